This is an optimization exercise on Yosys and OpenROAD, whose aim is small area and a short achievable clock period, not a production implementation.
Where RTL was checked, it was by simulation tests only, not by an equivalence proof against the original.
Order is by start time. A run may have started before the one above it ended, and the first run may already hold edits.
Some runs may be left out. An edit can pass the tests and still lose a function that they never use.
Function not checked in runs 2 to 5, 8 and 11: the RTL went through the layout flow alone.
No activity file was given, so power comes from the tool's default toggle rates.

<file path="flow/run.sh">
#!/bin/bash
# synth_recipe.tcl (not shown) runs the flow's synth.tcl, then flattens the netlist and writes it again
# the make line also repeats each setting of config.mk as NAME=value (left out here)
make -C /OpenROAD-flow-scripts/flow DESIGN_CONFIG=/design/flow/config.mk WORK_HOME=/design/flow/orfs CLKGATE_MAP_FILE= SYNTH_SCRIPT=/design/flow/synth_recipe.tcl finish
</file>
<file path="flow/config.mk">
export PLATFORM = sky130hd
export DESIGN_NAME = systolic_row
export DESIGN_NICKNAME = systolic_row
export VERILOG_FILES = /design/flow/design.v
export SDC_FILE = /design/flow/constraint.sdc
export NUM_CORES = 4
export LEC_CHECK = 0
export CAP_MARGIN = 20
export CORE_MARGIN = 2
export CORE_UTILIZATION = 40
export SLEW_MARGIN = 20
</file>
<file path="flow/constraint.sdc">
create_clock -name core_clock -period 10.5 [get_ports {i_clk}]
set_input_delay 2.1000 -clock core_clock [delete_from_list [all_inputs] [get_ports {i_clk}]]
set_output_delay 2.1000 -clock core_clock [all_outputs]
set_load 0.01 [all_outputs]
</file>
<file path="flow/design.v">
package sa_pkg;
    typedef logic [8-1:0]    pixel_t;       
    typedef logic [8-1:0]    weight_t;      
    typedef logic [(8 + 8 + $clog2(3))-1:0] acc_t;         
    typedef struct packed {
        logic [3-1:0]                     shamt;   
        logic [4-1:0]                      mant;    
        logic [8-3-4-1:0]   pad;     
    } drum_pair_t;
    typedef union packed {
        pixel_t     plain;
        drum_pair_t pair;
    } operand_word_u;
endpackage
`timescale 1ns/10ps
module drum_encoder (
    input  sa_pkg::pixel_t     i_value,         
    output sa_pkg::drum_pair_t o_pair           
);
    logic [3-1:0] lead_pos;            
    logic [3-1:0] shamt;               
    logic [8-1:0]      shifted;             
    always_comb begin
        lead_pos = '0;
        for (int i = 0; i < 8; i++) begin
            if (i_value[i]) begin
                lead_pos = 3'(i);
            end
        end
    end
    assign shamt   = lead_pos - 3'(4 - 1);
    assign shifted = i_value >> shamt;
    always_comb begin
        o_pair.pad = '0;
        if (lead_pos < 3'(4)) begin
            o_pair.shamt = '0;
            o_pair.mant  = i_value[4-1:0];
        end else begin
            o_pair.shamt = shamt;
            o_pair.mant  = {shifted[4-1:1], 1'b1};   
        end
    end
endmodule
`timescale 1ns/10ps
module mac_pe (
    input  logic                  i_clk,
    input  logic                  i_rst_n,
    input  logic                  i_approx,      
    input  sa_pkg::operand_word_u i_operand,     
    input  sa_pkg::weight_t       i_weight,
    input  logic                  i_clear,       
    output sa_pkg::operand_word_u o_operand,     
    output sa_pkg::weight_t       o_weight,      
    output sa_pkg::acc_t          o_acc
);
    localparam int PROD_W = 8 + 8;
    sa_pkg::drum_pair_t         w_pair;          
    logic [2*4-1:0]    mant_prod;
    logic [3:0]       shift_sum;
    logic [PROD_W-1:0]          exact_prod;
    logic [PROD_W-1:0]          approx_prod;
    logic [PROD_W-1:0]          product;
    sa_pkg::acc_t               acc_q;
    drum_encoder u_weight_enc (
        .i_value (i_weight),
        .o_pair  (w_pair)
    );
    assign exact_prod = i_operand.plain * i_weight;
    assign mant_prod = i_operand.pair.mant * w_pair.mant;
    assign shift_sum = {1'b0, i_operand.pair.shamt} + {1'b0, w_pair.shamt};
    assign approx_prod = {{(PROD_W - 2*4){1'b0}}, mant_prod} << shift_sum;
    assign product = i_approx ? approx_prod : exact_prod;
    always_ff @(posedge i_clk or negedge i_rst_n) begin
        if (!i_rst_n) begin
            o_operand <= '0;
            o_weight  <= '0;
        end else begin
            o_operand <= i_operand;      
            o_weight  <= i_weight;
        end
    end
    always_ff @(posedge i_clk or negedge i_rst_n) begin
        if (!i_rst_n) begin
            acc_q <= '0;
        end else if (i_clear) begin
            acc_q <= '0;
        end else begin
            acc_q <= acc_q + {{((8 + 8 + $clog2(3)) - PROD_W){1'b0}}, product};
        end
    end
    assign o_acc = acc_q;
endmodule
`timescale 1ns/10ps
module systolic_row (
    input  logic                          i_clk,
    input  logic                          i_rst_n,
    input  logic                          i_approx,        
    input  sa_pkg::pixel_t                i_pixel,         
    input  logic [8*8-1:0]       i_weight,        
    input  logic [8-1:0]              i_clear,         
    output logic [8*(8 + 8 + $clog2(3))-1:0]    o_acc_result,    
    output logic [8-1:0]             o_pass_pixel,    
    output logic [8*8-1:0]       o_pass_weight    
);
    sa_pkg::drum_pair_t    pixel_pair;                     
    sa_pkg::operand_word_u entry_word;
    logic [8:0][8-1:0] operand_chain;             
    drum_encoder u_pixel_enc (
        .i_value (i_pixel),
        .o_pair  (pixel_pair)
    );
    always_comb begin
        entry_word.plain = i_pixel;
        if (i_approx) begin
            entry_word.pair = pixel_pair;    
        end
    end
    assign operand_chain[0] = entry_word;
    genvar n;
    generate
        for (n = 0; n < 8; n++) begin : g_pe
            mac_pe u_mac_pe (
                .i_clk      (i_clk),
                .i_rst_n    (i_rst_n),
                .i_approx   (i_approx),
                .i_operand  (operand_chain[n]),
                .i_weight   (i_weight[n*8 +: 8]),
                .i_clear    (i_clear[n]),
                .o_operand  (operand_chain[n+1]),
                .o_weight   (o_pass_weight[n*8 +: 8]),
                .o_acc      (o_acc_result[n*(8 + 8 + $clog2(3)) +: (8 + 8 + $clog2(3))])
            );
        end
    endgenerate
    assign o_pass_pixel = operand_chain[8];
endmodule
</file>
==> results of run 1 <==
layout by cell type (no fill, tap or decap), types with 15 or more instances in the layout:
| master | instances |
|---|---|
| o31ai_1 | 19 |
| nand2_1 | 452 |
| nand4_1 | 15 |
| nor2_1 | 373 |
| nand3_1 | 57 |
| fa_1 | 336 |
| xnor2_1 | 120 |
| nor2b_1 | 106 |
| o311ai_0 | 18 |
| dfrtp_1 | 272 |
| o21bai_1 | 18 |
| nand2b_1 | 62 |
| ha_1 | 555 |
| o21a_1 | 40 |
| a21oi_1 | 289 |
| clkdlybuf4s50_1 | 296 |
| or3_1 | 15 |
| o211ai_1 | 27 |
| mux2_2 | 31 |
| clkbuf_16 | 41 |
| nor3_1 | 81 |
| a31oi_1 | 43 |
| buf_4 | 73 |
| a211oi_1 | 31 |
| mux2i_1 | 47 |
| and3_1 | 20 |
| o2bb2ai_1 | 22 |
| xor2_1 | 92 |
| and2_1 | 318 |
| a21o_1 | 94 |
| inv_1 | 546 |
| o21ai_0 | 240 |
| o22ai_1 | 49 |
path summary, 6_finish.rpt:
path	end	slack [ns]	depth (start not counted)
setup / recovery	g_pe[0].u_mac_pe.acc_q[15]$_DFF_PN0_	0.62	34
hold / removal	g_pe[2].u_mac_pe.acc_q[17]$_DFF_PN0_	0.55	2
setup reg to reg	g_pe[4].u_mac_pe.acc_q[17]$_DFF_PN0_	3.96	24
hold reg to reg	g_pe[2].u_mac_pe.acc_q[17]$_DFF_PN0_	0.55	2
max in group asynchronous	g_pe[2].u_mac_pe.acc_q[12]$_DFF_PN0_	7.45	2
min in group asynchronous	g_pe[6].u_mac_pe.o_weight[4]$_DFF_PN0_	1.56	1
logic make-up after synthesis:
kind of cell    share of synthesized area
compound gates                     0.1689
xor+xnor                          0.04559
fa+ha+maj                          0.3356
flops                              0.1671
simple gates                       0.1887
buf+inv                           0.06890
mux                               0.02510
sequential cells by signal (all words and copies together) (netlist names):
name,flops
g_pe.u_mac_pe.o_operand,64
g_pe.u_mac_pe.acc_q,144
g_pe.u_mac_pe.o_weight,64
tightest hold or removal path: stages (launching register included):
cell     delay (ns)
dfrtp_1        0.36
xnor2_1        0.08
nor2_1         0.07
power by group through the flow:
stage	Clock [mW]	Sequential [mW]	Combinational [mW]
4_1_cts	1.48	1.56	8.89
3_5_place_dp	0	1.58	8.81
3_3_place_gp	0	1.58	8.75
2_1_floorplan	0	1.52	6.56
5_1_grt	1.52	1.58	10.1
6_report	1.42	1.55	8.89
Yosys cell counts (31+ instances only):
master | number | area [um2]
mux2_2 | 31 | 349.1
clkbuf_1 | 180 | 675.7
nor3_1 | 81 | 405.4
nor2_1 | 373 | 1400
a31oi_1 | 43 | 269.0
nand2b_1 | 62 | 387.9
fa_1 | 336 | 6726
o22ai_1 | 49 | 306.5
ha_1 | 555 | 6944
a21o_1 | 94 | 705.7
nand3_1 | 57 | 285.3
mux2i_1 | 47 | 470.5
nand2_1 | 452 | 1697
xnor2_1 | 120 | 1051
a21oi_1 | 289 | 1446
nor2b_1 | 106 | 663.1
a211oi_1 | 31 | 232.7
xor2_1 | 92 | 805.8
dfrtp_1 | 272 | 6807
o21ai_0 | 240 | 1201
o21a_1 | 40 | 300.3
and2_1 | 318 | 1989
inv_1 | 546 | 2049
layer usage:
metal / vias up / global-route usage / part of all wire
li1: 16892 / - / -
met1: 16839 / 0.2947 / 0.46
met2: 753 / 0.3710 / 0.47
met3: 137 / 0.02786 / 0.045
met4: 2 / 0.05251 / 0.023
met5: - / 0 / 0.00012
area by class of cell:
cell class / instances / share of cell area
Tap cell: 1368 / 0.03673
Timing Repair Buffer: 371 / 0.07590
Inverter: 549 / 0.04425
Clock inverter: 17 / 0.003893
Antenna cell: 1 / 0.00005370
Multi-Input combinational cell: 3818 / 0.6679
Clock buffer: 54 / 0.02521
Sequential cell: 272 / 0.1461
==> impl_summary.log, run 1 <==
INFO  metric synth.lib_cells_used.distinct = 88
INFO  metric synth-seq-area-share = 0.1671
INFO  metric core = 0.1014 mm2
INFO  metric worst_setup_path_end_kind = register
INFO  metric via_count = 34.62k
INFO  metric die_area = 0.1044 mm2
INFO  metric area_delta_synth_final = 14.41%
INFO  metric powerDensity = 254.4 mW/mm2
INFO  metric initial_core_util = 0.4015
INFO  metric cp_max_fo = 8
INFO  metric setup.worst_path.start = i_pixel[2]
INFO  metric rsz0062_at_grt = false
INFO  metric post_cts_setup_buffer_count = 0
INFO  metric root_buffer = clkbuf_16
INFO  metric floorplan.die.width = 323.1 um
INFO  metric setup_viol_count_final = 0
INFO  metric post_route_cells_drive_above_1_share = 0.04389
INFO  metric antenna_violations_before_repair = 2
INFO  metric max-slew-margin-rel = 0.2838
INFO  metric hold_buffers = 0
INFO  metric synth_edf_count = 0
INFO  metric detailedRoute.firstPassIterationCount = 6
INFO  metric die_y = 323.1 um
INFO  metric num_rows = 117
INFO  metric p_leak = 22.44 nW
INFO  metric launch_point_of_the_worst_hold_path = g_pe[2].u_mac_pe.acc_q[17]$_DFF_PN0_
INFO  metric p_sw_frac = 0.4902
INFO  metric dr.first_iter.drc_count = 2099
INFO  metric startpoint_type = input pin
INFO  metric first_global_vias = 34.81k
INFO  metric post-place-ws = 0.1303 ns
INFO  metric power_frac_clock = 0.120
INFO  metric ff_latch_area = 0.006807 mm2
INFO  metric placed_cell_area = 0.04524 mm2
INFO  metric class_of_the_most_critical_hold_timing_path = reg -> reg
INFO  metric ys_async_sr_fraction = 1.000
INFO  metric layoutNonFillerInstCount = 6450
INFO  metric io-pin-count = 299
INFO  metric syn_area_per_cell = 8.423 um2
INFO  metric worst_pin_slew = 1.067 ns
INFO  metric max_clock_freq = 101.3 MHz
INFO  metric finish.utilization = 0.4594
INFO  metric dp.cells = 6378
INFO  metric number_of_maximum_capacitance_violations = 0
INFO  metric antenna_violating_nets_post_route = 0
INFO  metric synth_nets = 5810
INFO  metric timing.setup.tns = 0 ns
INFO  metric synthCells = 4836
INFO  metric cts_inserted_buffers = 41
INFO  metric final_critical_path_setup_slack = 0.6244 ns
INFO  metric report.final.slew_viol_count = 0
INFO  metric grt_overflow = 0
INFO  metric gpl.final_weighted_congestion = 0.8946
INFO  metric routed_wirelength = 113.0 mm
INFO  metric cts_max_level = 2
INFO  metric power.combinational.fraction = 0.750
INFO  metric multiInputGateArea = 0.03112 mm2
INFO  metric total_power_after_layout = 11.86 mW
INFO  metric hold_violations = 0
INFO  metric drc = 0
INFO  metric post_cts_resize_count = 0
INFO  metric final.fill_count = 9991
INFO  metric critPathBufInv = 6
INFO  metric max_stage_delay = 0.56 ns
INFO  metric worstReg2RegStart = g_pe[3].u_mac_pe.o_operand[4]$_DFF_PN0_
INFO  metric highest_ir_drop_seen_on_vdd = 165.8 uV
INFO  metric min_period = 9.876 ns
INFO  metric fin_hold_ws = 0.5521 ns
INFO  metric power.share.sequential = 0.131
INFO  metric timing_worst_setup_path_type = in -> reg
INFO  metric dp.final_hpwl = 88.95 mm
INFO  metric route.detailed.wl_per_inst = 17.51 um
INFO  metric port_bufs = 298
INFO  metric yosysWarningCount = 3
INFO  metric status = complete, no violations
INFO  metric skew = 0.03053 ns
INFO  metric synth-main-ff-cell = dfrtp_1
INFO  metric post_synthesis_register_bit_count = 272
INFO  metric required = 10.96 ns
INFO  metric cts.clk_slew.worst_paths = 0.06 ns
INFO  metric min_period_over_period = 0.9405
INFO  metric grt_max_degree = 107
INFO  metric routed_via_density = 5.368
INFO  metric global_route.usage.total = 0.2185
INFO  metric cell_with_the_largest_stage_delay_on_the_worst_path = clkdlybuf4s50_1
INFO  metric cp_data_arrival_time = 10.33 ns
INFO  metric clock_sinks = 272
INFO  metric design.final.nets = 6027
INFO  metric design_area = 0.04660 mm2
INFO  metric switchingPower = 5.812 mW
INFO  metric power.internal = 6.044 mW
INFO  metric critical_path.top_delay_family = adder cells
INFO  metric area_of_the_mapped_netlist = 0.04073 mm2
INFO  metric ctsLongestPathBuffers = 3
INFO  metric cts_tree = built
INFO  metric worstSkewPairLatency = 0.61 ns
INFO  metric grt_pass1_wl = 184.4 mm
==> run 2, diff against run 1 <==
==> flow/design.v (replaced) <==
package sa_pkg;
    typedef logic [8-1:0]    pixel_t;       
    typedef logic [8-1:0]    weight_t;      
    typedef logic [(8 + 8 + $clog2(3))-1:0] acc_t;         
    typedef struct packed {
        logic [3-1:0]                     shamt;   
        logic [4-1:0]                      mant;    
        logic [8-3-4-1:0]   pad;     
    } drum_pair_t;
    typedef union packed {
        pixel_t     plain;
        drum_pair_t pair;
    } operand_word_u;
endpackage
`timescale 1ns/10ps
module drum_encoder (
    input  sa_pkg::pixel_t     i_value,         
    output sa_pkg::drum_pair_t o_pair,          
    output sa_pkg::pixel_t     o_dec            
);
    logic [7:0] v;
    logic       h4, h5, h6, h7;                  
    assign v  = i_value;
    assign h7 = v[7];
    assign h6 = v[7] | v[6];
    assign h5 = h6 | v[5];
    assign h4 = h5 | v[4];
    assign o_pair.shamt[2] = h7;
    assign o_pair.shamt[1] = ~h7 & (v[6] | v[5]);
    assign o_pair.shamt[0] = (~h7 & v[6]) | (~h5 & v[4]);
    assign o_pair.pad      = 1'b0;
    assign o_pair.mant[3] = v[7] | v[6] | v[5] | v[4] | v[3];
    assign o_pair.mant[2] = h7 ? v[6] : h6 ? v[5] : h5 ? v[4] : h4 ? v[3] : v[2];
    assign o_pair.mant[1] = h7 ? v[5] : h6 ? v[4] : h5 ? v[3] : h4 ? v[2] : v[1];
    assign o_pair.mant[0] = h4 | v[0];
    assign o_dec[7:5] = v[7:5];
    assign o_dec[4]   = v[4] | v[7];
    assign o_dec[3]   = (v[3] & ~h6) | (v[6] & ~h7);
    assign o_dec[2]   = (v[2] & ~h5) | (v[5] & ~h6);
    assign o_dec[1]   = (v[1] & ~h4) | (v[4] & ~h5);
    assign o_dec[0]   =  v[0] & ~h4;
endmodule
`timescale 1ns/10ps
module mac_pe_first (
    input  logic                  i_clk,
    input  logic                  i_rst_n,
    input  logic                  i_approx,      
    input  sa_pkg::operand_word_u i_operand,     
    input  sa_pkg::pixel_t        i_dec,         
    input  sa_pkg::weight_t       i_weight,
    input  logic                  i_clear,       
    output sa_pkg::operand_word_u o_operand,     
    output sa_pkg::weight_t       o_weight,      
    output sa_pkg::acc_t          o_acc
);
    sa_pkg::drum_pair_t   w_pair;              
    sa_pkg::weight_t      w_dec;               
    logic [7:0]           a_fac, b_fac;
    logic [7:0]           pp0;
    logic [7:0]           pp1;
    logic [7:0]           pp2;
    logic [7:0]           pp3;
    logic [7:0]           pp4;
    logic [7:0]           pp5;
    logic [7:0]           pp6;
    logic [7:0]           pp7;
    logic [17:0]          r_s, r_c;            
    logic [17:0]          acc_sum;
    sa_pkg::acc_t         acc_q;
    logic                 t0;
    logic                 t1;
    logic                 t2;
    logic                 t3;
    logic                 t4;
    logic                 t5;
    logic                 t6;
    logic                 t7;
    logic                 t8;
    logic                 t9;
    logic                 t10;
    logic                 t11;
    logic                 t12;
    logic                 t13;
    logic                 t14;
    logic                 t15;
    logic                 t16;
    logic                 t17;
    logic                 t18;
    logic                 t19;
    logic                 t20;
    logic                 t21;
    logic                 t22;
    logic                 t23;
    logic                 t24;
    logic                 t25;
    logic                 t26;
    logic                 t27;
    logic                 t28;
    logic                 t29;
    logic                 t30;
    logic                 t31;
    logic                 t32;
    logic                 t33;
    logic                 t34;
    logic                 t35;
    logic                 t36;
    logic                 t37;
    logic                 t38;
    logic                 t39;
    logic                 t40;
    logic                 t41;
    logic                 t42;
    logic                 t43;
    logic                 t44;
    logic                 t45;
    logic                 t46;
    logic                 t47;
    logic                 t48;
    logic                 t49;
    logic                 t50;
    logic                 t51;
    logic                 t52;
    logic                 t53;
    logic                 t54;
    logic                 t55;
    logic                 t56;
    logic                 t57;
    logic                 t58;
    logic                 t59;
    logic                 t60;
    logic                 t61;
    logic                 t62;
    logic                 t63;
    logic                 t64;
    logic                 t65;
    logic                 t66;
    logic                 t67;
    logic                 t68;
    logic                 t69;
    logic                 t70;
    logic                 t71;
    logic                 t72;
    logic                 t73;
    logic                 t74;
    logic                 t75;
    logic                 t76;
    logic                 t77;
    logic                 t78;
    logic                 t79;
    logic                 t80;
    logic                 t81;
    logic                 t82;
    logic                 t83;
    logic                 t84;
    logic                 t85;
    logic                 t86;
    logic                 t87;
    logic                 t88;
    logic                 t89;
    logic                 t90;
    logic                 t91;
    logic                 t92;
    logic                 t93;
    logic                 t94;
    logic                 t95;
    logic                 t96;
    logic                 t97;
    logic                 t98;
    logic                 t99;
    logic                 t100;
    logic                 t101;
    logic                 t102;
    logic                 t103;
    logic                 t104;
    logic                 t105;
    logic                 t106;
    logic                 t107;
    logic                 t108;
    logic                 t109;
    logic                 t110;
    logic                 t111;
    drum_encoder u_weight_enc (
        .i_value (i_weight),
        .o_pair  (w_pair),
        .o_dec   (w_dec)
    );
    assign b_fac = i_approx ? w_dec : i_weight;
    assign a_fac = i_approx ? i_dec : i_operand.plain;
    assign pp0 = a_fac[0] ? b_fac : 8'h00;
    assign pp1 = a_fac[1] ? b_fac : 8'h00;
    assign pp2 = a_fac[2] ? b_fac : 8'h00;
    assign pp3 = a_fac[3] ? b_fac : 8'h00;
    assign pp4 = a_fac[4] ? b_fac : 8'h00;
    assign pp5 = a_fac[5] ? b_fac : 8'h00;
    assign pp6 = a_fac[6] ? b_fac : 8'h00;
    assign pp7 = a_fac[7] ? b_fac : 8'h00;
    assign t0 = acc_q[5] ^ pp0[5];
    assign t1 = acc_q[5] & pp0[5];
    assign t2 = acc_q[6] ^ pp0[6] ^ pp1[5];
    assign t3 = (acc_q[6] & pp0[6]) | (acc_q[6] & pp1[5]) | (pp0[6] & pp1[5]);
    assign t4 = pp2[4] ^ pp3[3];
    assign t5 = pp2[4] & pp3[3];
    assign t6 = acc_q[7] ^ pp0[7] ^ pp1[6];
    assign t7 = (acc_q[7] & pp0[7]) | (acc_q[7] & pp1[6]) | (pp0[7] & pp1[6]);
    assign t8 = pp2[5] ^ pp3[4] ^ pp4[3];
    assign t9 = (pp2[5] & pp3[4]) | (pp2[5] & pp4[3]) | (pp3[4] & pp4[3]);
    assign t10 = pp5[2] ^ pp6[1];
    assign t11 = pp5[2] & pp6[1];
    assign t12 = acc_q[8] ^ pp1[7] ^ pp2[6];
    assign t13 = (acc_q[8] & pp1[7]) | (acc_q[8] & pp2[6]) | (pp1[7] & pp2[6]);
    assign t14 = pp3[5] ^ pp4[4] ^ pp5[3];
    assign t15 = (pp3[5] & pp4[4]) | (pp3[5] & pp5[3]) | (pp4[4] & pp5[3]);
    assign t16 = pp6[2] ^ pp7[1];
    assign t17 = pp6[2] & pp7[1];
    assign t18 = acc_q[9] ^ pp2[7] ^ pp3[6];
    assign t19 = (acc_q[9] & pp2[7]) | (acc_q[9] & pp3[6]) | (pp2[7] & pp3[6]);
    assign t20 = pp4[5] ^ pp5[4] ^ pp6[3];
    assign t21 = (pp4[5] & pp5[4]) | (pp4[5] & pp6[3]) | (pp5[4] & pp6[3]);
    assign t22 = acc_q[10] ^ pp3[7] ^ pp4[6];
    assign t23 = (acc_q[10] & pp3[7]) | (acc_q[10] & pp4[6]) | (pp3[7] & pp4[6]);
    assign t24 = acc_q[3] ^ pp0[3];
    assign t25 = acc_q[3] & pp0[3];
    assign t26 = acc_q[4] ^ pp0[4] ^ pp1[3];
    assign t27 = (acc_q[4] & pp0[4]) | (acc_q[4] & pp1[3]) | (pp0[4] & pp1[3]);
    assign t28 = pp2[2] ^ pp3[1];
    assign t29 = pp2[2] & pp3[1];
    assign t30 = pp1[4] ^ pp2[3] ^ pp3[2];
    assign t31 = (pp1[4] & pp2[3]) | (pp1[4] & pp3[2]) | (pp2[3] & pp3[2]);
    assign t32 = pp4[1] ^ pp5[0] ^ t0;
    assign t33 = (pp4[1] & pp5[0]) | (pp4[1] & t0) | (pp5[0] & t0);
    assign t34 = pp4[2] ^ pp5[1] ^ pp6[0];
    assign t35 = (pp4[2] & pp5[1]) | (pp4[2] & pp6[0]) | (pp5[1] & pp6[0]);
    assign t36 = t1 ^ t4 ^ t2;
    assign t37 = (t1 & t4) | (t1 & t2) | (t4 & t2);
    assign t38 = pp7[0] ^ t5 ^ t10;
    assign t39 = (pp7[0] & t5) | (pp7[0] & t10) | (t5 & t10);
    assign t40 = t3 ^ t6 ^ t8;
    assign t41 = (t3 & t6) | (t3 & t8) | (t6 & t8);
    assign t42 = t11 ^ t16 ^ t7;
    assign t43 = (t11 & t16) | (t11 & t7) | (t16 & t7);
    assign t44 = t9 ^ t12 ^ t14;
    assign t45 = (t9 & t12) | (t9 & t14) | (t12 & t14);
    assign t46 = pp7[2] ^ t17 ^ t13;
    assign t47 = (pp7[2] & t17) | (pp7[2] & t13) | (t17 & t13);
    assign t48 = t15 ^ t18 ^ t20;
    assign t49 = (t15 & t18) | (t15 & t20) | (t18 & t20);
    assign t50 = pp5[5] ^ pp6[4] ^ pp7[3];
    assign t51 = (pp5[5] & pp6[4]) | (pp5[5] & pp7[3]) | (pp6[4] & pp7[3]);
    assign t52 = t19 ^ t21 ^ t22;
    assign t53 = (t19 & t21) | (t19 & t22) | (t21 & t22);
    assign t54 = acc_q[11] ^ pp4[7] ^ pp5[6];
    assign t55 = (acc_q[11] & pp4[7]) | (acc_q[11] & pp5[6]) | (pp4[7] & pp5[6]);
    assign t56 = pp6[5] ^ pp7[4] ^ t23;
    assign t57 = (pp6[5] & pp7[4]) | (pp6[5] & t23) | (pp7[4] & t23);
    assign t58 = acc_q[12] ^ pp5[7] ^ pp6[6];
    assign t59 = (acc_q[12] & pp5[7]) | (acc_q[12] & pp6[6]) | (pp5[7] & pp6[6]);
    assign t60 = acc_q[2] ^ pp0[2];
    assign t61 = acc_q[2] & pp0[2];
    assign t62 = pp1[2] ^ pp2[1] ^ pp3[0];
    assign t63 = (pp1[2] & pp2[1]) | (pp1[2] & pp3[0]) | (pp2[1] & pp3[0]);
    assign t64 = pp4[0] ^ t25 ^ t28;
    assign t65 = (pp4[0] & t25) | (pp4[0] & t28) | (t25 & t28);
    assign t66 = t29 ^ t27 ^ t30;
    assign t67 = (t29 & t27) | (t29 & t30) | (t27 & t30);
    assign t68 = t31 ^ t34 ^ t33;
    assign t69 = (t31 & t34) | (t31 & t33) | (t34 & t33);
    assign t70 = t35 ^ t38 ^ t37;
    assign t71 = (t35 & t38) | (t35 & t37) | (t38 & t37);
    assign t72 = t39 ^ t41 ^ t42;
    assign t73 = (t39 & t41) | (t39 & t42) | (t41 & t42);
    assign t74 = t43 ^ t45 ^ t46;
    assign t75 = (t43 & t45) | (t43 & t46) | (t45 & t46);
    assign t76 = t50 ^ t47 ^ t49;
    assign t77 = (t50 & t47) | (t50 & t49) | (t47 & t49);
    assign t78 = t51 ^ t54 ^ t53;
    assign t79 = (t51 & t54) | (t51 & t53) | (t54 & t53);
    assign t80 = pp7[5] ^ t55 ^ t58;
    assign t81 = (pp7[5] & t55) | (pp7[5] & t58) | (t55 & t58);
    assign t82 = acc_q[13] ^ pp6[7] ^ pp7[6];
    assign t83 = (acc_q[13] & pp6[7]) | (acc_q[13] & pp7[6]) | (pp6[7] & pp7[6]);
    assign t84 = acc_q[1] ^ pp0[1];
    assign t85 = acc_q[1] & pp0[1];
    assign t86 = pp1[1] ^ pp2[0] ^ t60;
    assign t87 = (pp1[1] & pp2[0]) | (pp1[1] & t60) | (pp2[0] & t60);
    assign t88 = t61 ^ t24 ^ t62;
    assign t89 = (t61 & t24) | (t61 & t62) | (t24 & t62);
    assign t90 = t63 ^ t26 ^ t64;
    assign t91 = (t63 & t26) | (t63 & t64) | (t26 & t64);
    assign t92 = t65 ^ t32 ^ t66;
    assign t93 = (t65 & t32) | (t65 & t66) | (t32 & t66);
    assign t94 = t67 ^ t36 ^ t68;
    assign t95 = (t67 & t36) | (t67 & t68) | (t36 & t68);
    assign t96 = t40 ^ t69 ^ t70;
    assign t97 = (t40 & t69) | (t40 & t70) | (t69 & t70);
    assign t98 = t44 ^ t71 ^ t72;
    assign t99 = (t44 & t71) | (t44 & t72) | (t71 & t72);
    assign t100 = t48 ^ t73 ^ t74;
    assign t101 = (t48 & t73) | (t48 & t74) | (t73 & t74);
    assign t102 = t52 ^ t75 ^ t76;
    assign t103 = (t52 & t75) | (t52 & t76) | (t75 & t76);
    assign t104 = t56 ^ t77 ^ t78;
    assign t105 = (t56 & t77) | (t56 & t78) | (t77 & t78);
    assign t106 = t57 ^ t80 ^ t79;
    assign t107 = (t57 & t80) | (t57 & t79) | (t80 & t79);
    assign t108 = t59 ^ t82 ^ t81;
    assign t109 = (t59 & t82) | (t59 & t81) | (t82 & t81);
    assign t110 = acc_q[14] ^ pp7[7] ^ t83;
    assign t111 = (acc_q[14] & pp7[7]) | (acc_q[14] & t83) | (pp7[7] & t83);
    assign r_s[0] = acc_q[0];
    assign r_c[0] = pp0[0];
    assign r_s[1] = pp1[0];
    assign r_c[1] = t84;
    assign r_s[2] = t85;
    assign r_c[2] = t86;
    assign r_s[3] = t87;
    assign r_c[3] = t88;
    assign r_s[4] = t89;
    assign r_c[4] = t90;
    assign r_s[5] = t91;
    assign r_c[5] = t92;
    assign r_s[6] = t93;
    assign r_c[6] = t94;
    assign r_s[7] = t95;
    assign r_c[7] = t96;
    assign r_s[8] = t97;
    assign r_c[8] = t98;
    assign r_s[9] = t99;
    assign r_c[9] = t100;
    assign r_s[10] = t101;
    assign r_c[10] = t102;
    assign r_s[11] = t103;
    assign r_c[11] = t104;
    assign r_s[12] = t105;
    assign r_c[12] = t106;
    assign r_s[13] = t108;
    assign r_c[13] = t107;
    assign r_s[14] = t110;
    assign r_c[14] = t109;
    assign r_s[15] = acc_q[15];
    assign r_c[15] = t111;
    assign r_s[16] = acc_q[16];
    assign r_c[16] = 1'b0;
    assign r_s[17] = acc_q[17];
    assign r_c[17] = 1'b0;
    assign acc_sum = r_s + r_c;
    always_ff @(posedge i_clk or negedge i_rst_n) begin
        if (!i_rst_n) begin
            o_operand <= '0;
            o_weight  <= '0;
        end else begin
            o_operand <= i_operand;      
            o_weight  <= i_weight;
        end
    end
    always_ff @(posedge i_clk or negedge i_rst_n) begin
        if (!i_rst_n) begin
            acc_q <= '0;
        end else if (i_clear) begin
            acc_q <= '0;
        end else begin
            acc_q <= acc_sum;
        end
    end
    assign o_acc = acc_q;
endmodule
`timescale 1ns/10ps
module mac_pe (
    input  logic                  i_clk,
    input  logic                  i_rst_n,
    input  logic                  i_approx,      
    input  sa_pkg::operand_word_u i_operand,     
    input  sa_pkg::weight_t       i_weight,
    input  logic                  i_clear,       
    output sa_pkg::operand_word_u o_operand,     
    output sa_pkg::weight_t       o_weight,      
    output sa_pkg::acc_t          o_acc
);
    sa_pkg::drum_pair_t   w_pair;              
    sa_pkg::weight_t      w_dec;               
    logic [7:0]           b_fac;               
    logic [9:0]           op3;                 
    logic [5:0]           mant3;               
    logic [10:0]          x1;                  
    logic [12:0]          x3;                  
    logic [12:0]          rowv [4];
    logic [15:0]          p_s, p_c;            
    logic                 p_ovf;               
    logic [15:0]          m_s;
    logic [16:0]          m_c;                 
    logic [16:0]          lo_sum;
    logic [1:0]           hi_base;
    logic [17:0]          acc_sum;
    sa_pkg::acc_t         acc_q;
    logic                 t0;
    logic                 t1;
    logic                 t2;
    logic                 t3;
    logic                 t4;
    logic                 t5;
    logic                 t6;
    logic                 t7;
    logic                 t8;
    logic                 t9;
    logic                 t10;
    logic                 t11;
    logic                 t12;
    logic                 t13;
    logic                 t14;
    logic                 t15;
    logic                 t16;
    logic                 t17;
    logic                 t18;
    logic                 t19;
    logic                 t20;
    logic                 t21;
    logic                 t22;
    logic                 t23;
    logic                 t24;
    logic                 t25;
    logic                 t26;
    logic                 t27;
    logic                 t28;
    logic                 t29;
    logic                 t30;
    logic                 t31;
    logic                 t32;
    logic                 t33;
    logic                 t34;
    logic                 t35;
    logic                 t36;
    logic                 t37;
    logic                 t38;
    logic                 t39;
    logic                 t40;
    logic                 t41;
    logic                 t42;
    logic                 t43;
    logic                 t44;
    logic                 t45;
    logic                 t46;
    logic                 t47;
    logic                 t48;
    logic                 t49;
    logic                 t50;
    logic                 t51;
    logic                 t52;
    logic                 t53;
    logic                 t54;
    logic                 t55;
    logic                 t56;
    logic                 t57;
    logic                 t58;
    logic                 t59;
    logic                 t60;
    logic                 t61;
    logic                 t62;
    logic                 t63;
    logic                 t64;
    logic                 t65;
    logic                 t66;
    logic                 t67;
    logic                 t68;
    logic                 t69;
    drum_encoder u_weight_enc (
        .i_value (i_weight),
        .o_pair  (w_pair),
        .o_dec   (w_dec)
    );
    assign b_fac = i_approx ? w_dec : i_weight;
    assign t0 = i_operand.plain[0] ^ 1'b0;
    assign t1 = i_operand.plain[0] & 1'b0;
    assign t2 = i_operand.plain[1] ^ i_operand.plain[0] ^ t1;
    assign t3 = (i_operand.plain[1] & i_operand.plain[0]) | (i_operand.plain[1] & t1) | (i_operand.plain[0] & t1);
    assign t4 = i_operand.plain[2] ^ i_operand.plain[1] ^ t3;
    assign t5 = (i_operand.plain[2] & i_operand.plain[1]) | (i_operand.plain[2] & t3) | (i_operand.plain[1] & t3);
    assign t6 = i_operand.plain[3] ^ i_operand.plain[2] ^ t5;
    assign t7 = (i_operand.plain[3] & i_operand.plain[2]) | (i_operand.plain[3] & t5) | (i_operand.plain[2] & t5);
    assign t8 = i_operand.plain[4] ^ i_operand.plain[3] ^ t7;
    assign t9 = (i_operand.plain[4] & i_operand.plain[3]) | (i_operand.plain[4] & t7) | (i_operand.plain[3] & t7);
    assign t10 = i_operand.plain[5] ^ i_operand.plain[4] ^ t9;
    assign t11 = (i_operand.plain[5] & i_operand.plain[4]) | (i_operand.plain[5] & t9) | (i_operand.plain[4] & t9);
    assign t12 = i_operand.plain[6] ^ i_operand.plain[5] ^ t11;
    assign t13 = (i_operand.plain[6] & i_operand.plain[5]) | (i_operand.plain[6] & t11) | (i_operand.plain[5] & t11);
    assign t14 = i_operand.plain[7] ^ i_operand.plain[6] ^ t13;
    assign t15 = (i_operand.plain[7] & i_operand.plain[6]) | (i_operand.plain[7] & t13) | (i_operand.plain[6] & t13);
    assign t16 = i_operand.plain[7] ^ t15;
    assign t17 = i_operand.plain[7] & t15;
    assign t18 = i_operand.pair.mant[0] ^ 1'b0;
    assign t19 = i_operand.pair.mant[0] & 1'b0;
    assign t20 = i_operand.pair.mant[1] ^ i_operand.pair.mant[0] ^ t19;
    assign t21 = (i_operand.pair.mant[1] & i_operand.pair.mant[0]) | (i_operand.pair.mant[1] & t19) | (i_operand.pair.mant[0] & t19);
    assign t22 = i_operand.pair.mant[2] ^ i_operand.pair.mant[1] ^ t21;
    assign t23 = (i_operand.pair.mant[2] & i_operand.pair.mant[1]) | (i_operand.pair.mant[2] & t21) | (i_operand.pair.mant[1] & t21);
    assign t24 = i_operand.pair.mant[3] ^ i_operand.pair.mant[2] ^ t23;
    assign t25 = (i_operand.pair.mant[3] & i_operand.pair.mant[2]) | (i_operand.pair.mant[3] & t23) | (i_operand.pair.mant[2] & t23);
    assign t26 = i_operand.pair.mant[3] ^ t25;
    assign t27 = i_operand.pair.mant[3] & t25;
    assign op3   = {t17, t16, t14, t12, t10, t8, t6, t4, t2, t0};
    assign mant3 = {t27, t26, t24, t22, t20, t18};
    assign x1 = i_approx ? {7'b0, i_operand.pair.mant} << i_operand.pair.shamt
                         : {3'b000, i_operand.plain};
    assign x3 = i_approx ? {7'b0, mant3} << i_operand.pair.shamt
                         : {3'b000, op3};
    always_comb begin
        for (int k = 0; k < 4; k++) begin
            case (b_fac[2*k +: 2])
                2'd0: rowv[k] = '0;
                2'd1: rowv[k] = {2'b00, x1};
                2'd2: rowv[k] = {1'b0, x1, 1'b0};
                default: rowv[k] = x3;
            endcase
        end
    end
    assign t28 = rowv[0][6] ^ rowv[1][4];
    assign t29 = rowv[0][6] & rowv[1][4];
    assign t30 = rowv[0][7] ^ rowv[1][5] ^ rowv[2][3];
    assign t31 = (rowv[0][7] & rowv[1][5]) | (rowv[0][7] & rowv[2][3]) | (rowv[1][5] & rowv[2][3]);
    assign t32 = rowv[0][8] ^ rowv[1][6] ^ rowv[2][4];
    assign t33 = (rowv[0][8] & rowv[1][6]) | (rowv[0][8] & rowv[2][4]) | (rowv[1][6] & rowv[2][4]);
    assign t34 = rowv[0][9] ^ rowv[1][7] ^ rowv[2][5];
    assign t35 = (rowv[0][9] & rowv[1][7]) | (rowv[0][9] & rowv[2][5]) | (rowv[1][7] & rowv[2][5]);
    assign t36 = rowv[0][10] ^ rowv[1][8] ^ rowv[2][6];
    assign t37 = (rowv[0][10] & rowv[1][8]) | (rowv[0][10] & rowv[2][6]) | (rowv[1][8] & rowv[2][6]);
    assign t38 = rowv[0][11] ^ rowv[1][9] ^ rowv[2][7];
    assign t39 = (rowv[0][11] & rowv[1][9]) | (rowv[0][11] & rowv[2][7]) | (rowv[1][9] & rowv[2][7]);
    assign t40 = rowv[0][12] ^ rowv[1][10] ^ rowv[2][8];
    assign t41 = (rowv[0][12] & rowv[1][10]) | (rowv[0][12] & rowv[2][8]) | (rowv[1][10] & rowv[2][8]);
    assign t42 = rowv[1][11] ^ rowv[2][9];
    assign t43 = rowv[1][11] & rowv[2][9];
    assign t44 = rowv[1][12] ^ rowv[2][10];
    assign t45 = rowv[1][12] & rowv[2][10];
    assign t46 = rowv[0][4] ^ rowv[1][2];
    assign t47 = rowv[0][4] & rowv[1][2];
    assign t48 = rowv[0][5] ^ rowv[1][3] ^ rowv[2][1];
    assign t49 = (rowv[0][5] & rowv[1][3]) | (rowv[0][5] & rowv[2][1]) | (rowv[1][3] & rowv[2][1]);
    assign t50 = rowv[2][2] ^ rowv[3][0] ^ t28;
    assign t51 = (rowv[2][2] & rowv[3][0]) | (rowv[2][2] & t28) | (rowv[3][0] & t28);
    assign t52 = rowv[3][1] ^ t29 ^ t30;
    assign t53 = (rowv[3][1] & t29) | (rowv[3][1] & t30) | (t29 & t30);
    assign t54 = rowv[3][2] ^ t31 ^ t32;
    assign t55 = (rowv[3][2] & t31) | (rowv[3][2] & t32) | (t31 & t32);
    assign t56 = rowv[3][3] ^ t33 ^ t34;
    assign t57 = (rowv[3][3] & t33) | (rowv[3][3] & t34) | (t33 & t34);
    assign t58 = rowv[3][4] ^ t35 ^ t36;
    assign t59 = (rowv[3][4] & t35) | (rowv[3][4] & t36) | (t35 & t36);
    assign t60 = rowv[3][5] ^ t37 ^ t38;
    assign t61 = (rowv[3][5] & t37) | (rowv[3][5] & t38) | (t37 & t38);
    assign t62 = rowv[3][6] ^ t39 ^ t40;
    assign t63 = (rowv[3][6] & t39) | (rowv[3][6] & t40) | (t39 & t40);
    assign t64 = rowv[3][7] ^ t42 ^ t41;
    assign t65 = (rowv[3][7] & t42) | (rowv[3][7] & t41) | (t42 & t41);
    assign t66 = rowv[3][8] ^ t43 ^ t44;
    assign t67 = (rowv[3][8] & t43) | (rowv[3][8] & t44) | (t43 & t44);
    assign t68 = rowv[2][11] ^ rowv[3][9] ^ t45;
    assign t69 = (rowv[2][11] & rowv[3][9]) | (rowv[2][11] & t45) | (rowv[3][9] & t45);
    assign p_s[0] = rowv[0][0];
    assign p_c[0] = 1'b0;
    assign p_s[1] = rowv[0][1];
    assign p_c[1] = 1'b0;
    assign p_s[2] = rowv[0][2];
    assign p_c[2] = rowv[1][0];
    assign p_s[3] = rowv[0][3];
    assign p_c[3] = rowv[1][1];
    assign p_s[4] = rowv[2][0];
    assign p_c[4] = t46;
    assign p_s[5] = t47;
    assign p_c[5] = t48;
    assign p_s[6] = t49;
    assign p_c[6] = t50;
    assign p_s[7] = t51;
    assign p_c[7] = t52;
    assign p_s[8] = t53;
    assign p_c[8] = t54;
    assign p_s[9] = t55;
    assign p_c[9] = t56;
    assign p_s[10] = t57;
    assign p_c[10] = t58;
    assign p_s[11] = t59;
    assign p_c[11] = t60;
    assign p_s[12] = t61;
    assign p_c[12] = t62;
    assign p_s[13] = t63;
    assign p_c[13] = t64;
    assign p_s[14] = t66;
    assign p_c[14] = t65;
    assign p_s[15] = t67;
    assign p_c[15] = t68;
    assign p_ovf = 17'({1'b0, p_s} + {1'b0, p_c}) >> 16;
    assign m_s = acc_q[15:0] ^ p_s ^ p_c;
    assign m_c = {(acc_q[15:0] & p_s) | (acc_q[15:0] & p_c) | (p_s & p_c), 1'b0};
    assign lo_sum = 17'(m_s) + 17'(m_c[15:0]);
    assign hi_base[0] = acc_q[16] ^ m_c[16] ^ p_ovf;
    assign hi_base[1] = acc_q[17] ^ ((acc_q[16] & m_c[16] & ~p_ovf) | (~acc_q[16] & ~m_c[16] & p_ovf));
    assign acc_sum[15:0] = lo_sum[15:0];
    assign acc_sum[16]   = hi_base[0] ^ lo_sum[16];
    assign acc_sum[17]   = lo_sum[16] ? hi_base[1] ^ hi_base[0] : hi_base[1];
    always_ff @(posedge i_clk or negedge i_rst_n) begin
        if (!i_rst_n) begin
            o_operand <= '0;
            o_weight  <= '0;
        end else begin
            o_operand <= i_operand;      
            o_weight  <= i_weight;
        end
    end
    always_ff @(posedge i_clk or negedge i_rst_n) begin
        if (!i_rst_n) begin
            acc_q <= '0;
        end else if (i_clear) begin
            acc_q <= '0;
        end else begin
            acc_q <= acc_sum;
        end
    end
    assign o_acc = acc_q;
endmodule
`timescale 1ns/10ps
module systolic_row (
    input  logic                          i_clk,
    input  logic                          i_rst_n,
    input  logic                          i_approx,        
    input  sa_pkg::pixel_t                i_pixel,         
    input  logic [8*8-1:0]       i_weight,        
    input  logic [8-1:0]              i_clear,         
    output logic [8*(8 + 8 + $clog2(3))-1:0]    o_acc_result,    
    output logic [8-1:0]             o_pass_pixel,    
    output logic [8*8-1:0]       o_pass_weight    
);
    sa_pkg::drum_pair_t    pixel_pair;                     
    sa_pkg::pixel_t        pixel_dec;                      
    sa_pkg::operand_word_u entry_word;
    logic [8:0][8-1:0] operand_chain;             
    drum_encoder u_pixel_enc (
        .i_value (i_pixel),
        .o_pair  (pixel_pair),
        .o_dec   (pixel_dec)
    );
    always_comb begin
        entry_word.plain = i_pixel;
        if (i_approx) begin
            entry_word.pair = pixel_pair;    
        end
    end
    assign operand_chain[0] = entry_word;
    genvar n;
    generate
        for (n = 0; n < 8; n++) begin : g_pe
            if (n == 0) begin : g_first
                mac_pe_first u_mac_pe (
                    .i_clk      (i_clk),
                    .i_rst_n    (i_rst_n),
                    .i_approx   (i_approx),
                    .i_operand  (operand_chain[n]),
                    .i_dec      (pixel_dec),
                    .i_weight   (i_weight[n*8 +: 8]),
                    .i_clear    (i_clear[n]),
                    .o_operand  (operand_chain[n+1]),
                    .o_weight   (o_pass_weight[n*8 +: 8]),
                    .o_acc      (o_acc_result[n*(8 + 8 + $clog2(3)) +: (8 + 8 + $clog2(3))])
                );
            end else begin : g_rest
                mac_pe u_mac_pe (
                    .i_clk      (i_clk),
                    .i_rst_n    (i_rst_n),
                    .i_approx   (i_approx),
                    .i_operand  (operand_chain[n]),
                    .i_weight   (i_weight[n*8 +: 8]),
                    .i_clear    (i_clear[n]),
                    .o_operand  (operand_chain[n+1]),
                    .o_weight   (o_pass_weight[n*8 +: 8]),
                    .o_acc      (o_acc_result[n*(8 + 8 + $clog2(3)) +: (8 + 8 + $clog2(3))])
                );
            end
        end
    endgenerate
    assign o_pass_pixel = operand_chain[8];
endmodule
==> impl_summary.log, run 2 <==
INFO  metric cp_max_fo = 20 (+12)
INFO  metric post_route_cells_drive_above_1_share = 0.04034 (-0.003545)
INFO  metric synthDominantAreaCellType = dfrtp_1
INFO  metric yosysWarningCount = 4 (+1)
INFO  metric max-slew-margin-rel = 0.2961 (+0.01225)
INFO  metric launch_point_of_the_worst_hold_path = g_pe[1].g_rest.u_mac_pe.o_operand[0]$_DFF_PN0_
INFO  metric post_cts_setup_buffer_count = 0 (unchanged)
INFO  metric final.fill_count = 8618 (-14%)
INFO  metric antenna_cells = 0 (-1)
INFO  metric final_cell_mix = nor2_1 (500), nand2_1 (389), inv_1 (363), ha_1 (340), a21oi_1 (331)
INFO  metric synth-main-ff-cell = dfrtp_1
INFO  metric grt_max_degree = 98 (-8.4%)
INFO  metric top_regs = g_pe.g_rest.u_mac_pe.acc_q (126), g_pe.g_rest.u_mac_pe.o_operand (56), g_pe.g_rest.u_mac_pe.o_weight (56)
INFO  metric crit_chain = clkdlybuf4s50_1, a21oi_1, nor2_1, a22o_1, fa_1, fa_1, fa_1, ha_1, or4_1, o21a_1, a41o_1, o41ai_1, nand2b_1, mux2i_1, a32oi_1, mux2_2
INFO  metric powerDensity = 214.5 mW/mm2 (-16%)
INFO  metric max_clock_freq = 118.5 MHz (+17%)
INFO  metric xor_xnor_share_of_the_synthesized_area = 0.03788 (-0.007701)
INFO  metric top_post_synthesis_cells_by_count = nor2_1 (500), nand2_1 (389), inv_1 (363), ha_1 (340), a21oi_1 (331)
INFO  metric critical_path.reg2reg.endpoint = g_pe[6].g_rest.u_mac_pe.acc_q[17]$_DFF_PN0_
INFO  metric ctsLongestPathBuffers = 3 (unchanged)
INFO  metric cts_tree = built
INFO  metric switchingPower = 4.013 mW (-31%)
INFO  metric synthAdderAreaFrac = 0.2765 (-0.05911)
INFO  metric mostFrequentLayoutCell = nor2_1
INFO  metric timing_worst_setup_path_type = in -> reg
INFO  metric min_period = 8.438 ns (-1.438 ns)
INFO  metric total_power_after_layout = 8.726 mW (-26%)
INFO  metric worstSkewPairLatency = 0.59 ns (-0.02 ns)
INFO  metric min_period_over_period = 0.8036 (-0.1369)
INFO  metric dr.first_iter.drc_count = 2443 (+16%)
INFO  metric worst_setup_path_end_kind = register
INFO  metric via_count = 31.91k (-7.8%)
INFO  metric max_flop_register = g_pe.g_rest.u_mac_pe.acc_q
INFO  metric dp.final_hpwl = 80.37 mm (-9.7%)
INFO  metric report.final.slew_viol_count = 0 (unchanged)
INFO  metric reg2reg_depth = 28 (+17%)
INFO  metric initial_core_util = 0.4021 (+0.0006054)
INFO  metric setup.worst_path.start = i_weight[31]
INFO  metric cts.clk_slew.worst_paths = 0.06 ns (about the same)
INFO  metric synth_edf_count = 0 (unchanged)
INFO  metric synth_comb_area_leader = adder cells
INFO  metric post_synth_main_area_contributors = dfrtp_1 (19%), fa_1 (15%), ha_1 (12%)
INFO  metric status = complete, no violations
INFO  metric floorplan.die.width = 301.4 um (-6.7%)
INFO  metric num_rows = 109 (-6.8%)
INFO  metric placed_cell_area = 0.03942 mm2 (-13%)
INFO  metric io-pin-count = 299 (unchanged)
INFO  metric hold_violations = 0 (unchanged)
INFO  metric synth-compound-area-share = 0.2262 (+0.05723)
INFO  metric die_y = 301.4 um (-6.7%)
INFO  metric skew = 0.02164 ns (-0.008889 ns)
INFO  metric cts_inserted_buffers = 38 (-7.3%)
INFO  metric first_global_vias = 30.75k (-12%)
INFO  metric synth.mux.area_fraction = 0.03230 (+0.007199)
INFO  metric yosys_top_cell_area_share = 0.1924 (+0.02194)
INFO  metric synth.lib_cells_used.distinct = 99 (+13%)
INFO  metric worstReg2RegStart = g_pe[5].g_rest.u_mac_pe.o_operand[1]$_DFF_PN0_
INFO  metric setup_viol_count_final = 0 (unchanged)
INFO  metric multiInputGateArea = 0.02646 mm2 (-15%)
INFO  metric max_stage_delay = 0.97 ns (+0.41 ns)
INFO  metric timing.setup.tns = 0 ns (unchanged)
INFO  metric worst_pin_slew = 1.056 ns (-0.01071 ns)
INFO  metric area_of_the_mapped_netlist = 0.03537 mm2 (-13%)
INFO  metric p_sw_frac = 0.4599 (-0.03034)
INFO  metric cts_max_level = 2 (unchanged)
INFO  metric grt_overflow = 0 (unchanged)
INFO  metric rsz0062_at_grt = false
INFO  metric routed_via_density = 5.597 (+4.3%)
INFO  metric clock_sinks = 272 (unchanged)
INFO  metric hold_buffers = 0 (unchanged)
INFO  metric syn_area_per_cell = 8.197 um2 (-2.7%)
INFO  metric cp_data_arrival_time = 8.90 ns (-1.43 ns)
INFO  metric grt_pass1_wl = 167.6 mm (-9.1%)
INFO  metric synthCells = 4315 (-11%)
INFO  metric gpl.final_weighted_congestion = 0.9341 (+4.4%)
INFO  metric dp.cells = 5636 (-12%)
INFO  metric route.detailed.wl_per_inst = 18.12 um (+3.5%)
INFO  metric antenna_violations_before_repair = 0 (-2)
INFO  metric final_critical_path_setup_slack = 2.062 ns (+1.438 ns)
INFO  metric p_leak = 18.57 nW (-17%)
INFO  metric global_route.usage.total = 0.2247 (+0.006227)
INFO  metric cell_with_the_largest_stage_delay_on_the_worst_path = a21oi_1
INFO  metric ff_latch_area = 0.006807 mm2 (unchanged)
INFO  metric design.final.nets = 5207 (-14%)
INFO  metric ys_async_sr_fraction = 1.000 (unchanged)
INFO  metric drc = 0 (unchanged)
INFO  metric power_frac_clock = 0.151 (+0.031)
INFO  metric power.share.sequential = 0.175 (+0.044)
INFO  metric design_area = 0.04068 mm2 (-13%)
INFO  metric post-place-ws = 1.665 ns (+1.535 ns)
INFO  metric startpoint_type = input pin
INFO  metric antenna_violating_nets_post_route = 0 (unchanged)
INFO  metric layoutNonFillerInstCount = 5701 (-12%)
INFO  metric area_delta_synth_final = 15.00%
INFO  metric highest_ir_drop_seen_on_vdd = 200.3 uV (+21%)
INFO  metric max_ffs_per_register = 126 (-13%)
INFO  metric required = 10.96 ns (about the same)
INFO  metric synth-seq-area-share = 0.1924 (+0.02532)
INFO  metric root_buffer = clkbuf_16
INFO  metric routed_wirelength = 103.3 mm (-8.6%)
INFO  metric synth_nets = 5011 (-14%)
INFO  metric synth.most_common_cell = nor2_1
INFO  metric number_of_maximum_capacitance_violations = 0 (unchanged)
INFO  metric die_area = 0.09082 mm2 (-13%)
INFO  metric critPathCapture = g_pe[3].g_rest.u_mac_pe.acc_q[17]$_DFF_PN0_
INFO  metric finish.utilization = 0.4624 (+0.003059)
INFO  metric detailedRoute.firstPassIterationCount = 6 (unchanged)
INFO  metric core = 0.08797 mm2 (-13%)
INFO  metric port_bufs = 298 (unchanged)
INFO  metric post_synthesis_register_bit_count = 272 (unchanged)
INFO  metric synth_simple_gate_area_share = 0.1751 (-0.01367)
INFO  metric class_of_the_most_critical_hold_timing_path = reg -> reg
INFO  metric post_cts_resize_count = 0 (unchanged)
INFO  metric internal_reg_to_reg_setup_slack = 2.49 ns (-1.47 ns)
INFO  metric power.internal = 4.713 mW (-22%)
INFO  metric power.combinational.fraction = 0.674 (-0.076)
INFO  metric fin_hold_ws = 0.4546 ns (-0.09755 ns)
INFO  metric critical-path-top-cell-by-count = fa_1
-- run 2: layer usage --
| metal | track usage | vias to the layer above | wire (um) |
|---|---|---|---|
| met2 | 0.3695 | 945 | 48270 |
| met4 | 0.05591 | 0 | 2342 |
| met3 | 0.03040 | 151 | 5854 |
| met1 | 0.3112 | 15268 | 46830 |
| met5 | 0 | - | 0 |
| li1 | - | 15544 | - |
-- run 2: cells by family after synthesis --
kind of cell	after synthesis
xor gates and xnor gates	153
adders and majority gates	619
buffers and inverters	555
and+or+nand+nor	1353
muxes	107
DFF	272
AOI/OAI and AO/OA	1256
-- run 2: final cells by class --
class,count,area share
Sequential cell,272,0.1673
Clock inverter,18,0.005014
Multi-Input combinational cell,3488,0.6504
Clock buffer,47,0.02596
Inverter,372,0.03436
Tap cell,1165,0.03584
Timing Repair Buffer,339,0.08111
-- run 2: worst max-delay path, delay by kind of cell --
| kind | cells | cell delay, ns |
|---|---|---|
| simple gates | 3 | 1.03 |
| mux | 2 | 0.43 |
| fa+ha+maj | 4 | 1.83 |
| compound gates | 6 | 2.65 |
| buf+inv | 1 | 0.85 |
-- run 2: how the worst min path moves through the flow --
stage / endpoint / slack [ns] / cells past startpoint
finish: g_pe[2].g_rest.u_mac_pe.o_operand[0]$_DFF_PN0_ / 0.45 / 0
global placement: g_pe[2].g_rest.u_mac_pe.o_operand[0]$_DFF_PN0_ / 0.44 / 0
CTS: g_pe[2].g_rest.u_mac_pe.o_operand[0]$_DFF_PN0_ / 0.45 / 0
global route: g_pe[5].g_rest.u_mac_pe.o_operand[0]$_DFF_PN0_ / 0.47 / 0
detailed placement: g_pe[2].g_rest.u_mac_pe.o_operand[0]$_DFF_PN0_ / 0.45 / 0
floorplan: g_pe[6].g_rest.u_mac_pe.o_operand[6]$_DFF_PN0_ / 0.35 / 0
-- run 2: power groups by stage --
stage,sequential (mW),clock (mW),combinational [mW]
floorplan,1.56,0,4.29
finish,1.52,1.32,5.88
detailed placement,1.55,0,5.83
CTS,1.53,1.37,5.90
global placement,1.55,0,5.80
global route,1.56,1.41,6.67
==> run 3, diff against run 2 <==
--- a/flow/config.mk
+++ b/flow/config.mk
@@ -7,5 +7,5 @@
 export LEC_CHECK = 0
 export CAP_MARGIN = 20
 export CORE_MARGIN = 2
-export CORE_UTILIZATION = 40
+export CORE_UTILIZATION = 65
 export SLEW_MARGIN = 20
==> impl_summary.log, run 3 <==
INFO  metric reg2reg_depth = 28 (unchanged)
INFO  metric synthDominantAreaCellType = dfrtp_1
INFO  metric initial_core_util = 0.6573 (+0.2552)
INFO  metric rsz0062_at_grt = false
INFO  metric worstReg2RegStart = g_pe[5].g_rest.u_mac_pe.o_operand[1]$_DFF_PN0_
INFO  metric critical_path.reg2reg.endpoint = g_pe[6].g_rest.u_mac_pe.acc_q[17]$_DFF_PN0_
INFO  metric max-slew-margin-rel = 0.2888 (-0.007243)
INFO  metric powerDensity = 219.1 mW/mm2 (+2.1%)
INFO  metric die_area = 0.05630 mm2 (-38%)
INFO  metric max_clock_freq = 118.0 MHz (-0.41%)
INFO  metric worstSkewPairLatency = 0.58 ns (about the same)
INFO  metric synth-main-ff-cell = dfrtp_1
INFO  metric grt_overflow = 0 (unchanged)
INFO  metric timing_worst_setup_path_type = in -> reg
INFO  metric synth-seq-area-share = 0.1924 (unchanged)
INFO  metric yosysWarningCount = 4 (unchanged)
INFO  metric ctsLongestPathBuffers = 3 (unchanged)
INFO  metric routed_wirelength = 99.25 mm (-3.9%)
INFO  metric post_synthesis_register_bit_count = 272 (unchanged)
INFO  metric cts_max_level = 2 (unchanged)
INFO  metric required = 10.93 ns (-0.03 ns)
INFO  metric worst_setup_path_end_kind = register
INFO  metric route.detailed.wl_per_inst = 19.05 um (+5.1%)
INFO  metric top_post_synthesis_cells_by_count = nor2_1 (500), nand2_1 (389), inv_1 (363), ha_1 (340), a21oi_1 (331)
INFO  metric critPathCapture = g_pe[4].g_rest.u_mac_pe.acc_q[17]$_DFF_PN0_
INFO  metric post-place-ws = 1.542 ns (-0.1236 ns)
INFO  metric max_ffs_per_register = 126 (unchanged)
INFO  metric worst_pin_slew = 1.067 ns (+0.01087 ns)
INFO  metric first_global_vias = 32.36k (+5.2%)
INFO  metric grt_pass1_wl = 163.8 mm (-2.3%)
INFO  metric setup_viol_count_final = 0 (unchanged)
INFO  metric dp.final_hpwl = 75.60 mm (-5.9%)
INFO  metric io-pin-count = 299 (unchanged)
INFO  metric cts_tree = built
INFO  metric report.final.slew_viol_count = 0 (unchanged)
INFO  metric design.final.nets = 5188 (-0.36%)
INFO  metric floorplan.die.width = 237.3 um (-21%)
INFO  metric mostFrequentLayoutCell = nor2_1
INFO  metric antenna_violations_before_repair = 2 (+2)
INFO  metric final_cell_mix = nor2_1 (500), nand2_1 (389), inv_1 (363), ha_1 (340), a21oi_1 (331)
INFO  metric synth_nets = 5011 (unchanged)
INFO  metric die_y = 237.3 um (-21%)
INFO  metric timing.setup.tns = 0 ns (unchanged)
INFO  metric synth.most_common_cell = nor2_1
INFO  metric core = 0.05381 mm2 (-39%)
INFO  metric synth.lib_cells_used.distinct = 99 (unchanged)
INFO  metric post_cts_resize_count = 0 (unchanged)
INFO  metric cts.clk_slew.worst_paths = 0.06 ns (about the same)
INFO  metric synthCells = 4315 (unchanged)
INFO  metric cts_inserted_buffers = 35 (-7.9%)
INFO  metric area_of_the_mapped_netlist = 0.03537 mm2 (unchanged)
INFO  metric port_bufs = 298 (unchanged)
INFO  metric antenna_violating_nets_post_route = 0 (unchanged)
INFO  metric final_critical_path_setup_slack = 2.027 ns (-0.03491 ns)
INFO  metric setup.worst_path.start = i_approx
INFO  metric hold_buffers = 0 (unchanged)
INFO  metric cp_data_arrival_time = 8.90 ns (about the same)
INFO  metric gpl.final_weighted_congestion = 0.9853 (+5.5%)
INFO  metric skew = 0.01965 ns (-0.001995 ns)
INFO  metric synth_edf_count = 0 (unchanged)
INFO  metric p_leak = 18.44 nW (-0.69%)
INFO  metric detailedRoute.firstPassIterationCount = 6 (unchanged)
INFO  metric post_synth_main_area_contributors = dfrtp_1 (19%), fa_1 (15%), ha_1 (12%)
INFO  metric via_count = 33.07k (+3.6%)
INFO  metric root_buffer = clkbuf_16
INFO  metric drc = 0 (unchanged)
INFO  metric highest_ir_drop_seen_on_vdd = 304.5 uV (+52%)
INFO  metric num_rows = 85 (-22%)
INFO  metric clock_sinks = 272 (unchanged)
INFO  metric top_regs = g_pe.g_rest.u_mac_pe.acc_q (126), g_pe.g_rest.u_mac_pe.o_operand (56), g_pe.g_rest.u_mac_pe.o_weight (56)
INFO  metric hold_violations = 0 (unchanged)
INFO  metric min_period = 8.473 ns (+0.03491 ns)
INFO  metric status = complete, no violations
INFO  metric cp_max_fo = 123 (+520%)
INFO  metric post_cts_setup_buffer_count = 0 (unchanged)
INFO  metric routed_via_density = 6.346 (+13%)
INFO  metric antenna_cells = 0 (unchanged)
INFO  metric startpoint_type = input pin
INFO  metric final.fill_count = 4266 (-50%)
INFO  metric internal_reg_to_reg_setup_slack = 2.56 ns (+0.07 ns)
INFO  metric class_of_the_most_critical_hold_timing_path = reg -> reg
INFO  metric min_period_over_period = 0.8069 (+0.003325)
INFO  metric global_route.usage.total = 0.3517 (+0.1270)
INFO  metric post_route_cells_drive_above_1_share = 0.03544 (-0.004906)
INFO  metric yosys_top_cell_area_share = 0.1924 (unchanged)
INFO  metric grt_max_degree = 124 (+27%)
INFO  metric number_of_maximum_capacitance_violations = 0 (unchanged)
INFO  metric syn_area_per_cell = 8.197 um2 (unchanged)
INFO  metric ys_async_sr_fraction = 1.000 (unchanged)
INFO  metric max_flop_register = g_pe.g_rest.u_mac_pe.acc_q
INFO  metric area_delta_synth_final = 12.71%
INFO  metric dr.first_iter.drc_count = 3204 (+31%)
-- run 3: cell counts after synthesis --
Identical to the previous run, type by type.
-- run 3: area by class of cell --
class,count,area (um2),area share
well taps,696,870.8,0.02184
clock buffers,45,985.9,0.02473
repair buffers,323,3179,0.07975
clock inverters,15,171.4,0.004300
inverters,372,1398,0.03506
flip-flops and latches,272,6807,0.1707
multi-input cells,3488,26460,0.6636
-- run 3: kinds of logic (layout without fill, tap and decap cells) --
logic type      after synthesis  in the layout  synth area share
simple gates               1353           1353            0.1751
buf+inv                     555            755           0.05964
fa+ha+maj                   619            619            0.2765
flops                       272            272            0.1924
xor+xnor                    153            153           0.03788
compound gates             1256           1256            0.2262
mux                         107            107           0.03230
-- run 3: through the flow --
stage	cell area, um2	std cells	hold slack [ns]	util	power [mW]
5_1_grt	39870	5211	0.4306	0.7408	9.553
3_5_place_dp	38710	5151	0.4070	0.7193	7.362
3_3_place_gp	38710	5151	0.4027	0.7193	7.197
4_1_cts	39870	5211	0.4210	0.7408	8.707
2_1_floorplan	35370	4315	0.3487	-	5.847
6_report	39870	5211	0.4216	0.7408	8.736
-- run 3: power by group --
group | internal, mW | total (mW) | switching [mW]
Clock | 0.739 | 1.24 | 0.506
Combinational | 2.64 | 5.95 | 3.31
Sequential | 1.29 | 1.54 | 0.248
Total | 4.67 | 8.74 | 4.07
-- run 3: worst min path at each step --
stage | from | endpoint | cells after the start | slack, ns
after floorplan | g_pe[5].g_rest.u_mac_pe.o_operand[6]$_DFF_PN0_ | g_pe[6].g_rest.u_mac_pe.o_operand[6]$_DFF_PN0_ | 0 | 0.35
after global placement | g_pe[1].g_rest.u_mac_pe.o_operand[0]$_DFF_PN0_ | g_pe[2].g_rest.u_mac_pe.o_operand[0]$_DFF_PN0_ | 0 | 0.40
after detailed placement | g_pe[1].g_rest.u_mac_pe.o_operand[0]$_DFF_PN0_ | g_pe[2].g_rest.u_mac_pe.o_operand[0]$_DFF_PN0_ | 0 | 0.41
after CTS | g_pe[1].g_rest.u_mac_pe.o_operand[0]$_DFF_PN0_ | g_pe[2].g_rest.u_mac_pe.o_operand[0]$_DFF_PN0_ | 0 | 0.42
after global routing | g_pe[1].g_rest.u_mac_pe.o_operand[0]$_DFF_PN0_ | g_pe[2].g_rest.u_mac_pe.o_operand[0]$_DFF_PN0_ | 0 | 0.43
final | g_pe[1].g_rest.u_mac_pe.o_operand[0]$_DFF_PN0_ | g_pe[2].g_rest.u_mac_pe.o_operand[0]$_DFF_PN0_ | 0 | 0.42
-- run 3: worst max-delay path, cell delays in order --
cell and delay (ns):
clkbuf_8 0.58, clkinv_2 0.71, buf_4 0.48, a21oi_1 0.58
nor2_1 0.08, a21oi_1 0.13, o22ai_1 0.11, fa_1 0.46
ha_1 0.22, o41ai_1 0.56, inv_1 0.13, ha_1 0.31
xnor2_1 0.13, ha_1 0.38, a21o_1 0.16, a21oi_1 0.12
o2111a_1 0.30, o31ai_1 0.62, nand2_1 0.11, mux2i_1 0.15
a2bb2oi_1 0.21, xor2_1 0.16, nor2_1 0.05
-- run 3: metal layers --
metal / part of all wire / routed length [um] / global-route usage / up-vias
met4: 0.034 / 3375 / 0.1246 / 4
met5: 0.00030 / 30 / 0 / -
met3: 0.077 / 7656 / 0.05748 / 290
li1: - / - / - / 15490
met1: 0.42 / 41710 / 0.4711 / 15702
met2: 0.47 / 46470 / 0.5798 / 1583
==> run 4, diff against run 3 <==
--- a/flow/config.mk
+++ b/flow/config.mk
@@ -8,4 +8,5 @@
 export CAP_MARGIN = 20
 export CORE_MARGIN = 2
 export CORE_UTILIZATION = 65
+export CTS_BUF_LIST = sky130_fd_sc_hd__clkbuf_4 sky130_fd_sc_hd__clkbuf_8
 export SLEW_MARGIN = 20
==> impl_summary.log, run 4 <==
INFO  metric status = complete, no violations
INFO  metric area_of_the_mapped_netlist = 0.03537 mm2 (unchanged)
INFO  metric power.combinational.fraction = 0.687 (+0.006)
INFO  metric routed_wirelength = 99.02 mm (-0.24%)
INFO  metric p_sw_frac = 0.4670 (+0.001561)
INFO  metric skew = 0.02336 ns (+0.003711 ns)
INFO  metric post_route_cells_drive_above_1_share = 0.04333 (+0.007888)
INFO  metric class_of_the_most_critical_hold_timing_path = reg -> reg
INFO  metric min_period = 8.386 ns (-0.08705 ns)
INFO  metric clock_sinks = 272 (unchanged)
INFO  metric mostFrequentLayoutCell = nor2_1
INFO  metric ys_async_sr_fraction = 1.000 (unchanged)
INFO  metric drc = 0 (unchanged)
INFO  metric switchingPower = 4.029 mW (-0.90%)
INFO  metric max_ffs_per_register = 126 (unchanged)
INFO  metric top_regs = g_pe.g_rest.u_mac_pe.acc_q (126), g_pe.g_rest.u_mac_pe.o_operand (56), g_pe.g_rest.u_mac_pe.o_weight (56)
INFO  metric area_delta_synth_final = 12.66% (about the same)
INFO  metric power.internal = 4.599 mW (-1.5%)
INFO  metric via_count = 33.24k (+0.51%)
INFO  metric max_clock_freq = 119.3 MHz (+1.0%)
INFO  metric post_synthesis_register_bit_count = 272 (unchanged)
INFO  metric multiInputGateArea = 0.02646 mm2 (unchanged)
INFO  metric cts.clk_slew.worst_paths = 0.06 ns (about the same)
INFO  metric core = 0.05381 mm2 (unchanged)
INFO  metric die_y = 237.3 um (unchanged)
INFO  metric design.final.nets = 5204 (+0.31%)
INFO  metric timing.setup.tns = 0 ns (unchanged)
INFO  metric grt_overflow = 0 (unchanged)
INFO  metric use_met3 = 0.05319 (-0.004297)
INFO  metric max_flop_register = g_pe.g_rest.u_mac_pe.acc_q
INFO  metric grt_pass1_wl = 163.6 mm (-0.13%)
INFO  metric io-pin-count = 299 (unchanged)
INFO  metric post_cts_resize_count = 0 (unchanged)
INFO  metric power.share.sequential = 0.178 (+0.002)
INFO  metric hold_buffers = 0 (unchanged)
INFO  metric syn_area_per_cell = 8.197 um2 (unchanged)
INFO  metric dr.first_iter.drc_count = 3460 (+8.0%)
INFO  metric use_met1 = 0.4722 (+0.001109)
INFO  metric worst_setup_path_end_kind = register
INFO  metric synthDominantAreaCellType = dfrtp_1
INFO  metric dp.cells = 5151 (unchanged)
INFO  metric port_bufs = 298 (unchanged)
INFO  metric power_frac_clock = 0.135 (-0.008)
INFO  metric required = 11.04 ns (+0.11 ns)
INFO  metric yosysWarningCount = 4 (unchanged)
INFO  metric root_buffer = clkbuf_8
INFO  metric cts_max_level = 2 (unchanged)
INFO  metric antenna_violating_nets_post_route = 0 (unchanged)
INFO  metric post_cts_setup_buffer_count = 0 (unchanged)
INFO  metric top_post_synthesis_cells_by_count = nor2_1 (500), nand2_1 (389), inv_1 (363), ha_1 (340), a21oi_1 (331)
INFO  metric detailedRoute.firstPassIterationCount = 6 (unchanged)
INFO  metric yosys_top_cell_area_share = 0.1924 (unchanged)
INFO  metric powerDensity = 216.5 mW/mm2 (-1.2%)
INFO  metric ff_latch_area = 0.006807 mm2 (unchanged)
INFO  metric cp_data_arrival_time = 8.93 ns (+0.03 ns)
INFO  metric synth.lib_cells_used.distinct = 99 (unchanged)
INFO  metric num_rows = 85 (unchanged)
INFO  metric internal_reg_to_reg_setup_slack = 2.54 ns (-0.02 ns)
INFO  metric global_route.usage.total = 0.3508 (-0.0008980)
INFO  metric final_cell_mix = nor2_1 (500), nand2_1 (389), inv_1 (363), ha_1 (340), a21oi_1 (331)
INFO  metric worst_pin_slew = 1.097 ns (+0.03072 ns)
INFO  metric route.detailed.wl_per_inst = 18.88 um (-0.86%)
INFO  metric grt_max_degree = 124 (unchanged)
INFO  metric antenna_violations_before_repair = 3 (+1)
INFO  metric startpoint_type = input pin
INFO  metric placed_cell_area = 0.03871 mm2 (unchanged)
INFO  metric timing_worst_setup_path_type = in -> reg
INFO  metric synth-seq-area-share = 0.1924 (unchanged)
INFO  metric synth-main-ff-cell = dfrtp_1
INFO  metric ctsLongestPathBuffers = 3 (unchanged)
INFO  metric gpl.final_weighted_congestion = 0.9853 (unchanged)
INFO  metric rsz0062_at_grt = false
INFO  metric worstSkewPairLatency = 0.66 ns (+0.08 ns)
INFO  metric setup_viol_count_final = 0 (unchanged)
INFO  metric p_leak = 18.48 nW (+0.19%)
INFO  metric design_area = 0.03985 mm2 (about the same)
INFO  metric report.final.slew_viol_count = 0 (unchanged)
INFO  metric cts_tree = built
INFO  metric grt_busiest_layer = met2
INFO  metric gr-usage-met2 = 0.5752 (-0.004532)
INFO  metric synth.most_common_cell = nor2_1
INFO  metric routed_via_density = 6.338 (-0.12%)
INFO  metric initial_core_util = 0.6573 (unchanged)
INFO  metric cp_max_fo = 20 (-84%)
INFO  metric cts_inserted_buffers = 51 (+46%)
INFO  metric dp.final_hpwl = 75.60 mm (unchanged)
INFO  metric max-slew-margin-rel = 0.2683 (-0.02048)
INFO  metric min_period_over_period = 0.7986 (-0.008290)
INFO  metric synth_edf_count = 0 (unchanged)
INFO  metric die_area = 0.05630 mm2 (unchanged)
INFO  metric synth_nets = 5011 (unchanged)
INFO  metric number_of_maximum_capacitance_violations = 0 (unchanged)
INFO  metric floorplan.die.width = 237.3 um (unchanged)
INFO  metric final.fill_count = 4258 (-0.19%)
INFO  metric first_global_vias = 32.41k (+0.15%)
INFO  metric highest_ir_drop_seen_on_vdd = 285.4 uV (-6.3%)
INFO  metric synthCells = 4315 (unchanged)
INFO  metric total_power_after_layout = 8.628 mW (-1.2%)
INFO  metric layoutNonFillerInstCount = 5244 (+0.63%)
INFO  metric hold_violations = 0 (unchanged)
INFO  metric post_synth_main_area_contributors = dfrtp_1 (19%), fa_1 (15%), ha_1 (12%)
## run 4: cell counts after synthesis
Identical to the previous run, type by type.
## run 4: per-layer routing
layer	share of wire	routed length, um	vias up
li1	-	-	15531
met1	0.42	41450	15855
met2	0.47	46450	1571
met3	0.078	7710	276
met4	0.034	3369	4
met5	0.00030	30	-
## run 4: logic make-up after synthesis
logic type / Yosys count / synth area share
AOI/OAI and AO/OA: 1256 / 0.2262
xor gates and xnor gates: 153 / 0.03788
adders and majority gates: 619 / 0.2765
buffers and inverters: 555 / 0.05964
DFF: 272 / 0.1924
muxes: 107 / 0.03230
and+or+nand+nor: 1353 / 0.1751
## run 4: worst paths after layout
kind / cells past startpoint / endpoint / start
max in group asynchronous: 2 / g_pe[0].g_first.u_mac_pe.acc_q[11]$_DFF_PN0_ / i_rst_n
worst max-delay path: 16 / g_pe[3].g_rest.u_mac_pe.acc_q[17]$_DFF_PN0_ / i_weight[31]
worst max register to register: 28 / g_pe[6].g_rest.u_mac_pe.acc_q[17]$_DFF_PN0_ / g_pe[5].g_rest.u_mac_pe.o_operand[1]$_DFF_PN0_
min in group asynchronous: 1 / g_pe[5].g_rest.u_mac_pe.acc_q[17]$_DFF_PN0_ / i_rst_n
worst min-delay path: 0 / g_pe[2].g_rest.u_mac_pe.o_operand[0]$_DFF_PN0_ / g_pe[1].g_rest.u_mac_pe.o_operand[0]$_DFF_PN0_
worst min register to register: 0 / g_pe[2].g_rest.u_mac_pe.o_operand[0]$_DFF_PN0_ / g_pe[1].g_rest.u_mac_pe.o_operand[0]$_DFF_PN0_
## run 4: per-stage QoR
stage | setup slack (ns) | hold slack [ns] | utilization
6_report | 2.114 | 0.4281 | 0.7405
2_1_floorplan | 1.936 | 0.3487 | -
4_1_cts | 2.260 | 0.4213 | 0.7405
3_5_place_dp | 1.542 | 0.4070 | 0.7193
3_3_place_gp | 1.687 | 0.4027 | 0.7193
5_1_grt | 1.591 | 0.4338 | 0.7405
## run 4: final cells by class
cell class	instances	share of cell area
Multi-Input combinational cell	3488	0.6639
Sequential cell	272	0.1708
Timing Repair Buffer	323	0.07978
Inverter	372	0.03507
Clock buffer	78	0.02474
Tap cell	696	0.02185
Clock inverter	14	0.003799
Antenna cell	1	0.00006280
## run 4: power groups by stage
stage,Combinational [mW],Sequential (mW),Clock [mW]
floorplan,4.29,1.56,0
global placement,5.65,1.55,0
finish,5.93,1.54,1.16
CTS,5.88,1.54,1.19
detailed placement,5.81,1.55,0
global route,6.67,1.57,1.24
## run 4: critical path, cell delays in order
cell	delay, ns
clkdlybuf4s50_1	0.85
a21oi_1	1.01
nor2_1	0.32
a22o_1	0.35
fa_1	0.53
fa_1	0.61
fa_1	0.43
ha_1	0.26
or4_1	0.51
o21a_1	0.21
a41o_1	0.26
o41ai_1	0.67
nand2b_1	0.20
mux2i_1	0.07
a32oi_1	0.18
mux2_2	0.36
==> run 5, diff against run 4 <==
--- a/flow/config.mk
+++ b/flow/config.mk
@@ -8,5 +8,5 @@
 export CAP_MARGIN = 20
 export CORE_MARGIN = 2
 export CORE_UTILIZATION = 65
-export CTS_BUF_LIST = sky130_fd_sc_hd__clkbuf_4 sky130_fd_sc_hd__clkbuf_8
+export SETUP_SLACK_MARGIN = 3
 export SLEW_MARGIN = 20
==> impl_summary.log, run 5 <==
INFO  metric status = complete, no violations
INFO  metric final_cell_mix = nor2_1 (496), nand2_1 (381), inv_1 (363), ha_1 (336), a21oi_1 (309)
INFO  metric dp.final_hpwl = 74.95 mm (-0.85%)
INFO  metric first_global_vias = 31.62k (-2.4%)
INFO  metric cts_tree = built
INFO  metric io-pin-count = 299 (unchanged)
INFO  metric placed_cell_area = 0.03881 mm2 (+0.26%)
INFO  metric antenna_violations_before_repair = 1 (-2)
INFO  metric floorplan.die.width = 237.3 um (unchanged)
INFO  metric final_critical_path_setup_slack = 3.138 ns (+1.024 ns)
INFO  metric global_route.usage.total = 0.3483 (-0.002462)
INFO  metric required = 10.96 ns (-0.08 ns)
INFO  metric post_synthesis_register_bit_count = 272 (unchanged)
INFO  metric cp_data_arrival_time = 7.82 ns (-1.11 ns)
INFO  metric class_of_the_most_critical_hold_timing_path = reg -> reg
INFO  metric dp.cells = 5139 (-0.23%)
INFO  metric post_route_cells_drive_above_1_share = 0.06138 (+0.01806)
INFO  metric synth-seq-area-share = 0.1924 (unchanged)
INFO  metric ys_async_sr_fraction = 1.000 (unchanged)
INFO  metric powerDensity = 221.5 mW/mm2 (+2.3%)
INFO  metric die_y = 237.3 um (unchanged)
INFO  metric synth_nets = 5011 (unchanged)
INFO  metric routed_wirelength = 100.2 mm (+1.2%)
INFO  metric cts_max_level = 2 (unchanged)
INFO  metric syn_area_per_cell = 8.197 um2 (unchanged)
INFO  metric via_count = 33.17k (-0.19%)
INFO  metric number_of_maximum_capacitance_violations = 0 (unchanged)
INFO  metric synth.lib_cells_used.distinct = 99 (unchanged)
INFO  metric initial_core_util = 0.6573 (unchanged)
INFO  metric critical-path-top-cell-by-count = ha_1
INFO  metric layoutNonFillerInstCount = 5226 (-0.34%)
INFO  metric route.detailed.wl_per_inst = 19.17 um (+1.5%)
INFO  metric min_period = 7.362 ns (-1.024 ns)
INFO  metric synth_edf_count = 0 (unchanged)
INFO  metric fin_hold_ws = 0.4158 ns (-0.01229 ns)
INFO  metric rsz0062_at_grt = true
INFO  metric port_bufs = 298 (unchanged)
INFO  metric cts_inserted_buffers = 35 (-31%)
INFO  metric post_synth_main_area_contributors = dfrtp_1 (19%), fa_1 (15%), ha_1 (12%)
INFO  metric grt_pass1_wl = 161.8 mm (-1.1%)
INFO  metric max_clock_freq = 135.8 MHz (+14%)
INFO  metric cp_max_fo = 20 (unchanged)
INFO  metric finish.utilization = 0.7553 (+0.01476)
INFO  metric highest_ir_drop_seen_on_vdd = 287.8 uV (+0.83%)
INFO  metric synthDominantAreaCellType = dfrtp_1
INFO  metric crit_chain = clkdlybuf4s50_1, buf_4, or2_1, a21o_4, a21oi_1, o22ai_1, fa_2, ha_4, a2111oi_2, a221o_1, inv_1, ha_1, xnor2_1, ha_1, and2_4, a221oi_2, o21ai_1, nor3_2, a21oi_2, a31o_4, and2_1, mux4_2, o31a_1, o21ba_1
INFO  metric grt_max_degree = 122 (-1.6%)
INFO  metric max_stage_delay = 0.48 ns (-0.53 ns)
INFO  metric post-place-ws = 1.696 ns (+0.1544 ns)
INFO  metric min_period_over_period = 0.7011 (-0.09750)
INFO  metric hold_violations = 0 (unchanged)
INFO  metric yosys_top_cell_area_share = 0.1924 (unchanged)
INFO  metric gpl.final_weighted_congestion = 0.9742 (-1.1%)
INFO  metric root_buffer = clkbuf_16
INFO  metric drc = 0 (unchanged)
INFO  metric design_area = 0.04064 mm2 (+2.0%)
INFO  metric p_leak = 18.77 nW (+1.5%)
INFO  metric synth.most_common_cell = nor2_1
INFO  metric grt_overflow = 0 (unchanged)
INFO  metric timing.setup.tns = 0 ns (unchanged)
INFO  metric design.final.nets = 5199 (-0.096%)
INFO  metric core = 0.05381 mm2 (unchanged)
INFO  metric synth-main-ff-cell = dfrtp_1
INFO  metric dr.first_iter.drc_count = 3295 (-4.8%)
INFO  metric area_delta_synth_final = 14.91%
INFO  metric routed_via_density = 6.348 (+0.15%)
INFO  metric detailedRoute.firstPassIterationCount = 8 (+2)
INFO  metric worst_pin_slew = 0.9414 ns (-0.1561 ns)
INFO  metric worst_setup_path_end_kind = register
INFO  metric yosysWarningCount = 4 (unchanged)
INFO  metric die_area = 0.05630 mm2 (unchanged)
INFO  metric antenna_violating_nets_post_route = 0 (unchanged)
INFO  metric setup_viol_count_final = 0 (unchanged)
INFO  metric hold_buffers = 0 (unchanged)
INFO  metric clock_sinks = 272 (unchanged)
INFO  metric max-slew-margin-rel = 0.3714 (+0.1030)
INFO  metric report.final.slew_viol_count = 0 (unchanged)
INFO  metric timing_worst_setup_path_type = in -> reg
INFO  metric critPathBufInv = 3 (+2)
INFO  metric top_post_synthesis_cells_by_count = nor2_1 (500), nand2_1 (389), inv_1 (363), ha_1 (340), a21oi_1 (331)
INFO  metric total_power_after_layout = 9.003 mW (+4.3%)
INFO  metric mostFrequentLayoutCell = nor2_1
INFO  metric area_of_the_mapped_netlist = 0.03537 mm2 (unchanged)
INFO  metric startpoint_type = input pin
INFO  metric ctsLongestPathBuffers = 3 (unchanged)
INFO  metric cts.clk_slew.worst_paths = 0.07 ns (about the same)
INFO  metric worstSkewPairLatency = 0.58 ns (-0.08 ns)
INFO  metric max_ffs_per_register = 126 (unchanged)
INFO  metric top_regs = g_pe.g_rest.u_mac_pe.acc_q (126), g_pe.g_rest.u_mac_pe.o_operand (56), g_pe.g_rest.u_mac_pe.o_weight (56)
INFO  metric critical_path.top_delay_family = compound AO/OA/AOI/OAI gates
INFO  metric max_flop_register = g_pe.g_rest.u_mac_pe.acc_q
INFO  metric num_rows = 85 (unchanged)
INFO  metric skew = 0.02434 ns (+0.0009811 ns)
INFO  metric cell_with_the_largest_stage_delay_on_the_worst_path = mux4_2
INFO  metric synthCells = 4315 (unchanged)
==> run 5: cell counts after synthesis <==
No cell type changed its count.
==> run 5: where the power goes <==
group	total (mW)	leakage [nW]	internal (mW)	switching (mW)
logic	6.11	14.8	2.72	3.39
clock network	1.36	0.617	0.831	0.527
registers	1.53	3.36	1.29	0.243
total	9.00	18.8	4.84	4.16
==> run 5: path summary, 6_finish.rpt <==
path	startpoint	end	slack [ns]	cells after the start
setup / recovery	i_weight[55]	g_pe[6].g_rest.u_mac_pe.acc_q[17]$_DFF_PN0_	3.14	24
hold / removal	g_pe[1].g_rest.u_mac_pe.o_operand[0]$_DFF_PN0_	g_pe[2].g_rest.u_mac_pe.o_operand[0]$_DFF_PN0_	0.42	0
setup reg to reg	g_pe[5].g_rest.u_mac_pe.o_operand[1]$_DFF_PN0_	g_pe[6].g_rest.u_mac_pe.acc_q[17]$_DFF_PN0_	3.26	28
hold reg to reg	g_pe[1].g_rest.u_mac_pe.o_operand[0]$_DFF_PN0_	g_pe[2].g_rest.u_mac_pe.o_operand[0]$_DFF_PN0_	0.42	0
max in group asynchronous	i_rst_n	g_pe[6].g_rest.u_mac_pe.acc_q[6]$_DFF_PN0_	7.26	3
min in group asynchronous	i_rst_n	g_pe[5].g_rest.u_mac_pe.acc_q[16]$_DFF_PN0_	1.53	1
==> run 5: cell families after synthesis <==
family          after synthesis  synth area share
compound gates             1256            0.2262
xor+xnor                    153           0.03788
fa+ha+maj                   619            0.2765
buf+inv                     555           0.05964
flops                       272            0.1924
mux                         107           0.03230
simple gates               1353            0.1751
==> run 5: per-layer routing <==
metal / up-vias / global-route usage / routed length [um] / share of wire
li1: 15530 / - / - / -
met1: 15819 / 0.4758 / 41860 / 0.42
met2: 1554 / 0.5767 / 47590 / 0.48
met3: 270 / 0.04250 / 7249 / 0.072
met4: 0 / 0.1184 / 3488 / 0.035
met5: - / 0 / 0 / 0
==> run 5: area by class of cell <==
| class | count | area [um2] |
|---|---|---|
| fill | 4155 | 13170 |
| timing repair buffer | 334 | 3339 |
| antenna | 1 | 2.502 |
| multi-input combinational | 3488 | 26920 |
| clock inverter | 22 | 320.3 |
| sequential | 272 | 6823 |
| inverter | 372 | 1409 |
| clock buffer | 41 | 958.4 |
| tap | 696 | 870.8 |
==> run 5: worst reg2reg max path: cells and delay by family (launching register included) <==
family	cells	cell delay, ns
buf+inv	2	0.14
xor+xnor	1	0.10
simple gates	5	0.74
flops	1	0.50
fa+ha+maj	9	3.33
mux	1	0.48
compound gates	10	1.86
==> run 5: what timing repair did <==
item | CTS | global route
resized for setup | 36 | 98
gates cloned | 1 | 2
endpoints found under the setup margin | 22 | 15
setup buffers | 1 | 19
pin swaps | 1 | 14
==> run 6, diff against run 5 <==
--- a/flow/design.v
+++ b/flow/design.v
@@ -382,8 +382,10 @@
     logic [5:0]           mant3;               
     logic [10:0]          x1;                  
     logic [12:0]          x3;                  
+    logic [3:0]           sel1, sel2, sel3;    
     logic [12:0]          rowv [4];
     logic [15:0]          p_s, p_c;            
+    logic [15:0]          p_gen, p_prp;        
     logic                 p_ovf;               
     logic [15:0]          m_s;
     logic [16:0]          m_c;                 
@@ -503,12 +505,11 @@
                          : {3'b000, op3};
     always_comb begin
         for (int k = 0; k < 4; k++) begin
-            case (b_fac[2*k +: 2])
-                2'd0: rowv[k] = '0;
-                2'd1: rowv[k] = {2'b00, x1};
-                2'd2: rowv[k] = {1'b0, x1, 1'b0};
-                default: rowv[k] = x3;
-            endcase
+            sel1[k] = b_fac[2*k] & ~b_fac[2*k+1];
+            sel2[k] = ~b_fac[2*k] & b_fac[2*k+1];
+            sel3[k] = b_fac[2*k] & b_fac[2*k+1];
+            rowv[k] = ({13{sel1[k]}} & {2'b00, x1}) | ({13{sel2[k]}} & {1'b0, x1, 1'b0})
+                    | ({13{sel3[k]}} & x3);
         end
     end
     assign t28 = rowv[0][6] ^ rowv[1][4];
@@ -585,7 +586,14 @@
     assign p_c[14] = t65;
     assign p_s[15] = t67;
     assign p_c[15] = t68;
-    assign p_ovf = 17'({1'b0, p_s} + {1'b0, p_c}) >> 16;
+    assign p_gen = p_s & p_c;
+    assign p_prp = p_s | p_c;
+    always_comb begin
+        p_ovf = 1'b0;
+        for (int i = 0; i < 16; i++) begin
+            p_ovf = p_gen[i] | (p_prp[i] & p_ovf);
+        end
+    end
     assign m_s = acc_q[15:0] ^ p_s ^ p_c;
     assign m_c = {(acc_q[15:0] & p_s) | (acc_q[15:0] & p_c) | (p_s & p_c), 1'b0};
     assign lo_sum = 17'(m_s) + 17'(m_c[15:0]);
--- a/flow/config.mk
+++ b/flow/config.mk
@@ -5,6 +5,7 @@
 export SDC_FILE = /design/flow/constraint.sdc
 export NUM_CORES = 4
 export LEC_CHECK = 0
+export ABC_AREA = 1
 export CAP_MARGIN = 20
 export CORE_MARGIN = 2
 export CORE_UTILIZATION = 65
==> impl_summary.log, run 6 <==
INFO  metric powerDensity = 198.7 mW/mm2 (-10%)
INFO  metric report.final.slew_viol_count = 0 (unchanged)
INFO  metric startpoint_type = input pin
INFO  metric required = 10.97 ns (about the same)
INFO  metric layoutNonFillerInstCount = 5428 (+3.9%)
INFO  metric worst_pin_slew = 0.8819 ns (-0.05953 ns)
INFO  metric ctsLongestPathBuffers = 3 (unchanged)
INFO  metric max_stage_delay = 0.54 ns (+0.06 ns)
INFO  metric grt_overflow = 0 (unchanged)
INFO  metric class_of_the_most_critical_hold_timing_path = reg -> reg
INFO  metric routed_via_density = 5.805 (-8.5%)
INFO  metric highest_ir_drop_seen_on_vdd = 253.1 uV (-12%)
INFO  metric finish.utilization = 0.7476 (-0.007708)
INFO  metric top_regs = g_pe.g_rest.u_mac_pe.acc_q (126), g_pe.g_rest.u_mac_pe.o_operand (56), g_pe.g_rest.u_mac_pe.o_weight (56)
INFO  metric yosys_top_cell_area_share = 0.2079 (+0.01551)
INFO  metric via_count = 31.51k (-5.0%)
INFO  metric skew = 0.02692 ns (+0.002581 ns)
INFO  metric max_ffs_per_register = 126 (unchanged)
INFO  metric post_route_cells_drive_above_1_share = 0.04501 (-0.01638)
INFO  metric die_area = 0.05217 mm2 (-7.3%)
INFO  metric area_of_the_mapped_netlist = 0.03273 mm2 (-7.5%)
INFO  metric cts_inserted_buffers = 31 (-11%)
INFO  metric routed_wirelength = 89.97 mm (-10%)
INFO  metric grt_max_degree = 97 (-20%)
INFO  metric top_post_synthesis_cells_by_count = nand2_1 (1142), inv_1 (751), nor2_1 (407), fa_1 (301), dfrtp_1 (272)
INFO  metric post_cts_setup_buffer_count = 0 (-1)
INFO  metric die_y = 228.4 um (-3.7%)
INFO  metric critical-path-top-cell-by-count = nor2_1
INFO  metric cell_with_the_largest_stage_delay_on_the_worst_path = fa_1
INFO  metric max-slew-margin-rel = 0.4121 (+0.04071)
INFO  metric antenna_violations_before_repair = 2 (+1)
INFO  metric io-pin-count = 299 (unchanged)
INFO  metric max_clock_freq = 139.7 MHz (+2.8%)
INFO  metric synth.lib_cells_used.distinct = 62 (-37%)
INFO  metric synth-main-ff-cell = dfrtp_1
INFO  metric cts_tree = built
INFO  metric p_leak = 18.85 nW (+0.43%)
INFO  metric num_rows = 82 (-3.5%)
INFO  metric timing_worst_setup_path_type = in -> reg
INFO  metric core = 0.04997 mm2 (-7.2%)
INFO  metric antenna_violating_nets_post_route = 0 (unchanged)
INFO  metric yosysWarningCount = 4 (unchanged)
INFO  metric dr.first_iter.drc_count = 3255 (-1.2%)
INFO  metric drc = 0 (unchanged)
INFO  metric detailedRoute.firstPassIterationCount = 8 (unchanged)
INFO  metric max_flop_register = g_pe.g_rest.u_mac_pe.acc_q
INFO  metric worst_setup_path_end_kind = register
INFO  metric synth.most_common_cell = nand2_1
INFO  metric min_period = 7.158 ns (-0.2033 ns)
INFO  metric area_delta_synth_final = 14.11%
INFO  metric syn_area_per_cell = 7.330 um2 (-11%)
INFO  metric synth-seq-area-share = 0.2079 (+0.01551)
INFO  metric global_route.usage.total = 0.3459 (-0.002400)
INFO  metric worstSkewPairLatency = 0.62 ns (+0.04 ns)
INFO  metric setup_viol_count_final = 0 (unchanged)
INFO  metric min_period_over_period = 0.6818 (-0.01936)
INFO  metric dp.cells = 5373 (+4.6%)
INFO  metric final.fill_count = 3954 (-4.8%)
INFO  metric port_bufs = 298 (unchanged)
INFO  metric gpl.final_weighted_congestion = 0.9861 (+1.2%)
INFO  metric cp_data_arrival_time = 7.63 ns (-0.19 ns)
INFO  metric cp_max_fo = 12 (-40%)
INFO  metric rsz0062_at_grt = true
INFO  metric cts_max_level = 1 (-1)
INFO  metric grt_pass1_wl = 151.2 mm (-6.5%)
INFO  metric hold_violations = 0 (unchanged)
INFO  metric first_global_vias = 31.15k (-1.5%)
INFO  metric design.final.nets = 5353 (+3.0%)
INFO  metric number_of_maximum_capacitance_violations = 0 (unchanged)
INFO  metric ys_async_sr_fraction = 1.000 (unchanged)
INFO  metric initial_core_util = 0.6551 (-0.002158)
INFO  metric total_power_after_layout = 7.422 mW (-18%)
INFO  metric synth_edf_count = 0 (unchanged)
INFO  metric synth_nets = 5084 (+1.5%)
INFO  metric timing.setup.tns = 0 ns (unchanged)
INFO  metric post_synth_main_area_contributors = dfrtp_1 (21%), fa_1 (18%), nand2_1 (13%)
INFO  metric route.detailed.wl_per_inst = 16.58 um (-14%)
INFO  metric synthCells = 4466 (+3.5%)
INFO  metric floorplan.die.width = 228.4 um (-3.7%)
INFO  metric mostFrequentLayoutCell = nand2_1
INFO  metric final_cell_mix = nand2_1 (1142), inv_1 (751), nor2_1 (405), fa_1 (301), clkdlybuf4s50_1 (292)
INFO  metric cts.clk_slew.worst_paths = 0.06 ns (about the same)
INFO  metric dp.final_hpwl = 70.89 mm (-5.4%)
INFO  metric status = complete, no violations
INFO  metric synthDominantAreaCellType = dfrtp_1
INFO  metric post_synthesis_register_bit_count = 272 (unchanged)
INFO  metric root_buffer = clkbuf_16
INFO  metric clock_sinks = 272 (unchanged)
==> run 6: worst paths after layout <==
kind | end | slack [ns] | start | depth (start not counted)
hold reg to reg | g_pe[6].g_rest.u_mac_pe.o_operand[0]$_DFF_PN0_ | 0.42 | g_pe[5].g_rest.u_mac_pe.o_operand[0]$_DFF_PN0_ | 0
hold / removal | g_pe[6].g_rest.u_mac_pe.o_operand[0]$_DFF_PN0_ | 0.42 | g_pe[5].g_rest.u_mac_pe.o_operand[0]$_DFF_PN0_ | 0
setup reg to reg | g_pe[6].g_rest.u_mac_pe.acc_q[15]$_DFF_PN0_ | 3.50 | g_pe[5].g_rest.u_mac_pe.o_operand[1]$_DFF_PN0_ | 31
setup / recovery | g_pe[0].g_first.u_mac_pe.acc_q[17]$_DFF_PN0_ | 3.34 | i_pixel[5] | 32
max in group asynchronous | g_pe[1].g_rest.u_mac_pe.acc_q[17]$_DFF_PN0_ | 6.96 | i_rst_n | 3
min in group asynchronous | g_pe[7].g_rest.u_mac_pe.acc_q[16]$_DFF_PN0_ | 1.51 | i_rst_n | 1
==> run 6: stage by stage <==
step	area (um2)	hold WS, ns	worst slack (ns)
5_1_grt	37350	0.4311	2.947
2_1_floorplan	32740	0.3726	3.017
3_5_place_dp	36270	0.4088	1.665
6_report	37350	0.4227	3.342
3_3_place_gp	36270	0.4100	1.928
4_1_cts	37270	0.4208	3.069
==> run 6: area by class of cell <==
cell class                 instances  area, um2  share of cell area
sequential                       272       6807              0.1822
antenna                            1      2.502          0.00006699
tap                              672      840.8             0.02251
clock buffer                      43      870.8             0.02331
inverter                         812       3053             0.08173
multi-input combinational       3313      22570              0.6043
timing repair buffer             305       3074             0.08230
clock inverter                    10      131.4            0.003517
==> run 6: cells by family (layout without fill, tap and decap cells) <==
kind of cell               Yosys count  after routing  synth area share
xor gates and xnor gates            20             20          0.005351
and+or+nand+nor                   1909           1909            0.2431
muxes                                2              2         0.0006116
buffers and inverters              881           1170            0.1039
adders and majority gates          535            535            0.2735
AOI/OAI and AO/OA                  847            847            0.1656
other                                0              1                 0
DFF                                272            272            0.2079
==> run 6: worst max-delay path, delay by kind of cell <==
| family | cells | cell delay, ns |
|---|---|---|
| AOI/OAI and AO/OA | 6 | 0.98 |
| xor gates and xnor gates | 1 | 0.13 |
| buffers and inverters | 7 | 0.82 |
| adders and majority gates | 5 | 2.32 |
| and+or+nand+nor | 13 | 1.27 |
==> run 6: power breakdown <==
group / total (mW) / switching, mW / internal [mW]
Sequential: 1.50 / 0.223 / 1.28
Clock: 1.09 / 0.451 / 0.644
Combinational: 4.82 / 2.87 / 1.96
Total: 7.42 / 3.54 / 3.88
==> run 6: timing repair <==
item                       in CTS  in global routing
setup endpoints to repair       5                 16
gates resized for setup         6                 19
cloned                          0                  1
hold buffers                    0                  0
==> run 6: metal layers <==
layer	share of wire	track usage	wire, um	vias to the layer above
met5	0.00016	0	14	-
met4	0.037	0.1285	3300	2
met3	0.076	0.04915	6843	242
met2	0.49	0.5934	43870	1417
met1	0.40	0.4470	35940	14701
li1	-	-	-	15150
==> run 7, diff against run 6 <==
--- a/flow/config.mk
+++ b/flow/config.mk
@@ -5,7 +5,6 @@
 export SDC_FILE = /design/flow/constraint.sdc
 export NUM_CORES = 4
 export LEC_CHECK = 0
-export ABC_AREA = 1
 export CAP_MARGIN = 20
 export CORE_MARGIN = 2
 export CORE_UTILIZATION = 65
==> impl_summary.log, run 7 <==
INFO  metric num_rows = 84 (+2.4%)
INFO  metric via_count = 31.75k (+0.76%)
INFO  metric die_area = 0.05447 mm2 (+4.4%)
INFO  metric route.detailed.wl_per_inst = 18.98 um (+15%)
INFO  metric core = 0.05234 mm2 (+4.8%)
INFO  metric dr.first_iter.drc_count = 3469 (+6.6%)
INFO  metric synth-seq-area-share = 0.1990 (-0.008930)
INFO  metric timing.setup.tns = 0 ns (unchanged)
INFO  metric startpoint_type = input pin
INFO  metric final_cell_mix = nor2_1 (503), nand2_1 (346), inv_1 (312), fa_1 (301), clkdlybuf4s50_1 (276)
INFO  metric yosys_top_cell_area_share = 0.1990 (-0.008930)
INFO  metric synth.most_common_cell = nor2_1
INFO  metric hold_violations = 0 (unchanged)
INFO  metric antenna_violating_nets_post_route = 0 (unchanged)
INFO  metric max_clock_freq = 135.6 MHz (-2.9%)
INFO  metric cts_inserted_buffers = 35 (+13%)
INFO  metric synth_nets = 4715 (-7.3%)
INFO  metric antenna_cells = 0 (-1)
INFO  metric dp.cells = 4897 (-8.9%)
INFO  metric synth_edf_count = 0 (unchanged)
INFO  metric design_area = 0.03919 mm2 (+4.9%)
INFO  metric first_global_vias = 29.85k (-4.2%)
INFO  metric p_leak = 17.61 nW (-6.6%)
INFO  metric report.final.slew_viol_count = 0 (unchanged)
INFO  metric grt_max_degree = 100 (+3.1%)
INFO  metric max_ffs_per_register = 126 (unchanged)
INFO  metric post_synth_main_area_contributors = dfrtp_1 (20%), fa_1 (18%), ha_1 (8.6%)
INFO  metric design.final.nets = 4881 (-8.8%)
INFO  metric final.fill_count = 4039 (+2.1%)
INFO  metric yosysWarningCount = 4 (unchanged)
INFO  metric dp.final_hpwl = 70.25 mm (-0.90%)
INFO  metric worst_setup_path_end_kind = register
INFO  metric powerDensity = 214.5 mW/mm2 (+8.0%)
INFO  metric fin_hold_ws = 0.4223 ns (-0.0003770 ns)
INFO  metric global_route.usage.total = 0.3436 (-0.002377)
INFO  metric mostFrequentLayoutCell = nor2_1
INFO  metric min_period = 7.374 ns (+0.2157 ns)
INFO  metric cts_tree = built
INFO  metric die_y = 233.4 um (+2.2%)
INFO  metric max_flop_register = g_pe.g_rest.u_mac_pe.acc_q
INFO  metric cp_max_fo = 90 (+78)
INFO  metric root_buffer = clkbuf_16
INFO  metric synth.lib_cells_used.distinct = 119 (+92%)
INFO  metric status = complete, no violations
INFO  metric cp_data_arrival_time = 7.82 ns (+0.19 ns)
INFO  metric grt_overflow = 0 (unchanged)
INFO  metric top_regs = g_pe.g_rest.u_mac_pe.acc_q (126), g_pe.g_rest.u_mac_pe.o_operand (56), g_pe.g_rest.u_mac_pe.o_weight (56)
INFO  metric required = 10.95 ns (-0.02 ns)
INFO  metric post_route_cells_drive_above_1_share = 0.07418 (+0.02917)
INFO  metric hold_buffers = 0 (unchanged)
INFO  metric synthCells = 4097 (-8.3%)
INFO  metric drc = 0 (unchanged)
INFO  metric port_bufs = 298 (unchanged)
INFO  metric worstSkewPairLatency = 0.57 ns (-0.05 ns)
INFO  metric highest_ir_drop_seen_on_vdd = 284.6 uV (+12%)
INFO  metric synthDominantAreaCellType = dfrtp_1
INFO  metric ys_async_sr_fraction = 1.000 (unchanged)
INFO  metric routed_wirelength = 94.42 mm (+5.0%)
INFO  metric routed_via_density = 6.383 (+9.9%)
INFO  metric placed_cell_area = 0.03742 mm2 (+3.2%)
INFO  metric class_of_the_most_critical_hold_timing_path = reg -> reg
INFO  metric cts.clk_slew.worst_paths = 0.06 ns (about the same)
INFO  metric layoutNonFillerInstCount = 4975 (-8.3%)
INFO  metric ctsLongestPathBuffers = 3 (unchanged)
INFO  metric max-slew-margin-rel = 0.3516 (-0.06043)
INFO  metric floorplan.die.width = 233.4 um (+2.2%)
INFO  metric min_period_over_period = 0.7023 (+0.02054)
INFO  metric timing_worst_setup_path_type = in -> reg
INFO  metric antenna_violations_before_repair = 0 (-2)
INFO  metric synth-main-ff-cell = dfrtp_1
INFO  metric setup_viol_count_final = 0 (unchanged)
INFO  metric gpl.final_weighted_congestion = 0.9960 (+1.0%)
INFO  metric cts_max_level = 2 (+1)
INFO  metric clock_sinks = 272 (unchanged)
INFO  metric syn_area_per_cell = 8.348 um2 (+14%)
INFO  metric top_post_synthesis_cells_by_count = nor2_1 (505), nand2_1 (349), inv_1 (313), fa_1 (301), a21oi_1 (276)
INFO  metric detailedRoute.firstPassIterationCount = 6 (-2)
INFO  metric area_delta_synth_final = 14.57%
INFO  metric number_of_maximum_capacitance_violations = 0 (unchanged)
INFO  metric worst_pin_slew = 0.9725 ns (+0.09064 ns)
INFO  metric rsz0062_at_grt = true
INFO  metric io-pin-count = 299 (unchanged)
INFO  metric area_of_the_mapped_netlist = 0.03420 mm2 (+4.5%)
INFO  metric initial_core_util = 0.6535 (-0.001660)
INFO  metric grt_pass1_wl = 153.7 mm (+1.7%)
INFO  metric post_synthesis_register_bit_count = 272 (unchanged)
INFO  metric skew = 0.03074 ns (+0.003816 ns)
[run 7: cell count changes in the layout (fill, tap and decap cells not counted), moves of 57 or more]
cell / before / now
a21o_1: 1 / 65
inv_1: 751 / 312
mux2i_1: 2 / 63
nand2_1: 1142 / 346
nand3_1: 177 / 45
nor2_1: 405 / 503
nor2b_1: 0 / 84
o21ai_0: 199 / 265
o221ai_1: 180 / 14
o22ai_1: 83 / 160
xnor2_1: 10 / 67
[run 7: power by group]
group	total [mW]	leakage, nW	internal (mW)	switching (mW)
sequential	1.53	3.36	1.29	0.248
clock	1.33	0.607	0.831	0.494
combinational	5.55	13.6	2.50	3.05
total	8.41	17.6	4.62	3.79
[run 7: what timing repair did]
item                       in CTS  in global routing
setup endpoints to repair      13                 27
pin swaps                       0                  5
setup buffers                   0                 16
resized for setup              17                104
[run 7: worst paths after layout]
path	startpoint	endpoint	slack (ns)	cells past startpoint
worst max register to register	g_pe[2].g_rest.u_mac_pe.o_operand[1]$_DFF_PN0_	g_pe[3].g_rest.u_mac_pe.acc_q[17]$_DFF_PN0_	3.24	26
worst max-delay path	i_approx	g_pe[4].g_rest.u_mac_pe.acc_q[17]$_DFF_PN0_	3.13	21
max in group asynchronous	i_rst_n	g_pe[2].g_rest.u_mac_pe.o_weight[6]$_DFF_PN0_	7.60	2
worst min-delay path	g_pe[5].g_rest.u_mac_pe.o_operand[0]$_DFF_PN0_	g_pe[6].g_rest.u_mac_pe.o_operand[0]$_DFF_PN0_	0.42	0
worst min register to register	g_pe[5].g_rest.u_mac_pe.o_operand[0]$_DFF_PN0_	g_pe[6].g_rest.u_mac_pe.o_operand[0]$_DFF_PN0_	0.42	0
min in group asynchronous	i_rst_n	g_pe[7].g_rest.u_mac_pe.acc_q[8]$_DFF_PN0_	1.49	1
[run 7: stage by stage]
step | setup WS [ns] | power, mW | util
CTS | 2.817 | 8.318 | 0.7399
global placement | 2.226 | 6.799 | 0.7150
finish | 3.126 | 8.407 | 0.7487
floorplan | 2.970 | 5.512 | -
detailed placement | 2.134 | 6.900 | 0.7150
global route | 2.879 | 9.206 | 0.7487
[run 7: worst max-delay path, stage by stage]
cell and delay [ns]:
clkbuf_16 0.34, buf_16 0.33, nor3b_1 0.38, a221o_1 0.30
nor2_1 0.07, a21oi_1 0.14, a22oi_1 0.13, fa_1 0.55
fa_1 0.55, inv_1 0.08, fa_1 0.47, ha_2 0.21
or3_1 0.38, o221ai_2 0.25, a21oi_2 0.10, a41o_1 0.23
o41ai_4 0.33, nand2_1 0.10, a21o_1 0.17, a32oi_1 0.22
mux2_1 0.34
[run 7: area by class of cell]
type / instances / area (um2) / share of cell area
inverters: 325 / 1236 / 0.03155
clock inverters: 15 / 277.8 / 0.007088
well taps: 688 / 860.8 / 0.02197
multi-input cells: 3291 / 25650 / 0.6545
clock buffers: 46 / 978.4 / 0.02497
repair buffers: 338 / 3359 / 0.08573
flip-flops and latches: 272 / 6828 / 0.1742
[run 7: cell families (layout without fill, tap and decap cells)]
logic type      count (synthesis)  in the layout  synth area share
simple gates                 1302           1302            0.1743
mux                           130            130           0.04551
fa+ha+maj                     546            546            0.2650
buf+inv                       534            724           0.06230
xor+xnor                      106            106           0.02714
compound gates               1207           1207            0.2267
flops                         272            272            0.1990
[run 7: metal layers]
metal | vias to the layer above | routed length (um) | GRT usage
li1 | 14801 | - | -
met1 | 15171 | 41030 | 0.4985
met2 | 1570 | 43050 | 0.5383
met3 | 211 | 8028 | 0.05615
met4 | 0 | 2317 | 0.08525
met5 | - | 0 | 0
==> run 8, diff against run 7 <==
--- a/flow/design.v
+++ b/flow/design.v
@@ -387,6 +387,21 @@
     logic [15:0]          p_s, p_c;            
     logic [15:0]          p_gen, p_prp;        
     logic                 p_ovf;               
+    logic                 ov_g0, ov_p0;
+    logic                 ov_g1, ov_p1;
+    logic                 ov_g2, ov_p2;
+    logic                 ov_g3, ov_p3;
+    logic                 ov_g4, ov_p4;
+    logic                 ov_g5, ov_p5;
+    logic                 ov_g6, ov_p6;
+    logic                 ov_g7, ov_p7;
+    logic                 ov_g8, ov_p8;
+    logic                 ov_g9, ov_p9;
+    logic                 ov_g10, ov_p10;
+    logic                 ov_g11, ov_p11;
+    logic                 ov_g12, ov_p12;
+    logic                 ov_g13, ov_p13;
+    logic                 ov_g14, ov_p14;
     logic [15:0]          m_s;
     logic [16:0]          m_c;                 
     logic [16:0]          lo_sum;
@@ -588,12 +603,36 @@
     assign p_c[15] = t68;
     assign p_gen = p_s & p_c;
     assign p_prp = p_s | p_c;
-    always_comb begin
-        p_ovf = 1'b0;
-        for (int i = 0; i < 16; i++) begin
-            p_ovf = p_gen[i] | (p_prp[i] & p_ovf);
-        end
-    end
+    assign ov_g0 = p_gen[1] | (p_prp[1] & p_gen[0]);
+    assign ov_p0 = p_prp[1] & p_prp[0];
+    assign ov_g1 = p_gen[3] | (p_prp[3] & p_gen[2]);
+    assign ov_p1 = p_prp[3] & p_prp[2];
+    assign ov_g2 = p_gen[5] | (p_prp[5] & p_gen[4]);
+    assign ov_p2 = p_prp[5] & p_prp[4];
+    assign ov_g3 = p_gen[7] | (p_prp[7] & p_gen[6]);
+    assign ov_p3 = p_prp[7] & p_prp[6];
+    assign ov_g4 = p_gen[9] | (p_prp[9] & p_gen[8]);
+    assign ov_p4 = p_prp[9] & p_prp[8];
+    assign ov_g5 = p_gen[11] | (p_prp[11] & p_gen[10]);
+    assign ov_p5 = p_prp[11] & p_prp[10];
+    assign ov_g6 = p_gen[13] | (p_prp[13] & p_gen[12]);
+    assign ov_p6 = p_prp[13] & p_prp[12];
+    assign ov_g7 = p_gen[15] | (p_prp[15] & p_gen[14]);
+    assign ov_p7 = p_prp[15] & p_prp[14];
+    assign ov_g8 = ov_g1 | (ov_p1 & ov_g0);
+    assign ov_p8 = ov_p1 & ov_p0;
+    assign ov_g9 = ov_g3 | (ov_p3 & ov_g2);
+    assign ov_p9 = ov_p3 & ov_p2;
+    assign ov_g10 = ov_g5 | (ov_p5 & ov_g4);
+    assign ov_p10 = ov_p5 & ov_p4;
+    assign ov_g11 = ov_g7 | (ov_p7 & ov_g6);
+    assign ov_p11 = ov_p7 & ov_p6;
+    assign ov_g12 = ov_g9 | (ov_p9 & ov_g8);
+    assign ov_p12 = ov_p9 & ov_p8;
+    assign ov_g13 = ov_g11 | (ov_p11 & ov_g10);
+    assign ov_p13 = ov_p11 & ov_p10;
+    assign ov_g14 = ov_g13 | (ov_p13 & ov_g12);
+    assign p_ovf = ov_g14;
     assign m_s = acc_q[15:0] ^ p_s ^ p_c;
     assign m_c = {(acc_q[15:0] & p_s) | (acc_q[15:0] & p_c) | (p_s & p_c), 1'b0};
     assign lo_sum = 17'(m_s) + 17'(m_c[15:0]);
--- a/flow/config.mk
+++ b/flow/config.mk
@@ -5,6 +5,7 @@
 export SDC_FILE = /design/flow/constraint.sdc
 export NUM_CORES = 4
 export LEC_CHECK = 0
+export ABC_AREA = 1
 export CAP_MARGIN = 20
 export CORE_MARGIN = 2
 export CORE_UTILIZATION = 65
==> impl_summary.log, run 8 <==
INFO  metric synthCells = 4761 (+16%)
INFO  metric launch_point_of_the_worst_hold_path = g_pe[5].g_rest.u_mac_pe.o_operand[0]$_DFF_PN0_
INFO  metric powerDensity = 213.9 mW/mm2 (-0.29%)
INFO  metric skew = 0.02164 ns (-0.009098 ns)
INFO  metric p_sw_frac = 0.4884 (+0.03788)
INFO  metric synth.lib_cells_used.distinct = 57 (-52%)
INFO  metric cts_tree = built
INFO  metric number_of_maximum_capacitance_violations = 0 (unchanged)
INFO  metric highest_ir_drop_seen_on_vdd = 252.1 uV (-11%)
INFO  metric die_y = 232.3 um (-0.46%)
INFO  metric die_area = 0.05397 mm2 (-0.92%)
INFO  metric routed_wirelength = 98.39 mm (+4.2%)
INFO  metric placed_cell_area = 0.03734 mm2 (-0.22%)
INFO  metric top_regs = g_pe.g_rest.u_mac_pe.acc_q (126), g_pe.g_rest.u_mac_pe.o_operand (56), g_pe.g_rest.u_mac_pe.o_weight (56)
INFO  metric top_post_synthesis_cells_by_count = nand2_1 (1286), inv_1 (758), nor2_1 (471), fa_1 (287), dfrtp_1 (272)
INFO  metric first_global_vias = 33.17k (+11%)
INFO  metric p_leak = 19.38 nW (+10%)
INFO  metric max_ffs_per_register = 126 (unchanged)
INFO  metric timing_worst_setup_path_type = in -> reg
INFO  metric drc = 0 (unchanged)
INFO  metric whs_endpoint = g_pe[6].g_rest.u_mac_pe.o_operand[0]$_DFF_PN0_
INFO  metric report.final.slew_viol_count = 0 (unchanged)
INFO  metric floorplan.die.width = 232.3 um (-0.46%)
INFO  metric power.combinational.fraction = 0.669 (+0.009)
INFO  metric power.share.sequential = 0.184 (+0.002)
INFO  metric reg2reg_depth = 29 (+12%)
INFO  metric max_clock_freq = 141.3 MHz (+4.2%)
INFO  metric area_delta_synth_final = 13.67%
INFO  metric power.internal = 4.215 mW (-8.8%)
INFO  metric cp_max_fo = 69 (-23%)
INFO  metric worst_setup_path_end_kind = register
INFO  metric switchingPower = 4.024 mW (+6.2%)
INFO  metric route.detailed.wl_per_inst = 17.19 um (-9.5%)
INFO  metric design.final.nets = 5638 (+16%)
INFO  metric gpl.final_weighted_congestion = 1.052 (+5.6%)
INFO  metric post_cts_setup_buffer_count = 0 (unchanged)
INFO  metric final_critical_path_setup_slack = 3.423 ns (+0.2975 ns)
INFO  metric cp_data_arrival_time = 7.56 ns (-0.26 ns)
INFO  metric rsz0062_at_grt = false
INFO  metric power_frac_clock = 0.147 (-0.011)
INFO  metric synthDominantAreaCellType = dfrtp_1
INFO  metric syn_area_per_cell = 7.117 um2 (-15%)
INFO  metric root_buffer = clkbuf_16
INFO  metric routed_via_density = 5.946 (-6.8%)
INFO  metric min_period_over_period = 0.6740 (-0.02833)
INFO  metric internal_reg_to_reg_setup_slack = 3.51 ns (+0.27 ns)
INFO  metric worstSkewPairLatency = 0.61 ns (+0.04 ns)
INFO  metric yosysWarningCount = 4 (unchanged)
INFO  metric post_route_cells_drive_above_1_share = 0.03409 (-0.04008)
INFO  metric antenna_violating_nets_post_route = 0 (unchanged)
INFO  metric antenna_cells = 0 (unchanged)
INFO  metric startpoint_type = input pin
INFO  metric max_flop_register = g_pe.g_rest.u_mac_pe.acc_q
INFO  metric port_bufs = 298 (unchanged)
INFO  metric ctsLongestPathBuffers = 3 (unchanged)
INFO  metric hold_buffers = 0 (unchanged)
INFO  metric global_route.usage.total = 0.3621 (+0.01857)
INFO  metric num_rows = 83 (-1.2%)
INFO  metric design_area = 0.03851 mm2 (-1.7%)
INFO  metric worstReg2RegStart = g_pe[6].g_rest.u_mac_pe.o_operand[1]$_DFF_PN0_
INFO  metric detailedRoute.firstPassIterationCount = 7 (+1)
INFO  metric worstHoldPathCells = 0 (unchanged)
INFO  metric synth_nets = 5379 (+14%)
INFO  metric post_cts_resize_count = 0 (-17)
INFO  metric mostFrequentLayoutCell = nand2_1
INFO  metric worst_pin_slew = 1.040 ns (+0.06696 ns)
INFO  metric core = 0.05141 mm2 (-1.8%)
INFO  metric post_synth_main_area_contributors = dfrtp_1 (20%), fa_1 (17%), nand2_1 (14%)
INFO  metric min_period = 7.077 ns (-0.2974 ns)
INFO  metric grt_pass1_wl = 160.1 mm (+4.2%)
INFO  metric via_count = 34.04k (+7.2%)
INFO  metric io-pin-count = 299 (unchanged)
INFO  metric antenna_violations_before_repair = 0 (unchanged)
INFO  metric cts_max_level = 1 (-1)
INFO  metric synth-seq-area-share = 0.2009 (+0.001881)
INFO  metric yosys_top_cell_area_share = 0.2009 (+0.001881)
INFO  metric critical_path.reg2reg.endpoint = g_pe[7].g_rest.u_mac_pe.acc_q[17]$_DFF_PN0_
INFO  metric class_of_the_most_critical_hold_timing_path = reg -> reg
INFO  metric area_of_the_mapped_netlist = 0.03388 mm2 (-0.94%)
INFO  metric synth-main-ff-cell = dfrtp_1
INFO  metric cts.clk_slew.worst_paths = 0.06 ns (about the same)
INFO  metric final_cell_mix = nand2_1 (1286), inv_1 (758), nor2_1 (468), clkdlybuf4s50_1 (293), fa_1 (287)
INFO  metric grt_max_degree = 81 (-19%)
INFO  metric hold_violations = 0 (unchanged)
INFO  metric cts_inserted_buffers = 31 (-11%)
INFO  metric required = 10.99 ns (+0.04 ns)
INFO  metric dr.first_iter.drc_count = 3723 (+7.3%)
INFO  metric synth_edf_count = 0 (unchanged)
INFO  metric initial_core_util = 0.6591 (+0.005650)
INFO  metric ys_async_sr_fraction = 1.000 (unchanged)
INFO  metric dp.final_hpwl = 77.52 mm (+10%)
INFO  metric post-place-ws = 2.441 ns (+0.3071 ns)
INFO  metric status = complete, no violations
INFO  metric synth.most_common_cell = nand2_1
INFO  metric post_synthesis_register_bit_count = 272 (unchanged)
INFO  metric clock_sinks = 272 (unchanged)
INFO  metric max-slew-margin-rel = 0.3070 (-0.04464)
INFO  metric setup_viol_count_final = 0 (unchanged)
INFO  metric timing.setup.tns = 0 ns (unchanged)
INFO  metric grt_overflow = 0 (unchanged)
-- run 8: cell types whose count changed in the layout (fill, tap and decap cells not counted), moves of 47 or more --
cell,previous run,this run
nand2b_1,52,0
nor2b_1,84,0
nand3_1,45,259
nand2_1,346,1286
inv_1,312,758
o21ai_0,265,212
o221ai_1,14,177
mux2i_1,63,0
mux2_2,47,0
o22ai_1,160,47
a21o_1,65,4
-- run 8: layout make-up --
class	instances	area [um2]
Fill cell	4021	12890
Multi-Input combinational cell	3600	23630
Tap cell	680	850.8
Clock inverter	15	242.7
Sequential cell	272	6807
Timing Repair Buffer	303	3038
Inverter	812	3054
Clock buffer	43	890.9
-- run 8: power by group through the flow --
stage          Combinational (mW)  Sequential, mW  Clock (mW)
6_report                     5.51            1.52        1.21
5_1_grt                      6.21            1.54        1.27
4_1_cts                      5.45            1.51        1.23
3_5_place_dp                 5.36            1.53           0
3_3_place_gp                 5.23            1.53           0
2_1_floorplan                3.86            1.55           0
-- run 8: layer usage --
layer  GRT usage  share of wire  up-vias
li1            -              -    16081
met1      0.4447           0.38    15799
met2      0.6257           0.49     1780
met3     0.05329          0.079      380
met4      0.1717          0.048        0
met5           0              0        -
-- run 8: logic make-up (layout without fill, tap and decap cells) --
group / after synthesis / in the layout / share of synthesized area
buffers and inverters: 889 / 1173 / 0.1023
flip-flops: 272 / 272 / 0.2009
adder cells (fa/ha/maj): 535 / 535 / 0.2612
AO/OA/AOI/OAI: 861 / 861 / 0.1626
XOR/XNOR: 38 / 38 / 0.009823
AND/OR/NAND/NOR: 2166 / 2166 / 0.2633
-- run 8: worst max-delay path by stage --
stage / from / to / slack (ns) / depth (start not counted)
after global placement: i_approx / g_pe[6].g_rest.u_mac_pe.acc_q[17]$_DFF_PN0_ / 2.48 / 21
final: i_approx / g_pe[5].g_rest.u_mac_pe.acc_q[17]$_DFF_PN0_ / 3.42 / 21
after global routing: i_approx / g_pe[7].g_rest.u_mac_pe.acc_q[17]$_DFF_PN0_ / 3.02 / 23
after floorplan: i_approx / g_pe[0].g_first.u_mac_pe.acc_q[14]$_DFF_PN0_ / 3.31 / 27
after CTS: i_pixel[7] / g_pe[0].g_first.u_mac_pe.acc_q[14]$_DFF_PN0_ / 3.06 / 26
after detailed placement: i_approx / g_pe[6].g_rest.u_mac_pe.acc_q[17]$_DFF_PN0_ / 2.44 / 20
-- run 8: per-stage QoR --
step / hold WS [ns] / power [mW] / instances / util
2_1_floorplan: 0.3487 / 5.412 / 4761 / -
3_3_place_gp: 0.3907 / 6.763 / 5667 / 0.7264
3_5_place_dp: 0.4152 / 6.893 / 5667 / 0.7264
4_1_cts: 0.4290 / 8.191 / 5725 / 0.7485
5_1_grt: 0.4311 / 9.021 / 5725 / 0.7492
6_report: 0.4248 / 8.239 / 5725 / 0.7492
-- run 8: worst max-delay path, cell delays in order --
cell	delay (ns)
buf_6	0.41
inv_6	0.33
buf_4	0.36
nor2_8	0.18
inv_1	0.12
o21ai_0	0.43
inv_1	0.18
o221ai_1	0.27
fa_1	0.47
fa_1	0.62
fa_1	0.44
ha_1	0.37
nand2_1	0.08
o21ai_0	0.20
a211oi_1	0.13
a21oi_1	0.21
nor2_1	0.06
o21bai_1	0.19
nand3_2	0.13
a21oi_1	0.17
nor2_1	0.07
==> run 9, diff against run 8 <==
==> flow/design.v: back to that of run 6 <==
--- a/flow/config.mk
+++ b/flow/config.mk
@@ -9,5 +9,5 @@
 export CAP_MARGIN = 20
 export CORE_MARGIN = 2
 export CORE_UTILIZATION = 65
-export SETUP_SLACK_MARGIN = 3
+export SETUP_SLACK_MARGIN = 4
 export SLEW_MARGIN = 20
==> impl_summary.log, run 9 <==
INFO  metric cp_data_arrival_time = 7.19 ns (-0.37 ns)
INFO  metric cts_tree = built
INFO  metric class_of_the_most_critical_hold_timing_path = reg -> reg
INFO  metric status = complete, no violations
INFO  metric design.final.nets = 5489 (-2.6%)
INFO  metric multiInputGateArea = 0.02387 mm2 (+1.0%)
INFO  metric top_layer_used = met5
INFO  metric dr.first_iter.drc_count = 3541 (-4.9%)
INFO  metric finish.utilization = 0.8003 (+0.05114)
INFO  metric top_post_synthesis_cells_by_count = nand2_1 (1142), inv_1 (751), nor2_1 (407), fa_1 (301), dfrtp_1 (272)
INFO  metric synth-main-ff-cell = dfrtp_1
INFO  metric via_count = 33.39k (-1.9%)
INFO  metric timing_worst_setup_path_type = in -> reg
INFO  metric synth_nets = 5084 (-5.5%)
INFO  metric met3WireLength = 8.460 mm (+9.0%)
INFO  metric setup_viol_count_final = 0 (unchanged)
INFO  metric critPathBufInv = 8 (+3)
INFO  metric die_area = 0.05217 mm2 (-3.3%)
INFO  metric synthCells = 4466 (-6.2%)
INFO  metric first_global_vias = 32.04k (-3.4%)
INFO  metric top_regs = g_pe.g_rest.u_mac_pe.acc_q (126), g_pe.g_rest.u_mac_pe.o_operand (56), g_pe.g_rest.u_mac_pe.o_weight (56)
INFO  metric synth-seq-area-share = 0.2079 (+0.007049)
INFO  metric ff_latch_area = 0.006833 mm2 (+0.39%)
INFO  metric gpl.final_weighted_congestion = 0.9901 (-5.9%)
INFO  metric io-pin-count = 299 (unchanged)
INFO  metric synth.most_common_cell = nand2_1
INFO  metric min_period = 6.794 ns (-0.2829 ns)
INFO  metric port_bufs = 298 (unchanged)
INFO  metric yosysWarningCount = 4 (unchanged)
INFO  metric critical_path.top_delay_family = adder cells
INFO  metric antenna_violating_nets_post_route = 0 (unchanged)
INFO  metric die_y = 228.4 um (-1.7%)
INFO  metric routed_via_density = 5.994 (+0.81%)
INFO  metric core = 0.04997 mm2 (-2.8%)
INFO  metric num_rows = 82 (-1.2%)
INFO  metric worst_pin_slew = 0.9587 ns (-0.08085 ns)
INFO  metric area_delta_synth_final = 22.17%
INFO  metric worstSkewPairLatency = 0.56 ns (-0.05 ns)
INFO  metric rsz0062_at_grt = true
INFO  metric global_route.usage.total = 0.3637 (+0.001564)
INFO  metric detail_route.wirelength.met1 = 39.69 mm (+5.4%)
INFO  metric startpoint_type = input pin
INFO  metric antenna_violations_before_repair = 2 (+2)
INFO  metric p_leak = 19.83 nW (+2.3%)
INFO  metric post_synth_main_area_contributors = dfrtp_1 (21%), fa_1 (18%), nand2_1 (13%)
INFO  metric number_of_maximum_capacitance_violations = 0 (unchanged)
INFO  metric grt_max_degree = 90 (+11%)
INFO  metric detailedRoute.firstPassIterationCount = 8 (+1)
INFO  metric mostFrequentLayoutCell = nand2_1
INFO  metric internal_reg_to_reg_setup_slack = 4.05 ns (+0.54 ns)
INFO  metric max_flop_register = g_pe.g_rest.u_mac_pe.acc_q
INFO  metric grt_pass1_wl = 157.4 mm (-1.7%)
INFO  metric worst_setup_path_end_kind = register
INFO  metric route.met2.wl = 47.74 mm (-1.1%)
INFO  metric route.detailed.wl_per_inst = 17.97 um (+4.6%)
INFO  metric final.fill_count = 3462 (-14%)
INFO  metric synth.lib_cells_used.distinct = 62 (+8.8%)
INFO  metric required = 10.90 ns (-0.09 ns)
INFO  metric cts.clk_slew.worst_paths = 0.06 ns (about the same)
INFO  metric synth_edf_count = 0 (unchanged)
INFO  metric timing.setup.tns = 0 ns (unchanged)
INFO  metric min_period_over_period = 0.6470 (-0.02694)
INFO  metric area_of_the_mapped_netlist = 0.03273 mm2 (-3.4%)
INFO  metric max_ffs_per_register = 126 (unchanged)
INFO  metric post_route_cells_drive_above_1_share = 0.1391 (+0.1050)
INFO  metric cts_max_level = 2 (+1)
INFO  metric max-slew-margin-rel = 0.3609 (+0.05390)
INFO  metric synthDominantAreaCellType = dfrtp_1
INFO  metric ys_async_sr_fraction = 1.000 (unchanged)
INFO  metric highest_ir_drop_seen_on_vdd = 269.5 uV (+6.9%)
INFO  metric skew = 0.02222 ns (+0.0005830 ns)
INFO  metric max_stage_delay = 0.52 ns (-0.10 ns)
INFO  metric placed_cell_area = 0.03646 mm2 (-2.4%)
INFO  metric powerDensity = 205.2 mW/mm2 (-4.1%)
INFO  metric drc = 0 (unchanged)
INFO  metric dp.final_hpwl = 72.71 mm (-6.2%)
INFO  metric initial_core_util = 0.6551 (-0.003990)
INFO  metric ctsLongestPathBuffers = 3 (unchanged)
INFO  metric cts_inserted_buffers = 34 (+9.7%)
INFO  metric yosys_top_cell_area_share = 0.2079 (+0.007049)
INFO  metric routed_wirelength = 100.1 mm (+1.8%)
INFO  metric critical-path-top-cell-by-count = inv_2
INFO  metric max_clock_freq = 147.2 MHz (+4.2%)
INFO  metric cp_max_fo = 7 (-90%)
INFO  metric clock_sinks = 272 (unchanged)
INFO  metric cell_with_the_largest_stage_delay_on_the_worst_path = fa_1
INFO  metric root_buffer = clkbuf_16
INFO  metric hold_buffers = 0 (unchanged)
INFO  metric floorplan.die.width = 228.4 um (-1.7%)
INFO  metric final_cell_mix = nand2_1 (1115), inv_1 (693), nor2_1 (365), fa_1 (279), clkdlybuf4s50_1 (259)
INFO  metric report.final.slew_viol_count = 0 (unchanged)
INFO  metric post_synthesis_register_bit_count = 272 (unchanged)
INFO  metric hold_violations = 0 (unchanged)
INFO  metric grt_overflow = 0 (unchanged)
INFO  metric design_area = 0.03999 mm2 (+3.8%)
INFO  metric syn_area_per_cell = 7.330 um2 (+3.0%)
-- run 9: final cells by class --
cell class,count,area share
Clock inverter,13,0.003223
Antenna cell,1,0.00006258
Timing Repair Buffer,435,0.1039
Sequential cell,272,0.1709
Inverter,812,0.07838
Tap cell,672,0.02103
Timing Repair inverter,2,0.0005632
Clock buffer,49,0.02503
Multi-Input combinational cell,3314,0.5969
-- run 9: layer usage --
layer	GRT usage	up-vias
li1	-	15437
met1	0.4833	15752
met2	0.6033	1849
met3	0.04953	345
met4	0.1499	2
met5	0	-
-- run 9: worst paths after layout --
check                                                                    start                                               to  cells after the start
worst max-delay path                                                i_pixel[7]     g_pe[0].g_first.u_mac_pe.acc_q[17]$_DFF_PN0_                     34
worst min-delay path            g_pe[1].g_rest.u_mac_pe.o_operand[0]$_DFF_PN0_   g_pe[2].g_rest.u_mac_pe.o_operand[0]$_DFF_PN0_                      0
worst max register to register  g_pe[6].g_rest.u_mac_pe.o_operand[1]$_DFF_PN0_      g_pe[7].g_rest.u_mac_pe.acc_q[15]$_DFF_PN0_                     31
worst min register to register  g_pe[1].g_rest.u_mac_pe.o_operand[0]$_DFF_PN0_   g_pe[2].g_rest.u_mac_pe.o_operand[0]$_DFF_PN0_                      0
max in group asynchronous                                              i_rst_n  g_pe[0].g_first.u_mac_pe.o_operand[1]$_DFF_PN0_                      3
min in group asynchronous                                              i_rst_n      g_pe[6].g_rest.u_mac_pe.acc_q[16]$_DFF_PN0_                      1
-- run 9: power by group --
group	internal, mW	switching [mW]
clock network	0.717	0.503
logic	2.30	3.16
registers	1.28	0.241
total	4.30	3.91
-- run 9: cell families (layout without fill, tap and decap cells) --
group / Yosys count / after routing / share of synthesized area
xor+xnor: 20 / 20 / 0.005351
simple gates: 1909 / 1910 / 0.2431
other cells: 0 / 1 / 0
fa+ha+maj: 535 / 535 / 0.2735
mux: 2 / 2 / 0.0006116
flops: 272 / 272 / 0.2079
compound gates: 847 / 847 / 0.1656
buf+inv: 881 / 1311 / 0.1039
-- run 9: timing repair --
| action | in CTS | in global routing |
|---|---|---|
| cloned | 2 | 5 |
| setup buffers | 34 | 95 |
| resized for setup | 127 | 312 |
| pin swaps | 26 | 131 |
| endpoints found under the setup margin | 51 | 41 |
-- run 9: through the flow --
| step | hold WS (ns) | total power [mW] | std cells | setup slack (ns) |
|---|---|---|---|---|
| finish | 0.4069 | 8.205 | 5570 | 3.706 |
| global route | 0.4175 | 8.935 | 5570 | 3.476 |
| CTS | 0.4095 | 7.687 | 5469 | 3.964 |
| detailed placement | 0.3980 | 6.324 | 5371 | 2.455 |
| global placement | 0.3902 | 6.153 | 5371 | 2.583 |
| floorplan | 0.3726 | 4.970 | 4466 | 3.576 |
==> run 10, diff against run 9 <==
==> flow/flow/run.sh (new file) <==
#!/bin/bash
# Layout flow: the standard ORFS flow (standard.sh, synthesis unchanged), with the
# input and output ports buffered by the smallest plain buffer instead of the cell
# buffer_ports picks by default. Each tool's output goes to make.log here and to ORFS's
# own per-step logs under orfs/logs.
set -euo pipefail
export BUFFER_PORTS_ARGS="-buffer_cell sky130_fd_sc_hd__buf_1"
bash standard.sh > make.log 2>&1
==> flow/standard.sh (new file) <==
#!/bin/bash
# synth_recipe.tcl (not shown) runs the flow's synth.tcl, then flattens the netlist and writes it again
# the make line also repeats each setting of config.mk as NAME=value (left out here)
make -C /OpenROAD-flow-scripts/flow DESIGN_CONFIG=/design/flow/config.mk WORK_HOME=/design/flow/orfs CLKGATE_MAP_FILE= SYNTH_SCRIPT=/design/flow/synth_recipe.tcl "${@:-finish}"
--- a/flow/config.mk
+++ b/flow/config.mk
@@ -9,5 +9,5 @@
 export CAP_MARGIN = 20
 export CORE_MARGIN = 2
 export CORE_UTILIZATION = 65
-export SETUP_SLACK_MARGIN = 4
+export SETUP_SLACK_MARGIN = 3
 export SLEW_MARGIN = 20
removed: flow/run.sh
==> impl_summary.log, run 10 <==
INFO  metric design.final.nets = 5359 (-2.4%)
INFO  metric clock_sinks = 272 (unchanged)
INFO  metric grt_pass1_wl = 151.7 mm (-3.6%)
INFO  metric yosys_top_cell_area_share = 0.2079 (unchanged)
INFO  metric ff_latch_area = 0.006807 mm2 (-0.38%)
INFO  metric cell_with_the_largest_stage_delay_on_the_worst_path = fa_1
INFO  metric root_buffer = clkbuf_16
INFO  metric worst_setup_path_end_kind = register
INFO  metric report.final.slew_viol_count = 0 (unchanged)
INFO  metric synthCells = 4466 (unchanged)
INFO  metric min_period_over_period = 0.6747 (+0.02762)
INFO  metric hold_violations = 0 (unchanged)
INFO  metric core = 0.04997 mm2 (unchanged)
INFO  metric max-slew-margin-rel = 0.3877 (+0.02680)
INFO  metric mostFrequentLayoutCell = nand2_1
INFO  metric setup.worst_path.start = i_pixel[7]
INFO  metric launch_point_of_the_worst_hold_path = g_pe[5].g_rest.u_mac_pe.o_operand[0]$_DFF_PN0_
INFO  metric number_of_maximum_capacitance_violations = 0 (unchanged)
INFO  metric cp_data_arrival_time = 7.50 ns (+0.31 ns)
INFO  metric synthDominantAreaCellType = dfrtp_1
INFO  metric gpl.final_weighted_congestion = 1.025 (+3.6%)
INFO  metric timing_worst_setup_path_type = in -> reg
INFO  metric syn_area_per_cell = 7.330 um2 (unchanged)
INFO  metric post_synth_main_area_contributors = dfrtp_1 (21%), fa_1 (18%), nand2_1 (13%)
INFO  metric detailedRoute.firstPassIterationCount = 6 (-2)
INFO  metric cts_inserted_buffers = 34 (unchanged)
INFO  metric setup_viol_count_final = 0 (unchanged)
INFO  metric floorplan.die.width = 228.4 um (unchanged)
INFO  metric antenna_violating_nets_post_route = 0 (unchanged)
INFO  metric antenna_violations_before_repair = 0 (-2)
INFO  metric final_cell_mix = nand2_1 (1142), inv_1 (751), nor2_1 (403), fa_1 (301), buf_1 (294)
INFO  metric ys_async_sr_fraction = 1.000 (unchanged)
INFO  metric worstSkewPairLatency = 0.56 ns (about the same)
INFO  metric port_bufs = 298 (unchanged)
INFO  metric drc = 0 (unchanged)
INFO  metric grt_overflow = 0 (unchanged)
INFO  metric via_count = 31.65k (-5.2%)
INFO  metric critical-path-top-cell-by-count = inv_1
INFO  metric ctsLongestPathBuffers = 3 (unchanged)
INFO  metric synth.most_common_cell = nand2_1
INFO  metric class_of_the_most_critical_hold_timing_path = reg -> reg
INFO  metric routed_via_density = 5.822 (-2.9%)
INFO  metric global_route.usage.total = 0.3493 (-0.01441)
INFO  metric synth-main-ff-cell = dfrtp_1
INFO  metric first_global_vias = 31.12k (-2.9%)
INFO  metric skew = 0.01334 ns (-0.008881 ns)
INFO  metric initial_core_util = 0.6551 (unchanged)
INFO  metric p_sw_frac = 0.4862 (+0.009941)
INFO  metric required = 10.91 ns (about the same)
INFO  metric cts_max_level = 2 (unchanged)
INFO  metric finish.utilization = 0.7137 (-0.08662)
INFO  metric area_of_the_mapped_netlist = 0.03273 mm2 (unchanged)
INFO  metric io-pin-count = 299 (unchanged)
INFO  metric cp_max_fo = 11 (+4)
INFO  metric dp.cells = 5375 (+0.074%)
INFO  metric antenna_cells = 0 (-1)
INFO  metric power_frac_clock = 0.172 (+0.023)
INFO  metric p_leak = 18.17 nW (-8.4%)
INFO  metric max_flop_register = g_pe.g_rest.u_mac_pe.acc_q
INFO  metric worstReg2RegStart = g_pe[1].g_rest.u_mac_pe.o_operand[1]$_DFF_PN0_
INFO  metric max_clock_freq = 141.2 MHz (-4.1%)
INFO  metric top_regs = g_pe.g_rest.u_mac_pe.acc_q (126), g_pe.g_rest.u_mac_pe.o_operand (56), g_pe.g_rest.u_mac_pe.o_weight (56)
INFO  metric synth_edf_count = 0 (unchanged)
INFO  metric power.combinational.fraction = 0.622 (-0.044)
INFO  metric status = complete, no violations
INFO  metric synth_nets = 5084 (unchanged)
INFO  metric yosysWarningCount = 4 (unchanged)
INFO  metric dp.final_hpwl = 71.23 mm (-2.0%)
INFO  metric min_period = 7.084 ns (+0.2900 ns)
INFO  metric max_stage_delay = 0.55 ns (+0.03 ns)
INFO  metric powerDensity = 204.0 mW/mm2 (-0.60%)
INFO  metric multiInputGateArea = 0.02255 mm2 (-5.5%)
INFO  metric layoutNonFillerInstCount = 5437 (-2.4%)
INFO  metric rsz0062_at_grt = false
INFO  metric final.fill_count = 4301 (+24%)
INFO  metric internal_reg_to_reg_setup_slack = 3.63 ns (-0.42 ns)
INFO  metric synth.lib_cells_used.distinct = 62 (unchanged)
INFO  metric switchingPower = 3.537 mW (-9.5%)
INFO  metric max_ffs_per_register = 126 (unchanged)
INFO  metric cts_tree = built
INFO  metric route.detailed.wl_per_inst = 16.45 um (-8.5%)
INFO  metric startpoint_type = input pin
INFO  metric die_area = 0.05217 mm2 (unchanged)
INFO  metric routed_wirelength = 89.43 mm (-11%)
INFO  metric highest_ir_drop_seen_on_vdd = 252.1 uV (-6.4%)
INFO  metric timing.setup.tns = 0 ns (unchanged)
INFO  metric worst_pin_slew = 0.9185 ns (-0.04020 ns)
INFO  metric post_synthesis_register_bit_count = 272 (unchanged)
INFO  metric die_y = 228.4 um (unchanged)
INFO  metric power.share.sequential = 0.206 (+0.020)
INFO  metric post_route_cells_drive_above_1_share = 0.04743 (-0.09164)
INFO  metric power.internal = 3.737 mW (-13%)
INFO  metric dr.first_iter.drc_count = 2848 (-20%)
INFO  metric grt_max_degree = 67 (-26%)
INFO  metric synth-seq-area-share = 0.2079 (unchanged)
INFO  metric area_delta_synth_final = 8.944%
INFO  metric top_post_synthesis_cells_by_count = nand2_1 (1142), inv_1 (751), nor2_1 (407), fa_1 (301), dfrtp_1 (272)
INFO  metric cts.clk_slew.worst_paths = 0.06 ns (about the same)
INFO  metric num_rows = 82 (unchanged)
==> run 10: cell counts after synthesis <==
Identical to the previous run, type by type.
==> run 10: kinds of logic (layout without fill, tap and decap cells) <==
logic type                 after synthesis  count (layout)  synth area share
and+or+nand+nor                       1909            1909            0.2431
muxes                                    2               2         0.0006116
buffers and inverters                  881            1180            0.1039
DFF                                    272             272            0.2079
AOI/OAI and AO/OA                      847             847            0.1656
adders and majority gates              535             535            0.2735
xor gates and xnor gates                20              20          0.005351
==> run 10: through the flow <==
stage	setup slack [ns]	total power [mW]	hold slack [ns]	instance area (um2)
final	3.416	7.274	0.4316	35660
after global routing	2.988	8.099	0.4432	35660
after CTS	3.017	7.271	0.4298	35580
after detailed placement	2.299	5.957	0.4151	34410
after global placement	2.481	5.835	0.4197	34410
after floorplan	3.017	4.883	0.3726	32740
==> run 10: cell type report <==
| class | instances | share of cell area |
|---|---|---|
| Clock buffer | 42 | 0.02642 |
| Multi-Input combinational cell | 3313 | 0.6324 |
| Inverter | 812 | 0.08568 |
| Clock inverter | 18 | 0.006421 |
| Sequential cell | 272 | 0.1909 |
| Tap cell | 672 | 0.02358 |
| Timing Repair Buffer | 308 | 0.03459 |
==> run 10: power by group through the flow <==
stage               Clock, mW  Combinational (mW)  Sequential (mW)
global placement            0                4.32             1.52
global route             1.32                5.25             1.53
finish                   1.25                4.52             1.50
detailed placement          0                4.44             1.52
floorplan                   0                3.33             1.55
CTS                      1.27                4.50             1.50
==> run 10: timing repair <==
action / 4_1_cts / 5_1_grt
hold buffers: 0 / 0
endpoints found under the setup margin: 1 / 28
resized for setup: 1 / 23
setup buffers: 0 / 2
pin swaps: 0 / 2
==> run 10: routing by layer <==
metal / routed length (um) / track usage / up-vias
li1: - / - / 15159
met2: 42820 / 0.5862 / 1375
met3: 6635 / 0.05402 / 255
met1: 36320 / 0.4534 / 14863
met4: 3652 / 0.1448 / 0
met5: 0 / 0 / -
==> run 10: path summary, 6_finish.rpt <==
kind	cells after the start	to
max reg2reg	31	g_pe[2].g_rest.u_mac_pe.acc_q[15]$_DFF_PN0_
max	34	g_pe[0].g_first.u_mac_pe.acc_q[17]$_DFF_PN0_
max in group asynchronous	3	g_pe[1].g_rest.u_mac_pe.acc_q[10]$_DFF_PN0_
min reg2reg	0	g_pe[6].g_rest.u_mac_pe.o_operand[0]$_DFF_PN0_
min in group asynchronous	1	g_pe[7].g_rest.u_mac_pe.acc_q[16]$_DFF_PN0_
min	0	g_pe[6].g_rest.u_mac_pe.o_operand[0]$_DFF_PN0_
==> run 10: critical path: cells and delay by family <==
| kind | cells | cell delay [ns] |
|---|---|---|
| adder cells (fa/ha/maj) | 5 | 2.28 |
| AND/OR/NAND/NOR | 14 | 1.28 |
| AO/OA/AOI/OAI | 6 | 0.99 |
| buffers and inverters | 8 | 0.71 |
| XOR/XNOR | 1 | 0.13 |
==> run 11, diff against run 10 <==
--- a/flow/design.v
+++ b/flow/design.v
@@ -23,8 +23,8 @@
     assign v  = i_value;
     assign h7 = v[7];
     assign h6 = v[7] | v[6];
-    assign h5 = h6 | v[5];
-    assign h4 = h5 | v[4];
+    assign h5 = v[7] | v[6] | v[5];
+    assign h4 = v[7] | v[6] | v[5] | v[4];
     assign o_pair.shamt[2] = h7;
     assign o_pair.shamt[1] = ~h7 & (v[6] | v[5]);
     assign o_pair.shamt[0] = (~h7 & v[6]) | (~h5 & v[4]);
--- a/flow/config.mk
+++ b/flow/config.mk
@@ -8,6 +8,6 @@
 export ABC_AREA = 1
 export CAP_MARGIN = 20
 export CORE_MARGIN = 2
-export CORE_UTILIZATION = 65
+export CORE_UTILIZATION = 70
 export SETUP_SLACK_MARGIN = 3
 export SLEW_MARGIN = 20
==> impl_summary.log, run 11 <==
INFO  metric reg2reg_depth = 34 (+9.7%)
INFO  metric die_area = 0.04844 mm2 (-7.1%)
INFO  metric gpl.final_weighted_congestion = 1.004 (-2.1%)
INFO  metric drc = 0 (unchanged)
INFO  metric io-pin-count = 299 (unchanged)
INFO  metric critical_path.reg2reg.endpoint = g_pe[6].g_rest.u_mac_pe.acc_q[15]$_DFF_PN0_
INFO  metric timing.setup.tns = 0 ns (unchanged)
INFO  metric cell_with_the_largest_stage_delay_on_the_worst_path = fa_1
INFO  metric whs_endpoint = g_pe[4].g_rest.u_mac_pe.o_operand[0]$_DFF_PN0_
INFO  metric max_ffs_per_register = 126 (unchanged)
INFO  metric root_buffer = clkbuf_16
INFO  metric initial_core_util = 0.7051 (+0.05001)
INFO  metric cp_data_arrival_time = 7.62 ns (+0.12 ns)
INFO  metric rsz0062_at_grt = true
INFO  metric route.detailed.wl_per_inst = 17.01 um (+3.4%)
INFO  metric grt_pass1_wl = 147.4 mm (-2.8%)
INFO  metric grt_max_degree = 161 (+140%)
INFO  metric area_delta_synth_final = 8.631%
INFO  metric floorplan.die.width = 220.1 um (-3.6%)
INFO  metric first_global_vias = 30.70k (-1.3%)
INFO  metric synthDominantAreaCellType = dfrtp_1
INFO  metric final_cell_mix = nand2_1 (1092), inv_1 (745), nor2_1 (437), fa_1 (301), buf_1 (294)
INFO  metric synth_edf_count = 0 (unchanged)
INFO  metric max_stage_delay = 0.55 ns (about the same)
INFO  metric design.final.nets = 5319 (-0.75%)
INFO  metric global_route.usage.total = 0.3711 (+0.02187)
INFO  metric mostFrequentLayoutCell = nand2_1
INFO  metric yosys_top_cell_area_share = 0.2082 (+0.0002865)
INFO  metric dp.final_hpwl = 70.22 mm (-1.4%)
INFO  metric cts_tree = built
INFO  metric antenna_violations_before_repair = 2 (+2)
INFO  metric post-place-ws = 2.486 ns (+0.1875 ns)
INFO  metric syn_area_per_cell = 7.371 um2 (+0.56%)
INFO  metric required = 10.95 ns (+0.04 ns)
INFO  metric detailedRoute.firstPassIterationCount = 6 (unchanged)
INFO  metric core = 0.04636 mm2 (-7.2%)
INFO  metric worstReg2RegStart = g_pe[5].g_rest.u_mac_pe.o_operand[2]$_DFF_PN0_
INFO  metric number_of_maximum_capacitance_violations = 0 (unchanged)
INFO  metric worstHoldPathCells = 0 (unchanged)
INFO  metric final.fill_count = 3526 (-18%)
INFO  metric antenna_violating_nets_post_route = 0 (unchanged)
INFO  metric port_bufs = 298 (unchanged)
INFO  metric num_rows = 79 (-3.7%)
INFO  metric p_leak = 18.04 nW (-0.66%)
INFO  metric yosysWarningCount = 4 (unchanged)
INFO  metric class_of_the_most_critical_hold_timing_path = reg -> reg
INFO  metric report.final.slew_viol_count = 0 (unchanged)
INFO  metric launch_point_of_the_worst_hold_path = g_pe[3].g_rest.u_mac_pe.o_operand[0]$_DFF_PN0_
INFO  metric die_y = 220.1 um (-3.6%)
INFO  metric cp_max_fo = 62 (+51)
INFO  metric clock_sinks = 272 (unchanged)
INFO  metric synthCells = 4435 (-0.69%)
INFO  metric cts.clk_slew.worst_paths = 0.06 ns (about the same)
INFO  metric highest_ir_drop_seen_on_vdd = 257.0 uV (+1.9%)
INFO  metric status = complete, no violations
INFO  metric hold_buffers = 0 (unchanged)
INFO  metric synth-seq-area-share = 0.2082 (+0.0002865)
INFO  metric min_period_over_period = 0.6835 (+0.008865)
INFO  metric top_regs = g_pe.g_rest.u_mac_pe.acc_q (126), g_pe.g_rest.u_mac_pe.o_operand (56), g_pe.g_rest.u_mac_pe.o_weight (56)
INFO  metric dr.first_iter.drc_count = 3013 (+5.8%)
INFO  metric synth.lib_cells_used.distinct = 60 (-3.2%)
INFO  metric final_critical_path_setup_slack = 3.323 ns (-0.09308 ns)
INFO  metric top_post_synthesis_cells_by_count = nand2_1 (1092), inv_1 (748), nor2_1 (440), fa_1 (301), dfrtp_1 (272)
INFO  metric antenna_cells = 0 (unchanged)
INFO  metric post_synthesis_register_bit_count = 272 (unchanged)
INFO  metric synth_nets = 5053 (-0.61%)
INFO  metric internal_reg_to_reg_setup_slack = 3.48 ns (-0.15 ns)
INFO  metric worst_setup_path_end_kind = register
INFO  metric placed_cell_area = 0.03428 mm2 (-0.39%)
INFO  metric max_flop_register = g_pe.g_rest.u_mac_pe.acc_q
INFO  metric fin_hold_ws = 0.4224 ns (-0.009190 ns)
INFO  metric routed_wirelength = 90.70 mm (+1.4%)
INFO  metric skew = 0.02198 ns (+0.008638 ns)
INFO  metric cts_inserted_buffers = 31 (-8.8%)
INFO  metric total_power_after_layout = 7.275 mW (about the same)
INFO  metric synth-main-ff-cell = dfrtp_1
INFO  metric ys_async_sr_fraction = 1.000 (unchanged)
INFO  metric setup_viol_count_final = 0 (unchanged)
INFO  metric design_area = 0.03551 mm2 (-0.42%)
INFO  metric cts_max_level = 1 (-1)
INFO  metric area_of_the_mapped_netlist = 0.03269 mm2 (-0.14%)
INFO  metric timing_worst_setup_path_type = in -> reg
INFO  metric synth.most_common_cell = nand2_1
INFO  metric startpoint_type = input pin
INFO  metric post_synth_main_area_contributors = dfrtp_1 (21%), fa_1 (18%), nand2_1 (13%)
INFO  metric ctsLongestPathBuffers = 3 (unchanged)
INFO  metric max-slew-margin-rel = 0.3474 (-0.04030)
INFO  metric post_route_cells_drive_above_1_share = 0.05397 (+0.006539)
INFO  metric via_count = 31.94k (+0.89%)
INFO  metric powerDensity = 204.9 mW/mm2 (+0.45%)
INFO  metric grt_overflow = 0 (unchanged)
INFO  metric worst_pin_slew = 0.9789 ns (+0.06045 ns)
INFO  metric worstSkewPairLatency = 0.59 ns (+0.03 ns)
INFO  metric max_clock_freq = 139.3 MHz (-1.3%)
INFO  metric min_period = 7.177 ns (+0.09308 ns)
INFO  metric routed_via_density = 5.989 (+2.9%)
INFO  metric hold_violations = 0 (unchanged)
[run 11: changes by cell type after synthesis, moves of 5 or more]
cell,change
a21oi_1,-32
buf_1,-7
buf_2,+6
clkbuf_1,+10
nand2_1,-50
nand3_1,-11
nand3b_1,+10
nor2_1,+33
nor3_1,-10
o221ai_1,+8
or2_1,-5
or2_2,+7
xor2_1,+8
[run 11: cell families (layout without fill, tap and decap cells)]
group           count (synthesis)  after routing  share of synthesized area
simple gates                 1885           1885                     0.2419
xor+xnor                       26             26                   0.006966
buf+inv                       887           1177                     0.1042
fa+ha+maj                     535            535                     0.2739
mux                             1              1                  0.0003062
flops                         272            272                     0.2082
compound gates                829            829                     0.1645
[run 11: how the worst max path moves through the flow]
stage	slack (ns)	startpoint	end	cells past startpoint
2_1_floorplan	3.00	i_approx	g_pe[0].g_first.u_mac_pe.acc_q[17]$_DFF_PN0_	32
3_3_place_gp	2.70	i_approx	g_pe[7].g_rest.u_mac_pe.acc_q[17]$_DFF_PN0_	30
3_5_place_dp	2.49	i_pixel[7]	g_pe[0].g_first.u_mac_pe.acc_q[17]$_DFF_PN0_	32
4_1_cts	3.01	i_pixel[7]	g_pe[0].g_first.u_mac_pe.acc_q[17]$_DFF_PN0_	32
5_1_grt	2.88	i_pixel[7]	g_pe[0].g_first.u_mac_pe.acc_q[17]$_DFF_PN0_	32
6_report	3.32	i_approx	g_pe[6].g_rest.u_mac_pe.acc_q[15]$_DFF_PN0_	32
[run 11: timing repair]
| item | 4_1_cts | 5_1_grt |
|---|---|---|
| resized for setup | 0 | 41 |
| setup buffers | 0 | 4 |
| setup endpoints to repair | 0 | 15 |
[run 11: layout make-up]
cell class,count,area (um2),area share
inverters,812,3053,0.08597
repair buffers,308,1241,0.03495
multi-input cells,3276,22550,0.6350
well taps,607,759.5,0.02139
clock buffers,36,834.6,0.02350
flip-flops and latches,272,6814,0.1919
clock inverters,21,259.0,0.007294
[run 11: routing by layer]
metal	GRT usage	share of wire	up-vias
met5	0	0.00014	-
met4	0.1221	0.032	2
met3	0.05328	0.080	269
met2	0.6364	0.49	1607
met1	0.4856	0.40	15049
li1	-	-	15008
[run 11: stage by stage]
step	util	std cells
2_1_floorplan	-	4435
3_3_place_gp	0.7394	5271
3_5_place_dp	0.7394	5271
4_1_cts	0.7630	5328
5_1_grt	0.7660	5332
6_report	0.7660	5332
[run 11: power breakdown]
group	internal [mW]	total (mW)	switching, mW
Combinational	1.73	4.59	2.86
Sequential	1.28	1.51	0.237
Clock	0.694	1.17	0.472
[run 11: worst max-delay path: cells and delay by family]
family / cells / cell delay [ns]
simple gates: 14 / 1.62
buf+inv: 8 / 0.95
compound gates: 5 / 0.87
fa+ha+maj: 4 / 1.90
xor+xnor: 1 / 0.17
==> run 12, diff against run 11 <==
--- a/flow/design.v
+++ b/flow/design.v
@@ -23,8 +23,8 @@
     assign v  = i_value;
     assign h7 = v[7];
     assign h6 = v[7] | v[6];
-    assign h5 = v[7] | v[6] | v[5];
-    assign h4 = v[7] | v[6] | v[5] | v[4];
+    assign h5 = h6 | v[5];
+    assign h4 = h5 | v[4];
     assign o_pair.shamt[2] = h7;
     assign o_pair.shamt[1] = ~h7 & (v[6] | v[5]);
     assign o_pair.shamt[0] = (~h7 & v[6]) | (~h5 & v[4]);
--- a/flow/config.mk
+++ b/flow/config.mk
@@ -8,6 +8,6 @@
 export ABC_AREA = 1
 export CAP_MARGIN = 20
 export CORE_MARGIN = 2
-export CORE_UTILIZATION = 70
-export SETUP_SLACK_MARGIN = 3
+export CORE_UTILIZATION = 65
+export SETUP_SLACK_MARGIN = 3.5
 export SLEW_MARGIN = 20
==> impl_summary.log, run 12 <==
INFO  metric powerDensity = 205.9 mW/mm2 (+0.52%)
INFO  metric status = complete, no violations
INFO  metric critical_path.top_delay_family = adder cells
INFO  metric mostFrequentLayoutCell = nand2_1
INFO  metric timing.setup.tns = 0 ns (unchanged)
INFO  metric worst_pin_slew = 0.9237 ns (-0.05517 ns)
INFO  metric p_leak = 18.30 nW (+1.4%)
INFO  metric grt_pass1_wl = 152.3 mm (+3.3%)
INFO  metric launch_point_of_the_worst_hold_path = g_pe[5].g_rest.u_mac_pe.o_operand[0]$_DFF_PN0_
INFO  metric area_of_the_mapped_netlist = 0.03273 mm2 (+0.14%)
INFO  metric num_rows = 82 (+3.8%)
INFO  metric die_y = 228.4 um (+3.8%)
INFO  metric post_synthesis_register_bit_count = 272 (unchanged)
INFO  metric cts_tree = built
INFO  metric number_of_maximum_capacitance_violations = 0 (unchanged)
INFO  metric synth-seq-area-share = 0.2079 (-0.0002865)
INFO  metric critical_path.reg2reg.endpoint = g_pe[4].g_rest.u_mac_pe.acc_q[15]$_DFF_PN0_
INFO  metric synth.lib_cells_used.distinct = 62 (+3.3%)
INFO  metric internal_reg_to_reg_setup_slack = 3.90 ns (+0.42 ns)
INFO  metric top_post_synthesis_cells_by_count = nand2_1 (1142), inv_1 (751), nor2_1 (407), fa_1 (301), dfrtp_1 (272)
INFO  metric cp_data_arrival_time = 7.11 ns (-0.51 ns)
INFO  metric switchingPower = 3.632 mW (+1.7%)
INFO  metric ctsLongestPathBuffers = 3 (unchanged)
INFO  metric power_frac_clock = 0.172 (+0.012)
INFO  metric area_delta_synth_final = 10.37%
INFO  metric max_stage_delay = 0.54 ns (about the same)
INFO  metric routed_via_density = 5.858 (-2.2%)
INFO  metric max_clock_freq = 149.2 MHz (+7.1%)
INFO  metric cell_with_the_largest_stage_delay_on_the_worst_path = fa_1
INFO  metric post_synth_main_area_contributors = dfrtp_1 (21%), fa_1 (18%), nand2_1 (13%)
INFO  metric ff_latch_area = 0.006825 mm2 (+0.17%)
INFO  metric ys_async_sr_fraction = 1.000 (unchanged)
INFO  metric whs_endpoint = g_pe[6].g_rest.u_mac_pe.o_operand[0]$_DFF_PN0_
INFO  metric cp_max_fo = 11 (-82%)
INFO  metric final.fill_count = 4063 (+15%)
INFO  metric synth-main-ff-cell = dfrtp_1
INFO  metric max_ffs_per_register = 126 (unchanged)
INFO  metric p_sw_frac = 0.4882 (-0.002849)
INFO  metric root_buffer = clkbuf_16
INFO  metric synth.most_common_cell = nand2_1
INFO  metric required = 10.91 ns (-0.04 ns)
INFO  metric worstSetupPathDepth = 34 (+6.3%)
INFO  metric die_area = 0.05217 mm2 (+7.7%)
INFO  metric initial_core_util = 0.6551 (-0.05001)
INFO  metric timing_worst_setup_path_type = in -> reg
INFO  metric synthDominantAreaCellType = dfrtp_1
INFO  metric reg2reg_depth = 31 (-8.8%)
INFO  metric synth_edf_count = 0 (unchanged)
INFO  metric multiInputGateArea = 0.02278 mm2 (+1.0%)
INFO  metric io-pin-count = 299 (unchanged)
INFO  metric design.final.nets = 5372 (+1.0%)
INFO  metric grt_max_degree = 138 (-14%)
INFO  metric cts_max_level = 2 (+1)
INFO  metric worstReg2RegStart = g_pe[3].g_rest.u_mac_pe.o_operand[1]$_DFF_PN0_
INFO  metric route.detailed.wl_per_inst = 16.87 um (-0.82%)
INFO  metric port_bufs = 298 (unchanged)
INFO  metric antenna_violations_before_repair = 1 (-1)
INFO  metric hold_buffers = 0 (unchanged)
INFO  metric synth_nets = 5084 (+0.61%)
INFO  metric max_flop_register = g_pe.g_rest.u_mac_pe.acc_q
INFO  metric antenna_violating_nets_post_route = 0 (unchanged)
INFO  metric min_period_over_period = 0.6385 (-0.04503)
INFO  metric yosysWarningCount = 4 (unchanged)
INFO  metric report.final.slew_viol_count = 0 (unchanged)
INFO  metric top_regs = g_pe.g_rest.u_mac_pe.acc_q (126), g_pe.g_rest.u_mac_pe.o_operand (56), g_pe.g_rest.u_mac_pe.o_weight (56)
INFO  metric dr.first_iter.drc_count = 3062 (+1.6%)
INFO  metric cts.clk_slew.worst_paths = 0.06 ns (about the same)
INFO  metric via_count = 31.93k (-0.0094%)
INFO  metric max-slew-margin-rel = 0.3842 (+0.03678)
INFO  metric worstHoldPathCells = 0 (unchanged)
INFO  metric dp.cells = 5373 (+1.9%)
INFO  metric hold_violations = 0 (unchanged)
INFO  metric global_route.usage.total = 0.3501 (-0.02103)
INFO  metric yosys_top_cell_area_share = 0.2079 (-0.0002865)
INFO  metric detailedRoute.firstPassIterationCount = 6 (unchanged)
INFO  metric gpl.final_weighted_congestion = 0.9855 (-1.9%)
INFO  metric first_global_vias = 31.36k (+2.2%)
INFO  metric clock_sinks = 272 (unchanged)
INFO  metric post_route_cells_drive_above_1_share = 0.06591 (+0.01195)
INFO  metric syn_area_per_cell = 7.330 um2 (-0.56%)
INFO  metric power.share.sequential = 0.204 (-0.004)
INFO  metric routed_wirelength = 91.96 mm (+1.4%)
INFO  metric layoutNonFillerInstCount = 5451 (+2.2%)
INFO  metric worstSkewPairLatency = 0.59 ns (about the same)
INFO  metric power.internal = 3.808 mW (+2.8%)
INFO  metric floorplan.die.width = 228.4 um (+3.8%)
INFO  metric core = 0.04997 mm2 (+7.8%)
INFO  metric cts_inserted_buffers = 34 (+9.7%)
INFO  metric min_period = 6.704 ns (-0.4728 ns)
INFO  metric highest_ir_drop_seen_on_vdd = 247.9 uV (-3.5%)
INFO  metric dp.final_hpwl = 72.16 mm (+2.8%)
INFO  metric antenna_cells = 0 (unchanged)
INFO  metric rsz0062_at_grt = true
INFO  metric final_cell_mix = nand2_1 (1141), inv_1 (741), nor2_1 (396), fa_1 (298), buf_1 (292)
INFO  metric setup_viol_count_final = 0 (unchanged)
INFO  metric startpoint_type = input pin
INFO  metric critPathBufInv = 8 (unchanged)
INFO  metric synthCells = 4466 (+0.70%)
INFO  metric class_of_the_most_critical_hold_timing_path = reg -> reg
INFO  metric drc = 0 (unchanged)
INFO  metric grt_overflow = 0 (unchanged)
INFO  metric worst_setup_path_end_kind = register
INFO  metric skew = 0.04377 ns (+0.02179 ns)
INFO  metric power.combinational.fraction = 0.624 (-0.007)
## run 12: cell types whose count changed in the layout (fill, tap and decap cells not counted), moves of 11 or more
cell      before   now
nand2_1     1092  1141
nor2_1       437   396
a21oi_1      191   212
a21oi_2        5    18
buf_4          7    19
inv_2         45    56
o221ai_1     188   177
## run 12: kinds of logic (layout without fill, tap and decap cells)
| family | after synthesis | in the layout | share of synthesized area |
|---|---|---|---|
| AND/OR/NAND/NOR | 1909 | 1909 | 0.2431 |
| buffers and inverters | 881 | 1194 | 0.1039 |
| AO/OA/AOI/OAI | 847 | 847 | 0.1656 |
| adder cells (fa/ha/maj) | 535 | 535 | 0.2735 |
| flip-flops | 272 | 272 | 0.2079 |
| XOR/XNOR | 20 | 20 | 0.005351 |
| multiplexers | 2 | 2 | 0.0006116 |
## run 12: power by group through the flow
stage	sequential, mW	combinational [mW]	clock (mW)
2_1_floorplan	1.55	3.35	0
5_1_grt	1.54	5.32	1.34
3_5_place_dp	1.53	4.46	0
4_1_cts	1.52	4.52	1.30
6_report	1.52	4.65	1.28
3_3_place_gp	1.53	4.33	0
## run 12: cell type report
type | instances | area share
Clock inverter | 19 | 0.007307
Inverter | 812 | 0.08492
Sequential cell | 272 | 0.1889
Timing Repair Buffer | 321 | 0.03865
Multi-Input combinational cell | 3313 | 0.6306
Clock buffer | 42 | 0.02635
Tap cell | 672 | 0.02327
## run 12: layer usage
metal  part of all wire  global-route usage
met1               0.40              0.4535
met2               0.48              0.5942
met3              0.074             0.04716
met4              0.042              0.1450
met5            0.00012                   0
## run 12: worst max-delay path by stage
stage / startpoint / endpoint / slack [ns]
after global placement: i_approx / g_pe[5].g_rest.u_mac_pe.acc_q[15]$_DFF_PN0_ / 2.36
after CTS: i_approx / g_pe[5].g_rest.u_mac_pe.acc_q[15]$_DFF_PN0_ / 3.47
after floorplan: i_approx / g_pe[0].g_first.u_mac_pe.acc_q[17]$_DFF_PN0_ / 3.52
after global routing: i_pixel[6] / g_pe[0].g_first.u_mac_pe.acc_q[14]$_DFF_PN0_ / 3.44
final: i_pixel[6] / g_pe[0].g_first.u_mac_pe.acc_q[17]$_DFF_PN0_ / 3.80
after detailed placement: i_approx / g_pe[5].g_rest.u_mac_pe.acc_q[15]$_DFF_PN0_ / 2.30
## run 12: timing repair
action | in CTS | in global routing
setup endpoints to repair | 39 | 28
setup buffers | 0 | 14
pin swaps | 0 | 17
resized for setup | 7 | 90
cloned | 0 | 3
## run 12: stage by stage
stage	util	worst slack [ns]	hold WS (ns)	area, um2	total power [mW]
floorplan	-	3.516	0.3726	32830	4.901
global placement	0.6901	2.357	0.4043	34480	5.859
detailed placement	0.6901	2.297	0.4150	34480	5.995
CTS	0.7151	3.474	0.4289	35730	7.333
global route	0.7231	3.437	0.4316	36130	8.206
finish	0.7231	3.796	0.4215	36130	7.440
==> run 13, diff against run 12 <==
--- a/flow/config.mk
+++ b/flow/config.mk
@@ -9,5 +9,5 @@
 export CAP_MARGIN = 20
 export CORE_MARGIN = 2
 export CORE_UTILIZATION = 65
-export SETUP_SLACK_MARGIN = 3.5
+export SETUP_SLACK_MARGIN = 4
 export SLEW_MARGIN = 20
==> impl_summary.log, run 13 <==
INFO  metric yosysWarningCount = 4 (unchanged)
INFO  metric port_bufs = 298 (unchanged)
INFO  metric post_synth_main_area_contributors = dfrtp_1 (21%), fa_1 (18%), nand2_1 (13%)
INFO  metric synth_edf_count = 0 (unchanged)
INFO  metric power.share.sequential = 0.188 (-0.016)
INFO  metric critical_path.reg2reg.endpoint = g_pe[7].g_rest.u_mac_pe.acc_q[15]$_DFF_PN0_
INFO  metric layoutNonFillerInstCount = 5583 (+2.4%)
INFO  metric syn_area_per_cell = 7.330 um2 (unchanged)
INFO  metric floorplan.die.width = 228.4 um (unchanged)
INFO  metric highest_ir_drop_seen_on_vdd = 292.7 uV (+18%)
INFO  metric critPathBufInv = 8 (unchanged)
INFO  metric internal_reg_to_reg_setup_slack = 4.18 ns (+0.28 ns)
INFO  metric setup.worst_path.start = i_pixel[6]
INFO  metric dr.first_iter.drc_count = 2992 (-2.3%)
INFO  metric cts_max_level = 2 (unchanged)
INFO  metric synth.lib_cells_used.distinct = 62 (unchanged)
INFO  metric p_leak = 19.06 nW (+4.2%)
INFO  metric grt_overflow = 0 (unchanged)
INFO  metric setup_viol_count_final = 0 (unchanged)
INFO  metric startpoint_type = input pin
INFO  metric worstHoldPathCells = 0 (unchanged)
INFO  metric synth.most_common_cell = nand2_1
INFO  metric ctsLongestPathBuffers = 3 (unchanged)
INFO  metric post_synthesis_register_bit_count = 272 (unchanged)
INFO  metric first_global_vias = 30.93k (-1.4%)
INFO  metric worstSkewPairLatency = 0.57 ns (-0.02 ns)
INFO  metric grt_max_degree = 157 (+14%)
INFO  metric detailedRoute.firstPassIterationCount = 9 (+3)
INFO  metric cp_data_arrival_time = 7.00 ns (-0.11 ns)
INFO  metric area_of_the_mapped_netlist = 0.03273 mm2 (unchanged)
INFO  metric total_power_after_layout = 8.043 mW (+8.1%)
INFO  metric io-pin-count = 299 (unchanged)
INFO  metric class_of_the_most_critical_hold_timing_path = reg -> reg
INFO  metric hold_buffers = 0 (unchanged)
INFO  metric antenna_cells = 0 (unchanged)
INFO  metric top_post_synthesis_cells_by_count = nand2_1 (1142), inv_1 (751), nor2_1 (407), fa_1 (301), dfrtp_1 (272)
INFO  metric cts_inserted_buffers = 35 (+2.9%)
INFO  metric max_ffs_per_register = 126 (unchanged)
INFO  metric synthDominantAreaCellType = dfrtp_1
INFO  metric reg2reg_depth = 31 (unchanged)
INFO  metric p_sw_frac = 0.4839 (-0.004361)
INFO  metric min_period = 6.593 ns (-0.1112 ns)
INFO  metric grt_pass1_wl = 152.4 mm (about the same)
INFO  metric launch_point_of_the_worst_hold_path = g_pe[3].g_rest.u_mac_pe.o_operand[0]$_DFF_PN0_
INFO  metric routed_via_density = 5.903 (+0.78%)
INFO  metric final_cell_mix = nand2_1 (1114), inv_1 (693), nor2_1 (369), buf_1 (289), fa_1 (279)
INFO  metric route.detailed.wl_per_inst = 17.23 um (+2.1%)
INFO  metric post_route_cells_drive_above_1_share = 0.1401 (+0.07418)
INFO  metric worst_setup_path_end_kind = register
INFO  metric powerDensity = 209.5 mW/mm2 (+1.7%)
INFO  metric timing_worst_setup_path_type = in -> reg
INFO  metric timing.setup.tns = 0 ns (unchanged)
INFO  metric worst_pin_slew = 0.8672 ns (-0.05651 ns)
INFO  metric area_delta_synth_final = 17.31%
INFO  metric worstReg2RegStart = g_pe[6].g_rest.u_mac_pe.o_operand[2]$_DFF_PN0_
INFO  metric mostFrequentLayoutCell = nand2_1
INFO  metric power_frac_clock = 0.158 (-0.014)
INFO  metric whs_endpoint = g_pe[4].g_rest.u_mac_pe.o_operand[0]$_DFF_PN0_
INFO  metric die_y = 228.4 um (unchanged)
INFO  metric ys_async_sr_fraction = 1.000 (unchanged)
INFO  metric rsz0062_at_grt = true
INFO  metric max_flop_register = g_pe.g_rest.u_mac_pe.acc_q
INFO  metric cts.clk_slew.worst_paths = 0.06 ns (about the same)
INFO  metric dp.final_hpwl = 70.06 mm (-2.9%)
INFO  metric skew = 0.01984 ns (-0.02393 ns)
INFO  metric min_period_over_period = 0.6279 (-0.01059)
INFO  metric synth-main-ff-cell = dfrtp_1
INFO  metric number_of_maximum_capacitance_violations = 0 (unchanged)
INFO  metric power.internal = 4.151 mW (+9.0%)
INFO  metric top_regs = g_pe.g_rest.u_mac_pe.acc_q (126), g_pe.g_rest.u_mac_pe.o_operand (56), g_pe.g_rest.u_mac_pe.o_weight (56)
INFO  metric cts_tree = built
INFO  metric final_critical_path_setup_slack = 3.907 ns (+0.1112 ns)
INFO  metric gpl.final_weighted_congestion = 0.9805 (-0.51%)
INFO  metric critical_path.top_delay_family = adder cells
INFO  metric antenna_violating_nets_post_route = 0 (unchanged)
INFO  metric finish.utilization = 0.7685 (+0.04545)
INFO  metric yosys_top_cell_area_share = 0.2079 (unchanged)
INFO  metric routed_wirelength = 96.18 mm (+4.6%)
INFO  metric max_stage_delay = 0.50 ns (-0.04 ns)
INFO  metric hold_violations = 0 (unchanged)
INFO  metric num_rows = 82 (unchanged)
INFO  metric global_route.usage.total = 0.3514 (+0.001315)
INFO  metric core = 0.04997 mm2 (unchanged)
INFO  metric synthCells = 4466 (unchanged)
INFO  metric required = 10.91 ns (about the same)
INFO  metric post-place-ws = 2.825 ns (+0.5275 ns)
INFO  metric cell_with_the_largest_stage_delay_on_the_worst_path = fa_1
INFO  metric power.combinational.fraction = 0.654 (+0.030)
INFO  metric antenna_violations_before_repair = 0 (-1)
INFO  metric via_count = 32.96k (+3.2%)
INFO  metric synth-seq-area-share = 0.2079 (unchanged)
INFO  metric dp.cells = 5371 (-0.037%)
INFO  metric die_area = 0.05217 mm2 (unchanged)
INFO  metric max-slew-margin-rel = 0.4218 (+0.03767)
INFO  metric synth_nets = 5084 (unchanged)
INFO  metric report.final.slew_viol_count = 0 (unchanged)
INFO  metric root_buffer = clkbuf_16
INFO  metric design.final.nets = 5504 (+2.5%)
INFO  metric drc = 0 (unchanged)
INFO  metric switchingPower = 3.892 mW (+7.1%)
INFO  metric clock_sinks = 272 (unchanged)
INFO  metric initial_core_util = 0.6551 (unchanged)
INFO  metric cp_max_fo = 4 (-7)
INFO  metric status = complete, no violations
INFO  metric max_clock_freq = 151.7 MHz (+1.7%)
==> run 13: power groups by stage <==
stage	clock network (mW)	registers (mW)	logic, mW
2_1_floorplan	0	1.55	3.42
3_3_place_gp	0	1.53	4.38
3_5_place_dp	0	1.53	4.50
4_1_cts	1.29	1.51	4.65
5_1_grt	1.33	1.54	5.92
6_report	1.27	1.52	5.26
==> run 13: worst max path at each step <==
stage                                                   endpoint  slack (ns)  cells after the start
finish              g_pe[0].g_first.u_mac_pe.acc_q[17]$_DFF_PN0_        3.91                     34
global route        g_pe[0].g_first.u_mac_pe.acc_q[17]$_DFF_PN0_        3.59                     34
CTS                  g_pe[4].g_rest.u_mac_pe.acc_q[14]$_DFF_PN0_        3.98                     27
detailed placement   g_pe[6].g_rest.u_mac_pe.acc_q[15]$_DFF_PN0_        2.82                     27
global placement     g_pe[4].g_rest.u_mac_pe.acc_q[15]$_DFF_PN0_        2.97                     25
floorplan           g_pe[0].g_first.u_mac_pe.acc_q[17]$_DFF_PN0_        3.58                     32
==> run 13: routing by layer <==
metal  vias to the layer above  GRT usage  share of wire
li1                      15461          -              -
met1                     15482     0.4750           0.41
met2                      1694     0.5843           0.47
met3                       322    0.05002          0.080
met4                         0     0.1181          0.040
met5                         -          0              0
==> run 13: worst register-to-register path, delay by kind of cell (launching register included) <==
kind	cells	cell delay [ns]
adder cells (fa/ha/maj)	9	3.42
AO/OA/AOI/OAI	9	1.37
AND/OR/NAND/NOR	8	0.61
flip-flops	1	0.39
buffers and inverters	4	0.24
XOR/XNOR	1	0.15
==> run 13: final cells by class <==
cell class                 instances  area (um2)
multi-input combinational       3315       23860
fill                            3760       11570
sequential                       272        6832
inverter                         812        3134
timing repair buffer             448        2512
clock buffer                      48        1037
tap                              672       840.8
clock inverter                    14       163.9
timing repair inverter             2       22.52
==> run 13: per-stage QoR <==
stage               cell area, um2  hold slack (ns)
floorplan                    33030           0.3726
CTS                          36370           0.4182
finish                       38400           0.4189
detailed placement           34610           0.4004
global route                 38400           0.4351
global placement             34610           0.3940
==> run 13: logic make-up after synthesis <==
logic type	Yosys count	share of synthesized area
buffers and inverters	881	0.1039
flip-flops	272	0.2079
AND/OR/NAND/NOR	1909	0.2431
adder cells (fa/ha/maj)	535	0.2735
AO/OA/AOI/OAI	847	0.1656
XOR/XNOR	20	0.005351
multiplexers	2	0.0006116
==> run 13: what timing repair did <==
action / in CTS / in global routing
pin swaps: 31 / 115
setup endpoints to repair: 38 / 41
gates resized for setup: 77 / 297
setup buffers: 32 / 109
gates cloned: 3 / 6
==> run 14, diff against run 13 <==
--- a/flow/design.v
+++ b/flow/design.v
@@ -445,60 +445,24 @@
     logic                 t49;
     logic                 t50;
     logic                 t51;
-    logic                 t52;
-    logic                 t53;
-    logic                 t54;
-    logic                 t55;
-    logic                 t56;
-    logic                 t57;
-    logic                 t58;
-    logic                 t59;
-    logic                 t60;
-    logic                 t61;
-    logic                 t62;
-    logic                 t63;
-    logic                 t64;
-    logic                 t65;
-    logic                 t66;
-    logic                 t67;
-    logic                 t68;
-    logic                 t69;
     drum_encoder u_weight_enc (
         .i_value (i_weight),
         .o_pair  (w_pair),
         .o_dec   (w_dec)
     );
     assign b_fac = i_approx ? w_dec : i_weight;
-    assign t0 = i_operand.plain[0] ^ 1'b0;
-    assign t1 = i_operand.plain[0] & 1'b0;
-    assign t2 = i_operand.plain[1] ^ i_operand.plain[0] ^ t1;
-    assign t3 = (i_operand.plain[1] & i_operand.plain[0]) | (i_operand.plain[1] & t1) | (i_operand.plain[0] & t1);
-    assign t4 = i_operand.plain[2] ^ i_operand.plain[1] ^ t3;
-    assign t5 = (i_operand.plain[2] & i_operand.plain[1]) | (i_operand.plain[2] & t3) | (i_operand.plain[1] & t3);
-    assign t6 = i_operand.plain[3] ^ i_operand.plain[2] ^ t5;
-    assign t7 = (i_operand.plain[3] & i_operand.plain[2]) | (i_operand.plain[3] & t5) | (i_operand.plain[2] & t5);
-    assign t8 = i_operand.plain[4] ^ i_operand.plain[3] ^ t7;
-    assign t9 = (i_operand.plain[4] & i_operand.plain[3]) | (i_operand.plain[4] & t7) | (i_operand.plain[3] & t7);
-    assign t10 = i_operand.plain[5] ^ i_operand.plain[4] ^ t9;
-    assign t11 = (i_operand.plain[5] & i_operand.plain[4]) | (i_operand.plain[5] & t9) | (i_operand.plain[4] & t9);
-    assign t12 = i_operand.plain[6] ^ i_operand.plain[5] ^ t11;
-    assign t13 = (i_operand.plain[6] & i_operand.plain[5]) | (i_operand.plain[6] & t11) | (i_operand.plain[5] & t11);
-    assign t14 = i_operand.plain[7] ^ i_operand.plain[6] ^ t13;
-    assign t15 = (i_operand.plain[7] & i_operand.plain[6]) | (i_operand.plain[7] & t13) | (i_operand.plain[6] & t13);
-    assign t16 = i_operand.plain[7] ^ t15;
-    assign t17 = i_operand.plain[7] & t15;
-    assign t18 = i_operand.pair.mant[0] ^ 1'b0;
-    assign t19 = i_operand.pair.mant[0] & 1'b0;
-    assign t20 = i_operand.pair.mant[1] ^ i_operand.pair.mant[0] ^ t19;
-    assign t21 = (i_operand.pair.mant[1] & i_operand.pair.mant[0]) | (i_operand.pair.mant[1] & t19) | (i_operand.pair.mant[0] & t19);
-    assign t22 = i_operand.pair.mant[2] ^ i_operand.pair.mant[1] ^ t21;
-    assign t23 = (i_operand.pair.mant[2] & i_operand.pair.mant[1]) | (i_operand.pair.mant[2] & t21) | (i_operand.pair.mant[1] & t21);
-    assign t24 = i_operand.pair.mant[3] ^ i_operand.pair.mant[2] ^ t23;
-    assign t25 = (i_operand.pair.mant[3] & i_operand.pair.mant[2]) | (i_operand.pair.mant[3] & t23) | (i_operand.pair.mant[2] & t23);
-    assign t26 = i_operand.pair.mant[3] ^ t25;
-    assign t27 = i_operand.pair.mant[3] & t25;
-    assign op3   = {t17, t16, t14, t12, t10, t8, t6, t4, t2, t0};
-    assign mant3 = {t27, t26, t24, t22, t20, t18};
+    assign t0 = i_operand.pair.mant[0] ^ 1'b0;
+    assign t1 = i_operand.pair.mant[0] & 1'b0;
+    assign t2 = i_operand.pair.mant[1] ^ i_operand.pair.mant[0] ^ t1;
+    assign t3 = (i_operand.pair.mant[1] & i_operand.pair.mant[0]) | (i_operand.pair.mant[1] & t1) | (i_operand.pair.mant[0] & t1);
+    assign t4 = i_operand.pair.mant[2] ^ i_operand.pair.mant[1] ^ t3;
+    assign t5 = (i_operand.pair.mant[2] & i_operand.pair.mant[1]) | (i_operand.pair.mant[2] & t3) | (i_operand.pair.mant[1] & t3);
+    assign t6 = i_operand.pair.mant[3] ^ i_operand.pair.mant[2] ^ t5;
+    assign t7 = (i_operand.pair.mant[3] & i_operand.pair.mant[2]) | (i_operand.pair.mant[3] & t5) | (i_operand.pair.mant[2] & t5);
+    assign t8 = i_operand.pair.mant[3] ^ t7;
+    assign t9 = i_operand.pair.mant[3] & t7;
+    assign op3   = 10'(i_operand.plain) + {1'b0, i_operand.plain, 1'b0};
+    assign mant3 = {t9, t8, t6, t4, t2, t0};
     assign x1 = i_approx ? {7'b0, i_operand.pair.mant} << i_operand.pair.shamt
                          : {3'b000, i_operand.plain};
     assign x3 = i_approx ? {7'b0, mant3} << i_operand.pair.shamt
@@ -512,48 +476,48 @@
                     | ({13{sel3[k]}} & x3);
         end
     end
-    assign t28 = rowv[0][6] ^ rowv[1][4];
-    assign t29 = rowv[0][6] & rowv[1][4];
-    assign t30 = rowv[0][7] ^ rowv[1][5] ^ rowv[2][3];
-    assign t31 = (rowv[0][7] & rowv[1][5]) | (rowv[0][7] & rowv[2][3]) | (rowv[1][5] & rowv[2][3]);
-    assign t32 = rowv[0][8] ^ rowv[1][6] ^ rowv[2][4];
-    assign t33 = (rowv[0][8] & rowv[1][6]) | (rowv[0][8] & rowv[2][4]) | (rowv[1][6] & rowv[2][4]);
-    assign t34 = rowv[0][9] ^ rowv[1][7] ^ rowv[2][5];
-    assign t35 = (rowv[0][9] & rowv[1][7]) | (rowv[0][9] & rowv[2][5]) | (rowv[1][7] & rowv[2][5]);
-    assign t36 = rowv[0][10] ^ rowv[1][8] ^ rowv[2][6];
-    assign t37 = (rowv[0][10] & rowv[1][8]) | (rowv[0][10] & rowv[2][6]) | (rowv[1][8] & rowv[2][6]);
-    assign t38 = rowv[0][11] ^ rowv[1][9] ^ rowv[2][7];
-    assign t39 = (rowv[0][11] & rowv[1][9]) | (rowv[0][11] & rowv[2][7]) | (rowv[1][9] & rowv[2][7]);
-    assign t40 = rowv[0][12] ^ rowv[1][10] ^ rowv[2][8];
-    assign t41 = (rowv[0][12] & rowv[1][10]) | (rowv[0][12] & rowv[2][8]) | (rowv[1][10] & rowv[2][8]);
-    assign t42 = rowv[1][11] ^ rowv[2][9];
-    assign t43 = rowv[1][11] & rowv[2][9];
-    assign t44 = rowv[1][12] ^ rowv[2][10];
-    assign t45 = rowv[1][12] & rowv[2][10];
-    assign t46 = rowv[0][4] ^ rowv[1][2];
-    assign t47 = rowv[0][4] & rowv[1][2];
-    assign t48 = rowv[0][5] ^ rowv[1][3] ^ rowv[2][1];
-    assign t49 = (rowv[0][5] & rowv[1][3]) | (rowv[0][5] & rowv[2][1]) | (rowv[1][3] & rowv[2][1]);
-    assign t50 = rowv[2][2] ^ rowv[3][0] ^ t28;
-    assign t51 = (rowv[2][2] & rowv[3][0]) | (rowv[2][2] & t28) | (rowv[3][0] & t28);
-    assign t52 = rowv[3][1] ^ t29 ^ t30;
-    assign t53 = (rowv[3][1] & t29) | (rowv[3][1] & t30) | (t29 & t30);
-    assign t54 = rowv[3][2] ^ t31 ^ t32;
-    assign t55 = (rowv[3][2] & t31) | (rowv[3][2] & t32) | (t31 & t32);
-    assign t56 = rowv[3][3] ^ t33 ^ t34;
-    assign t57 = (rowv[3][3] & t33) | (rowv[3][3] & t34) | (t33 & t34);
-    assign t58 = rowv[3][4] ^ t35 ^ t36;
-    assign t59 = (rowv[3][4] & t35) | (rowv[3][4] & t36) | (t35 & t36);
-    assign t60 = rowv[3][5] ^ t37 ^ t38;
-    assign t61 = (rowv[3][5] & t37) | (rowv[3][5] & t38) | (t37 & t38);
-    assign t62 = rowv[3][6] ^ t39 ^ t40;
-    assign t63 = (rowv[3][6] & t39) | (rowv[3][6] & t40) | (t39 & t40);
-    assign t64 = rowv[3][7] ^ t42 ^ t41;
-    assign t65 = (rowv[3][7] & t42) | (rowv[3][7] & t41) | (t42 & t41);
-    assign t66 = rowv[3][8] ^ t43 ^ t44;
-    assign t67 = (rowv[3][8] & t43) | (rowv[3][8] & t44) | (t43 & t44);
-    assign t68 = rowv[2][11] ^ rowv[3][9] ^ t45;
-    assign t69 = (rowv[2][11] & rowv[3][9]) | (rowv[2][11] & t45) | (rowv[3][9] & t45);
+    assign t10 = rowv[0][6] ^ rowv[1][4];
+    assign t11 = rowv[0][6] & rowv[1][4];
+    assign t12 = rowv[0][7] ^ rowv[1][5] ^ rowv[2][3];
+    assign t13 = (rowv[0][7] & rowv[1][5]) | (rowv[0][7] & rowv[2][3]) | (rowv[1][5] & rowv[2][3]);
+    assign t14 = rowv[0][8] ^ rowv[1][6] ^ rowv[2][4];
+    assign t15 = (rowv[0][8] & rowv[1][6]) | (rowv[0][8] & rowv[2][4]) | (rowv[1][6] & rowv[2][4]);
+    assign t16 = rowv[0][9] ^ rowv[1][7] ^ rowv[2][5];
+    assign t17 = (rowv[0][9] & rowv[1][7]) | (rowv[0][9] & rowv[2][5]) | (rowv[1][7] & rowv[2][5]);
+    assign t18 = rowv[0][10] ^ rowv[1][8] ^ rowv[2][6];
+    assign t19 = (rowv[0][10] & rowv[1][8]) | (rowv[0][10] & rowv[2][6]) | (rowv[1][8] & rowv[2][6]);
+    assign t20 = rowv[0][11] ^ rowv[1][9] ^ rowv[2][7];
+    assign t21 = (rowv[0][11] & rowv[1][9]) | (rowv[0][11] & rowv[2][7]) | (rowv[1][9] & rowv[2][7]);
+    assign t22 = rowv[0][12] ^ rowv[1][10] ^ rowv[2][8];
+    assign t23 = (rowv[0][12] & rowv[1][10]) | (rowv[0][12] & rowv[2][8]) | (rowv[1][10] & rowv[2][8]);
+    assign t24 = rowv[1][11] ^ rowv[2][9];
+    assign t25 = rowv[1][11] & rowv[2][9];
+    assign t26 = rowv[1][12] ^ rowv[2][10];
+    assign t27 = rowv[1][12] & rowv[2][10];
+    assign t28 = rowv[0][4] ^ rowv[1][2];
+    assign t29 = rowv[0][4] & rowv[1][2];
+    assign t30 = rowv[0][5] ^ rowv[1][3] ^ rowv[2][1];
+    assign t31 = (rowv[0][5] & rowv[1][3]) | (rowv[0][5] & rowv[2][1]) | (rowv[1][3] & rowv[2][1]);
+    assign t32 = rowv[2][2] ^ rowv[3][0] ^ t10;
+    assign t33 = (rowv[2][2] & rowv[3][0]) | (rowv[2][2] & t10) | (rowv[3][0] & t10);
+    assign t34 = rowv[3][1] ^ t11 ^ t12;
+    assign t35 = (rowv[3][1] & t11) | (rowv[3][1] & t12) | (t11 & t12);
+    assign t36 = rowv[3][2] ^ t13 ^ t14;
+    assign t37 = (rowv[3][2] & t13) | (rowv[3][2] & t14) | (t13 & t14);
+    assign t38 = rowv[3][3] ^ t15 ^ t16;
+    assign t39 = (rowv[3][3] & t15) | (rowv[3][3] & t16) | (t15 & t16);
+    assign t40 = rowv[3][4] ^ t17 ^ t18;
+    assign t41 = (rowv[3][4] & t17) | (rowv[3][4] & t18) | (t17 & t18);
+    assign t42 = rowv[3][5] ^ t19 ^ t20;
+    assign t43 = (rowv[3][5] & t19) | (rowv[3][5] & t20) | (t19 & t20);
+    assign t44 = rowv[3][6] ^ t21 ^ t22;
+    assign t45 = (rowv[3][6] & t21) | (rowv[3][6] & t22) | (t21 & t22);
+    assign t46 = rowv[3][7] ^ t24 ^ t23;
+    assign t47 = (rowv[3][7] & t24) | (rowv[3][7] & t23) | (t24 & t23);
+    assign t48 = rowv[3][8] ^ t25 ^ t26;
+    assign t49 = (rowv[3][8] & t25) | (rowv[3][8] & t26) | (t25 & t26);
+    assign t50 = rowv[2][11] ^ rowv[3][9] ^ t27;
+    assign t51 = (rowv[2][11] & rowv[3][9]) | (rowv[2][11] & t27) | (rowv[3][9] & t27);
     assign p_s[0] = rowv[0][0];
     assign p_c[0] = 1'b0;
     assign p_s[1] = rowv[0][1];
@@ -563,29 +527,29 @@
     assign p_s[3] = rowv[0][3];
     assign p_c[3] = rowv[1][1];
     assign p_s[4] = rowv[2][0];
-    assign p_c[4] = t46;
-    assign p_s[5] = t47;
-    assign p_c[5] = t48;
-    assign p_s[6] = t49;
-    assign p_c[6] = t50;
-    assign p_s[7] = t51;
-    assign p_c[7] = t52;
-    assign p_s[8] = t53;
-    assign p_c[8] = t54;
-    assign p_s[9] = t55;
-    assign p_c[9] = t56;
-    assign p_s[10] = t57;
-    assign p_c[10] = t58;
-    assign p_s[11] = t59;
-    assign p_c[11] = t60;
-    assign p_s[12] = t61;
-    assign p_c[12] = t62;
-    assign p_s[13] = t63;
-    assign p_c[13] = t64;
-    assign p_s[14] = t66;
-    assign p_c[14] = t65;
-    assign p_s[15] = t67;
-    assign p_c[15] = t68;
+    assign p_c[4] = t28;
+    assign p_s[5] = t29;
+    assign p_c[5] = t30;
+    assign p_s[6] = t31;
+    assign p_c[6] = t32;
+    assign p_s[7] = t33;
+    assign p_c[7] = t34;
+    assign p_s[8] = t35;
+    assign p_c[8] = t36;
+    assign p_s[9] = t37;
+    assign p_c[9] = t38;
+    assign p_s[10] = t39;
+    assign p_c[10] = t40;
+    assign p_s[11] = t41;
+    assign p_c[11] = t42;
+    assign p_s[12] = t43;
+    assign p_c[12] = t44;
+    assign p_s[13] = t45;
+    assign p_c[13] = t46;
+    assign p_s[14] = t48;
+    assign p_c[14] = t47;
+    assign p_s[15] = t49;
+    assign p_c[15] = t50;
     assign p_gen = p_s & p_c;
     assign p_prp = p_s | p_c;
     always_comb begin
--- a/flow/config.mk
+++ b/flow/config.mk
@@ -9,5 +9,7 @@
 export CAP_MARGIN = 20
 export CORE_MARGIN = 2
 export CORE_UTILIZATION = 65
-export SETUP_SLACK_MARGIN = 4
+export CTS_CLUSTER_DIAMETER = 110
+export CTS_CLUSTER_SIZE = 22
+export SETUP_SLACK_MARGIN = 3.5
 export SLEW_MARGIN = 20
==> impl_summary.log, run 14 <==
INFO  metric worstReg2RegStart = g_pe[0].g_first.u_mac_pe.o_operand[1]$_DFF_PN0_
INFO  metric route.detailed.wl_per_inst = 16.48 um (-4.3%)
INFO  metric worst_setup_path_end_kind = register
INFO  metric max_ffs_per_register = 126 (unchanged)
INFO  metric mostFrequentLayoutCell = nand2_1
INFO  metric synth-seq-area-share = 0.2054 (-0.002551)
INFO  metric grt_max_degree = 71 (-55%)
INFO  metric antenna_violations_before_repair = 2 (+2)
INFO  metric worstHoldPathCells = 0 (unchanged)
INFO  metric top_post_synthesis_cells_by_count = nand2_1 (1148), inv_1 (814), nor2_1 (432), fa_1 (284), dfrtp_1 (272)
INFO  metric hold_violations = 0 (unchanged)
INFO  metric post_route_cells_drive_above_1_share = 0.04017 (-0.09993)
INFO  metric synthDominantAreaCellType = dfrtp_1
INFO  metric min_period = 6.678 ns (+0.08478 ns)
INFO  metric critical_path.top_delay_family = adder cells
INFO  metric rsz0062_at_grt = true
INFO  metric dp.cells = 5474 (+1.9%)
INFO  metric cell_with_the_largest_stage_delay_on_the_worst_path = fa_1
INFO  metric synth_edf_count = 0 (unchanged)
INFO  metric final.fill_count = 4219 (+12%)
INFO  metric setup_viol_count_final = 0 (unchanged)
INFO  metric synth.most_common_cell = nand2_1
INFO  metric yosys_top_cell_area_share = 0.2054 (-0.002551)
INFO  metric port_bufs = 298 (unchanged)
INFO  metric io-pin-count = 299 (unchanged)
INFO  metric reg2reg_depth = 35 (+13%)
INFO  metric die_area = 0.05281 mm2 (+1.2%)
INFO  metric layoutNonFillerInstCount = 5504 (-1.4%)
INFO  metric startpoint_type = input pin
INFO  metric post_synth_main_area_contributors = dfrtp_1 (21%), fa_1 (17%), nand2_1 (13%)
INFO  metric dr.first_iter.drc_count = 2929 (-2.1%)
INFO  metric report.final.slew_viol_count = 0 (unchanged)
INFO  metric ys_async_sr_fraction = 1.000 (unchanged)
INFO  metric grt_pass1_wl = 151.3 mm (-0.70%)
INFO  metric global_route.usage.total = 0.3433 (-0.008154)
INFO  metric cts_tree = built
INFO  metric skew = 0.02182 ns (+0.001979 ns)
INFO  metric routed_via_density = 5.842 (-1.0%)
INFO  metric highest_ir_drop_seen_on_vdd = 355.3 uV (+21%)
INFO  metric top_regs = g_pe.g_rest.u_mac_pe.acc_q (126), g_pe.g_rest.u_mac_pe.o_operand (56), g_pe.g_rest.u_mac_pe.o_weight (56)
INFO  metric cts.clk_slew.worst_paths = 0.09 ns (+0.03 ns)
INFO  metric grt_overflow = 0 (unchanged)
INFO  metric synth-main-ff-cell = dfrtp_1
INFO  metric first_global_vias = 31.38k (+1.4%)
INFO  metric worstSkewPairLatency = 0.56 ns (about the same)
INFO  metric syn_area_per_cell = 7.258 um2 (-0.98%)
INFO  metric min_period_over_period = 0.6360 (+0.008074)
INFO  metric antenna_violating_nets_post_route = 0 (unchanged)
INFO  metric core = 0.05027 mm2 (+0.62%)
INFO  metric ctsLongestPathBuffers = 3 (unchanged)
INFO  metric max_clock_freq = 149.8 MHz (-1.3%)
INFO  metric detailedRoute.firstPassIterationCount = 8 (-1)
INFO  metric design.final.nets = 5448 (-1.0%)
INFO  metric critical_path.reg2reg.endpoint = g_pe[1].g_rest.u_mac_pe.acc_q[15]$_DFF_PN0_
INFO  metric max-slew-margin-rel = 0.4021 (-0.01973)
INFO  metric timing_worst_setup_path_type = in -> reg
INFO  metric critPathBufInv = 6 (-2)
INFO  metric p_leak = 18.21 nW (-4.5%)
INFO  metric whs_endpoint = g_pe[7].g_rest.u_mac_pe.o_operand[0]$_DFF_PN0_
INFO  metric initial_core_util = 0.6592 (+0.004078)
INFO  metric powerDensity = 195.8 mW/mm2 (-6.5%)
INFO  metric num_rows = 82 (unchanged)
INFO  metric cts_max_level = 1 (-1)
INFO  metric area_of_the_mapped_netlist = 0.03314 mm2 (+1.2%)
INFO  metric cts_inserted_buffers = 17 (-51%)
INFO  metric max_flop_register = g_pe.g_rest.u_mac_pe.acc_q
INFO  metric area_delta_synth_final = 7.592%
INFO  metric root_buffer = clkbuf_16
INFO  metric floorplan.die.width = 229.8 um (+0.61%)
INFO  metric status = complete, no violations
INFO  metric via_count = 32.16k (-2.4%)
INFO  metric cp_data_arrival_time = 7.17 ns (+0.17 ns)
INFO  metric timing.setup.tns = 0 ns (unchanged)
INFO  metric drc = 0 (unchanged)
INFO  metric cp_max_fo = 42 (+38)
INFO  metric yosysWarningCount = 4 (unchanged)
INFO  metric synth_nets = 5188 (+2.0%)
INFO  metric required = 11.00 ns (+0.09 ns)
INFO  metric synth.lib_cells_used.distinct = 59 (-4.8%)
INFO  metric max_stage_delay = 0.57 ns (+0.07 ns)
INFO  metric internal_reg_to_reg_setup_slack = 4.10 ns (-0.08 ns)
INFO  metric critical-path-top-cell-by-count = nand2_1
INFO  metric post_synthesis_register_bit_count = 272 (unchanged)
INFO  metric hold_buffers = 0 (unchanged)
INFO  metric worst_pin_slew = 0.8968 ns (+0.02959 ns)
INFO  metric final_cell_mix = nand2_1 (1145), inv_1 (804), nor2_1 (415), buf_1 (291), fa_1 (281)
INFO  metric clock_sinks = 272 (unchanged)
INFO  metric synthCells = 4566 (+2.2%)
INFO  metric routed_wirelength = 90.70 mm (-5.7%)
INFO  metric gpl.final_weighted_congestion = 1.003 (+2.3%)
INFO  metric launch_point_of_the_worst_hold_path = g_pe[6].g_rest.u_mac_pe.o_operand[0]$_DFF_PN0_
INFO  metric class_of_the_most_critical_hold_timing_path = reg -> reg
INFO  metric number_of_maximum_capacitance_violations = 0 (unchanged)
INFO  metric die_y = 229.8 um (+0.61%)
INFO  metric dp.final_hpwl = 73.20 mm (+4.5%)
==> run 14: metrics by stage <==
step / utilization / cell area, um2 / worst slack (ns) / hold WS (ns) / power (mW)
after floorplan: - / 33240 / 3.503 / 0.3798 / 5.043
after global placement: 0.6939 / 34880 / 2.646 / 0.4012 / 6.038
after detailed placement: 0.6939 / 34880 / 2.561 / 0.4009 / 6.191
after CTS: 0.7040 / 35390 / 3.629 / 0.4195 / 6.944
after global routing: 0.7092 / 35650 / 3.444 / 0.4470 / 7.768
final: 0.7093 / 35660 / 3.822 / 0.4115 / 6.983
==> run 14: worst max-delay path by stage <==
stage | slack, ns | cells past startpoint | from | end
2_1_floorplan | 3.50 | 33 | i_approx | g_pe[0].g_first.u_mac_pe.acc_q[17]$_DFF_PN0_
3_3_place_gp | 2.65 | 24 | i_approx | g_pe[6].g_rest.u_mac_pe.acc_q[15]$_DFF_PN0_
3_5_place_dp | 2.56 | 24 | i_approx | g_pe[6].g_rest.u_mac_pe.acc_q[15]$_DFF_PN0_
4_1_cts | 3.63 | 29 | i_approx | g_pe[0].g_first.u_mac_pe.acc_q[17]$_DFF_PN0_
5_1_grt | 3.44 | 26 | i_approx | g_pe[5].g_rest.u_mac_pe.acc_q[15]$_DFF_PN0_
6_report | 3.82 | 25 | i_approx | g_pe[3].g_rest.u_mac_pe.acc_q[14]$_DFF_PN0_
==> run 14: kinds of logic after synthesis <==
kind of cell,synth area share
compound gates,0.1744
flops,0.2054
buf+inv,0.1056
simple gates,0.2368
xor+xnor,0.01004
fa+ha+maj,0.2678
==> run 14: final cells by class <==
class                           instances  area, um2  area share
Clock inverter                          4      52.55    0.001474
Sequential cell                       272       6809      0.1910
Antenna cell                            2      5.005   0.0001404
Tap cell                              672      840.8     0.02358
Inverter                              838       3168     0.08885
Clock buffer                           19      432.9     0.01214
Timing Repair Buffer                  312       1294     0.03628
Multi-Input combinational cell       3385      23050      0.6466
==> run 14: what timing repair did <==
item / in CTS / in global routing
pin swaps: 0 / 2
gates resized for setup: 6 / 70
setup buffers: 0 / 5
endpoints found under the setup margin: 21 / 27
==> run 14: power by group <==
group	leakage (nW)	switching (mW)	total [mW]	internal, mW
Sequential	3.37	0.242	1.52	1.28
Clock	0.233	0.401	0.705	0.304
Combinational	14.6	2.96	4.75	1.79
==> run 14: layer usage <==
metal | vias to the layer above | part of all wire | global-route usage
met2 | 1307 | 0.50 | 0.6023
met5 | - | 0.00013 | 0
li1 | 15487 | - | -
met1 | 15100 | 0.41 | 0.4399
met4 | 2 | 0.038 | 0.1290
met3 | 261 | 0.058 | 0.03460

[port drivers added, routing unchanged]
The flow's constraints put no driver on any port. The routed layouts listed below were extracted and timed again, unchanged, in two steps.
Step 1: set_driving_cell puts a clkbuf_16 on i_clk and a buf_2 on each other input, an assumption about the parent block.
Step 2 times the ports against the registers' clock, not the clock port: input delays grow and output delays shrink by t, the midpoint of the rising clock arrivals with the driver on.
Three values: no drivers, after step 1, after step 2; two values: the first two.
run | t, ns | slack for setup (ns) | hold slack, ns | pins driven straight from the clock port
run 1 | 0.663 | 0.624 / 0.667 / 0.005 | 0.552 / 0.552 / 0.552 | 1
run 2 | 0.647 | 2.062 / 2.108 / 1.461 | 0.455 / 0.455 / 0.455 | 1
run 3 | 0.630 | 2.027 / 2.050 / 1.420 | 0.422 / 0.422 / 0.422 | 1
run 4 | 0.714 | 2.114 / 2.147 / 1.433 | 0.428 / 0.428 / 0.428 | 1
run 5 | 0.629 | 3.138 / 3.103 / 2.473 | 0.416 / 0.416 / 0.416 | 1
run 6 | 0.665 | 3.342 / 3.385 / 2.721 | 0.423 / 0.423 / 0.423 | 1
run 7 | 0.619 | 3.126 / 3.129 / 2.510 | 0.422 / 0.422 / 0.422 | 1
run 8 | 0.657 | 3.423 / 3.443 / 2.786 | 0.425 / 0.425 / 0.425 | 1
run 9 | 0.613 | 3.706 / 3.689 / 3.076 | 0.407 / 0.407 / 0.407 | 1
run 10 | 0.620 | 3.416 / 3.454 / 2.834 | 0.432 / 0.432 / 0.432 | 1
run 11 | 0.644 | 3.323 / 3.360 / 2.716 | 0.422 / 0.422 / 0.422 | 1
run 12 | 0.627 | 3.796 / 3.832 / 3.205 | 0.422 / 0.422 / 0.422 | 1
run 13 | 0.621 | 3.907 / 3.923 / 3.301 | 0.419 / 0.419 / 0.419 | 1
run 14 | 0.615 | 3.822 / 3.830 / 3.214 | 0.411 / 0.411 / 0.411 | 1
After both steps every run listed still meets setup and hold. The setup slack of run 4, which loses most, moves by +0.033 ns with the drivers and by -0.681 ns with both steps.
